Background: an optimization exercise with open tools, aiming at small area, a short achievable clock period and few clock cycles per item. Do not read the settings as production practice.
RTL that was checked went through simulation tests only; none was proved equivalent to the original.
Order is by start time. A run may have started before the one above it ended, and the first run may already hold edits.
Some runs may be left out. An edit can pass the tests and still lose a function that they never use.
Only the layout flow was run in runs 2 to 6, 10, 12, 14 and 18; the RTL was not checked for function there.

<file path="flow/run.sh">
#!/bin/bash
# synth_recipe.tcl (not shown) runs the flow's synth.tcl, then flattens the netlist and writes it again
# the make line also repeats each setting of config.mk as NAME=value (left out here)
make -C /OpenROAD-flow-scripts/flow DESIGN_CONFIG=/design/flow/config.mk WORK_HOME=/design/flow/orfs CLKGATE_MAP_FILE= SYNTH_SCRIPT=/design/flow/synth_recipe.tcl finish
</file>
<file path="flow/config.mk">
export PLATFORM = sky130hd
export DESIGN_NAME = data_mem_responder
export DESIGN_NICKNAME = data_mem_responder
export VERILOG_FILES = /design/flow/design.v
export SDC_FILE = /design/flow/constraint.sdc
export NUM_CORES = 4
export LEC_CHECK = 0
export CAP_MARGIN = 20
export CORE_MARGIN = 2
export CORE_UTILIZATION = 40
export SLEW_MARGIN = 20
</file>
<file path="flow/constraint.sdc">
create_clock -name core_clock -period 5.0 [get_ports {clk}]
set_input_delay 1.0000 -clock core_clock [delete_from_list [all_inputs] [get_ports {clk}]]
set_output_delay 1.0000 -clock core_clock [all_outputs]
set_load 0.01 [all_outputs]
</file>
<file path="flow/design.v">
module data_mem_responder #(
  parameter int DEPTH   = 64,
  parameter int LATENCY = 2
) (
  input  logic        clk,
  input  logic        rst,
  input  logic        req_valid,
  output logic        req_ready,
  input  logic        req_we,
  input  logic [31:0] req_addr,
  input  logic [31:0] req_wdata,
  output logic        resp_valid,
  input  logic        resp_ready,
  output logic [31:0] resp_rdata,
  output logic        resp_err
);
  logic        v1_q;
  logic        wr1_q;     
  logic        rd1_q;     
  logic        err1_q;    
  logic [5:0]  idx1_q;
  logic [31:0] wd1_q;
  logic        v2_q;
  logic [31:0] rdata2_q;
  logic        err2_q;
  logic [31:0] mem [64];
  logic adv2, adv1, bad_in;
  assign adv2      = !v2_q || resp_ready;
  assign adv1      = !v1_q || adv2;
  assign req_ready = adv1;
  assign bad_in    = (|req_addr[1:0]) || (|req_addr[31:8]);
  assign resp_valid = v2_q;
  assign resp_rdata = rdata2_q;
  assign resp_err   = err2_q;
  always_ff @(posedge clk or posedge rst) begin
    if (rst) begin
      v1_q <= 1'b0;
      v2_q <= 1'b0;
    end else begin
      if (adv1) v1_q <= req_valid;
      if (adv2) v2_q <= v1_q;
    end
  end
  always_ff @(posedge clk) begin
    if (adv1) begin
      wr1_q  <= req_we && !bad_in;
      rd1_q  <= !req_we && !bad_in;
      err1_q <= bad_in;
      idx1_q <= req_addr[7:2];
      wd1_q  <= req_wdata;
    end
    if (adv2) begin
      rdata2_q <= rd1_q ? mem[idx1_q] : 32'd0;
      err2_q   <= err1_q;
    end
  end
  always_ff @(posedge clk) begin
    if (v1_q && wr1_q) mem[idx1_q] <= wd1_q;
  end
endmodule
</file>
==> results of run 1 <==
## sequential cells by signal (all words and copies together) (netlist names)
signal / flops
err1_q: 1
mem: 2048
rd1_q: 1
err2_q: 1
v1_q: 1
wr1_q: 1
idx1_q: 6
wd1_q: 32
v2_q: 1
rdata2_q: 32
## worst max-delay path, cell delays in order, from the launching register on
cell and delay [ps]:
edfxtp_1 1020, nor2b_4 320, buf_12 390, buf_12 340, a221oi_1 130, o211a_1 360, o22ai_1 920, o31a_1 250
## cells by family after synthesis
| kind of cell | count (synthesis) | synth area share |
|---|---|---|
| AO/OA/AOI/OAI | 1040 | 0.104 |
| multiplexers | 375 | 0.0579 |
| buffers and inverters | 299 | 0.0183 |
| AND/OR/NAND/NOR | 349 | 0.0191 |
| flip-flops | 2124 | 0.801 |
## placed cells by master (no fill, tap or decap), types with 68 or more instances in the layout
cell,instances
o21ai_1,81
nor2_4,69
mux2i_1,303
clkbuf_16,206
buf_4,175
o22ai_1,161
mux4_2,68
nor2_1,168
edfxtp_1,2122
clkdlybuf4s50_1,103
a22oi_1,122
a221oi_1,364
o21ai_0,77
## per-stage QoR
step / cell area (um^2) / cells / hold WS (ps)
after detailed placement: 84900 / 6836 / 422
final: 91000 / 7204 / 318
after CTS: 91000 / 7199 / 269
after global placement: 84900 / 6835 / 405
after global routing: 91000 / 7200 / 284
after floorplan: 79600 / 4187 / 400
## worst max path at each step
| stage | startpoint | to | slack [ps] | cells after the start |
|---|---|---|---|---|
| 2_1_floorplan | idx1_q[2] | mem[57][0] | 1610 | 6 |
| 6_report | idx1_q[0] | rdata2_q[6] | 960 | 7 |
| 3_5_place_dp | idx1_q[0] | rdata2_q[3] | 950 | 6 |
| 4_1_cts | idx1_q[0] | rdata2_q[3] | 930 | 6 |
| 3_3_place_gp | idx1_q[0] | rdata2_q[3] | 950 | 6 |
| 5_1_grt | idx1_q[0] | rdata2_q[6] | 930 | 7 |
## cell type report
type | instances | share of cell area
Antenna cell | 4 | 0.000110
Clock buffer | 264 | 0.0590
Clock inverter | 99 | 0.00744
Inverter | 4 | 0.000247
Multi-Input combinational cell | 1764 | 0.164
Sequential cell | 2124 | 0.701
Tap cell | 2640 | 0.0363
Timing Repair Buffer | 305 | 0.0317
## synthesized netlist by cell type, types with 25 or more instances
master	n	area [um^2]
o21ai_0	77	385
a221oi_2	38	571
a22o_1	61	534
a22oi_1	122	916
and3_1	32	200
o211a_1	29	290
o2111ai_1	29	254
buf_6	25	282
mux2i_1	303	3030
edfxtp_1	2122	63700
buf_2	110	551
mux4_2	68	1530
a221oi_1	364	3190
nand2_1	42	158
o22ai_1	162	1010
o21ai_1	81	405
o31a_1	30	263
nor2_1	234	878
clkbuf_1	134	503
a221o_1	32	320
## metal layers
metal,part of all wire,GRT usage
met5,0.00025,0
met4,0.042,0.0836
met3,0.091,0.0372
met2,0.46,0.342
met1,0.40,0.310
==> qor.yml, run 1 <==
hold_path:
  hp-class: "in -> async"
synth:
  synth_edf_count: 2122
  ys_seq_area_frac: 0.801
  synth_area_um2: 79600
  synthFlopType: "edfxtp_1"
  synth-seq-cells: 2124
  ys_async_sr_fraction: 0.000942
  ys_types: 54
  avgSynthCellArea_um2: 19.0
  syn_nets: 4256
  ys_warn_count: 1
  synthCells: 4187
clocking:
  clkSinkCount: 2124
  cts_buffer_depth: 3
  cts_tree: "done"
  cts_root_buf: "clkbuf_16"
  clock_latency_ps: 840
  cts_made_buffers: 202
  clk_pin_slew_ps: 60
  cts_hold_buf: 0
  post_cts_buffers: 0
  cts-resized-gates: 0
  htree_levels: 4
timing:
  setup_viol: 0
  hold_violations: 0
  relSlewSlack: 0.211
  finalCritPeriodShare: 0.808
  rsz0062_at_grt: "false"
  max_freq_mhz: 248
  timing.final.ws_setup_ps: 962
  clock_skew_ps: 53.1
  layout_min_cycle_time_ps: 4040
  tightest_slew_ps: 1180
  drv_slew: 0
  tns_ps: 0
setup_path:
  required_ps: 5700
  end_kind: "register"
  cp-start-kind: "register"
  r2r_start: "idx1_q[0]"
  cp_max_fo: 96
  crit_type: "reg -> reg"
  arrival_ps: 4740
  reg2reg_to: "rdata2_q[6]"
  reg2reg_depth: 7
  rrSetupSlack_ps: 960
grt:
  grt_pass1_wl_um: 319000
  grt_antenna_before_repair: 16
  grt_overflow: 0
  grt_usage: 0.220
  grt_pass1_vias: 41300
  grt_start_max_net_pins: 125
floorplan:
  dieHeight_um: 450
  initial_utilization: 0.403
  ios: 104
  fp.coreArea_um2: 198000
  die-area_um2: 203000
  die_w_um: 450
  placementRows: 163
final_layout:
  layout.area.seq_um2: 63800
  drive_gt1_frac: 0.144
  syn_to_final_growth_pct: 14.3
  fin_util: 0.461
  fillCellCount: 16500
  nets: 4470
  multi_input_area_um2: 15000
route:
  dr.pass1.iters: 5
  wl_um: 227000
  drc_errors: 0
  ant_nets: 0
  vias: 43400
  avgRoutedWirePerCell_um: 31.5
  vias_per_cell: 6.03
  first_iter_violations: 6082
placement:
  place.gp.congestion: 0.860
  dpl.hpwl_um: 128000
  pre_cts_ws_ps: 950
  port_buffers: 103
flow_run:
  drv_cap: 0
run_status:
  outcome: "timing/DRC/antenna clean"
Testbench counts, summed over its fixed seeds: cycles 4,816, items 4,800.
Power of run 1 is not shown: the default activity estimate is doubtful for this run.
==> run 2, diff against run 1 <==
--- a/flow/design.v
+++ b/flow/design.v
@@ -41,6 +41,15 @@
       if (adv2) v2_q <= v1_q;
     end
   end
+  logic [63:0] sel;
+  logic [31:0] rd_word;
+  always_comb begin
+    rd_word = 32'd0;
+    for (int w = 0; w < 64; w++) begin
+      sel[w]  = rd1_q && (idx1_q == 6'(w));
+      rd_word = rd_word | (mem[w] & {32{sel[w]}});
+    end
+  end
   always_ff @(posedge clk) begin
     if (adv1) begin
       wr1_q  <= req_we && !bad_in;
@@ -50,7 +59,7 @@
       wd1_q  <= req_wdata;
     end
     if (adv2) begin
-      rdata2_q <= rd1_q ? mem[idx1_q] : 32'd0;
+      rdata2_q <= rd_word;
       err2_q   <= err1_q;
     end
   end
--- a/flow/config.mk
+++ b/flow/config.mk
@@ -5,7 +5,11 @@
 export SDC_FILE = /design/flow/constraint.sdc
 export NUM_CORES = 4
 export LEC_CHECK = 0
+export ABC_CLOCK_PERIOD_IN_PS = 2000
 export CAP_MARGIN = 20
 export CORE_MARGIN = 2
-export CORE_UTILIZATION = 40
+export CORE_UTILIZATION = 60
+export CTS_BUF_LIST = sky130_fd_sc_hd__clkbuf_8
+export CTS_CLUSTER_SIZE = 30
+export SETUP_SLACK_MARGIN = 3.0
 export SLEW_MARGIN = 20
==> run 2 against run 1 <==
Against the previous run: the run now fails in global routing (5_1_grt); synthesized cell count decreased by 0.76%; synthesized area decreased by 3.3%.
==> qor.yml, run 2 <==
floorplan:
  placementRows: 131  # -20%
  ios: 104  # unchanged
  die_w_um: 362  # -20%
  dieHeight_um: 362  # -20%
  initial_utilization: 0.604  # +0.201
grt:
  grt_overflow: 21
  grt_usage: 0.737
  grt_start_max_net_pins: 65
synth:
  synth_edf_count: 2122  # unchanged
  ys_warn_count: 1  # unchanged
  synthFlopType: "edfxtp_1"
  synth-seq-cells: 2124  # unchanged
  synthCells: 4155  # -0.76%
  ys_seq_area_frac: 0.828  # +0.0270
  synthTopCellsByArea: "edfxtp_1 83%, a22oi_1 6.8%, a222oi_1 0.92%"
  avgSynthCellArea_um2: 18.5  # -2.5%
  synth_top_area_cell: "edfxtp_1"
  synth_area_um2: 77000  # -3.3%
  synth_common_cells: "2122 x edfxtp_1, 694 x a22oi_1, 176 x clkbuf_1, 154 x nor2_1, 124 x nand2_1"
  ys_async_sr_fraction: 0.000942  # unchanged
  syn_nets: 4224  # -0.75%
  synth.most_common_cell: "edfxtp_1"
  ys_types: 61  # +13%
  yosys.area.top_type_share: 0.827  # +0.0270
placement:
  dpl.hpwl_um: 188000  # +47%
  port_buffers: 103  # unchanged
  place.gp.congestion: 0.951  # +11%
  dpl-instance-area_um2: 83200  # -2.0%
run_status:
  outcome: "aborted with a tool error"
  tool.error: "[ERROR GRT-0232] Routing congestion too high. Check the congestion heatmap in the GUI."
  lastStage: "global routing (5_1_grt)"
clocking:
  cts_buffer_depth: 4  # +1
  clkSinkCount: 2124  # unchanged
  cts_root_buf: "clkbuf_8"
  htree_levels: 5  # +1
  cts_made_buffers: 343  # +70%
==> run 2: cell count changes after synthesis, sizes merged, moves of 43 or more <==
cell    previous run  this run
a22oi            122       694
a221oi           402        22
mux2i            303        47
o21ai            158        22
o22ai            162        35
nand4              3       109
buf              160        72
nor2             238       154
nand2             43       124
a222oi             0        71
mux4              68         0
nand3              3        52
a21oi              3        48
nor3               0        43
==> run 2: routing by layer <==
metal,GRT overflow,GRT usage
met5,1,0.401
met4,9,0.661
met3,0,0.637
met2,11,0.856
met1,0,0.763
==> run 2: how the worst max path moves through the flow <==
stage | start | to | slack, ps | cells past startpoint
after detailed placement | idx1_q[0] | rdata2_q[23] | 560 | 6
after CTS | idx1_q[3] | rdata2_q[9] | 2030 | 9
after floorplan | resp_ready | req_ready | 1920 | 1
after global placement | idx1_q[0] | rdata2_q[23] | 670 | 6
==> run 2: metrics by stage <==
stage,utilization,setup slack [ps],instances
2_1_floorplan,-,1920,4155
3_3_place_gp,0.652,670,5950
3_5_place_dp,0.653,560,5953
4_1_cts,0.808,2030,7233
==> run 2: kinds of logic after synthesis <==
kind of cell,Yosys count,share of synthesized area
AO/OA/AOI/OAI,1079,0.108
buffers and inverters,251,0.0135
multiplexers,51,0.00669
flip-flops,2124,0.828
AND/OR/NAND/NOR,650,0.0442
==> run 2: timing repair <==
| item | 4_1_cts |
|---|---|
| endpoints found under the setup margin | 2131 |
| setup buffers | 524 |
| gates cloned | 187 |
| hold endpoints to repair | 0 |
| hold buffers | 0 |
| pin swaps | 187 |
| resized for setup | 1003 |
==> run 3, diff against run 2 <==
==> flow/design.v (replaced) <==
module data_mem_responder #(
  parameter int DEPTH   = 64,
  parameter int LATENCY = 2
) (
  input  logic        clk,
  input  logic        rst,
  input  logic        req_valid,
  output logic        req_ready,
  input  logic        req_we,
  input  logic [31:0] req_addr,
  input  logic [31:0] req_wdata,
  output logic        resp_valid,
  input  logic        resp_ready,
  output logic [31:0] resp_rdata,
  output logic        resp_err
);
  logic        v1_q;
  logic        wr1_q;     
  logic        rd1_q;     
  logic        err1_q;    
  logic [63:0] sel1_q;    
  logic [31:0] wd1_q;
  logic        v2_q;
  logic [31:0] rdata2_q;
  logic        err2_q;
  logic        vk_q;
  logic [31:0] rdatak_q;
  logic        errk_q;
  logic [31:0] mem [64];
  logic bad_in, acc, adv2;
  assign bad_in    = (|req_addr[1:0]) || (|req_addr[31:8]);
  assign adv2      = !v2_q || resp_ready;
  assign req_ready = !vk_q && !(v1_q && v2_q && !resp_ready);
  assign acc       = req_valid && req_ready;
  assign resp_valid = v2_q;
  assign resp_rdata = rdata2_q;
  assign resp_err   = err2_q;
  logic [31:0] rd_word;
  always_comb begin
    rd_word = 32'd0;
    for (int w = 0; w < 64; w++) rd_word = rd_word | (mem[w] & {32{sel1_q[w]}});
  end
  logic [31:0] res1;
  assign res1 = rd1_q ? rd_word : 32'd0;
  always_ff @(posedge clk or posedge rst) begin
    if (rst) begin
      v1_q <= 1'b0;
      v2_q <= 1'b0;
      vk_q <= 1'b0;
    end else begin
      v1_q <= acc;
      if (adv2) v2_q <= vk_q || v1_q;
      vk_q <= !adv2 && (vk_q || v1_q);
    end
  end
  always_ff @(posedge clk) begin
    wr1_q  <= acc && req_we && !bad_in;
    rd1_q  <= !req_we && !bad_in;
    err1_q <= bad_in;
    wd1_q  <= req_wdata;
    for (int w = 0; w < 64; w++) sel1_q[w] <= (req_addr[7:2] == 6'(w));
    if (!vk_q) begin
      rdatak_q <= res1;
      errk_q   <= err1_q;
    end
    if (adv2) begin
      rdata2_q <= vk_q ? rdatak_q : res1;
      err2_q   <= vk_q ? errk_q : err1_q;
    end
  end
  always_ff @(posedge clk) begin
    for (int w = 0; w < 64; w++) if (wr1_q && sel1_q[w]) mem[w] <= wd1_q;
  end
endmodule
==> flow/config.mk (replaced) <==
export PLATFORM = sky130hd
export DESIGN_NAME = data_mem_responder
export DESIGN_NICKNAME = data_mem_responder
export VERILOG_FILES = /design/flow/design.v
export SDC_FILE = /design/flow/constraint.sdc
export NUM_CORES = 4
export LEC_CHECK = 0
export CAP_MARGIN = 20
export CORE_MARGIN = 2
export CORE_UTILIZATION = 40
export SLEW_MARGIN = 20
==> run 3 against run 2 <==
Against the previous run: now clean on timing, DRC and antenna; synthesized area up 1.6%; synthesized cell count down 6.5%.
==> qor.yml, run 3 <==
placement:
  dpl.hpwl_um: 123000  # -35%
  port_buffers: 103  # unchanged
  place.gp.congestion: 0.842  # -11%
grt:
  grt_start_max_net_pins: 65
  gr-usage-met1: 0.307
  use_met2: 0.353
  grt_overflow: 0
  grt_pass1_wl_um: 308000
  grt_busiest_layer: "met2"
  gr-usage-met3: 0.0402
  grt_pass1_vias: 39700
  grt_usage: 0.220
  grt_antenna_before_repair: 24
final_layout:
  fillCellCount: 16300
  syn_to_final_growth_pct: 13.2
  nets: 4140
  layout_common_cells: "2081 x edfxtp_1, 541 x a22o_1, 498 x a221oi_1"
  final_common_cell: "edfxtp_1"
  drive_gt1_frac: 0.130
  largest_register_ffs: 2048
route:
  first_iter_violations: 4951
  avgRoutedWirePerCell_um: 32.6
  wl_um: 222000
  vias_per_cell: 6.10
  ant_nets: 0
  dr.pass1.iters: 6
  vias: 41500
  drc_errors: 0
floorplan:
  initial_utilization: 0.402  # -0.202
  placementRows: 162  # +24%
  die-area_um2: 199000
  ios: 104  # unchanged
  dieHeight_um: 446  # +23%
  fp.coreArea_um2: 195000
  die_w_um: 446  # +23%
synth:
  synth_edf_count: 2081  # -1.9%
  yosys.area.top_type_share: 0.799  # -0.0286
  ys_async_sr_fraction: 0.00135  # +0.000412
  synth_top_area_cell: "edfxtp_1"
  synthTopCellsByArea: "edfxtp_1 80%, a22o_1 6.1%, a221oi_1 5.6%"
  synthCells: 3887  # -6.5%
  synth.most_common_cell: "edfxtp_1"
  avgSynthCellArea_um2: 20.1  # +8.6%
  ys_types: 30  # -51%
  synthFlopType: "edfxtp_1"
  synth_common_cells: "2081 x edfxtp_1, 541 x a22o_1, 498 x a221oi_1, 152 x clkbuf_1, 132 x dfxtp_1"
  ys_seq_area_frac: 0.834  # +0.00550
  synth_area_um2: 78200  # +1.6%
  ys_warn_count: 2  # +1
  synth-seq-cells: 2216  # +4.3%
  syn_nets: 3956  # -6.3%
clocking:
  cts_buffer_depth: 3  # -1
  htree_levels: 4  # -1
  clock_latency_ps: 840
  cts_made_buffers: 215  # -37%
  cts_root_buf: "clkbuf_16"
  cts_hold_buf: 0  # unchanged
  clk_pin_slew_ps: 60
  cts_tree: "done"
  cts-resized-gates: 0  # -100%
  clkSinkCount: 2216  # +4.3%
  post_cts_buffers: 0  # -100%
setup_path:
  crit_type: "reg -> reg"
  cp_common_cell: "a22o_1"
  path_delay_family: "simple AND/OR/NAND/NOR gates"
  cp-start-kind: "register"
  worst-path-buf-inv: 1
  end_kind: "register"
  slowest_delay_ps: 790
  required_ps: 5580
  crit_slowest_cell: "or4_1"
  cp_max_fo: 19
  arrival_ps: 4160
  crit_chain: "buf_4, a22o_1, a221oi_1, nand4_1, or4_1, a22o_1"
timing:
  max_freq_mhz: 279
  rsz0062_at_grt: "false"
  tns_ps: 0
  finalCritPeriodShare: 0.717
  clock_skew_ps: 28.1
  drv_slew: 0
  tightest_slew_ps: 1200
  layout_min_cycle_time_ps: 3590
  relSlewSlack: 0.201
  setup_viol: 0
  hold_violations: 0
flow_run:
  drv_cap: 0
hold_path:
  hp-class: "in -> async"
run_status:
  outcome: "timing/DRC/antenna clean"
[run 3: cell types whose count changed after synthesis, moves of 43 or more]
cell	previous run	this run
nor2_1	154	71
a22oi_1	694	0
a222oi_1	71	0
a21oi_1	48	0
buf_6	6	63
dfxtp_1	0	132
mux2i_1	47	0
nand3_1	52	7
nand2_1	124	12
a22o_1	77	541
and2_1	7	65
and3_1	53	1
a221oi_1	22	498
nor3_1	43	0
[run 3: layout make-up]
type / instances / area (um^2) / area share
Timing Repair Buffer: 245 / 2140 / 0.0242
Sequential cell: 2216 / 65300 / 0.737
Antenna cell: 11 / 27.5 / 0.000311
Inverter: 3 / 11.3 / 0.000127
Tap cell: 2542 / 3180 / 0.0359
Clock inverter: 78 / 508 / 0.00573
Multi-Input combinational cell: 1390 / 11400 / 0.128
Clock buffer: 324 / 6080 / 0.0686
[run 3: cell families after synthesis]
| logic type | count (synthesis) | synth area share |
|---|---|---|
| flip-flops | 2216 | 0.834 |
| AO/OA/AOI/OAI | 1057 | 0.119 |
| buffers and inverters | 281 | 0.0225 |
| multiplexers | 1 | 0.000144 |
| AND/OR/NAND/NOR | 332 | 0.0243 |
[run 3: worst paths after layout]
check,start,end,slack [ps],cells past startpoint
setup / recovery,sel1_q[51],rdata2_q[12],1410,6
hold / removal,rst,v1_q,320,2
setup reg to reg,sel1_q[51],rdata2_q[12],1410,6
hold reg to reg,err1_q,errk_q,470,1
max in group asynchronous,rst,vk_q,4540,2
min in group core_clock,err1_q,errk_q,470,1
[run 3: layer usage]
| layer | vias up | wire length, um |
|---|---|---|
| li1 | 17100 | - |
| met1 | 21900 | 90000 |
| met2 | 2202 | 105000 |
| met3 | 367 | 20100 |
| met4 | 8 | 6130 |
| met5 | - | 60 |
[run 3: worst reg2reg max path: stages (launching register included)]
cell and delay (ps):
dfxtp_1 690, buf_4 450, a22o_1 240, a221oi_1 220
nand4_1 700, or4_1 800, a22o_1 230
[run 3: metrics by stage]
step                      setup WS [ps]  cell area, um^2  instances  hold WS [ps]  utilization
after global placement             1510            81900       6393           453        0.421
after detailed placement           1530            81900       6394           464        0.421
after floorplan                    2700            78200       3887           444            -
final                              1410            88600       6809           322        0.455
after CTS                          1520            88500       6796           270        0.455
after global routing               1390            88600       6801           329        0.455
Power of run 3 is not shown: the default activity estimate is doubtful for this run.
==> run 4, diff against run 3 <==
--- a/flow/config.mk
+++ b/flow/config.mk
@@ -7,5 +7,6 @@
 export LEC_CHECK = 0
 export CAP_MARGIN = 20
 export CORE_MARGIN = 2
-export CORE_UTILIZATION = 40
+export CORE_UTILIZATION = 50
+export SETUP_SLACK_MARGIN = 2.6
 export SLEW_MARGIN = 20
==> run 4 against run 3 <==
Against the previous run: first-iteration DRC count is 8.4% higher; clock skew is 22 ps higher; via count is 2.1% higher; worst hold slack better by 11 ps; synthesized area stayed put; wire length is 1.6% higher; register-to-register slack better by 800 ps; critical path depth is 1 higher; cell count is 4.6% lower; synthesized cell count stayed put; clock-buffer cell count is 14 lower.
==> qor.yml, run 4 <==
synth:
  synth_top_area_cell: "edfxtp_1"
  synthCells: 3887  # unchanged
  synth_edf_count: 2081  # unchanged
  synthFlopType: "edfxtp_1"
  ys_async_sr_fraction: 0.00135  # unchanged
  synth-seq-cells: 2216  # unchanged
  synth.most_common_cell: "edfxtp_1"
  synth_area_um2: 78200  # unchanged
  syn_nets: 3956  # unchanged
  synth_common_cells: "2081 x edfxtp_1, 541 x a22o_1, 498 x a221oi_1, 152 x clkbuf_1, 132 x dfxtp_1"
  ys_seq_area_frac: 0.834  # unchanged
  ys_types: 30  # unchanged
  yosys.area.top_type_share: 0.799  # unchanged
  avgSynthCellArea_um2: 20.1  # unchanged
  ys_warn_count: 2  # unchanged
  synthTopCellsByArea: "edfxtp_1 80%, a22o_1 6.1%, a221oi_1 5.6%"
setup_path:
  cp-start-kind: "register"
  reg2reg_to: "rdata2_q[4]"
  required_ps: 5570  # about the same
  cp.depth: 7  # +1
  startpoint: "sel1_q[46]"
  r2r_start: "sel1_q[46]"
  crit_slowest_cell: "or4_1"
  arrival_ps: 3350  # -810 ps
  crit_chain: "buf_6, buf_6, a22o_1, a221oi_2, nand4_1, or4_1, a22o_1"
  slowest_delay_ps: 690  # -100 ps
  reg2reg_depth: 7  # +1
  end_kind: "register"
  cp_max_fo: 5  # -14
  crit_type: "reg -> reg"
  worst-path-buf-inv: 2  # +1
  rrSetupSlack_ps: 2210  # +800 ps
  endpoint: "rdata2_q[4]"
  path_delay_family: "simple AND/OR/NAND/NOR gates"
timing:
  rsz0062_at_grt: "true"
  max_freq_mhz: 359  # +29%
  relSlewSlack: 0.232  # +0.0308
  layout_min_cycle_time_ps: 2790  # -799 ps
  clock_skew_ps: 49.9  # +21.9 ps
  drv_slew: 0  # unchanged
  tns_ps: 0  # unchanged
  hold_violations: 0  # unchanged
  setup_viol: 0  # unchanged
  tightest_slew_ps: 1150  # -44.6 ps
  finalCritPeriodShare: 0.558  # -0.160
clocking:
  cts_made_buffers: 213  # -0.93%
  htree_levels: 4  # unchanged
  cts_tree: "done"
  cts_root_buf: "clkbuf_16"
  cts_buffer_depth: 3  # unchanged
  clk_pin_slew_ps: 60  # about the same
  cts_hold_buf: 0  # unchanged
  clkSinkCount: 2216  # unchanged
  clock_latency_ps: 850  # about the same
grt:
  grt_antenna_before_repair: 22  # -8.3%
  grt_start_max_net_pins: 65  # unchanged
  grt_pass1_vias: 40400  # +2.0%
  grt_usage: 0.278  # +0.0581
  grt_overflow: 0  # unchanged
  grt_pass1_wl_um: 309000  # +0.26%
floorplan:
  initial_utilization: 0.502  # +0.0999
  dieHeight_um: 400  # -10%
  ios: 104  # unchanged
  die_w_um: 400  # -10%
  placementRows: 145  # -10%
  fp.coreArea_um2: 156000  # -20%
  die-area_um2: 160000  # -20%
placement:
  place.gp.congestion: 0.900  # +6.8%
  dpl.hpwl_um: 124000  # +0.38%
  port_buffers: 103  # unchanged
run_status:
  outcome: "timing/DRC/antenna clean"
route:
  wl_met1_um: 89000  # -1.1%
  wl_met2_um: 105000  # -0.54%
  ant_nets: 0  # unchanged
  dr.pass1.iters: 7  # +1
  drc_errors: 0  # unchanged
  top_layer_used: "met5"
  wl_um: 225000  # +1.6%
  met3_length_um: 23600  # +18%
  first_iter_violations: 5367  # +8.4%
  vias_per_cell: 6.53  # +7.0%
  avgRoutedWirePerCell_um: 34.7  # +6.4%
  vias: 42400  # +2.1%
hold_path:
  hp-class: "in -> async"
final_layout:
  layout_common_cells: "2081 x edfxtp_1, 540 x a22o_1, 287 x a221oi_1"
  final_common_cell: "edfxtp_1"
  layout.area.seq_um2: 65500  # +0.30%
  nets: 4316  # +4.3%
  fillCellCount: 11100  # -32%
  syn_to_final_growth_pct: 18.0
  drive_gt1_frac: 0.239  # +0.109
  largest_register_ffs: 2048  # unchanged
  multi_input_area_um2: 12800  # +13%
flow_run:
  drv_cap: 0  # unchanged
[run 4: worst min-delay path by stage]
stage,end,cells after the start
after floorplan,rdatak_q[30],1
after global routing,vk_q,2
after CTS,vk_q,2
after detailed placement,errk_q,1
after global placement,errk_q,1
final,v2_q,2
[run 4: cell type report]
cell class / instances / share of cell area
sequential: 2216 / 0.709
multi-input combinational: 1390 / 0.139
clock buffer: 310 / 0.0661
timing repair buffer: 423 / 0.0479
tap: 2058 / 0.0279
clock inverter: 90 / 0.00946
antenna: 9 / 0.000244
inverter: 3 / 0.000122
[run 4: cells by family (layout without fill, tap and decap cells)]
group           count (synthesis)  count (layout)  synth area share
other cells                     0               9                 0
compound gates               1057            1057             0.119
simple gates                  332             332            0.0243
flops                        2216            2216             0.834
buf+inv                       281             826            0.0225
mux                             1               1          0.000144
[run 4: stage by stage]
step	instance area, um^2	hold WS, ps	worst slack, ps	utilization	cells
final	92300	333	2210	0.592	6499
after global routing	92300	320	2190	0.592	6491
after CTS	90400	289	2280	0.580	6402
after detailed placement	81400	459	1720	0.522	5924
after global placement	81400	456	1700	0.522	5922
after floorplan	78200	444	2700	-	3887
[run 4: timing repair]
action / 4_1_cts / 5_1_grt
pin swaps: 114 / 116
resized for setup: 478 / 172
endpoints found under the hold margin: 0 / 0
setup buffers: 74 / 80
gates cloned: 4 / 5
endpoints found under the setup margin: 1195 / 441
[run 4: routing by layer]
layer / global-route usage / vias up
met5: 0 / -
met3: 0.0686 / 393
met2: 0.431 / 2256
li1: - / 17500
met4: 0.0927 / 14
met1: 0.388 / 22300
Power of run 4 is not shown: the default activity estimate is doubtful for this run.
==> run 5, diff against run 4 <==
--- a/flow/config.mk
+++ b/flow/config.mk
@@ -7,6 +7,9 @@
 export LEC_CHECK = 0
 export CAP_MARGIN = 20
 export CORE_MARGIN = 2
-export CORE_UTILIZATION = 50
-export SETUP_SLACK_MARGIN = 2.6
+export CORE_UTILIZATION = 55
+export CTS_BUF_LIST = sky130_fd_sc_hd__clkbuf_16
+export CTS_CLUSTER_DIAMETER = 60
+export CTS_CLUSTER_SIZE = 24
+export SETUP_SLACK_MARGIN = 2.8
 export SLEW_MARGIN = 20
==> run 5 against run 4 <==
Against the previous run: largest cell class unchanged; synthesized cell count stayed put; via count hardly changed; global-route usage is 3.4 points higher.
==> qor.yml, run 5 <==
setup_path:
  required_ps: 5560  # about the same
  r2r_start: "sel1_q[54]"
  reg2reg_to: "rdata2_q[3]"
  startpoint: "sel1_q[54]"
  arrival_ps: 3420  # +70 ps
  crit_type: "reg -> reg"
  cp-start-kind: "register"
  end_kind: "register"
  cp_max_fo: 6  # +1
  reg2reg_depth: 7  # unchanged
  rrSetupSlack_ps: 2140  # -70 ps
route:
  ant_nets: 0  # unchanged
  vias: 42400  # +0.0024%
  first_iter_violations: 5779  # +7.7%
  dr.pass1.iters: 6  # -1
  wl_um: 231000  # +2.6%
  avgRoutedWirePerCell_um: 37.4  # +8.0%
  vias_per_cell: 6.87  # +5.3%
  drc_errors: 0  # unchanged
timing:
  rsz0062_at_grt: "true"
  drv_slew: 0  # unchanged
  setup_viol: 0  # unchanged
  max_freq_mhz: 350  # -2.5%
  timing.final.ws_setup_ps: 2140  # -71.9 ps
  relSlewSlack: 0.226  # -0.00504
  clock_skew_ps: 36.2  # -13.7 ps
  tns_ps: 0  # unchanged
  hold_violations: 0  # unchanged
  layout_min_cycle_time_ps: 2860  # +71.9 ps
  finalCritPeriodShare: 0.572  # +0.0144
  tightest_slew_ps: 1160  # +7.56 ps
synth:
  synthTopCellsByArea: "edfxtp_1 80%, a22o_1 6.1%, a221oi_1 5.6%"
  ys_async_sr_fraction: 0.00135  # unchanged
  synthFlopType: "edfxtp_1"
  ys_seq_area_frac: 0.834  # unchanged
  synth_area_um2: 78200  # unchanged
  syn_nets: 3956  # unchanged
  synth_top_area_cell: "edfxtp_1"
  synthCells: 3887  # unchanged
  synth_common_cells: "2081 x edfxtp_1, 541 x a22o_1, 498 x a221oi_1, 152 x clkbuf_1, 132 x dfxtp_1"
  ys_types: 30  # unchanged
  synth-seq-cells: 2216  # unchanged
  yosys.area.top_type_share: 0.799  # unchanged
  avgSynthCellArea_um2: 20.1  # unchanged
  synth.most_common_cell: "edfxtp_1"
  synth_edf_count: 2081  # unchanged
  ys_warn_count: 2  # unchanged
grt:
  grt_start_max_net_pins: 65  # unchanged
  grt_usage: 0.312  # +0.0340
  grt_antenna_before_repair: 25  # +14%
  grt_overflow: 0  # unchanged
  grt_pass1_wl_um: 315000  # +1.9%
  grt_pass1_vias: 39700  # -2.0%
final_layout:
  final_common_cell: "edfxtp_1"
  fin_cells: 6174  # -5.0%
  largest_register_ffs: 2048  # unchanged
  nets: 4238  # -1.8%
  syn_to_final_growth_pct: 14.6
  layout_common_cells: "2081 x edfxtp_1, 540 x a22o_1, 326 x a221oi_1"
  drive_gt1_frac: 0.217  # -0.0217
placement:
  place.gp.congestion: 0.894  # -0.68%
  pre_cts_ws_ps: 1660  # -55.4 ps
  dpl.hpwl_um: 125000  # +1.5%
  port_buffers: 103  # unchanged
  place_inst: 5747  # -3.0%
hold_path:
  hp-class: "in -> async"
clocking:
  clock_latency_ps: 810  # -40 ps
  cts_tree: "done"
  cts_root_buf: "clkbuf_16"
  cts_buffer_depth: 3  # unchanged
  clkSinkCount: 2216  # unchanged
  cts_made_buffers: 141  # -34%
  clk_pin_slew_ps: 90  # +30 ps
  htree_levels: 4  # unchanged
floorplan:
  die-area_um2: 145000  # -9.0%
  ios: 104  # unchanged
  initial_utilization: 0.553  # +0.0512
  dieHeight_um: 381  # -4.6%
  die_w_um: 381  # -4.6%
  fp.coreArea_um2: 141000  # -9.3%
  placementRows: 138  # -4.8%
run_status:
  outcome: "timing/DRC/antenna clean"
flow_run:
  drv_cap: 0  # unchanged
-- run 5: cell types whose count changed in the layout (fill, tap and decap cells not counted), moves of 25 or more --
cell,previous run,this run
a221oi_1,287,326
a221oi_2,218,178
and2_2,48,21
and2_4,16,43
clkbuf_1,64,0
clkbuf_16,225,153
clkbuf_8,26,1
-- run 5: logic make-up after synthesis --
logic type             share of synthesized area
AND/OR/NAND/NOR                           0.0243
AO/OA/AOI/OAI                              0.119
flip-flops                                 0.834
multiplexers                            0.000144
buffers and inverters                     0.0225
-- run 5: what timing repair did --
| action | CTS | global route |
|---|---|---|
| gates cloned | 10 | 8 |
| endpoints found under the setup margin | 1929 | 124 |
| pin swaps | 103 | 94 |
| resized for setup | 523 | 135 |
| setup buffers | 86 | 64 |
| hold buffers | 0 | 0 |
-- run 5: per-stage QoR --
stage	hold slack [ps]	area, um^2	utilization
floorplan	444	78200	-
global placement	455	81100	0.574
detailed placement	465	81200	0.574
CTS	400	88200	0.623
global route	429	89600	0.634
finish	425	89600	0.634
-- run 5: critical path, stage by stage (launching register included) --
cell and delay (ps):
dfxtp_4 400, buf_12 160, buf_8 140, a22o_1 180, a221oi_2 180, nand4_1 600, or4_4 710, a22o_1 220
-- run 5: how the worst max path moves through the flow --
stage                   endpoint  slack, ps  depth (start not counted)
floorplan              req_ready       2800                          2
global placement    rdata2_q[21]       1680                          6
detailed placement  rdata2_q[21]       1660                          6
CTS                  rdata2_q[5]       2260                          6
global route         rdata2_q[4]       2110                          7
finish               rdata2_q[3]       2140                          7
-- run 5: layout make-up --
| type | instances | area [um^2] |
|---|---|---|
| sequential | 2216 | 65400 |
| fill | 9742 | 51800 |
| multi-input combinational | 1390 | 12600 |
| timing repair buffer | 417 | 4560 |
| clock buffer | 146 | 3650 |
| tap | 1890 | 2360 |
| clock inverter | 105 | 987 |
| antenna | 7 | 17.5 |
| inverter | 3 | 11.3 |
-- run 5: layer usage --
metal,track usage,routed length (um),up-vias
met2,0.480,107000,2366
met1,0.453,92200,22400
met4,0.0921,7470,22
met3,0.0675,24200,366
met5,0,127,-
li1,-,-,17300
Power of run 5 is not shown: the default activity estimate is doubtful for this run.
==> run 6, diff against run 5 <==
--- a/flow/config.mk
+++ b/flow/config.mk
@@ -7,9 +7,10 @@
 export LEC_CHECK = 0
 export CAP_MARGIN = 20
 export CORE_MARGIN = 2
-export CORE_UTILIZATION = 55
+export CORE_UTILIZATION = 50
 export CTS_BUF_LIST = sky130_fd_sc_hd__clkbuf_16
 export CTS_CLUSTER_DIAMETER = 60
 export CTS_CLUSTER_SIZE = 24
-export SETUP_SLACK_MARGIN = 2.8
+export GPL_TIMING_DRIVEN = 1
+export SETUP_SLACK_MARGIN = 2.6
 export SLEW_MARGIN = 20
==> run 6 against run 5 <==
Against the previous run: synthesized area stayed put; still clean on timing, DRC and antenna; first-iteration DRC count shrank 2.4%; worst hold slack worse by 68 ps; highest routed layer unchanged; largest cell class unchanged; critical path type unchanged; utilization fell by 5.8 points; non-clock buffer count fell by 11; register-to-register slack worse by 20 ps; design area grew 0.11%.
==> qor.yml, run 6 <==
final_layout:
  layout_common_cells: "2081 x edfxtp_1, 540 x a22o_1, 311 x a221oi_1"
  drive_gt1_frac: 0.220  # +0.00335
  fillCellCount: 11300  # +16%
  final_common_cell: "edfxtp_1"
  fin_cells: 6342  # +2.7%
  largest_register_ffs: 2048  # unchanged
  nets: 4224  # -0.33%
  syn_to_final_growth_pct: 14.7
floorplan:
  die_w_um: 400  # +4.8%
  placementRows: 145  # +5.1%
  initial_utilization: 0.502  # -0.0512
  die-area_um2: 160000  # +9.9%
  dieHeight_um: 400  # +4.8%
  fp.coreArea_um2: 156000  # +10%
  ios: 104  # unchanged
route:
  drc_errors: 0  # unchanged
  vias_per_cell: 6.57  # -4.4%
  ant_nets: 0  # unchanged
  dr.pass1.iters: 5  # -1
  first_iter_violations: 5641  # -2.4%
  vias: 41700  # -1.8%
  wl_um: 222000  # -3.9%
  avgRoutedWirePerCell_um: 35.0  # -6.4%
timing:
  tns_ps: 0  # unchanged
  max_freq_mhz: 347  # -0.73%
  rsz0062_at_grt: "true"
  layout_min_cycle_time_ps: 2880  # +21.0 ps
  relSlewSlack: 0.216  # -0.0110
  setup_viol: 0  # unchanged
  clock_skew_ps: 40.4  # +4.14 ps
  timing.final.ws_setup_ps: 2120  # -21.0 ps
  drv_slew: 0  # unchanged
  finalCritPeriodShare: 0.576  # +0.00421
  hold_violations: 0  # unchanged
  tightest_slew_ps: 1180  # +16.5 ps
clocking:
  cts_hold_buf: 0  # unchanged
  clk_pin_slew_ps: 90  # about the same
  htree_levels: 4  # unchanged
  cts_buffer_depth: 3  # unchanged
  cts_tree: "done"
  clkSinkCount: 2216  # unchanged
  cts_root_buf: "clkbuf_16"
  clock_latency_ps: 820  # about the same
  cts_made_buffers: 138  # -2.1%
run_status:
  outcome: "timing/DRC/antenna clean"
setup_path:
  crit_type: "reg -> reg"
  rrSetupSlack_ps: 2120  # -20 ps
  cp_max_fo: 8  # +2
  arrival_ps: 3440  # +20 ps
  required_ps: 5560  # about the same
  cp-start-kind: "register"
  end_kind: "register"
synth:
  synth_edf_count: 2081  # unchanged
  ys_types: 30  # unchanged
  synth_top_area_cell: "edfxtp_1"
  ys_seq_area_frac: 0.834  # unchanged
  avgSynthCellArea_um2: 20.1  # unchanged
  synthFlopType: "edfxtp_1"
  synthTopCellsByArea: "edfxtp_1 80%, a22o_1 6.1%, a221oi_1 5.6%"
  synth-seq-cells: 2216  # unchanged
  ys_async_sr_fraction: 0.00135  # unchanged
  ys_warn_count: 2  # unchanged
  synthCells: 3887  # unchanged
  synth.most_common_cell: "edfxtp_1"
  syn_nets: 3956  # unchanged
  synth_common_cells: "2081 x edfxtp_1, 541 x a22o_1, 498 x a221oi_1, 152 x clkbuf_1, 132 x dfxtp_1"
  synth_area_um2: 78200  # unchanged
  yosys.area.top_type_share: 0.799  # unchanged
hold_path:
  hp-class: "in -> async"
placement:
  place_inst: 5924  # +3.1%
  pre_cts_ws_ps: 1720  # +55.4 ps
  port_buffers: 103  # unchanged
  dpl.hpwl_um: 124000  # -1.5%
  place.gp.congestion: 0.900  # +0.68%
grt:
  grt_usage: 0.276  # -0.0364
  grt_antenna_before_repair: 17  # -32%
  grt_pass1_vias: 39600  # -0.11%
  grt_pass1_wl_um: 306000  # -2.8%
  grt_start_max_net_pins: 65  # unchanged
  grt_overflow: 0  # unchanged
flow_run:
  drv_cap: 0  # unchanged
[run 6: worst paths after layout]
kind                             from            to  cells after the start
max                        sel1_q[22]  rdata2_q[24]                      7
min                               rst          v1_q                      2
max reg2reg                sel1_q[22]  rdata2_q[24]                      7
min reg2reg                    errk_q        errk_q                      1
max in group asynchronous         rst          v2_q                      2
min in group core_clock        errk_q        errk_q                      1
[run 6: critical path, stage by stage (launching register included)]
cell,delay [ps]
dfxtp_4,420
buf_12,170
buf_4,140
a22o_1,230
a221oi_2,220
nand4_1,450
or4_4,750
a22o_1,250
[run 6: logic make-up after synthesis]
family | count (synthesis) | synth area share
DFF | 2216 | 0.834
AOI/OAI and AO/OA | 1057 | 0.119
and+or+nand+nor | 332 | 0.0243
buffers and inverters | 281 | 0.0225
muxes | 1 | 0.000144
[run 6: cell type report]
class	instances	area [um^2]	share of cell area
tap	2058	2570	0.0287
clock inverter	108	1120	0.0124
sequential	2216	65500	0.729
inverter	3	11.3	0.000125
timing repair buffer	406	4220	0.0470
clock buffer	148	3700	0.0413
antenna	13	32.5	0.000362
multi-input combinational	1390	12600	0.141
[run 6: per-layer routing]
metal / up-vias / GRT usage / share of wire
met1: 22000 / 0.392 / 0.40
met2: 2107 / 0.428 / 0.47
li1: 17300 / - / -
met4: 8 / 0.0876 / 0.030
met5: - / 0 / 0.00026
met3: 320 / 0.0592 / 0.10
[run 6: repair_timing]
item | CTS | global route
cloned | 5 | 0
setup buffers | 93 | 49
pin swaps | 111 | 103
endpoints found under the setup margin | 1207 | 451
resized for setup | 467 | 130
[run 6: stage by stage]
stage | instance area (um^2) | hold WS (ps) | util
floorplan | 78200 | 444 | -
global placement | 81400 | 456 | 0.522
detailed placement | 81400 | 459 | 0.522
CTS | 88500 | 308 | 0.568
global route | 89700 | 341 | 0.576
finish | 89700 | 357 | 0.576
Power of run 6 is not shown: the default activity estimate is doubtful for this run.
==> run 7, diff against run 6 <==
==> flow/design.v (replaced) <==
module data_mem_responder #(
  parameter int DEPTH   = 64,
  parameter int LATENCY = 2
) (
  input  logic        clk,
  input  logic        rst,
  input  logic        req_valid,
  output logic        req_ready,
  input  logic        req_we,
  input  logic [31:0] req_addr,
  input  logic [31:0] req_wdata,
  output logic        resp_valid,
  input  logic        resp_ready,
  output logic [31:0] resp_rdata,
  output logic        resp_err
);
  logic        v1_q;
  logic        wr1_q;     
  logic        rd1_q;     
  logic        err1_q;    
  logic [63:0] sel1_q;    
  logic [31:0] wd1_q;
  logic        v2_q;
  logic        rd2_q;
  logic        err2_q;
  logic [31:0] lo2_q, hi2_q;
  logic        v3_q;
  logic [31:0] rdata3_q, hold3_q;
  logic        err3_q, herr3_q;
  logic [31:0] mem [64];
  logic bad_in, adv3, adv2, adv1;
  assign bad_in    = (|req_addr[1:0]) || (|req_addr[31:8]);
  assign adv3      = !v3_q || resp_ready;
  assign adv2      = !v2_q || adv3;
  assign adv1      = !v1_q || adv2;
  assign req_ready = adv1;
  assign resp_valid = v3_q;
  assign resp_rdata = rdata3_q;
  assign resp_err   = err3_q;
  logic [31:0] lo1, hi1;
  always_comb begin
    lo1 = 32'd0;
    hi1 = 32'd0;
    for (int w = 0; w < 32; w++) begin
      lo1 = lo1 | (mem[w] & {32{sel1_q[w]}});
      hi1 = hi1 | (mem[w+32] & {32{sel1_q[w+32]}});
    end
  end
  logic [31:0] res2;
  assign res2 = rd2_q ? (lo2_q | hi2_q) : 32'd0;
  always_ff @(posedge clk or posedge rst) begin
    if (rst) begin
      v1_q <= 1'b0;
      v2_q <= 1'b0;
      v3_q <= 1'b0;
    end else begin
      if (adv1) v1_q <= req_valid;
      if (adv2) v2_q <= v1_q;
      if (adv3) v3_q <= v2_q;
    end
  end
  always_ff @(posedge clk) begin
    if (adv1) begin
      wr1_q  <= req_we && !bad_in;
      rd1_q  <= !req_we && !bad_in;
      err1_q <= bad_in;
      wd1_q  <= req_wdata;
      for (int w = 0; w < 64; w++) sel1_q[w] <= (req_addr[7:2] == 6'(w));
    end
    if (adv2) begin
      rd2_q  <= rd1_q;
      err2_q <= err1_q;
      lo2_q  <= lo1;
      hi2_q  <= hi1;
    end
    if (adv3) begin
      hold3_q <= res2;
      herr3_q <= err2_q;
    end
    rdata3_q <= !adv3 ? hold3_q : (v2_q ? res2 : 32'd0);
    err3_q   <= !adv3 ? herr3_q : (v2_q && err2_q);
  end
  always_ff @(posedge clk) begin
    for (int w = 0; w < 64; w++) if (v1_q && wr1_q && sel1_q[w]) mem[w] <= wd1_q;
  end
endmodule
--- a/flow/config.mk
+++ b/flow/config.mk
@@ -12,5 +12,5 @@
 export CTS_CLUSTER_DIAMETER = 60
 export CTS_CLUSTER_SIZE = 24
 export GPL_TIMING_DRIVEN = 1
-export SETUP_SLACK_MARGIN = 2.6
+export SETUP_SLACK_MARGIN = 2.7
 export SLEW_MARGIN = 20
==> run 7 against run 6 <==
Against the previous run: clock skew decreased by 7.3 ps; clock-buffer cell count decreased by 9; global-route usage is 0.79 points lower; first-iteration DRC count decreased by 1.4%; design area about the same; cell count rose by 4.4%; synthesized area rose by 4.0%; utilization decreased by 2.3 points; register-to-register slack better by 350 ps; sequential share of layout area up 3.2 points; fmax is 6.5% higher; flip-flop and latch count up 66; critical path type is now in -> out.
==> qor.yml, run 7 <==
setup_path:
  end_kind: "primary output"
  required_ps: 4000  # -1560 ps
  cp_max_fo: 2  # -6
  reg2reg_to: "mem[60][22]"
  rrSetupSlack_ps: 2470  # +350 ps
  reg2reg_depth: 2  # -5
  r2r_start: "v1_q"
  arrival_ps: 1700  # -1740 ps
  crit_type: "in -> out"
  cp-start-kind: "input pin"
clocking:
  cts_root_buf: "clkbuf_16"
  cts_hold_buf: 0  # unchanged
  cts_tree: "done"
  htree_levels: 4  # unchanged
  clkSinkCount: 2282  # +3.0%
  cts_buffer_depth: 3  # unchanged
  cts_made_buffers: 138  # unchanged
  clock_latency_ps: 800  # -20 ps
  clk_pin_slew_ps: 90  # about the same
route:
  vias: 42500  # +2.1%
  vias_per_cell: 6.43  # -2.2%
  dr.pass1.iters: 5  # unchanged
  ant_nets: 0  # unchanged
  drc_errors: 0  # unchanged
  wl_um: 225000  # +1.4%
  first_iter_violations: 5564  # -1.4%
  avgRoutedWirePerCell_um: 34.0  # -2.9%
placement:
  dpl.hpwl_um: 125000  # +1.1%
  place.gp.congestion: 0.835  # -7.2%
  port_buffers: 103  # unchanged
flow_run:
  drv_cap: 0  # unchanged
timing:
  hold_slack_ps: 361  # +4.17 ps
  tns_ps: 0  # unchanged
  rsz0062_at_grt: "true"
  hold_violations: 0  # unchanged
  max_freq_mhz: 370  # +6.5%
  clock_skew_ps: 33.0  # -7.35 ps
  relSlewSlack: 0.290  # +0.0744
  tightest_slew_ps: 1070  # -112 ps
  layout_min_cycle_time_ps: 2700  # -176 ps
  setup_viol: 0  # unchanged
  finalCritPeriodShare: 0.541  # -0.0352
  drv_slew: 0  # unchanged
run_status:
  outcome: "timing/DRC/antenna clean"
floorplan:
  fp.coreArea_um2: 162000  # +4.1%
  initial_utilization: 0.502  # about the same
  dieHeight_um: 407  # +2.0%
  die_w_um: 407  # +2.0%
  die-area_um2: 166000  # +4.0%
  placementRows: 148  # +2.1%
  ios: 104  # unchanged
synth:
  ys_warn_count: 2  # unchanged
  synth_common_cells: "2246 x edfxtp_1, 1024 x a22oi_1, 258 x nand4_1, 103 x clkbuf_1, 96 x buf_6"
  synthCells: 4220  # +8.6%
  synth.most_common_cell: "edfxtp_1"
  ys_seq_area_frac: 0.838  # +0.00409
  synthFlopType: "edfxtp_1"
  synth_area_um2: 81400  # +4.0%
  synth-seq-cells: 2282  # +3.0%
  ys_types: 23  # -23%
  ys_async_sr_fraction: 0.00131  # -0.0000392
  avgSynthCellArea_um2: 19.3  # -4.2%
  yosys.area.top_type_share: 0.829  # +0.0298
  synthTopCellsByArea: "edfxtp_1 83%, a22oi_1 9.4%, nand4_1 2.0%"
  synth_top_area_cell: "edfxtp_1"
  syn_nets: 4289  # +8.4%
  synth_edf_count: 2246  # +7.9%
final_layout:
  multi_input_area_um2: 11600  # -8.4%
  syn_to_final_growth_pct: 10.2
  drive_gt1_frac: 0.122  # -0.0987
  largest_register_ffs: 2048  # unchanged
  fin_util: 0.553  # -0.0227
  layout.area.seq_um2: 68300  # +4.3%
  nets: 4387  # +3.9%
  final_common_cell: "edfxtp_1"
  fillCellCount: 12500  # +10%
  layout_common_cells: "2246 x edfxtp_1, 1018 x a22oi_1, 258 x nand4_1"
hold_path:
  hp-class: "in -> async"
grt:
  grt_antenna_before_repair: 26  # +9
  grt_pass1_wl_um: 313000  # +2.3%
  grt_start_max_net_pins: 77  # +18%
  grt_usage: 0.268  # -0.00787
  grt_pass1_vias: 40200  # +1.6%
  grt_overflow: 0  # unchanged
run 7: cell count changes after synthesis, moves of 64 or more:
cell and delta:
o21ai_0 +64, dfxtp_1 -99, and2_1 -65, edfxtp_1 +165, a22oi_1 +1024, a221oi_1 -498, a22o_1 -541, nand4_1 +128
run 7: timing repair:
action	4_1_cts	5_1_grt
setup endpoints to repair	2316	2154
setup buffers	34	0
resized for setup	312	43
cloned	1	0
pin swaps	20	15
run 7: kinds of logic after synthesis:
family,share of synthesized area
buffers and inverters,0.0261
flip-flops,0.838
AND/OR/NAND/NOR,0.0379
AO/OA/AOI/OAI,0.0984
run 7: worst max path at each step:
stage	end	cells after the start	from
final	req_ready	4	resp_ready
after global routing	req_ready	3	v3_q
after CTS	req_ready	3	v3_q
after detailed placement	req_ready	4	resp_ready
after global placement	req_ready	4	resp_ready
after floorplan	req_ready	3	resp_ready
run 7: layer usage:
| layer | vias to the layer above | GRT usage | share of wire | wire length [um] |
|---|---|---|---|---|
| met3 | 323 | 0.0448 | 0.085 | 19200 |
| met4 | 14 | 0.0969 | 0.039 | 8850 |
| li1 | 17900 | - | - | - |
| met2 | 2020 | 0.429 | 0.48 | 109000 |
| met1 | 22300 | 0.373 | 0.39 | 88200 |
| met5 | - | 0 | 0.00039 | 87 |
run 7: cell type report:
class	instances	share of cell area
diodes	12	0.000335
clock buffers	139	0.0388
clock inverters	116	0.0136
inverters	35	0.00146
multi-input cells	1617	0.129
flip-flops and latches	2282	0.761
well taps	2175	0.0303
repair buffers	244	0.0256
run 7: worst max-delay path: stages:
cell	delay, ps
clkdlybuf4s15_2	210
nor2b_4	140
nand3_4	160
buf_6	170
run 7: per-stage QoR:
step	instances	cell area, um^2	worst slack [ps]
after floorplan	4220	81400	1980
after global placement	6315	84000	1190
after detailed placement	6317	84100	1210
after CTS	6607	89500	2310
after global routing	6608	89700	2280
final	6620	89700	2300
Testbench counts for the RTL of run 7, summed over its fixed seeds: cycles 4,824, items 4,800.
Power of run 7 is not shown: the default activity estimate is doubtful for this run.
==> run 8, diff against run 7 <==
--- a/flow/config.mk
+++ b/flow/config.mk
@@ -12,5 +12,5 @@
 export CTS_CLUSTER_DIAMETER = 60
 export CTS_CLUSTER_SIZE = 24
 export GPL_TIMING_DRIVEN = 1
-export SETUP_SLACK_MARGIN = 2.7
+export SETUP_SLACK_MARGIN = 2.4
 export SLEW_MARGIN = 20
==> run 8 against run 7 <==
Against the previous run: still clean; flip-flop and latch count did not move; synthesized area did not move; synthesized cell count unchanged; cell count decreased by 0.11%; first-iteration DRC count down 12%; worst hold slack barely moved; sequential share of layout area increased by 0.25 points; register-to-register slack got worse by 50 ps; non-clock buffer count is 5 lower; global-route usage shrank 1.2 points; highest routed layer unchanged.
==> qor.yml, run 8 <==
run_status:
  outcome: "timing/DRC/antenna clean"
synth:
  ys_async_sr_fraction: 0.00131  # unchanged
  synth_edf_count: 2246  # unchanged
  synth_compound_area_frac: 0.0984  # unchanged
  synth.most_common_cell: "edfxtp_1"
  synth_top_area_cell: "edfxtp_1"
  synthTopCellsByArea: "edfxtp_1 83%, a22oi_1 9.4%, nand4_1 2.0%"
  synthCells: 4220  # unchanged
  ys_types: 23  # unchanged
  ys_warn_count: 2  # unchanged
  synth_area_um2: 81400  # unchanged
  yosys.area.top_type_share: 0.829  # unchanged
  synth_mux_area_frac: 0  # unchanged
  synth-seq-cells: 2282  # unchanged
  ys_seq_area_frac: 0.838  # unchanged
  synth_comb_area_leader: "compound AO/OA/AOI/OAI gates"
  avgSynthCellArea_um2: 19.3  # unchanged
  synth_fa_ha_area_frac: 0  # unchanged
  synthFlopType: "edfxtp_1"
  syn_nets: 4289  # unchanged
  yosys.area_share.simple: 0.0379  # unchanged
  synth_common_cells: "2246 x edfxtp_1, 1024 x a22oi_1, 258 x nand4_1, 103 x clkbuf_1, 96 x buf_6"
  synth-xor-area-share: 0  # unchanged
grt:
  grt_antenna_before_repair: 16  # -38%
  grt_overflow: 0  # unchanged
  grt_pass1_vias: 39400  # -2.0%
  grt_pass1_wl_um: 302000  # -3.7%
  grt_start_max_net_pins: 77  # unchanged
  grt_usage: 0.256  # -0.0117
route:
  dr.pass1.iters: 6  # +1
  ant_nets: 0  # unchanged
  drc_errors: 0  # unchanged
  vias: 41700  # -1.9%
  vias_per_cell: 6.31  # -1.8%
  wl_um: 216000  # -4.0%
  avgRoutedWirePerCell_um: 32.7  # -3.9%
  first_iter_violations: 4905  # -12%
placement:
  port_buffers: 103  # unchanged
  dpl.hpwl_um: 119000  # -4.4%
  place.gp.congestion: 0.841  # +0.67%
  place_inst: 6317  # unchanged
setup_path:
  arrival_ps: 1670  # -30 ps
  crit_type: "reg -> out"
  end_kind: "primary output"
  cp-start-kind: "register"
  cp_max_fo: 2  # unchanged
  required_ps: 4000  # about the same
  reg2reg_depth: 4  # +2
clocking:
  cts_made_buffers: 142  # +2.9%
  cts_buffer_depth: 3  # unchanged
  clk_pin_slew_ps: 90  # about the same
  clock_latency_ps: 810  # about the same
  cts_tree: "done"
  htree_levels: 4  # unchanged
  cts_root_buf: "clkbuf_16"
  clkSinkCount: 2282  # unchanged
timing:
  hold_violations: 0  # unchanged
  layout_min_cycle_time_ps: 2670  # -30.9 ps
  tns_ps: 0  # unchanged
  clock_skew_ps: 39.2  # +6.19 ps
  tightest_slew_ps: 1110  # +46.1 ps
  setup_viol: 0  # unchanged
  drv_slew: 0  # unchanged
  relSlewSlack: 0.259  # -0.0307
  rsz0062_at_grt: "true"
  hold_slack_ps: 362  # +0.481 ps
  finalCritPeriodShare: 0.535  # -0.00618
  max_freq_mhz: 374  # +1.2%
flow_run:
  drv_cap: 0  # unchanged
final_layout:
  fin_cells: 6613  # -0.11%
  nets: 4386  # -0.023%
  drive_gt1_frac: 0.106  # -0.0153
  final_common_cell: "edfxtp_1"
  layout.area.seq_um2: 68300  # about the same
  syn_to_final_growth_pct: 9.86
  layout_common_cells: "2246 x edfxtp_1, 1024 x a22oi_1, 258 x nand4_1"
  multi_input_area_um2: 11200  # -3.0%
  largest_register_ffs: 2048  # unchanged
  fillCellCount: 12400  # -0.33%
floorplan:
  die-area_um2: 166000  # unchanged
  initial_utilization: 0.502  # unchanged
  die_w_um: 407  # unchanged
  ios: 104  # unchanged
  placementRows: 148  # unchanged
  dieHeight_um: 407  # unchanged
  fp.coreArea_um2: 162000  # unchanged
hold_path:
  hp-class: "in -> async"
==> run 8: logic make-up after synthesis <==
group	count (synthesis)
buffers and inverters	322
AND/OR/NAND/NOR	528
AO/OA/AOI/OAI	1088
flip-flops	2282
==> run 8: critical path, stage by stage, from the launching register on <==
cell,delay [ps]
dfrtp_1,370
nor2b_4,180
nand3_4,160
buf_6,170
==> run 8: per-stage QoR <==
step	worst slack, ps	utilization	instance area (um^2)
after floorplan	1980	-	81400
after global placement	1170	0.518	84100
after detailed placement	1150	0.518	84100
after CTS	2190	0.550	89200
after global routing	2260	0.551	89400
final	2330	0.551	89400
==> run 8: routing by layer <==
layer	track usage	wire length (um)	up-vias
li1	-	-	17900
met1	0.346	84600	21800
met2	0.423	107000	1746
met3	0.0356	14600	307
met4	0.103	9640	12
met5	0	74	-
==> run 8: final cells by class <==
cell class,instances,share of cell area
well taps,2175,0.0304
multi-input cells,1617,0.126
clock buffers,151,0.0423
diodes,7,0.000196
flip-flops and latches,2282,0.763
repair buffers,239,0.0233
inverters,35,0.00147
clock inverters,107,0.0133
==> run 8: timing repair <==
item / 4_1_cts / 5_1_grt
pin swaps: 1 / 0
resized for setup: 85 / 9
cloned: 1 / 0
endpoints found under the setup margin: 104 / 93
hold buffers: 0 / 0
setup buffers: 14 / 14
==> run 8: final timing paths <==
kind                                    end  slack (ps)  startpoint
worst max-delay path              req_ready        2330        v3_q
worst min-delay path                   v2_q         360         rst
worst max register to register    lo2_q[13]        2420   sel1_q[3]
worst min register to register  rdata3_q[9]         430  hold3_q[9]
max in group asynchronous              v1_q        4490         rst
min in group core_clock         rdata3_q[9]         430  hold3_q[9]
Power of run 8 is not shown: the default activity estimate is doubtful for this run.
==> run 9, diff against run 8 <==
--- a/flow/design.v
+++ b/flow/design.v
@@ -28,12 +28,13 @@
   logic [31:0] rdata3_q, hold3_q;
   logic        err3_q, herr3_q;
   logic [31:0] mem [64];
+  logic        full_q;    
   logic bad_in, adv3, adv2, adv1;
   assign bad_in    = (|req_addr[1:0]) || (|req_addr[31:8]);
   assign adv3      = !v3_q || resp_ready;
   assign adv2      = !v2_q || adv3;
   assign adv1      = !v1_q || adv2;
-  assign req_ready = adv1;
+  assign req_ready = !full_q || resp_ready;
   assign resp_valid = v3_q;
   assign resp_rdata = rdata3_q;
   assign resp_err   = err3_q;
@@ -53,7 +54,9 @@
       v1_q <= 1'b0;
       v2_q <= 1'b0;
       v3_q <= 1'b0;
+      full_q <= 1'b0;
     end else begin
+      full_q <= (adv1 ? req_valid : v1_q) && (adv2 ? v1_q : v2_q) && (adv3 ? v2_q : v3_q);
       if (adv1) v1_q <= req_valid;
       if (adv2) v2_q <= v1_q;
       if (adv3) v3_q <= v2_q;
@@ -61,7 +64,7 @@
   end
   always_ff @(posedge clk) begin
     if (adv1) begin
-      wr1_q  <= req_we && !bad_in;
+      wr1_q  <= req_valid && req_we && !bad_in;
       rd1_q  <= !req_we && !bad_in;
       err1_q <= bad_in;
       wd1_q  <= req_wdata;
@@ -81,6 +84,6 @@
     err3_q   <= !adv3 ? herr3_q : (v2_q && err2_q);
   end
   always_ff @(posedge clk) begin
-    for (int w = 0; w < 64; w++) if (v1_q && wr1_q && sel1_q[w]) mem[w] <= wd1_q;
+    for (int w = 0; w < 64; w++) if (wr1_q && sel1_q[w]) mem[w] <= wd1_q;
   end
 endmodule
==> run 9 against run 8 <==
Against the previous run: still clean on timing, DRC and antenna; setup slack improved by 76 ps; fmax increased by 2.9%; utilization increased by 0.095 points; flip-flop and latch count up 1; synthesized area about the same; critical path type is now reg -> reg.
==> qor.yml, run 9 <==
clocking:
  htree_levels: 4  # unchanged
  cts_buffer_depth: 3  # unchanged
  clkSinkCount: 2283  # +0.044%
  cts_root_buf: "clkbuf_16"
  cts_made_buffers: 133  # -6.3%
  cts_hold_buf: 0  # unchanged
  clk_pin_slew_ps: 90  # about the same
  clock_latency_ps: 820  # about the same
  cts_tree: "done"
timing:
  drv_slew: 0  # unchanged
  relSlewSlack: 0.240  # -0.0189
  max_freq_mhz: 385  # +2.9%
  tns_ps: 0  # unchanged
  clock_skew_ps: 32.6  # -6.60 ps
  layout_min_cycle_time_ps: 2600  # -76.3 ps
  hold_violations: 0  # unchanged
  finalCritPeriodShare: 0.519  # -0.0153
  tightest_slew_ps: 1140  # +28.3 ps
  rsz0062_at_grt: "true"
  setup_viol: 0  # unchanged
flow_run:
  drv_cap: 0  # unchanged
final_layout:
  syn_to_final_growth_pct: 10.1
  drive_gt1_frac: 0.113  # +0.00654
  largest_register_ffs: 2048  # unchanged
  nets: 4398  # +0.27%
  fillCellCount: 12400  # unchanged
  final_common_cell: "edfxtp_1"
  layout_common_cells: "2246 x edfxtp_1, 1024 x a22oi_1, 258 x nand4_1"
placement:
  place.gp.congestion: 0.838  # -0.27%
  port_buffers: 103  # unchanged
  dpl.hpwl_um: 125000  # +5.0%
floorplan:
  die_w_um: 407  # about the same
  fp.coreArea_um2: 162000  # unchanged
  die-area_um2: 166000  # about the same
  dieHeight_um: 407  # about the same
  ios: 104  # unchanged
  initial_utilization: 0.502  # about the same
  placementRows: 148  # unchanged
setup_path:
  arrival_ps: 3160  # +1490 ps
  end_kind: "register"
  cp-start-kind: "register"
  crit_type: "reg -> reg"
  cp_max_fo: 13  # +11
  required_ps: 5560  # +1560 ps
route:
  vias: 42500  # +2.0%
  avgRoutedWirePerCell_um: 33.4  # +2.3%
  first_iter_violations: 5877  # +20%
  vias_per_cell: 6.43  # +1.9%
  wl_um: 221000  # +2.4%
  ant_nets: 0  # unchanged
  dr.pass1.iters: 5  # -1
  drc_errors: 0  # unchanged
hold_path:
  hp-class: "in -> async"
synth:
  synth_top_area_cell: "edfxtp_1"
  synth_common_cells: "2246 x edfxtp_1, 1024 x a22oi_1, 258 x nand4_1, 99 x buf_6, 94 x clkbuf_1"
  syn_nets: 4224  # -1.5%
  synth.most_common_cell: "edfxtp_1"
  avgSynthCellArea_um2: 19.6  # +1.6%
  ys_warn_count: 2  # unchanged
  ys_seq_area_frac: 0.838  # about the same
  synth_area_um2: 81400  # about the same
  synth-seq-cells: 2283  # +0.044%
  yosys.area.top_type_share: 0.829  # about the same
  ys_types: 28  # +22%
  ys_async_sr_fraction: 0.00175  # +0.000437
  synthCells: 4155  # -1.5%
  synth_edf_count: 2246  # unchanged
  synthFlopType: "edfxtp_1"
  synthTopCellsByArea: "edfxtp_1 83%, a22oi_1 9.4%, nand4_1 2.0%"
grt:
  grt_pass1_wl_um: 307000  # +1.9%
  grt_usage: 0.262  # +0.00605
  grt_start_max_net_pins: 86  # +12%
  grt_pass1_vias: 39800  # +0.79%
  grt_overflow: 0  # unchanged
  grt_antenna_before_repair: 24  # +8
run_status:
  outcome: "timing/DRC/antenna clean"
-- run 9: cell count changes in the layout (fill, tap and decap cells not counted), sizes merged, moves of 29 or more --
cell	before	now
buf	137	217
inv	81	52
and2	0	64
a22o	0	32
nand2	46	15
o21ai	64	0
o21a	0	32
and3	64	1
-- run 9: path summary, 6_finish.rpt --
check | endpoint | start | slack (ps) | depth (start not counted)
hold / removal | v3_q | rst | 390 | 2
setup reg to reg | hi2_q[27] | sel1_q[51] | 2400 | 4
min in group core_clock | err2_q | err1_q | 450 | 0
max in group asynchronous | full_q | rst | 4440 | 2
setup / recovery | hi2_q[27] | sel1_q[51] | 2400 | 4
hold reg to reg | err2_q | err1_q | 450 | 0
-- run 9: per-stage QoR --
| step | util | hold WS (ps) | setup WS, ps | instance area, um^2 | instances |
|---|---|---|---|---|---|
| final | 0.552 | 385 | 2400 | 89600 | 6620 |
| after global placement | 0.519 | 442 | 1740 | 84100 | 6264 |
| after floorplan | - | 400 | 2440 | 81400 | 4155 |
| after global routing | 0.552 | 372 | 2360 | 89500 | 6606 |
| after detailed placement | 0.519 | 442 | 1750 | 84200 | 6268 |
| after CTS | 0.550 | 359 | 2320 | 89200 | 6571 |
-- run 9: area by class of cell --
class | count | area [um^2] | share of cell area
flip-flops and latches | 2283 | 68200 | 0.761
clock inverters | 97 | 947 | 0.0106
clock buffers | 140 | 3500 | 0.0391
well taps | 2175 | 2720 | 0.0304
repair buffers | 319 | 2820 | 0.0315
inverters | 3 | 11.3 | 0.000126
diodes | 14 | 35.0 | 0.000391
multi-input cells | 1589 | 11300 | 0.126
-- run 9: repair_timing --
item,4_1_cts,5_1_grt
resized for setup,45,2
gates cloned,0,0
setup endpoints to repair,524,124
setup buffers,66,35
pin swaps,1,3
-- run 9: critical path, stage by stage (launching register included) --
cell and delay [ps]:
edfxtp_1 750, buf_4 360, a22oi_1 180, nand4_1 400, or4_1 630
-- run 9: metal layers --
metal	up-vias	global-route usage	part of all wire	wire length, um
li1	17800	-	-	-
met1	22300	0.395	0.42	93500
met2	2137	0.401	0.46	102000
met3	227	0.0540	0.099	21800
met4	6	0.0510	0.018	3880
met5	-	0	0.00017	38
-- run 9: cells by family (layout without fill, tap and decap cells) --
family | count (synthesis) | after routing | share of synthesized area
AO/OA/AOI/OAI | 1089 | 1089 | 0.101
flip-flops | 2283 | 2283 | 0.838
buffers and inverters | 283 | 559 | 0.0243
AND/OR/NAND/NOR | 499 | 499 | 0.0366
adder cells (fa/ha/maj) | 1 | 1 | 0.000123
other | 0 | 14 | 0
Testbench counts for the RTL of run 9, summed over its fixed seeds: cycles 4,824, items 4,800.
Power of run 9 is not shown: the default activity estimate is doubtful for this run.
==> run 10, diff against run 9 <==
--- a/flow/design.v
+++ b/flow/design.v
@@ -23,7 +23,7 @@
   logic        v2_q;
   logic        rd2_q;
   logic        err2_q;
-  logic [31:0] lo2_q, hi2_q;
+  logic [31:0] part2_q [4];
   logic        v3_q;
   logic [31:0] rdata3_q, hold3_q;
   logic        err3_q, herr3_q;
@@ -38,17 +38,15 @@
   assign resp_valid = v3_q;
   assign resp_rdata = rdata3_q;
   assign resp_err   = err3_q;
-  logic [31:0] lo1, hi1;
+  logic [31:0] part1 [4];
   always_comb begin
-    lo1 = 32'd0;
-    hi1 = 32'd0;
-    for (int w = 0; w < 32; w++) begin
-      lo1 = lo1 | (mem[w] & {32{sel1_q[w]}});
-      hi1 = hi1 | (mem[w+32] & {32{sel1_q[w+32]}});
+    for (int g = 0; g < 4; g++) begin
+      part1[g] = 32'd0;
+      for (int w = 0; w < 16; w++) part1[g] = part1[g] | (mem[16*g+w] & {32{sel1_q[16*g+w]}});
     end
   end
   logic [31:0] res2;
-  assign res2 = rd2_q ? (lo2_q | hi2_q) : 32'd0;
+  assign res2 = rd2_q ? (part2_q[0] | part2_q[1] | part2_q[2] | part2_q[3]) : 32'd0;
   always_ff @(posedge clk or posedge rst) begin
     if (rst) begin
       v1_q <= 1'b0;
@@ -73,8 +71,7 @@
     if (adv2) begin
       rd2_q  <= rd1_q;
       err2_q <= err1_q;
-      lo2_q  <= lo1;
-      hi2_q  <= hi1;
+      for (int g = 0; g < 4; g++) part2_q[g] <= part1[g];
     end
     if (adv3) begin
       hold3_q <= res2;
==> run 10 against run 9 <==
Against the previous run: synthesized cell count decreased by 1.5%; non-clock buffer count down 25; highest routed layer unchanged; fmax down 0.97%; clock-buffer cell count increased by 5; wire length is 5.2% higher; clock skew grew 4.3 ps; sequential share of layout area grew 0.25 points; worst hold slack got worse by 13 ps; synthesized area is 1.7% higher; via count rose by 2.8%; first-iteration DRC count increased by 9.0%; global-route usage up 1.1 points.
==> qor.yml, run 10 <==
run_status:
  outcome: "timing/DRC/antenna clean"
synth:
  syn_nets: 4160  # -1.5%
  ys_types: 23  # -18%
  yosys.area_share.simple: 0.0254  # -0.0112
  synth_mux_area_frac: 0  # unchanged
  synth_fa_ha_area_frac: 0  # -0.000123
  avgSynthCellArea_um2: 20.2  # +3.3%
  synthFlopType: "edfxtp_1"
  synth_area_um2: 82800  # +1.7%
  synth-seq-cells: 2347  # +2.8%
  synthCells: 4091  # -1.5%
  synth_edf_count: 2310  # +2.8%
  synth_common_cells: "2310 x edfxtp_1, 512 x a221oi_1, 512 x a22o_1, 164 x clkbuf_1, 130 x nand4_1"
  yosys.area.top_type_share: 0.838  # +0.00926
  ys_async_sr_fraction: 0.00170  # -0.0000478
  ys_seq_area_frac: 0.847  # +0.00911
  synth_top_area_cell: "edfxtp_1"
  synth_comb_area_leader: "compound AO/OA/AOI/OAI gates"
  ys_warn_count: 4  # +2
  synth.most_common_cell: "edfxtp_1"
  synthTopCellsByArea: "edfxtp_1 84%, a221oi_1 5.4%, a22o_1 5.4%"
  synth_compound_area_frac: 0.113  # +0.0119
  synth-xor-area-share: 0  # unchanged
route:
  avgRoutedWirePerCell_um: 35.5  # +6.3%
  dr.pass1.iters: 5  # unchanged
  vias_per_cell: 6.68  # +3.9%
  first_iter_violations: 6407  # +9.0%
  ant_nets: 0  # unchanged
  wl_um: 233000  # +5.2%
  vias: 43800  # +2.8%
  drc_errors: 0  # unchanged
clocking:
  clk_pin_slew_ps: 80  # about the same
  clkSinkCount: 2347  # +2.8%
  cts_tree: "done"
  cts_root_buf: "clkbuf_16"
  clock_latency_ps: 830  # about the same
  htree_levels: 4  # unchanged
  cts_buffer_depth: 3  # unchanged
  cts_made_buffers: 140  # +5.3%
setup_path:
  rrSetupSlack_ps: 2380  # -30 ps
  reg2reg_to: "mem[49][5]"
  worst-path-buf-inv: 2  # +1
  cp.depth: 3  # -1
  arrival_ps: 3100  # -60 ps
  slowest_delay_ps: 700  # -50 ps
  end_kind: "register"
  reg2reg_depth: 3  # -1
  cp-start-kind: "register"
  required_ps: 5470  # -90 ps
  cp_max_fo: 64  # +51
  crit_slowest_cell: "and2_2"
  crit_type: "reg -> reg"
  cp_common_cell: "buf_4"
  path_delay_family: "buffers and inverters"
  crit_chain: "buf_4, and2_2, buf_4"
  r2r_start: "wr1_q"
final_layout:
  largest_register_ffs: 2048  # unchanged
  fillCellCount: 12400  # -0.42%
  final_common_cell: "edfxtp_1"
  layout.area.seq_um2: 70100  # +2.8%
  final_cell_area_um2: 91800  # +2.5%
  multi_input_area_um2: 11600  # +2.3%
  fin_util: 0.558  # +0.00554
  drive_gt1_frac: 0.115  # +0.00197
  syn_to_final_growth_pct: 10.9
  layout_common_cells: "2310 x edfxtp_1, 512 x a22o_1, 512 x a221oi_1"
  nets: 4315  # -1.9%
floorplan:
  fp.coreArea_um2: 165000  # +1.5%
  initial_utilization: 0.503  # +0.00115
  die-area_um2: 169000  # +1.7%
  ios: 104  # unchanged
  dieHeight_um: 411  # +0.84%
  die_w_um: 411  # +0.84%
  placementRows: 149  # +0.68%
grt:
  grt_usage: 0.273  # +0.0112
  grt_pass1_wl_um: 322000  # +4.7%
  grt_overflow: 0  # unchanged
  grt_antenna_before_repair: 19  # -21%
  grt_pass1_vias: 40800  # +2.5%
  grt_start_max_net_pins: 132  # +53%
hold_path:
  hp-class: "in -> async"
placement:
  dpl-instance-area_um2: 86800  # +3.1%
  place.gp.congestion: 0.869  # +3.7%
  dpl.hpwl_um: 129000  # +2.7%
  port_buffers: 103  # unchanged
timing:
  tns_ps: 0  # unchanged
  clock_skew_ps: 36.9  # +4.29 ps
  hold_violations: 0  # unchanged
  layout_min_cycle_time_ps: 2620  # +25.4 ps
  tightest_slew_ps: 1170  # +34.6 ps
  max_freq_mhz: 381  # -0.97%
  rsz0062_at_grt: "true"
  relSlewSlack: 0.217  # -0.0231
  drv_slew: 0  # unchanged
  finalCritPeriodShare: 0.525  # +0.00509
  setup_viol: 0  # unchanged
flow_run:
  drv_cap: 0  # unchanged
## run 10: cell types whose count changed in the layout (fill, tap and decap cells not counted), moves of 32 or more
| cell | previous run | this run |
|---|---|---|
| or4_1 | 64 | 0 |
| o21a_1 | 32 | 0 |
| o41a_1 | 0 | 32 |
| nand4_1 | 258 | 130 |
| a22o_1 | 32 | 512 |
| a221oi_1 | 0 | 512 |
| a22oi_1 | 1024 | 0 |
| edfxtp_1 | 2246 | 2310 |
| nand2_1 | 14 | 79 |
## run 10: how the worst max path moves through the flow
stage / startpoint / end / slack, ps
after detailed placement: resp_ready / wd1_q[7] / 1500
after CTS: resp_ready / req_ready / 2310
after floorplan: resp_ready / err1_q / 2400
after global routing: wr1_q / mem[49][15] / 2350
after global placement: resp_ready / wd1_q[7] / 1580
final: wr1_q / mem[49][5] / 2380
## run 10: cells by family after synthesis
family / count (synthesis)
flip-flops: 2347
AO/OA/AOI/OAI: 1058
buffers and inverters: 284
AND/OR/NAND/NOR: 402
## run 10: cell type report
type | instances | area share
flip-flops and latches | 2347 | 0.764
well taps | 2189 | 0.0298
clock buffers | 145 | 0.0395
repair buffers | 294 | 0.0278
multi-input cells | 1461 | 0.126
clock inverters | 106 | 0.0123
diodes | 7 | 0.000191
inverters | 2 | 0.000109
## run 10: per-stage QoR
step	hold WS, ps	instances	worst slack, ps
global route	361	6544	2350
finish	373	6551	2380
detailed placement	411	6270	1500
global placement	404	6264	1580
CTS	329	6523	2310
floorplan	400	4091	2400
## run 10: per-layer routing
metal	wire, um	vias to the layer above	track usage	share of wire
met4	5560	20	0.0712	0.024
met2	106000	2391	0.413	0.46
met5	130	-	0	0.00056
met3	24400	297	0.0560	0.11
li1	-	17800	-	-
met1	96100	23200	0.409	0.41
## run 10: worst reg2reg max path, stage by stage, from the launching register on
cell	delay (ps)
edfxtp_1	330
buf_4	650
and2_2	820
buf_4	480
## run 10: what timing repair did
action | in CTS | in global routing
resized for setup | 51 | 4
gates cloned | 0 | 1
hold buffers | 0 | 0
setup endpoints to repair | 182 | 174
pin swaps | 0 | 2
setup buffers | 2 | 18
Power of run 10 is not shown: the default activity estimate is doubtful for this run.
==> run 11, diff against run 10 <==
--- a/flow/design.v
+++ b/flow/design.v
@@ -23,7 +23,7 @@
   logic        v2_q;
   logic        rd2_q;
   logic        err2_q;
-  logic [31:0] part2_q [4];
+  logic [31:0] lo2_q, hi2_q;
   logic        v3_q;
   logic [31:0] rdata3_q, hold3_q;
   logic        err3_q, herr3_q;
@@ -38,15 +38,17 @@
   assign resp_valid = v3_q;
   assign resp_rdata = rdata3_q;
   assign resp_err   = err3_q;
-  logic [31:0] part1 [4];
+  logic [31:0] lo1, hi1;
   always_comb begin
-    for (int g = 0; g < 4; g++) begin
-      part1[g] = 32'd0;
-      for (int w = 0; w < 16; w++) part1[g] = part1[g] | (mem[16*g+w] & {32{sel1_q[16*g+w]}});
+    lo1 = 32'd0;
+    hi1 = 32'd0;
+    for (int w = 0; w < 32; w++) begin
+      lo1 = lo1 | (mem[w] & {32{sel1_q[w]}});
+      hi1 = hi1 | (mem[w+32] & {32{sel1_q[w+32]}});
     end
   end
   logic [31:0] res2;
-  assign res2 = rd2_q ? (part2_q[0] | part2_q[1] | part2_q[2] | part2_q[3]) : 32'd0;
+  assign res2 = rd2_q ? (lo2_q | hi2_q) : 32'd0;
   always_ff @(posedge clk or posedge rst) begin
     if (rst) begin
       v1_q <= 1'b0;
@@ -71,7 +73,8 @@
     if (adv2) begin
       rd2_q  <= rd1_q;
       err2_q <= err1_q;
-      for (int g = 0; g < 4; g++) part2_q[g] <= part1[g];
+      lo2_q  <= lo1;
+      hi2_q  <= hi1;
     end
     if (adv3) begin
       hold3_q <= res2;
==> flow/flow/run.sh (new file) <==
#!/bin/bash
# Standard layout with two changes: the ports are buffered with buf_2 cells
# instead of the delay cells buffer_ports picks by default, and clock tree
# synthesis inserts no dummy loads. Everything else is standard.sh.
set -euo pipefail
export BUFFER_PORTS_ARGS="-buffer_cell sky130_fd_sc_hd__buf_2"
export CTS_ARGS="-sink_clustering_enable -repair_clock_nets -sink_clustering_size 24 -sink_clustering_max_diameter 60 -buf_list sky130_fd_sc_hd__clkbuf_16 -dont_use_dummy_load"
bash standard.sh finish > standard.log 2>&1
==> flow/standard.sh (new file) <==
#!/bin/bash
# synth_recipe.tcl (not shown) runs the flow's synth.tcl, then flattens the netlist and writes it again
# the make line also repeats each setting of config.mk as NAME=value (left out here)
make -C /OpenROAD-flow-scripts/flow DESIGN_CONFIG=/design/flow/config.mk WORK_HOME=/design/flow/orfs CLKGATE_MAP_FILE= SYNTH_SCRIPT=/design/flow/synth_recipe.tcl "${@:-finish}"
removed: flow/run.sh
==> run 11 against run 10 <==
Against the previous run: clock skew is 58 ps higher; utilization is 1.4 points lower; still clean; setup slack worse by 7.2 ps; via count is 3.6% lower; critical path type unchanged; first-iteration DRC count is 6.0% lower; register-to-register slack hardly changed; critical path depth is 1 higher; die area is 1.7% lower; cell count is 0.55% lower; wire length is 4.9% lower; clock-buffer cell count is 6 lower; highest routed layer unchanged; fmax is 0.27% lower.
==> qor.yml, run 11 <==
run_status:
  outcome: "timing/DRC/antenna clean"
synth:
  yosys.area.top_type_share: 0.829  # -0.00926
  syn_nets: 4224  # +1.5%
  synth_edf_count: 2246  # -2.8%
  synthTopCellsByArea: "edfxtp_1 83%, a22oi_1 9.4%, nand4_1 2.0%"
  ys_warn_count: 2  # -2
  synth.most_common_cell: "edfxtp_1"
  ys_seq_area_frac: 0.838  # -0.00911
  avgSynthCellArea_um2: 19.6  # -3.2%
  ys_types: 28  # +22%
  synth_common_cells: "2246 x edfxtp_1, 1024 x a22oi_1, 258 x nand4_1, 99 x buf_6, 94 x clkbuf_1"
  synthFlopType: "edfxtp_1"
  synth_top_area_cell: "edfxtp_1"
  synth_area_um2: 81400  # -1.7%
  ys_async_sr_fraction: 0.00175  # +0.0000478
  synthCells: 4155  # +1.6%
  synth-seq-cells: 2283  # -2.7%
timing:
  setup_viol: 0  # unchanged
  relSlewSlack: 0.260  # +0.0428
  tns_ps: 0  # unchanged
  finalCritPeriodShare: 0.526  # +0.00144
  drv_slew: 0  # unchanged
  clock_skew_ps: 94.7  # +57.7 ps
  tightest_slew_ps: 1110  # -64.3 ps
  hold_violations: 0  # unchanged
  rsz0062_at_grt: "true"
  max_freq_mhz: 380  # -0.27%
  layout_min_cycle_time_ps: 2630  # +7.21 ps
placement:
  place_inst: 6263  # -0.11%
  dpl.hpwl_um: 124000  # -3.8%
  port_buffers: 103  # unchanged
  place.gp.congestion: 0.846  # -2.7%
route:
  avgRoutedWirePerCell_um: 34.0  # -4.4%
  vias: 42200  # -3.6%
  first_iter_violations: 6024  # -6.0%
  ant_nets: 0  # unchanged
  dr.pass1.iters: 5  # unchanged
  vias_per_cell: 6.47  # -3.1%
  drc_errors: 0  # unchanged
  wl_um: 221000  # -4.9%
setup_path:
  reg2reg_to: "hi2_q[0]"
  r2r_start: "sel1_q[46]"
  crit_chain: "buf_4, a22oi_1, nand4_1, or4_1"
  arrival_ps: 3160  # +60 ps
  cp_max_fo: 20  # -69%
  slowest_delay_ps: 710  # about the same
  cp-start-kind: "register"
  crit_type: "reg -> reg"
  required_ps: 5530  # +60 ps
  rrSetupSlack_ps: 2370  # about the same
  crit_slowest_cell: "edfxtp_1"
  reg2reg_depth: 4  # +1
  end_kind: "register"
floorplan:
  fp.coreArea_um2: 162000  # -1.5%
  initial_utilization: 0.502  # -0.00115
  dieHeight_um: 407  # -0.84%
  placementRows: 148  # -0.67%
  ios: 104  # unchanged
  die_w_um: 407  # -0.84%
  die-area_um2: 166000  # -1.7%
final_layout:
  final_common_cell: "edfxtp_1"
  largest_register_ffs: 2048  # unchanged
  drive_gt1_frac: 0.121  # +0.00606
  nets: 4398  # +1.9%
  fin_cells: 6515  # -0.55%
  syn_to_final_growth_pct: 8.30
  layout_common_cells: "2246 x edfxtp_1, 1024 x a22oi_1, 258 x nand4_1"
grt:
  grt_overflow: 0  # unchanged
  grt_antenna_before_repair: 32  # +13
  grt_usage: 0.262  # -0.0113
  grt_pass1_vias: 39700  # -2.5%
  grt_start_max_net_pins: 68  # -48%
  grt_pass1_wl_um: 306000  # -4.9%
clocking:
  cts_made_buffers: 139  # -0.71%
  clk_pin_slew_ps: 80  # about the same
  cts_root_buf: "clkbuf_16"
  clock_latency_ps: 820  # about the same
  htree_levels: 4  # unchanged
  clkSinkCount: 2283  # -2.7%
  cts_tree: "done"
  cts_buffer_depth: 3  # unchanged
hold_path:
  hp-class: "in -> async"
flow_run:
  drv_cap: 0  # unchanged
## run 11: worst max path at each step
stage                    start        end  depth (start not counted)
global placement    resp_ready  wd1_q[17]                          4
floorplan           resp_ready     err1_q                          3
detailed placement  resp_ready  wd1_q[10]                          5
global route        sel1_q[53]  hi2_q[30]                          4
finish              sel1_q[46]   hi2_q[0]                          4
CTS                 sel1_q[12]   lo2_q[1]                          4
## run 11: per-stage QoR
step	utilization	hold slack [ps]	setup slack (ps)	cell area [um^2]
3_5_place_dp	0.516	418	2010	83600
4_1_cts	0.541	33.5	2400	87700
2_1_floorplan	-	400	2440	81400
6_report	0.543	78.5	2370	88100
3_3_place_gp	0.515	405	1660	83600
5_1_grt	0.543	60.5	2390	88100
## run 11: critical path, delay by kind of cell (launching register included)
kind / cells / cell delay (ps)
buffers and inverters: 1 / 390
flip-flops: 1 / 710
AO/OA/AOI/OAI: 1 / 230
AND/OR/NAND/NOR: 2 / 1030
## run 11: logic make-up (layout without fill, tap and decap cells)
family	count (synthesis)	in the layout	synth area share
compound gates	1089	1089	0.101
fa+ha+maj	1	1	0.000123
buf+inv	283	455	0.0243
flops	2283	2283	0.838
other cells	0	13	0
simple gates	499	499	0.0366
## run 11: area by class of cell
class	count	area [um^2]
diodes	13	32.5
clock buffers	139	3480
fillers	12500	74100
inverters	3	15.0
multi-input cells	1589	11300
flip-flops and latches	2283	68200
well taps	2175	2720
repair buffers	313	2360
## run 11: timing repair
| item | in CTS | in global routing |
|---|---|---|
| endpoints found under the hold margin | 0 | 0 |
| endpoints found under the setup margin | 669 | 78 |
| hold buffers | 0 | 0 |
| pin swaps | 2 | 3 |
| resized for setup | 7 | 1 |
| setup buffers | 63 | 36 |
## run 11: layer usage
metal / global-route usage / part of all wire / vias up
li1: - / - / 17700
met1: 0.383 / 0.41 / 22100
met2: 0.406 / 0.47 / 2034
met3: 0.0594 / 0.10 / 274
met4: 0.0572 / 0.020 / 16
met5: 0 / 0.00057 / -
Testbench counts for the RTL of run 11, summed over its fixed seeds: cycles 4,824, items 4,800.
Power of run 11 is not shown: the default activity estimate is doubtful for this run.
==> run 12, diff against run 11 <==
==> flow/design.v (replaced) <==
module data_mem_responder #(
  parameter int DEPTH   = 64,
  parameter int LATENCY = 2
) (
  input  logic        clk,
  input  logic        rst,
  input  logic        req_valid,
  output logic        req_ready,
  input  logic        req_we,
  input  logic [31:0] req_addr,
  input  logic [31:0] req_wdata,
  output logic        resp_valid,
  input  logic        resp_ready,
  output logic [31:0] resp_rdata,
  output logic        resp_err
);
  logic        v1_q;
  logic        err1_q;    
  logic [63:0] sel1_q;    
  logic        v2_q;
  logic        err2_q;
  logic [31:0] lo2_q, hi2_q;
  logic        v3_q;
  logic [31:0] rdata3_q, hold3_q;
  logic        err3_q, herr3_q;
  logic        full_q;    
  logic [31:0] mem [64];
  logic bad_in, acc, adv3, adv2, adv1;
  assign bad_in    = (|req_addr[1:0]) || (|req_addr[31:8]);
  assign adv3      = !v3_q || resp_ready;
  assign adv2      = !v2_q || adv3;
  assign adv1      = !v1_q || adv2;
  assign req_ready = !full_q || resp_ready;
  assign acc       = req_valid && req_ready;
  assign resp_valid = v3_q;
  assign resp_rdata = rdata3_q;
  assign resp_err   = err3_q;
  logic [31:0] lo1, hi1;
  always_comb begin
    lo1 = 32'd0;
    hi1 = 32'd0;
    for (int w = 0; w < 32; w++) begin
      lo1 = lo1 | (mem[w] & {32{sel1_q[w]}});
      hi1 = hi1 | (mem[w+32] & {32{sel1_q[w+32]}});
    end
  end
  logic [31:0] res2;
  assign res2 = lo2_q | hi2_q;
  always_ff @(posedge clk or posedge rst) begin
    if (rst) begin
      v1_q   <= 1'b0;
      v2_q   <= 1'b0;
      v3_q   <= 1'b0;
      full_q <= 1'b0;
    end else begin
      if (adv1) v1_q <= req_valid;
      if (adv2) v2_q <= v1_q;
      if (adv3) v3_q <= v2_q;
      full_q <= (adv1 ? req_valid : v1_q) && (adv2 ? v1_q : v2_q) && (adv3 ? v2_q : v3_q);
    end
  end
  always_ff @(posedge clk) begin
    if (adv1) begin
      err1_q <= bad_in;
      for (int w = 0; w < 64; w++) sel1_q[w] <= !req_we && !bad_in && (req_addr[7:2] == 6'(w));
    end
    if (adv2) begin
      err2_q <= err1_q;
      lo2_q  <= lo1;
      hi2_q  <= hi1;
    end
    if (adv3) begin
      hold3_q <= res2;
      herr3_q <= err2_q;
    end
    rdata3_q <= !adv3 ? hold3_q : (v2_q ? res2 : 32'd0);
    err3_q   <= !adv3 ? herr3_q : (v2_q && err2_q);
  end
  always_ff @(posedge clk) begin
    if (acc && req_we && !bad_in && !rst) mem[req_addr[7:2]] <= req_wdata;
  end
endmodule
--- a/flow/config.mk
+++ b/flow/config.mk
@@ -12,5 +12,5 @@
 export CTS_CLUSTER_DIAMETER = 60
 export CTS_CLUSTER_SIZE = 24
 export GPL_TIMING_DRIVEN = 1
-export SETUP_SLACK_MARGIN = 2.4
+export SETUP_SLACK_MARGIN = 2.8
 export SLEW_MARGIN = 20
==> run 12 against run 11 <==
Against the previous run: wire length up 50%; cell count increased by 6.2%; still clean; via count grew 25%; first-iteration DRC count grew 99%; synthesized area down 1.7%; clock skew down 6.2 ps; global-route usage grew 12 points; non-clock buffer count up 403; die area is 1.7% lower; largest cell class unchanged; setup slack gained 150 ps; clock-buffer cell count shrank 4; utilization rose by 7.6 points.
==> qor.yml, run 12 <==
clocking:
  clk_pin_slew_ps: 70  # about the same
  clock_latency_ps: 830  # about the same
  cts_tree: "done"
  clkSinkCount: 2248  # -1.5%
  cts_root_buf: "clkbuf_16"
  htree_levels: 4  # unchanged
  cts_made_buffers: 135  # -2.9%
  cts_hold_buf: 0  # unchanged
  cts_buffer_depth: 3  # unchanged
route:
  avgRoutedWirePerCell_um: 47.8  # +41%
  first_iter_violations: 12000  # +99%
  vias_per_cell: 7.60  # +17%
  dr.pass1.iters: 9  # +4
  vias: 52600  # +25%
  ant_nets: 0  # unchanged
  wl_um: 331000  # +50%
  drc_errors: 0  # unchanged
setup_path:
  slowest_delay_ps: 340  # -370 ps
  crit_chain: "buf_2, nor4_4, nand3_4, buf_16, buf_12, buf_12, buf_4, nor4_4, buf_6, buf_6, buf_12"
  cp_common_cell: "buf_12"
  reg2reg_depth: 4  # unchanged
  required_ps: 5480  # -50 ps
  reg2reg_to: "hi2_q[20]"
  path_delay_family: "buffers and inverters"
  cp_max_fo: 8  # -60%
  end_kind: "register"
  crit_type: "in -> reg"
  r2r_start: "sel1_q[35]"
  worst-path-buf-inv: 8  # +7
  crit_slowest_cell: "nor4_4"
  arrival_ps: 2960  # -200 ps
  rrSetupSlack_ps: 2670  # +300 ps
  cp-start-kind: "input pin"
grt:
  grt_pass1_vias: 46200  # +16%
  grt_antenna_before_repair: 8  # -75%
  grt_overflow: 0  # unchanged
  grt_pass1_wl_um: 417000  # +36%
  gr-usage-met3: 0.170  # +0.111
  grt_usage: 0.385  # +0.123
  use_met2: 0.517  # +0.111
  grt_start_max_net_pins: 67  # -1.5%
  gr-usage-met1: 0.534  # +0.150
  grt_busiest_layer: "met1"
final_layout:
  drive_gt1_frac: 0.214  # +0.0928
  fillCellCount: 10700  # -14%
  final_common_cell: "edfxtp_1"
  multi_input_area_um2: 13300  # +17%
  syn_to_final_growth_pct: 22.8
  largest_register_ffs: 2048  # unchanged
  layout_common_cells: "2211 x edfxtp_1, 1002 x a22oi_1, 263 x nand4_1"
  nets: 4911  # +12%
  final_cell_area_um2: 98200  # +11%
  fin_cells: 6922  # +6.2%
  layout.area.seq_um2: 67200  # -1.5%
synth:
  ys_warn_count: 1  # -1
  avgSynthCellArea_um2: 18.9  # -3.6%
  syn_nets: 4306  # +1.9%
  synth.most_common_cell: "edfxtp_1"
  synth_common_cells: "2211 x edfxtp_1, 1024 x a22oi_1, 263 x nand4_1, 234 x clkbuf_1, 141 x nand2_1"
  ys_types: 33  # +18%
  yosys.area.top_type_share: 0.830  # +0.00122
  synth_comb_area_leader: "compound AO/OA/AOI/OAI gates"
  synthTopCellsByArea: "edfxtp_1 83%, a22oi_1 9.6%, nand4_1 2.1%"
  synth_edf_count: 2211  # -1.6%
  synth_area_um2: 80000  # -1.7%
  synth_mux_area_frac: 0  # unchanged
  synthFlopType: "edfxtp_1"
  synth_compound_area_frac: 0.0982  # -0.00276
  ys_seq_area_frac: 0.839  # +0.00138
  synth-seq-cells: 2248  # -1.5%
  yosys.area_share.simple: 0.0503  # +0.0137
  synthCells: 4237  # +2.0%
  synth_fa_ha_area_frac: 0.000125  # +0.00000213
  synth_top_area_cell: "edfxtp_1"
  synth-xor-area-share: 0  # unchanged
  ys_async_sr_fraction: 0.00178  # +0.0000273
floorplan:
  ios: 104  # unchanged
  die-area_um2: 163000  # -1.7%
  placementRows: 146  # -1.4%
  dieHeight_um: 404  # -0.85%
  die_w_um: 404  # -0.85%
  fp.coreArea_um2: 159000  # -2.3%
  initial_utilization: 0.505  # +0.00282
run_status:
  outcome: "timing/DRC/antenna clean"
placement:
  port_buffers: 103  # unchanged
  pre_cts_ws_ps: 968  # -1050 ps
  dpl-instance-area_um2: 84800  # +1.4%
  place.gp.congestion: 0.803  # -5.1%
  place_inst: 6334  # +1.1%
  dpl.hpwl_um: 126000  # +1.6%
timing:
  drv_slew: 0  # unchanged
  layout_min_cycle_time_ps: 2480  # -148 ps
  relSlewSlack: 0.188  # -0.0718
  tns_ps: 0  # unchanged
  setup_viol: 0  # unchanged
  timing.final.ws_setup_ps: 2520  # +148 ps
  max_freq_mhz: 403  # +6.0%
  rsz0062_at_grt: "true"
  clock_skew_ps: 88.4  # -6.21 ps
  hold_violations: 0  # unchanged
  finalCritPeriodShare: 0.496  # -0.0296
  tightest_slew_ps: 1220  # +108 ps
flow_run:
  drv_cap: 0  # unchanged
hold_path:
  hp-class: "in -> async"
## run 12: cell count changes after synthesis, moves of 7 or more
| cell | delta |
|---|---|
| o21ai_0 | +32 |
| edfxtp_1 | -35 |
| nor4_1 | +55 |
| a22o_1 | -32 |
| nor4_2 | +7 |
| buf_2 | -58 |
| buf_6 | -99 |
| or2_2 | +31 |
| o21a_1 | -32 |
| and2_1 | -63 |
| nand2_1 | +126 |
| nor3_1 | +63 |
| clkbuf_1 | +140 |
| nor2_1 | -64 |
## run 12: repair_timing
action / 4_1_cts / 5_1_grt
gates resized for setup: 509 / 134
endpoints found under the setup margin: 2139 / 2121
setup buffers: 197 / 50
gates cloned: 152 / 44
pin swaps: 56 / 51
## run 12: area by class of cell
cell class,count,area share
well taps,2072,0.0264
clock buffers,135,0.0344
flip-flops and latches,2248,0.684
multi-input cells,1738,0.135
inverters,3,0.000153
repair buffers,716,0.120
diodes,10,0.000255
## run 12: worst max path at each step
stage	endpoint	cells after the start	slack (ps)	startpoint
detailed placement	mem[2][7]	7	970	req_addr[18]
global route	mem[59][23]	11	2480	req_addr[25]
finish	mem[59][23]	11	2520	req_addr[20]
floorplan	mem[61][0]	4	1510	req_addr[13]
global placement	mem[29][29]	7	1050	req_addr[18]
CTS	resp_err	1	2600	err3_q
## run 12: cells by family after synthesis
logic type / count (synthesis)
adders and majority gates: 1
buffers and inverters: 251
DFF: 2248
and+or+nand+nor: 680
AOI/OAI and AO/OA: 1057
## run 12: metrics by stage
stage               hold slack, ps   util
finish                         108  0.620
floorplan                      400      -
detailed placement             420  0.535
global placement               409  0.535
CTS                           84.9  0.606
global route                   101  0.619
## run 12: layer usage
metal,up-vias,wire [um]
li1,19100,-
met1,26500,112000
met2,5785,131000
met3,1226,64200
met4,16,22900
met5,-,658
Power of run 12 is not shown: the default activity estimate is doubtful for this run.
==> run 13, diff against run 12 <==
--- a/flow/design.v
+++ b/flow/design.v
@@ -15,23 +15,26 @@
   output logic        resp_err
 );
   logic        v1_q;
+  logic        wr1_q;     
+  logic        rd1_q;     
   logic        err1_q;    
   logic [63:0] sel1_q;    
+  logic [31:0] wd1_q;
   logic        v2_q;
+  logic        rd2_q;
   logic        err2_q;
   logic [31:0] lo2_q, hi2_q;
   logic        v3_q;
   logic [31:0] rdata3_q, hold3_q;
   logic        err3_q, herr3_q;
+  logic [31:0] mem [64];
   logic        full_q;    
-  logic [31:0] mem [64];
-  logic bad_in, acc, adv3, adv2, adv1;
+  logic bad_in, adv3, adv2, adv1;
   assign bad_in    = (|req_addr[1:0]) || (|req_addr[31:8]);
   assign adv3      = !v3_q || resp_ready;
   assign adv2      = !v2_q || adv3;
   assign adv1      = !v1_q || adv2;
   assign req_ready = !full_q || resp_ready;
-  assign acc       = req_valid && req_ready;
   assign resp_valid = v3_q;
   assign resp_rdata = rdata3_q;
   assign resp_err   = err3_q;
@@ -45,26 +48,30 @@
     end
   end
   logic [31:0] res2;
-  assign res2 = lo2_q | hi2_q;
+  assign res2 = rd2_q ? (lo2_q | hi2_q) : 32'd0;
   always_ff @(posedge clk or posedge rst) begin
     if (rst) begin
-      v1_q   <= 1'b0;
-      v2_q   <= 1'b0;
-      v3_q   <= 1'b0;
+      v1_q <= 1'b0;
+      v2_q <= 1'b0;
+      v3_q <= 1'b0;
       full_q <= 1'b0;
     end else begin
+      full_q <= (adv1 ? req_valid : v1_q) && (adv2 ? v1_q : v2_q) && (adv3 ? v2_q : v3_q);
       if (adv1) v1_q <= req_valid;
       if (adv2) v2_q <= v1_q;
       if (adv3) v3_q <= v2_q;
-      full_q <= (adv1 ? req_valid : v1_q) && (adv2 ? v1_q : v2_q) && (adv3 ? v2_q : v3_q);
     end
   end
   always_ff @(posedge clk) begin
     if (adv1) begin
+      wr1_q  <= req_valid && req_we && !bad_in;
+      rd1_q  <= !req_we && !bad_in;
       err1_q <= bad_in;
-      for (int w = 0; w < 64; w++) sel1_q[w] <= !req_we && !bad_in && (req_addr[7:2] == 6'(w));
+      wd1_q  <= req_wdata;
+      for (int w = 0; w < 64; w++) sel1_q[w] <= (req_addr[7:2] == 6'(w));
     end
     if (adv2) begin
+      rd2_q  <= rd1_q;
       err2_q <= err1_q;
       lo2_q  <= lo1;
       hi2_q  <= hi1;
@@ -77,6 +84,6 @@
     err3_q   <= !adv3 ? herr3_q : (v2_q && err2_q);
   end
   always_ff @(posedge clk) begin
-    if (acc && req_we && !bad_in && !rst) mem[req_addr[7:2]] <= req_wdata;
+    for (int w = 0; w < 64; w++) if (wr1_q && sel1_q[w]) mem[w] <= wd1_q;
   end
 endmodule
==> run 13 against run 12 <==
Against the previous run: still clean; fmax grew 1.6%; critical path depth down 6; sequential share of layout area is 6.4 points higher; register-to-register slack got worse by 110 ps; die area is 1.7% higher; clock skew rose by 5.6 ps; global-route usage is 12 points lower; flip-flop and latch count grew 35; clock-buffer cell count up 4; cell count shrank 4.3%; non-clock buffer count decreased by 287; largest cell class unchanged.
==> qor.yml, run 13 <==
run_status:
  outcome: "timing/DRC/antenna clean"
synth:
  synth_top_area_cell: "edfxtp_1"
  synth_common_cells: "2246 x edfxtp_1, 1024 x a22oi_1, 258 x nand4_1, 99 x buf_6, 94 x clkbuf_1"
  synthFlopType: "edfxtp_1"
  synth.most_common_cell: "edfxtp_1"
  ys_seq_area_frac: 0.838  # -0.00138
  ys_async_sr_fraction: 0.00175  # -0.0000273
  avgSynthCellArea_um2: 19.6  # +3.7%
  synth_area_um2: 81400  # +1.7%
  ys_types: 28  # -15%
  yosys.area.top_type_share: 0.829  # -0.00122
  synth-seq-cells: 2283  # +1.6%
  synth_edf_count: 2246  # +1.6%
  synthCells: 4155  # -1.9%
  syn_nets: 4224  # -1.9%
  synthTopCellsByArea: "edfxtp_1 83%, a22oi_1 9.4%, nand4_1 2.0%"
  ys_warn_count: 2  # +1
final_layout:
  drive_gt1_frac: 0.199  # -0.0149
  fillCellCount: 12100  # +13%
  final_common_cell: "edfxtp_1"
  layout_common_cells: "2246 x edfxtp_1, 852 x a22oi_1, 258 x nand4_1"
  syn_to_final_growth_pct: 12.1
  largest_register_ffs: 2048  # unchanged
  nets: 4515  # -8.1%
setup_path:
  slowest_delay_ps: 690  # +350 ps
  required_ps: 5520  # +40 ps
  end_kind: "register"
  crit_slowest_cell: "or4_1"
  crit_type: "reg -> reg"
  cp_max_fo: 6  # -2
  r2r_start: "sel1_q[15]"
  crit_chain: "buf_6, buf_12, a22oi_2, nand4_1, or4_1"
  cp-start-kind: "register"
  startpoint: "sel1_q[15]"
  arrival_ps: 2970  # about the same
placement:
  place.gp.congestion: 0.846  # +5.4%
  dpl.hpwl_um: 124000  # -1.6%
  port_buffers: 103  # unchanged
timing:
  drv_slew: 0  # unchanged
  relSlewSlack: 0.213  # +0.0247
  setup_viol: 0  # unchanged
  hold_violations: 0  # unchanged
  clock_skew_ps: 94.1  # +5.62 ps
  layout_min_cycle_time_ps: 2440  # -38.9 ps
  rsz0062_at_grt: "true"
  finalCritPeriodShare: 0.489  # -0.00777
  tightest_slew_ps: 1180  # -37.1 ps
  tns_ps: 0  # unchanged
  max_freq_mhz: 409  # +1.6%
floorplan:
  placementRows: 148  # +1.4%
  dieHeight_um: 407  # +0.86%
  die-area_um2: 166000  # +1.7%
  fp.coreArea_um2: 162000  # +2.3%
  die_w_um: 407  # +0.86%
  initial_utilization: 0.502  # -0.00282
  ios: 104  # unchanged
route:
  first_iter_violations: 6343  # -47%
  avgRoutedWirePerCell_um: 34.3  # -28%
  vias_per_cell: 6.49  # -15%
  wl_um: 228000  # -31%
  ant_nets: 0  # unchanged
  dr.pass1.iters: 6  # -3
  vias: 43000  # -18%
  drc_errors: 0  # unchanged
clocking:
  cts_root_buf: "clkbuf_16"
  clkSinkCount: 2283  # +1.6%
  htree_levels: 4  # unchanged
  clk_pin_slew_ps: 90  # +20 ps
  cts_buffer_depth: 3  # unchanged
  cts_made_buffers: 139  # +3.0%
  clock_latency_ps: 830  # about the same
  cts_tree: "done"
grt:
  grt_antenna_before_repair: 22  # +14
  grt_pass1_wl_um: 314000  # -25%
  grt_pass1_vias: 40600  # -12%
  grt_overflow: 0  # unchanged
  grt_start_max_net_pins: 68  # +1.5%
  grt_usage: 0.269  # -0.116
flow_run:
  drv_cap: 0  # unchanged
hold_path:
  hp-class: "in -> async"
## run 13: cell types whose count changed after synthesis, sizes merged, moves of 31 or more
cell / before / now
a22o: 0 / 32
edfxtp: 2211 / 2246
o21ai: 32 / 0
or2: 33 / 2
nor2: 4 / 68
o21a: 0 / 32
buf: 14 / 178
nand2: 141 / 15
and2: 1 / 64
clkbuf: 234 / 102
nor4: 71 / 6
nor3: 65 / 2
## run 13: through the flow
step / area, um^2 / util / hold slack [ps] / setup WS [ps] / cells
after CTS: 90100 / 0.555 / 33.5 / 2540 / 6572
after detailed placement: 83600 / 0.516 / 418 / 2010 / 6263
after floorplan: 81400 / - / 400 / 2440 / 4155
final: 91300 / 0.563 / 78.3 / 2560 / 6627
after global placement: 83600 / 0.515 / 405 / 1660 / 6259
after global routing: 91300 / 0.563 / 59.1 / 2550 / 6619
## run 13: cell families after synthesis
| kind of cell | Yosys count | share of synthesized area |
|---|---|---|
| buf+inv | 283 | 0.0243 |
| simple gates | 499 | 0.0366 |
| fa+ha+maj | 1 | 0.000123 |
| flops | 2283 | 0.838 |
| compound gates | 1089 | 0.101 |
## run 13: timing repair
item / CTS / global route
cloned: 8 / 5
endpoints found under the hold margin: 0 / 0
pin swaps: 151 / 120
hold buffers: 0 / 0
gates resized for setup: 318 / 197
endpoints found under the setup margin: 2162 / 1767
setup buffers: 162 / 41
## run 13: final timing paths
path | end | slack [ps] | cells past startpoint
max | lo2_q[0] | 2560 | 5
min | v1_q | 80 | 2
max reg2reg | lo2_q[0] | 2560 | 5
min reg2reg | rdata3_q[16] | 440 | 1
max in group asynchronous | v3_q | 4740 | 2
min in group core_clock | wd1_q[8] | 340 | 1
## run 13: worst max-delay path, delay by kind of cell, from the launching register on
kind            cells  cell delay [ps]
compound gates      1              120
simple gates        2             1170
flops               1              520
buf+inv             2              320
## run 13: final cells by class
class                      count  area (um^2)  share of cell area
clock buffer                 139         3480              0.0381
timing repair buffer         429         4360              0.0477
tap                         2175         2720              0.0298
sequential                  2283        68200               0.748
antenna                        8         20.0            0.000219
multi-input combinational   1590        12400               0.136
inverter                       3         15.0            0.000164
## run 13: layer usage
layer | part of all wire | GRT usage | vias up
li1 | - | - | 18000
met1 | 0.42 | 0.395 | 22700
met4 | 0.022 | 0.0615 | 10
met5 | 0.00033 | 0 | -
met3 | 0.095 | 0.0564 | 281
met2 | 0.47 | 0.416 | 2129
Testbench counts for the RTL of run 13, summed over its fixed seeds: cycles 4,824, items 4,800.
Power of run 13 is not shown: the default activity estimate is doubtful for this run.
==> run 14, diff against run 13 <==
==> flow/design.v (replaced) <==
module data_mem_responder #(
  parameter int DEPTH   = 64,
  parameter int LATENCY = 2
) (
  input  logic        clk,
  input  logic        rst,
  input  logic        req_valid,
  output logic        req_ready,
  input  logic        req_we,
  input  logic [31:0] req_addr,
  input  logic [31:0] req_wdata,
  output logic        resp_valid,
  input  logic        resp_ready,
  output logic [31:0] resp_rdata,
  output logic        resp_err
);
  logic        v2_q;
  logic        rd2_q;     
  logic        err2_q;    
  logic [31:0] lo2_q, hi2_q;
  logic        v3_q;
  logic [31:0] rdata3_q, hold3_q;
  logic        err3_q, herr3_q;
  logic        full_q;    
  logic [31:0] mem [64];
  logic bad_in, acc, adv3, adv2;
  assign bad_in    = (|req_addr[1:0]) || (|req_addr[31:8]);
  assign adv3      = !v3_q || resp_ready;
  assign adv2      = !v2_q || adv3;
  assign req_ready = !full_q || resp_ready;
  assign acc       = req_valid && req_ready;
  assign resp_valid = v3_q;
  assign resp_rdata = rdata3_q;
  assign resp_err   = err3_q;
  logic [63:0] sel;
  logic [31:0] lo1, hi1;
  dmr_word_decoder u_dec (.idx(req_addr[7:2]), .sel(sel));
  always_comb begin
    lo1 = 32'd0;
    hi1 = 32'd0;
    for (int w = 0; w < 32; w++) begin
      lo1 = lo1 | (mem[w] & {32{sel[w]}});
      hi1 = hi1 | (mem[w+32] & {32{sel[w+32]}});
    end
  end
  logic [31:0] res2;
  assign res2 = rd2_q ? (lo2_q | hi2_q) : 32'd0;
  always_ff @(posedge clk or posedge rst) begin
    if (rst) begin
      v2_q   <= 1'b0;
      v3_q   <= 1'b0;
      full_q <= 1'b0;
    end else begin
      if (adv2) v2_q <= req_valid;
      if (adv3) v3_q <= v2_q;
      full_q <= (adv2 ? req_valid : v2_q) && (adv3 ? v2_q : v3_q);
    end
  end
  always_ff @(posedge clk) begin
    if (adv2) begin
      rd2_q  <= !req_we && !bad_in;
      err2_q <= bad_in;
      lo2_q  <= lo1;
      hi2_q  <= hi1;
    end
    if (adv3) begin
      hold3_q <= res2;
      herr3_q <= err2_q;
    end
    rdata3_q <= !adv3 ? hold3_q : (v2_q ? res2 : 32'd0);
    err3_q   <= !adv3 ? herr3_q : (v2_q && err2_q);
  end
  always_ff @(posedge clk) begin
    if (acc && req_we && !bad_in && !rst) mem[req_addr[7:2]] <= req_wdata;
  end
endmodule
module dmr_word_decoder (
  input  logic [5:0]  idx,
  output logic [63:0] sel
);
  always_comb begin
    for (int w = 0; w < 64; w++) sel[w] = (idx == 6'(w));
  end
endmodule
--- a/flow/config.mk
+++ b/flow/config.mk
@@ -12,5 +12,7 @@
 export CTS_CLUSTER_DIAMETER = 60
 export CTS_CLUSTER_SIZE = 24
 export GPL_TIMING_DRIVEN = 1
-export SETUP_SLACK_MARGIN = 2.8
+export SETUP_SLACK_MARGIN = 2.5
 export SLEW_MARGIN = 20
+export SYNTH_HIERARCHICAL = 1
+export SYNTH_MINIMUM_KEEP_SIZE = 0
==> run 14 against run 13 <==
Against the previous run: cell count is 2.2% lower; still clean on timing, DRC and antenna; utilization is 0.45 points higher; critical path type is now in -> reg; non-clock buffer count down 62; via count increased by 9.0%.
==> qor.yml, run 14 <==
run_status:
  outcome: "timing/DRC/antenna clean"
setup_path:
  required_ps: 5460  # -60 ps
  crit_slowest_cell: "or4_1"
  crit_chain: "buf_6, nand2b_4, buf_4, nor2_4, buf_4, a22oi_1, nand4_1, or4_1"
  end_kind: "register"
  crit_type: "in -> reg"
  cp.depth: 8  # +3
  reg2reg_depth: 3  # -2
  arrival_ps: 2990  # +20 ps
  cp_common_cell: "buf_4"
  path_delay_family: "simple AND/OR/NAND/NOR gates"
  cp_max_fo: 30  # +24
  slowest_delay_ps: 580  # -110 ps
  worst-path-buf-inv: 3  # +1
  cp-start-kind: "input pin"
placement:
  dpl-instance-area_um2: 83000  # -0.74%
  pre_cts_ws_ps: 1080  # -930 ps
  place.gp.congestion: 0.799  # -5.5%
  dpl.hpwl_um: 134000  # +8.0%
  port_buffers: 103  # unchanged
clocking:
  cts_buffer_depth: 3  # unchanged
  cts_made_buffers: 136  # -2.2%
  cts_tree: "done"
  htree_levels: 4  # unchanged
  clk_pin_slew_ps: 50  # -40 ps
  cts_hold_buf: 0  # unchanged
  cts_root_buf: "clkbuf_16"
  clock_latency_ps: 810  # -20 ps
  clkSinkCount: 2183  # -4.4%
final_layout:
  nets: 4483  # -0.71%
  fillCellCount: 11700  # -3.7%
  final_common_cell: "edfxtp_1"
  drive_gt1_frac: 0.151  # -0.0477
  final_cell_area_um2: 88300  # -3.3%
  largest_register_ffs: 2048  # unchanged
  syn_to_final_growth_pct: 13.1
  layout_common_cells: "2147 x edfxtp_1, 1020 x a22oi_1, 259 x nand4_1"
floorplan:
  initial_utilization: 0.502  # about the same
  dieHeight_um: 399  # -2.0%
  placementRows: 145  # -2.0%
  die_w_um: 399  # -2.0%
  die-area_um2: 159000  # -4.0%
  fp.coreArea_um2: 156000  # -4.0%
  ios: 104  # unchanged
timing:
  tightest_slew_ps: 1190  # +8.42 ps
  setup_viol: 0  # unchanged
  hold_slack_ps: 137  # +58.4 ps
  finalCritPeriodShare: 0.506  # +0.0175
  timing.final.ws_setup_ps: 2470  # -87.6 ps
  drv_slew: 0  # unchanged
  max_freq_mhz: 395  # -3.5%
  rsz0062_at_grt: "true"
  hold_violations: 0  # unchanged
  clock_skew_ps: 81.4  # -12.7 ps
  layout_min_cycle_time_ps: 2530  # +87.6 ps
  relSlewSlack: 0.199  # -0.0140
  tns_ps: 0  # unchanged
synth:
  synthTopCellsByArea: "edfxtp_1 83%, a22oi_1 9.8%, nand4_1 2.1%"
  yosys.area.top_type_share: 0.826  # -0.00308
  synth.most_common_cell: "edfxtp_1"
  avgSynthCellArea_um2: 18.8  # -4.0%
  syn_nets: 4223  # -0.024%
  synthFlopType: "edfxtp_1"
  synth-seq-cells: 2183  # -4.4%
  ys_async_sr_fraction: 0.00137  # -0.000378
  synth_top_area_cell: "edfxtp_1"
  synth_edf_count: 2147  # -4.4%
  synth_area_um2: 78100  # -4.1%
  ys_types: 32  # +14%
  ys_warn_count: 8  # +6
  synth_common_cells: "2147 x edfxtp_1, 1024 x a22oi_1, 259 x nand4_1, 226 x clkbuf_1, 101 x nand2_1"
  synthCells: 4154  # -0.024%
  ys_seq_area_frac: 0.835  # -0.00301
grt:
  grt_overflow: 0  # unchanged
  grt_pass1_vias: 43900  # +7.9%
  grt_antenna_before_repair: 23  # +4.5%
  grt_pass1_wl_um: 366000  # +16%
  grt_usage: 0.339  # +0.0701
  grt_start_max_net_pins: 67  # -1.5%
route:
  dr.pass1.iters: 6  # unchanged
  ant_nets: 0  # unchanged
  wl_um: 271000  # +19%
  vias_per_cell: 7.24  # +11%
  vias: 46900  # +9.0%
  avgRoutedWirePerCell_um: 41.9  # +22%
  drc_errors: 0  # unchanged
  first_iter_violations: 8053  # +27%
hold_path:
  hp-class: "in -> async"
flow_run:
  drv_cap: 0  # unchanged
==> run 14: changes by cell type in the layout (fill, tap and decap cells not counted), sizes merged, moves of 58 or more <==
cell    delta
edfxtp    -99
nand2     +86
nor4      +64
o21ai     +64
and2      -63
buf       -58
==> run 14: metrics by stage <==
stage	instances	utilization
after floorplan	4154	-
after global placement	6237	0.533
after detailed placement	6238	0.533
after CTS	6465	0.565
after global routing	6474	0.567
final	6478	0.567
==> run 14: final timing paths <==
| path | end | from | slack (ps) |
|---|---|---|---|
| worst max-delay path | hi2_q[3] | req_addr[3] | 2470 |
| worst min-delay path | v2_q | rst | 140 |
| worst max register to register | hi2_q[25] | v3_q | 2840 |
| worst min register to register | rdata3_q[23] | hold3_q[23] | 450 |
| max in group asynchronous | full_q | rst | 4720 |
| min in group core_clock | rdata3_q[23] | hold3_q[23] | 450 |
==> run 14: Yosys stat by module (local to each module, per instance) <==
module              cell area, um^2  cells inside
data_mem_responder            77600          4059
dmr_word_decoder                465            95
==> run 14: logic make-up (layout without fill, tap and decap cells) <==
kind of cell | Yosys count | count (layout) | synth area share
AO/OA/AOI/OAI | 1089 | 1089 | 0.103
flip-flops | 2183 | 2183 | 0.835
other | 0 | 8 | 0
buffers and inverters | 281 | 537 | 0.0141
AND/OR/NAND/NOR | 601 | 603 | 0.0482
==> run 14: layer usage <==
layer	part of all wire	global-route usage	up-vias
met4	0.048	0.134	14
met5	0.00034	0	-
met2	0.47	0.540	3641
met1	0.36	0.461	24600
li1	-	-	17900
met3	0.12	0.0692	709
==> run 14: repair_timing <==
action | CTS | global route
gates cloned | 2 | 0
resized for setup | 157 | 70
endpoints found under the hold margin | 0 | 0
pin swaps | 32 | 4
setup buffers | 89 | 5
setup endpoints to repair | 1712 | 1314
==> run 14: cell type report <==
type	count	area (um^2)	area share
antenna	8	20.0	0.000227
multi-input combinational	1692	13200	0.150
tap	2058	2570	0.0292
sequential	2183	65200	0.739
inverter	34	128	0.00145
timing repair buffer	367	3720	0.0422
clock buffer	136	3400	0.0385
Power of run 14 is not shown: the default activity estimate is doubtful for this run.
==> run 15, diff against run 14 <==
==> flow/design.v: back to that of run 9 <==
--- a/flow/config.mk
+++ b/flow/config.mk
@@ -12,7 +12,6 @@
 export CTS_CLUSTER_DIAMETER = 60
 export CTS_CLUSTER_SIZE = 24
 export GPL_TIMING_DRIVEN = 1
-export SETUP_SLACK_MARGIN = 2.5
+export SETUP_SLACK_MARGIN = 2.8
 export SLEW_MARGIN = 20
-export SYNTH_HIERARCHICAL = 1
-export SYNTH_MINIMUM_KEEP_SIZE = 0
+export TNS_END_PERCENT = 10
==> run 15 against run 14 <==
Against the previous run: still clean on timing, DRC and antenna; utilization down 1.7 points; setup slack better by 55 ps; critical path depth down 3.
==> qor.yml, run 15 <==
synth:
  ys_types: 28  # -13%
  synth_common_cells: "2246 x edfxtp_1, 1024 x a22oi_1, 258 x nand4_1, 99 x buf_6, 94 x clkbuf_1"
  synth_area_um2: 81400  # +4.2%
  ys_warn_count: 2  # -6
  synth_edf_count: 2246  # +4.6%
  ys_seq_area_frac: 0.838  # +0.00301
  synthCells: 4155  # +0.024%
  yosys.area.top_type_share: 0.829  # +0.00308
  synth_top_area_cell: "edfxtp_1"
  synthTopCellsByArea: "edfxtp_1 83%, a22oi_1 9.4%, nand4_1 2.0%"
  avgSynthCellArea_um2: 19.6  # +4.2%
  synth.most_common_cell: "edfxtp_1"
  syn_nets: 4224  # +0.024%
  ys_async_sr_fraction: 0.00175  # +0.000378
  synth-seq-cells: 2283  # +4.6%
  synthFlopType: "edfxtp_1"
floorplan:
  fp.coreArea_um2: 162000  # +4.2%
  dieHeight_um: 407  # +2.1%
  die-area_um2: 166000  # +4.2%
  placementRows: 148  # +2.1%
  die_w_um: 407  # +2.1%
  ios: 104  # unchanged
  initial_utilization: 0.502  # about the same
route:
  drc_errors: 0  # unchanged
  vias: 42700  # -8.8%
  first_iter_violations: 5986  # -26%
  ant_nets: 0  # unchanged
  wl_um: 225000  # -17%
  vias_per_cell: 6.50  # -10%
  dr.pass1.iters: 6  # unchanged
  avgRoutedWirePerCell_um: 34.2  # -18%
placement:
  place.gp.congestion: 0.846  # +5.9%
  dpl.hpwl_um: 124000  # -7.4%
  dpl-instance-area_um2: 83600  # +0.74%
  port_buffers: 103  # unchanged
grt:
  grt_pass1_vias: 40300  # -8.0%
  grt_overflow: 0  # unchanged
  grt_antenna_before_repair: 25  # +8.7%
  grt_pass1_wl_um: 312000  # -15%
  grt_usage: 0.267  # -0.0719
  grt_start_max_net_pins: 68  # +1.5%
final_layout:
  final_common_cell: "edfxtp_1"
  nets: 4459  # -0.54%
  layout_common_cells: "2246 x edfxtp_1, 991 x a22oi_1, 258 x nand4_1"
  drive_gt1_frac: 0.143  # -0.00806
  final_cell_area_um2: 89300  # +1.1%
  syn_to_final_growth_pct: 9.67
  largest_register_ffs: 2048  # unchanged
timing:
  clock_skew_ps: 88.3  # +6.91 ps
  hold_violations: 0  # unchanged
  rsz0062_at_grt: "true"
  setup_viol: 0  # unchanged
  tns_ps: 0  # unchanged
  drv_slew: 0  # unchanged
  layout_min_cycle_time_ps: 2480  # -55.2 ps
  relSlewSlack: 0.241  # +0.0425
  tightest_slew_ps: 1140  # -51.2 ps
  finalCritPeriodShare: 0.495  # -0.0110
  max_freq_mhz: 404  # +2.2%
  hold_slack_ps: 73.8  # -62.8 ps
clocking:
  clk_pin_slew_ps: 90  # +40 ps
  cts_root_buf: "clkbuf_16"
  htree_levels: 4  # unchanged
  clkSinkCount: 2283  # +4.6%
  cts_made_buffers: 139  # +2.2%
  clock_latency_ps: 820  # about the same
  cts_hold_buf: 0  # unchanged
  cts_tree: "done"
  cts_buffer_depth: 3  # unchanged
flow_run:
  drv_cap: 0  # unchanged
run_status:
  outcome: "timing/DRC/antenna clean"
setup_path:
  cp_max_fo: 12  # -60%
  cp-start-kind: "register"
  rrSetupSlack_ps: 2520  # -320 ps
  end_kind: "register"
  crit_type: "reg -> reg"
  required_ps: 5530  # +70 ps
  arrival_ps: 3010  # +20 ps
hold_path:
  hp-class: "in -> async"
run 15: cell types whose count changed after synthesis, moves of 24 or more:
cell / change
inv_1: -31
a22o_1: +32
nor4_1: -24
nand2_1: -86
o21ai_0: -64
buf_2: +55
clkbuf_1: -132
and2_1: +63
o21a_1: +32
edfxtp_1: +99
buf_6: +95
nor4_2: -40
run 15: layer usage:
layer | up-vias | wire length [um] | track usage
met1 | 22500 | 92800 | 0.390
li1 | 17800 | - | -
met2 | 2108 | 105000 | 0.412
met5 | - | 100 | 0
met4 | 14 | 4730 | 0.0612
met3 | 281 | 22600 | 0.0607
run 15: cells by family (layout without fill, tap and decap cells):
logic type	count (synthesis)	count (layout)	synth area share
compound gates	1089	1089	0.101
fa+ha+maj	1	1	0.000123
buf+inv	283	516	0.0243
flops	2283	2283	0.838
other cells	0	16	0
simple gates	499	499	0.0366
run 15: final cells by class:
type                            instances  area [um^2]
Timing Repair Buffer                  374         3240
Multi-Input combinational cell       1589        11600
Sequential cell                      2283        68200
Fill cell                           12300        73000
Antenna cell                           16         40.0
Inverter                                3         15.0
Clock buffer                          139         3480
Tap cell                             2175         2720
run 15: repair_timing:
action	4_1_cts	5_1_grt
pin swaps	43	0
setup buffers	154	0
setup endpoints to repair	2162	1887
gates cloned	6	0
resized for setup	112	18
hold endpoints to repair	0	0
run 15: final timing paths:
| path | startpoint | endpoint | cells past startpoint |
|---|---|---|---|
| hold reg to reg | err1_q | err2_q | 0 |
| max in group asynchronous | rst | v3_q | 2 |
| hold / removal | rst | v1_q | 2 |
| min in group core_clock | req_wdata[8] | wd1_q[8] | 1 |
| setup / recovery | sel1_q[14] | lo2_q[25] | 5 |
| setup reg to reg | sel1_q[14] | lo2_q[25] | 5 |
run 15: worst max-delay path, stage by stage (launching register included):
cell	delay, ps
edfxtp_1	370
buf_4	190
buf_4	200
a22oi_1	230
nand4_1	450
or4_1	730
run 15: stage by stage:
stage / util / cells / setup WS [ps]
after global routing: 0.550 / 6563 / 2530
after detailed placement: 0.516 / 6263 / 2010
after CTS: 0.550 / 6562 / 2530
after floorplan: - / 4155 / 2440
final: 0.550 / 6579 / 2520
after global placement: 0.515 / 6259 / 1660
Testbench counts for the RTL of run 15, summed over its fixed seeds: cycles 4,824, items 4,800.
Power of run 15 is not shown: the default activity estimate is doubtful for this run.
==> run 16, diff against run 15 <==
==> flow/flow/run.sh (replaced) <==
#!/bin/bash
# Standard layout with two changes: the ports are buffered with buf_2 cells
# instead of the delay cells buffer_ports picks by default, and clock tree
# synthesis inserts no dummy loads. Everything else is standard.sh.
set -euo pipefail
export BUFFER_PORTS_ARGS="-buffer_cell sky130_fd_sc_hd__buf_2"
export CTS_ARGS="-sink_clustering_enable -repair_clock_nets -sink_clustering_size 20 -sink_clustering_max_diameter 50 -buf_list sky130_fd_sc_hd__clkbuf_8 -dont_use_dummy_load"
bash standard.sh finish > standard.log 2>&1
--- a/flow/config.mk
+++ b/flow/config.mk
@@ -8,10 +8,9 @@
 export CAP_MARGIN = 20
 export CORE_MARGIN = 2
 export CORE_UTILIZATION = 50
-export CTS_BUF_LIST = sky130_fd_sc_hd__clkbuf_16
-export CTS_CLUSTER_DIAMETER = 60
-export CTS_CLUSTER_SIZE = 24
+export CTS_BUF_LIST = sky130_fd_sc_hd__clkbuf_8
+export CTS_CLUSTER_DIAMETER = 50
+export CTS_CLUSTER_SIZE = 20
 export GPL_TIMING_DRIVEN = 1
 export SETUP_SLACK_MARGIN = 2.8
 export SLEW_MARGIN = 20
-export TNS_END_PERCENT = 10
==> run 16 against run 15 <==
Against the previous run: still clean on timing, DRC and antenna; synthesized cell count unchanged; fmax decreased by 2.3%; setup slack worse by 58 ps; sequential share of layout area decreased by 1.3 points; flip-flop and latch count did not move; critical path depth is 3 lower; non-clock buffer count grew 79; wire length is 2.1% higher; first-iteration DRC count is 2.3% higher; register-to-register slack about the same; clock skew is 38 ps higher; die area unchanged; critical path type is now reg -> out; critical endpoint is now req_ready; highest routed layer unchanged.
==> qor.yml, run 16 <==
timing:
  layout_min_cycle_time_ps: 2530  # +58.0 ps
  drv_slew: 0  # unchanged
  max_freq_mhz: 395  # -2.3%
  finalCritPeriodShare: 0.507  # +0.0116
  setup_viol: 0  # unchanged
  tightest_slew_ps: 1210  # +75.3 ps
  rsz0062_at_grt: "true"
  clock_skew_ps: 126  # +37.9 ps
  tns_ps: 0  # unchanged
  hold_violations: 0  # unchanged
  relSlewSlack: 0.191  # -0.0502
final_layout:
  largest_register_ffs: 2048  # unchanged
  fin_cells: 6691  # +1.7%
  drive_gt1_frac: 0.211  # +0.0684
  final_common_cell: "edfxtp_1"
  layout_common_cells: "2246 x edfxtp_1, 846 x a22oi_1, 258 x nand4_1"
  syn_to_final_growth_pct: 11.6
  final_cell_area_um2: 90800  # +1.8%
  nets: 4577  # +2.6%
synth:
  synth_area_um2: 81400  # unchanged
  synthTopCellsByArea: "edfxtp_1 83%, a22oi_1 9.4%, nand4_1 2.0%"
  synthFlopType: "edfxtp_1"
  syn_nets: 4224  # unchanged
  synth_edf_count: 2246  # unchanged
  synthCells: 4155  # unchanged
  yosys.area.top_type_share: 0.829  # unchanged
  synth_top_area_cell: "edfxtp_1"
  ys_async_sr_fraction: 0.00175  # unchanged
  ys_warn_count: 2  # unchanged
  avgSynthCellArea_um2: 19.6  # unchanged
  synth-seq-cells: 2283  # unchanged
  synth_common_cells: "2246 x edfxtp_1, 1024 x a22oi_1, 258 x nand4_1, 99 x buf_6, 94 x clkbuf_1"
  ys_types: 28  # unchanged
  synth.most_common_cell: "edfxtp_1"
  ys_seq_area_frac: 0.838  # unchanged
floorplan:
  die_w_um: 407  # unchanged
  ios: 104  # unchanged
  initial_utilization: 0.502  # unchanged
  placementRows: 148  # unchanged
  dieHeight_um: 407  # unchanged
  fp.coreArea_um2: 162000  # unchanged
  die-area_um2: 166000  # unchanged
clocking:
  htree_levels: 4  # unchanged
  clk_pin_slew_ps: 90  # about the same
  clkSinkCount: 2283  # unchanged
  cts_made_buffers: 176  # +27%
  cts_buffer_depth: 3  # unchanged
  cts_tree: "done"
  clock_latency_ps: 990  # +170 ps
  cts_root_buf: "clkbuf_8"
setup_path:
  required_ps: 4000  # -1530 ps
  path_delay_family: "flip-flops"
  crit_chain: "nand2b_1, buf_2"
  cp-start-kind: "register"
  end_kind: "primary output"
  cp_max_fo: 1  # -11
  crit_slowest_cell: "dfrtp_1"
  worst-path-buf-inv: 1  # -1
  arrival_ps: 1530  # -1480 ps
  crit_type: "reg -> out"
  slowest_delay_ps: 370  # -360 ps
grt:
  grt_usage: 0.270  # +0.00273
  grt_overflow: 0  # unchanged
  grt_pass1_wl_um: 315000  # +0.96%
  grt_start_max_net_pins: 68  # unchanged
  grt_antenna_before_repair: 27  # +8.0%
  grt_pass1_vias: 41100  # +1.8%
route:
  ant_nets: 0  # unchanged
  wl_um: 230000  # +2.1%
  vias: 43500  # +1.8%
  first_iter_violations: 6121  # +2.3%
  dr.pass1.iters: 6  # unchanged
  avgRoutedWirePerCell_um: 34.3  # +0.42%
  vias_per_cell: 6.50  # +0.10%
  drc_errors: 0  # unchanged
placement:
  dpl.hpwl_um: 124000  # unchanged
  place.gp.congestion: 0.846  # unchanged
  place_inst: 6263  # unchanged
  port_buffers: 103  # unchanged
  dpl-instance-area_um2: 83600  # unchanged
flow_run:
  drv_cap: 0  # unchanged
run_status:
  outcome: "timing/DRC/antenna clean"
hold_path:
  hp-class: "in -> reg"
## run 16: metrics by stage
step	setup WS, ps	hold WS, ps	utilization
after floorplan	2440	400	-
after CTS	2380	97.7	0.551
final	2470	196	0.560
after global placement	1660	405	0.515
after global routing	2370	126	0.560
after detailed placement	2010	418	0.516
## run 16: worst register-to-register path, stage by stage (launching register included)
cell and delay [ps]:
edfxtp_1 500, buf_6 180, clkbuf_16 150, a22oi_1 170, nand4_1 490, or4_4 700
## run 16: layer usage
layer | global-route usage | part of all wire | wire length (um) | up-vias
li1 | - | - | - | 18000
met1 | 0.393 | 0.41 | 93400 | 22800
met2 | 0.415 | 0.46 | 106000 | 2379
met3 | 0.0615 | 0.10 | 23900 | 308
met4 | 0.0662 | 0.025 | 5810 | 14
met5 | 0 | 0.00040 | 93 | -
## run 16: area by class of cell
cell class	instances	area, um^2
Multi-Input combinational cell	1590	12500
Inverter	3	15.0
Clock buffer	176	2420
Timing Repair Buffer	453	4920
Antenna cell	10	25.0
Sequential cell	2283	68200
Tap cell	2175	2720
Fill cell	12100	71400
Timing Repair inverter	1	7.51
## run 16: cell families after synthesis
logic type,after synthesis,share of synthesized area
buffers and inverters,283,0.0243
flip-flops,2283,0.838
AO/OA/AOI/OAI,1089,0.101
AND/OR/NAND/NOR,499,0.0366
adder cells (fa/ha/maj),1,0.000123
## run 16: path summary, 6_finish.rpt
path	endpoint	slack, ps	depth (start not counted)	from
hold / removal	wd1_q[27]	200	1	req_wdata[27]
setup reg to reg	hi2_q[25]	2510	5	sel1_q[39]
hold reg to reg	rdata3_q[29]	440	1	hold3_q[29]
max in group asynchronous	v2_q	4330	3	rst
setup / recovery	req_ready	2470	2	full_q
min in group asynchronous	full_q	480	3	rst
## run 16: repair_timing
action,4_1_cts,5_1_grt
hold buffers,1,0
resized for setup,349,207
setup endpoints to repair,2145,1094
setup buffers,177,38
pin swaps,131,173
cloned,14,11
endpoints found under the hold margin,4,0
Power of run 16 is not shown: the default activity estimate is doubtful for this run.
==> run 17, diff against run 16 <==
==> flow/flow/run.sh (replaced) <==
#!/bin/bash
# Standard layout with two changes: the ports are buffered with buf_2 cells
# instead of the delay cells buffer_ports picks by default, and clock tree
# synthesis inserts no dummy loads. Everything else is standard.sh.
set -euo pipefail
export BUFFER_PORTS_ARGS="-buffer_cell sky130_fd_sc_hd__buf_2"
export CTS_ARGS="-sink_clustering_enable -repair_clock_nets -sink_clustering_size 24 -sink_clustering_max_diameter 60 -buf_list sky130_fd_sc_hd__clkbuf_16 -dont_use_dummy_load"
bash standard.sh finish > standard.log 2>&1
--- a/flow/config.mk
+++ b/flow/config.mk
@@ -8,9 +8,10 @@
 export CAP_MARGIN = 20
 export CORE_MARGIN = 2
 export CORE_UTILIZATION = 50
-export CTS_BUF_LIST = sky130_fd_sc_hd__clkbuf_8
-export CTS_CLUSTER_DIAMETER = 50
-export CTS_CLUSTER_SIZE = 20
+export CTS_BUF_LIST = sky130_fd_sc_hd__clkbuf_16
+export CTS_CLUSTER_DIAMETER = 60
+export CTS_CLUSTER_SIZE = 24
 export GPL_TIMING_DRIVEN = 1
-export SETUP_SLACK_MARGIN = 2.8
+export SETUP_SLACK_MARGIN = 3.0
 export SLEW_MARGIN = 20
+export TNS_END_PERCENT = 10
==> run 17 against run 16 <==
Against the previous run: first-iteration DRC count is 2.4% higher; synthesized area stayed put; synthesized cell count stayed put; critical path depth is 5 higher; worst hold slack worse by 120 ps; wire length is 0.35% lower; via count is 0.65% lower.
==> qor.yml, run 17 <==
run_status:
  outcome: "timing/DRC/antenna clean"
synth:
  synth.most_common_cell: "edfxtp_1"
  syn_nets: 4224  # unchanged
  synth_common_cells: "2246 x edfxtp_1, 1024 x a22oi_1, 258 x nand4_1, 99 x buf_6, 94 x clkbuf_1"
  synthFlopType: "edfxtp_1"
  synthCells: 4155  # unchanged
  synth_area_um2: 81400  # unchanged
  avgSynthCellArea_um2: 19.6  # unchanged
  ys_warn_count: 2  # unchanged
  synth-seq-cells: 2283  # unchanged
  ys_seq_area_frac: 0.838  # unchanged
  synthTopCellsByArea: "edfxtp_1 83%, a22oi_1 9.4%, nand4_1 2.0%"
  synth_top_area_cell: "edfxtp_1"
  synth_edf_count: 2246  # unchanged
  ys_types: 28  # unchanged
  yosys.area.top_type_share: 0.829  # unchanged
  ys_async_sr_fraction: 0.00175  # unchanged
timing:
  layout_min_cycle_time_ps: 2470  # -66.0 ps
  drv_slew: 0  # unchanged
  tightest_slew_ps: 1150  # -59.6 ps
  hold_slack_ps: 72.9  # -124 ps
  setup_viol: 0  # unchanged
  rsz0062_at_grt: "true"
  max_freq_mhz: 405  # +2.7%
  finalCritPeriodShare: 0.493  # -0.0132
  timing.final.ws_setup_ps: 2530  # +66.0 ps
  tns_ps: 0  # unchanged
  clock_skew_ps: 93.7  # -32.5 ps
  hold_violations: 0  # unchanged
  relSlewSlack: 0.231  # +0.0397
floorplan:
  die-area_um2: 166000  # unchanged
  initial_utilization: 0.502  # unchanged
  dieHeight_um: 407  # unchanged
  ios: 104  # unchanged
  die_w_um: 407  # unchanged
  fp.coreArea_um2: 162000  # unchanged
  placementRows: 148  # unchanged
route:
  dr.pass1.iters: 6  # unchanged
  vias_per_cell: 6.51  # about the same
  wl_met2_um: 106000  # about the same
  top_layer_used: "met5"
  ant_nets: 0  # unchanged
  wl_met1_um: 92600  # -0.86%
  avgRoutedWirePerCell_um: 34.5  # +0.37%
  vias: 43200  # -0.65%
  wl_um: 229000  # -0.35%
  drc_errors: 0  # unchanged
  first_iter_violations: 6265  # +2.4%
  met3_length_um: 24400  # +2.0%
final_layout:
  fillCellCount: 12000  # -0.86%
  layout_common_cells: "2246 x edfxtp_1, 867 x a22oi_1, 258 x nand4_1"
  syn_to_final_growth_pct: 12.5
  nets: 4532  # -0.98%
  largest_register_ffs: 2048  # unchanged
  final_common_cell: "edfxtp_1"
  drive_gt1_frac: 0.199  # -0.0127
  multi_input_area_um2: 12400  # -0.72%
  layout.area.seq_um2: 68200  # about the same
  fin_util: 0.564  # +0.00428
grt:
  grt_overflow: 0  # unchanged
  grt_pass1_wl_um: 312000  # -0.75%
  grt_usage: 0.267  # -0.00225
  grt_antenna_before_repair: 25  # -7.4%
  grt_start_max_net_pins: 68  # unchanged
  grt_pass1_vias: 40300  # -1.9%
clocking:
  htree_levels: 4  # unchanged
  cts_buffer_depth: 3  # unchanged
  cts_tree: "done"
  cts_made_buffers: 139  # -21%
  clkSinkCount: 2283  # unchanged
  clock_latency_ps: 830  # -160 ps
  cts_root_buf: "clkbuf_16"
  cts_hold_buf: 0  # -1
  clk_pin_slew_ps: 90  # about the same
flow_run:
  drv_cap: 0  # unchanged
placement:
  port_buffers: 103  # unchanged
  dpl.hpwl_um: 124000  # unchanged
  pre_cts_ws_ps: 2010  # unchanged
  place.gp.congestion: 0.846  # unchanged
setup_path:
  arrival_ps: 3000  # +1470 ps
  required_ps: 5530  # +1530 ps
  r2r_start: "sel1_q[9]"
  crit_slowest_cell: "or4_1"
  end_kind: "register"
  crit_type: "reg -> reg"
  slowest_delay_ps: 650  # +280 ps
  startpoint: "sel1_q[9]"
  cp_common_cell: "buf_4"
  cp_max_fo: 5  # +4
  cp-start-kind: "register"
  crit_chain: "buf_4, buf_12, buf_4, buf_6, a22oi_2, nand4_1, or4_1"
hold_path:
  hp-class: "in -> async"
run 17: per-stage QoR:
stage	instances	instance area (um^2)
2_1_floorplan	4155	81400
3_3_place_gp	6259	83600
3_5_place_dp	6263	83600
4_1_cts	6567	89300
5_1_grt	6636	91500
6_report	6643	91500
run 17: layout make-up:
class                           instances  share of cell area
Antenna cell                            7            0.000191
Timing Repair Buffer                  443              0.0508
Timing Repair inverter                  1           0.0000820
Inverter                                3            0.000164
Tap cell                             2175              0.0297
Sequential cell                      2283               0.746
Clock buffer                          139              0.0380
Multi-Input combinational cell       1592               0.135
run 17: routing by layer:
layer | vias to the layer above | track usage
met4 | 14 | 0.0628
met3 | 307 | 0.0594
met5 | - | 0
met1 | 22700 | 0.392
met2 | 2253 | 0.412
li1 | 18000 | -
run 17: what timing repair did:
item / in CTS / in global routing
setup buffers: 158 / 56
pin swaps: 47 / 157
gates resized for setup: 179 / 351
cloned: 7 / 12
setup endpoints to repair: 2275 / 1822
run 17: critical path, delay by kind of cell (launching register included):
kind                   cells  cell delay [ps]
AND/OR/NAND/NOR            2             1090
buffers and inverters      4              540
flip-flops                 1              410
AO/OA/AOI/OAI              1              130
run 17: logic make-up after synthesis:
| kind of cell | count (synthesis) | share of synthesized area |
|---|---|---|
| adder cells (fa/ha/maj) | 1 | 0.000123 |
| AND/OR/NAND/NOR | 499 | 0.0366 |
| buffers and inverters | 283 | 0.0243 |
| AO/OA/AOI/OAI | 1089 | 0.101 |
| flip-flops | 2283 | 0.838 |
run 17: worst paths after layout:
path	slack, ps	to	cells after the start
setup / recovery	2530	lo2_q[8]	7
max in group asynchronous	4740	v3_q	2
min in group core_clock	340	wd1_q[8]	1
hold / removal	70	v1_q	2
hold reg to reg	440	rdata3_q[16]	1
setup reg to reg	2530	lo2_q[8]	7
Power of run 17 is not shown: the default activity estimate is doubtful for this run.
==> run 18, diff against run 17 <==
==> flow/design.v (replaced) <==
module data_mem_responder #(
  parameter int DEPTH   = 64,
  parameter int LATENCY = 2
) (
  input  logic        clk,
  input  logic        rst,
  input  logic        req_valid,
  output logic        req_ready,
  input  logic        req_we,
  input  logic [31:0] req_addr,
  input  logic [31:0] req_wdata,
  output logic        resp_valid,
  input  logic        resp_ready,
  output logic [31:0] resp_rdata,
  output logic        resp_err
);
  logic        v2_q;
  logic        rd2_q;     
  logic        err2_q;    
  logic [31:0] lo2_q, hi2_q;
  logic        v3_q;
  logic [31:0] rdata3_q, hold3_q;
  logic        err3_q, herr3_q;
  logic        full_q;    
  logic [31:0] mem [64];
  logic bad_in, acc, adv3, adv2;
  assign bad_in    = (|req_addr[1:0]) || (|req_addr[31:8]);
  assign adv3      = !v3_q || resp_ready;
  assign adv2      = !v2_q || adv3;
  assign req_ready = !full_q || resp_ready;
  assign acc       = req_valid && req_ready;
  assign resp_valid = v3_q;
  assign resp_rdata = rdata3_q;
  assign resp_err   = err3_q;
  logic [63:0] sel;
  logic [31:0] lo1, hi1;
  dmr_word_decoder u_dec (.idx(req_addr[7:2]), .sel(sel));
  always_comb begin
    lo1 = 32'd0;
    hi1 = 32'd0;
    for (int w = 0; w < 32; w++) begin
      lo1 = lo1 | (mem[w] & {32{sel[w]}});
      hi1 = hi1 | (mem[w+32] & {32{sel[w+32]}});
    end
  end
  logic [31:0] res2;
  assign res2 = rd2_q ? (lo2_q | hi2_q) : 32'd0;
  always_ff @(posedge clk or posedge rst) begin
    if (rst) begin
      v2_q   <= 1'b0;
      v3_q   <= 1'b0;
      full_q <= 1'b0;
    end else begin
      if (adv2) v2_q <= req_valid;
      if (adv3) v3_q <= v2_q;
      full_q <= (adv2 ? req_valid : v2_q) && (adv3 ? v2_q : v3_q);
    end
  end
  always_ff @(posedge clk) begin
    if (adv2) begin
      rd2_q  <= !req_we && !bad_in;
      err2_q <= bad_in;
      lo2_q  <= lo1;
      hi2_q  <= hi1;
    end
    if (adv3) begin
      hold3_q <= res2;
      herr3_q <= err2_q;
    end
    rdata3_q <= !adv3 ? hold3_q : (v2_q ? res2 : 32'd0);
    err3_q   <= !adv3 ? herr3_q : (v2_q && err2_q);
  end
  always_ff @(posedge clk) begin
    if (acc && req_we && !bad_in && !rst) mem[req_addr[7:2]] <= req_wdata;
  end
endmodule
module dmr_word_decoder (
  input  logic [5:0]  idx,
  output logic [63:0] sel
);
  always_comb begin
    for (int w = 0; w < 64; w++) sel[w] = (idx == 6'(w));
  end
endmodule
--- a/flow/config.mk
+++ b/flow/config.mk
@@ -12,6 +12,8 @@
 export CTS_CLUSTER_DIAMETER = 60
 export CTS_CLUSTER_SIZE = 24
 export GPL_TIMING_DRIVEN = 1
-export SETUP_SLACK_MARGIN = 3.0
+export SETUP_SLACK_MARGIN = 2.8
 export SLEW_MARGIN = 20
+export SYNTH_HIERARCHICAL = 1
+export SYNTH_MINIMUM_KEEP_SIZE = 0
 export TNS_END_PERCENT = 10
==> run 18 against run 17 <==
Against the previous run: clock skew decreased by 14 ps; global-route usage increased by 9.8 points; critical path depth increased by 2.
==> qor.yml, run 18 <==
run_status:
  outcome: "timing/DRC/antenna clean"
route:
  vias: 49300  # +14%
  first_iter_violations: 9733  # +55%
  vias_per_cell: 7.40  # +14%
  ant_nets: 0  # unchanged
  dr.pass1.iters: 8  # +2
  wl_um: 301000  # +32%
  avgRoutedWirePerCell_um: 45.2  # +31%
  drc_errors: 0  # unchanged
floorplan:
  fp.coreArea_um2: 156000  # -4.0%
  die-area_um2: 159000  # -4.0%
  dieHeight_um: 399  # -2.0%
  initial_utilization: 0.502  # about the same
  ios: 104  # unchanged
  placementRows: 145  # -2.0%
  die_w_um: 399  # -2.0%
final_layout:
  layout_common_cells: "2147 x edfxtp_1, 968 x a22oi_1, 259 x nand4_1"
  nets: 4669  # +3.0%
  layout.area.seq_um2: 65200  # -4.5%
  syn_to_final_growth_pct: 18.6
  fillCellCount: 11100  # -8.1%
  drive_gt1_frac: 0.198  # -0.000263
  multi_input_area_um2: 13600  # +9.7%
  fin_cells: 6667  # +0.36%
  final_common_cell: "edfxtp_1"
  largest_register_ffs: 2048  # unchanged
setup_path:
  cp_max_fo: 16  # +11
  rrSetupSlack_ps: 2770  # +240 ps
  crit_type: "in -> reg"
  crit_chain: "buf_6, nor4_2, nand4_1, buf_4, buf_12, bufbuf_16, nor4_4, buf_4, buf_12"
  end_kind: "register"
  required_ps: 5490  # -40 ps
  worst-path-buf-inv: 6  # +2
  path_delay_family: "buffers and inverters"
  arrival_ps: 2930  # -70 ps
  slowest_delay_ps: 290  # -360 ps
  crit_slowest_cell: "bufbuf_16"
  cp-start-kind: "input pin"
  reg2reg_depth: 3  # -4
  r2r_start: "rd2_q"
  reg2reg_to: "rdata3_q[31]"
placement:
  place_inst: 6238  # -0.40%
  dpl.hpwl_um: 134000  # +8.0%
  port_buffers: 103  # unchanged
  place.gp.congestion: 0.799  # -5.5%
  pre_cts_ws_ps: 1080  # -930 ps
timing:
  hold_slack_ps: 127  # +54.1 ps
  tns_ps: 0  # unchanged
  rsz0062_at_grt: "true"
  setup_viol: 0  # unchanged
  finalCritPeriodShare: 0.488  # -0.00544
  timing.final.ws_setup_ps: 2560  # +27.2 ps
  layout_min_cycle_time_ps: 2440  # -27.2 ps
  max_freq_mhz: 410  # +1.1%
  drv_slew: 0  # unchanged
  clock_skew_ps: 80.2  # -13.5 ps
  relSlewSlack: 0.228  # -0.00340
  hold_violations: 0  # unchanged
  tightest_slew_ps: 1160  # +5.10 ps
synth:
  synth_top_area_cell: "edfxtp_1"
  ys_warn_count: 8  # +6
  ys_async_sr_fraction: 0.00137  # -0.000378
  synthTopCellsByArea: "edfxtp_1 83%, a22oi_1 9.8%, nand4_1 2.1%"
  synth_edf_count: 2147  # -4.4%
  yosys.area.top_type_share: 0.826  # -0.00308
  ys_types: 32  # +14%
  ys_seq_area_frac: 0.835  # -0.00301
  synth_common_cells: "2147 x edfxtp_1, 1024 x a22oi_1, 259 x nand4_1, 226 x clkbuf_1, 101 x nand2_1"
  synth.most_common_cell: "edfxtp_1"
  synthFlopType: "edfxtp_1"
  syn_nets: 4223  # -0.024%
  synth_area_um2: 78100  # -4.1%
  avgSynthCellArea_um2: 18.8  # -4.0%
  synth-seq-cells: 2183  # -4.4%
  synthCells: 4154  # -0.024%
clocking:
  cts_buffer_depth: 3  # unchanged
  clk_pin_slew_ps: 80  # about the same
  clock_latency_ps: 800  # -30 ps
  cts_tree: "done"
  cts_root_buf: "clkbuf_16"
  clkSinkCount: 2183  # -4.4%
  cts_made_buffers: 136  # -2.2%
  cts_hold_buf: 0  # unchanged
  htree_levels: 4  # unchanged
grt:
  grt_start_max_net_pins: 65  # -4.4%
  grt_antenna_before_repair: 28  # +12%
  grt_overflow: 0  # unchanged
  grt_pass1_vias: 45300  # +12%
  grt_pass1_wl_um: 390000  # +25%
  grt_usage: 0.365  # +0.0978
hold_path:
  hp-class: "in -> async"
flow_run:
  drv_cap: 0  # unchanged
==> run 18: changes by cell type after synthesis, moves of 55 or more <==
cell,change
clkbuf_1,+132
o21ai_0,+64
buf_2,-55
buf_6,-95
nand2_1,+86
edfxtp_1,-99
and2_1,-63
==> run 18: worst max-delay path by stage <==
stage / start / to / slack (ps) / cells after the start
finish: req_addr[13] / mem[16][31] / 2560 / 9
global route: req_addr[11] / mem[16][31] / 2540 / 9
CTS: full_q / req_ready / 2650 / 2
detailed placement: req_addr[3] / hi2_q[6] / 1080 / 8
global placement: req_addr[3] / hi2_q[9] / 1100 / 7
floorplan: req_addr[18] / mem[1][0] / 1490 / 4
==> run 18: area by class of cell <==
class                      instances  share of cell area
antenna                           11            0.000297
clock buffer                     136              0.0367
inverter                          34             0.00138
multi-input combinational       1693               0.147
sequential                      2183               0.704
tap                             2058              0.0278
timing repair buffer             552              0.0834
==> run 18: cell families (layout without fill, tap and decap cells) <==
kind of cell | after synthesis | in the layout | share of synthesized area
AO/OA/AOI/OAI | 1089 | 1089 | 0.103
buffers and inverters | 281 | 722 | 0.0141
flip-flops | 2183 | 2183 | 0.835
other | 0 | 11 | 0
AND/OR/NAND/NOR | 601 | 604 | 0.0482
==> run 18: modules after synthesis, one instance, submodules excluded <==
module              flip-flops and latches  area, um^2
data_mem_responder                    2183       77600
dmr_word_decoder                         0         465
==> run 18: per-stage QoR <==
step	utilization	area, um^2
after CTS	0.589	91700
after global placement	0.533	83000
after floorplan	-	78800
after global routing	0.595	92600
after detailed placement	0.533	83000
final	0.595	92700
==> run 18: per-layer routing <==
| layer | global-route usage | vias to the layer above | routed length, um |
|---|---|---|---|
| met2 | 0.560 | 4370 | 135000 |
| li1 | - | 18300 | - |
| met3 | 0.0897 | 957 | 41700 |
| met4 | 0.194 | 16 | 20300 |
| met5 | 0 | - | 290 |
| met1 | 0.485 | 25600 | 103000 |
==> run 18: worst reg2reg max path, delay by kind of cell, from the launching register on <==
kind | cells | cell delay (ps)
AO/OA/AOI/OAI | 2 | 1120
buffers and inverters | 1 | 630
flip-flops | 1 | 350
==> run 18: what timing repair did <==
item / 4_1_cts / 5_1_grt
pin swaps: 113 / 18
endpoints found under the setup margin: 2147 / 2147
gates resized for setup: 432 / 66
hold endpoints to repair: 0 / 0
gates cloned: 52 / 28
setup buffers: 185 / 17
Power of run 18 is not shown: the default activity estimate is doubtful for this run.
==> run 19, diff against run 18 <==
==> flow/design.v: back to that of run 9 <==
--- a/flow/config.mk
+++ b/flow/config.mk
@@ -14,6 +14,4 @@
 export GPL_TIMING_DRIVEN = 1
 export SETUP_SLACK_MARGIN = 2.8
 export SLEW_MARGIN = 20
-export SYNTH_HIERARCHICAL = 1
-export SYNTH_MINIMUM_KEEP_SIZE = 0
-export TNS_END_PERCENT = 10
+export TNS_END_PERCENT = 3
==> run 19 against run 18 <==
Against the previous run: still clean; first-iteration DRC count is 37% lower; register-to-register slack worse by 230 ps; flip-flop and latch count rose by 100; clock skew increased by 13 ps; wire length decreased by 26%; worst hold slack lost 51 ps; via count is 14% lower; design area is 3.9% lower; fmax shrank 0.75%; synthesized cell count hardly changed; non-clock buffer count is 187 lower; cell count is 1.4% lower; critical endpoint is now lo2_q[25].
==> qor.yml, run 19 <==
clocking:
  cts_root_buf: "clkbuf_16"
  clock_latency_ps: 830  # +30 ps
  cts_tree: "done"
  cts_buffer_depth: 3  # unchanged
  htree_levels: 4  # unchanged
  clk_pin_slew_ps: 90  # about the same
  cts_made_buffers: 139  # +2.2%
  clkSinkCount: 2283  # +4.6%
setup_path:
  reg2reg_to: "lo2_q[25]"
  reg2reg_depth: 5  # +2
  rrSetupSlack_ps: 2540  # -230 ps
  r2r_start: "sel1_q[14]"
  slowest_delay_ps: 730  # +440 ps
  cp_common_cell: "buf_4"
  cp-start-kind: "register"
  end_kind: "register"
  arrival_ps: 2990  # +60 ps
  crit_chain: "buf_4, buf_4, a22oi_1, nand4_1, or4_1"
  required_ps: 5530  # +40 ps
  cp_max_fo: 12  # -4
  crit_type: "reg -> reg"
  crit_slowest_cell: "or4_1"
route:
  dr.pass1.iters: 6  # -2
  ant_nets: 0  # unchanged
  vias_per_cell: 6.48  # -12%
  drc_errors: 0  # unchanged
  first_iter_violations: 6099  # -37%
  vias: 42600  # -14%
  wl_um: 224000  # -26%
  avgRoutedWirePerCell_um: 34.1  # -24%
placement:
  port_buffers: 103  # unchanged
  dpl-instance-area_um2: 83600  # +0.74%
  dpl.hpwl_um: 124000  # -7.4%
  place.gp.congestion: 0.846  # +5.9%
timing:
  hold_violations: 0  # unchanged
  max_freq_mhz: 407  # -0.75%
  setup_viol: 0  # unchanged
  rsz0062_at_grt: "true"
  finalCritPeriodShare: 0.492  # +0.00370
  relSlewSlack: 0.219  # -0.00808
  clock_skew_ps: 93.6  # +13.3 ps
  layout_min_cycle_time_ps: 2460  # +18.5 ps
  drv_slew: 0  # unchanged
  tightest_slew_ps: 1170  # +12.1 ps
  tns_ps: 0  # unchanged
synth:
  synth-seq-cells: 2283  # +4.6%
  synth_common_cells: "2246 x edfxtp_1, 1024 x a22oi_1, 258 x nand4_1, 99 x buf_6, 94 x clkbuf_1"
  synth_top_area_cell: "edfxtp_1"
  yosys.area.top_type_share: 0.829  # +0.00308
  synthTopCellsByArea: "edfxtp_1 83%, a22oi_1 9.4%, nand4_1 2.0%"
  synth.most_common_cell: "edfxtp_1"
  synth_edf_count: 2246  # +4.6%
  ys_async_sr_fraction: 0.00175  # +0.000378
  ys_types: 28  # -13%
  synthCells: 4155  # +0.024%
  synth_area_um2: 81400  # +4.2%
  synthFlopType: "edfxtp_1"
  ys_seq_area_frac: 0.838  # +0.00301
  syn_nets: 4224  # +0.024%
  avgSynthCellArea_um2: 19.6  # +4.2%
  ys_warn_count: 2  # -6
floorplan:
  fp.coreArea_um2: 162000  # +4.2%
  dieHeight_um: 407  # +2.1%
  ios: 104  # unchanged
  placementRows: 148  # +2.1%
  initial_utilization: 0.502  # about the same
  die-area_um2: 166000  # +4.2%
  die_w_um: 407  # +2.1%
grt:
  grt_pass1_wl_um: 310000  # -20%
  grt_overflow: 0  # unchanged
  grt_usage: 0.266  # -0.0994
  grt_antenna_before_repair: 23  # -18%
  grt_start_max_net_pins: 68  # +4.6%
  grt_pass1_vias: 40200  # -11%
final_layout:
  final_cell_area_um2: 89000  # -3.9%
  drive_gt1_frac: 0.137  # -0.0609
  nets: 4450  # -4.7%
  largest_register_ffs: 2048  # unchanged
  syn_to_final_growth_pct: 9.39
  layout_common_cells: "2246 x edfxtp_1, 1003 x a22oi_1, 258 x nand4_1"
  final_common_cell: "edfxtp_1"
flow_run:
  drv_cap: 0  # unchanged
hold_path:
  hp-class: "in -> async"
run_status:
  outcome: "timing/DRC/antenna clean"
==> run 19: cell types whose count changed in the layout (fill, tap and decap cells not counted), moves of 35 or more <==
cell / previous run / this run
nor2_4: 66 / 0
edfxtp_1: 2147 / 2246
nand2_1: 98 / 14
o21ai_0: 64 / 0
a22oi_1: 968 / 1003
buf_16: 43 / 4
buf_12: 111 / 20
nor4_4: 68 / 0
a22oi_2: 56 / 21
nor2_1: 1 / 67
and2_2: 0 / 45
buf_2: 68 / 103
==> run 19: final cells by class <==
cell class,instances,area [um^2]
flip-flops and latches,2283,68200
multi-input cells,1589,11500
inverters,3,15.0
repair buffers,365,3090
fillers,12300,73200
well taps,2175,2720
clock buffers,139,3480
diodes,19,47.5
==> run 19: repair_timing <==
item,CTS,global route
cloned,5,0
setup buffers,146,0
endpoints found under the hold margin,0,0
hold buffers,0,0
pin swaps,32,0
gates resized for setup,85,11
setup endpoints to repair,2162,1886
==> run 19: worst max path at each step <==
stage / end / from / cells past startpoint / slack (ps)
detailed placement: wd1_q[10] / resp_ready / 5 / 2010
CTS: mem[30][7] / wr1_q / 2 / 2530
finish: lo2_q[25] / sel1_q[14] / 5 / 2540
global placement: wd1_q[17] / resp_ready / 4 / 1660
global route: hi2_q[19] / sel1_q[32] / 5 / 2530
floorplan: err1_q / resp_ready / 3 / 2440
==> run 19: critical path: cells and delay by family (launching register included) <==
family,cells,cell delay (ps)
AO/OA/AOI/OAI,1,240
buffers and inverters,2,390
flip-flops,1,370
AND/OR/NAND/NOR,2,1160
==> run 19: stage by stage <==
step	hold WS (ps)	util	instances	worst slack [ps]
after global routing	59.1	0.549	6554	2530
after detailed placement	418	0.516	6263	2010
after floorplan	400	-	4155	2440
after CTS	33.5	0.548	6553	2530
after global placement	405	0.515	6259	1660
final	76.3	0.549	6573	2540
==> run 19: cell families after synthesis <==
family,Yosys count,synth area share
AO/OA/AOI/OAI,1089,0.101
adder cells (fa/ha/maj),1,0.000123
buffers and inverters,283,0.0243
AND/OR/NAND/NOR,499,0.0366
flip-flops,2283,0.838
==> run 19: per-layer routing <==
metal,vias to the layer above,GRT usage,wire [um]
li1,17800,-,-
met1,22400,0.390,92900
met2,2120,0.410,104000
met3,271,0.0600,22500
met4,12,0.0608,4670
met5,-,0,85
Testbench counts for the RTL of run 19, summed over its fixed seeds: cycles 4,824, items 4,800.
Power of run 19 is not shown: the default activity estimate is doubtful for this run.
==> run 20, diff against run 19 <==
--- a/flow/config.mk
+++ b/flow/config.mk
@@ -14,4 +14,4 @@
 export GPL_TIMING_DRIVEN = 1
 export SETUP_SLACK_MARGIN = 2.8
 export SLEW_MARGIN = 20
-export TNS_END_PERCENT = 3
+export TNS_END_PERCENT = 1
==> run 20 against run 19 <==
Against the previous run: die area unchanged; clock-buffer cell count unchanged; flip-flop and latch count unchanged; still clean; largest cell class unchanged; sequential share of layout area increased by 0.15 points; critical endpoint is now lo2_q[8]; wire length about the same.
==> qor.yml, run 20 <==
timing:
  hold_slack_ps: 73.3  # -3.09 ps
  clock_skew_ps: 90.3  # -3.26 ps
  relSlewSlack: 0.221  # +0.00144
  setup_viol: 0  # unchanged
  hold_violations: 0  # unchanged
  tightest_slew_ps: 1170  # -2.16 ps
  layout_min_cycle_time_ps: 2480  # +25.8 ps
  tns_ps: 0  # unchanged
  drv_slew: 0  # unchanged
  max_freq_mhz: 402  # -1.0%
  rsz0062_at_grt: "true"
  finalCritPeriodShare: 0.497  # +0.00516
synth:
  ys_types: 28  # unchanged
  synth_top_area_cell: "edfxtp_1"
  synthCells: 4155  # unchanged
  synthTopCellsByArea: "edfxtp_1 83%, a22oi_1 9.4%, nand4_1 2.0%"
  syn_nets: 4224  # unchanged
  yosys.area.top_type_share: 0.829  # unchanged
  ys_seq_area_frac: 0.838  # unchanged
  ys_warn_count: 2  # unchanged
  synth-seq-cells: 2283  # unchanged
  synth.most_common_cell: "edfxtp_1"
  synthFlopType: "edfxtp_1"
  synth_area_um2: 81400  # unchanged
  ys_async_sr_fraction: 0.00175  # unchanged
  avgSynthCellArea_um2: 19.6  # unchanged
  synth_edf_count: 2246  # unchanged
  synth_common_cells: "2246 x edfxtp_1, 1024 x a22oi_1, 258 x nand4_1, 99 x buf_6, 94 x clkbuf_1"
clocking:
  clock_latency_ps: 820  # about the same
  htree_levels: 4  # unchanged
  cts_tree: "done"
  cts_made_buffers: 139  # unchanged
  clk_pin_slew_ps: 90  # about the same
  cts_buffer_depth: 3  # unchanged
  cts_hold_buf: 0  # unchanged
  cts_root_buf: "clkbuf_16"
  clkSinkCount: 2283  # unchanged
route:
  avgRoutedWirePerCell_um: 34.1  # +0.15%
  wl_um: 224000  # about the same
  dr.pass1.iters: 7  # +1
  ant_nets: 0  # unchanged
  first_iter_violations: 6128  # +0.48%
  vias_per_cell: 6.51  # +0.43%
  drc_errors: 0  # unchanged
  vias: 42700  # +0.24%
grt:
  grt_overflow: 0  # unchanged
  grt_antenna_before_repair: 28  # +22%
  grt_start_max_net_pins: 68  # unchanged
  grt_pass1_vias: 40100  # -0.33%
  grt_usage: 0.264  # -0.00135
  grt_pass1_wl_um: 309000  # -0.41%
flow_run:
  drv_cap: 0  # unchanged
final_layout:
  layout.area.seq_um2: 68200  # unchanged
  layout_common_cells: "2246 x edfxtp_1, 1012 x a22oi_1, 258 x nand4_1"
  fillCellCount: 12400  # +0.31%
  multi_input_area_um2: 11400  # -0.59%
  syn_to_final_growth_pct: 9.18
  nets: 4448  # -0.045%
  drive_gt1_frac: 0.134  # -0.00336
  largest_register_ffs: 2048  # unchanged
  final_common_cell: "edfxtp_1"
setup_path:
  crit_type: "reg -> reg"
  cp-start-kind: "register"
  arrival_ps: 3010  # +20 ps
  required_ps: 5520  # about the same
  cp_max_fo: 7  # -5
  end_kind: "register"
floorplan:
  initial_utilization: 0.502  # unchanged
  ios: 104  # unchanged
  die_w_um: 407  # unchanged
  fp.coreArea_um2: 162000  # unchanged
  placementRows: 148  # unchanged
  die-area_um2: 166000  # unchanged
  dieHeight_um: 407  # unchanged
placement:
  place.gp.congestion: 0.846  # unchanged
  dpl.hpwl_um: 124000  # unchanged
  port_buffers: 103  # unchanged
run_status:
  outcome: "timing/DRC/antenna clean"
hold_path:
  hp-class: "in -> async"
[run 20: routing by layer]
metal  global-route usage  part of all wire
met1                0.387              0.41
met2                0.408              0.47
met3               0.0597              0.10
met4               0.0597             0.021
met5                    0           0.00050
[run 20: cell families (layout without fill, tap and decap cells)]
family                     Yosys count  in the layout  synth area share
AOI/OAI and AO/OA                 1089           1089             0.101
adders and majority gates            1              1          0.000123
buffers and inverters              283            505            0.0243
DFF                               2283           2283             0.838
other                                0              9                 0
and+or+nand+nor                    499            499            0.0366
[run 20: area by class of cell]
class / count / share of cell area
Inverter: 3 / 0.000169
Timing Repair Buffer: 363 / 0.0338
Antenna cell: 9 / 0.000253
Clock buffer: 139 / 0.0391
Sequential cell: 2283 / 0.768
Multi-Input combinational cell: 1589 / 0.128
Tap cell: 2175 / 0.0306
[run 20: critical path, stage by stage, from the launching register on]
cell      delay [ps]
edfxtp_1         480
buf_12           200
buf_6            160
a22oi_1          180
nand4_1          510
or4_1            660
[run 20: path summary, 6_finish.rpt]
check / cells past startpoint / to / slack (ps) / start
min reg2reg: 0 / err2_q / 440 / err1_q
max reg2reg: 5 / lo2_q[8] / 2520 / sel1_q[22]
max: 5 / lo2_q[8] / 2520 / sel1_q[22]
min: 2 / v1_q / 70 / rst
max in group asynchronous: 2 / v3_q / 4740 / rst
min in group core_clock: 1 / wd1_q[8] / 340 / req_wdata[8]
[run 20: repair_timing]
| item | in CTS | in global routing |
|---|---|---|
| cloned | 1 | 2 |
| setup endpoints to repair | 2162 | 1919 |
| pin swaps | 9 | 11 |
| setup buffers | 130 | 16 |
| resized for setup | 32 | 32 |
[run 20: per-stage QoR]
| step | area (um^2) | std cells | worst slack [ps] | util |
|---|---|---|---|---|
| final | 88900 | 6561 | 2520 | 0.548 |
| after global routing | 88800 | 6552 | 2460 | 0.548 |
| after CTS | 88500 | 6533 | 2530 | 0.545 |
| after detailed placement | 83600 | 6263 | 2010 | 0.516 |
| after global placement | 83600 | 6259 | 1660 | 0.515 |
| after floorplan | 81400 | 4155 | 2440 | - |
Power of run 20 is not shown: the default activity estimate is doubtful for this run.
==> run 21, diff against run 20 <==
--- a/flow/design.v
+++ b/flow/design.v
@@ -25,8 +25,8 @@
   logic        err2_q;
   logic [31:0] lo2_q, hi2_q;
   logic        v3_q;
-  logic [31:0] rdata3_q, hold3_q;
-  logic        err3_q, herr3_q;
+  logic [31:0] rdata3_q;
+  logic        err3_q;
   logic [31:0] mem [64];
   logic        full_q;    
   logic bad_in, adv3, adv2, adv1;
@@ -77,11 +77,9 @@
       hi2_q  <= hi1;
     end
     if (adv3) begin
-      hold3_q <= res2;
-      herr3_q <= err2_q;
+      rdata3_q <= res2;
+      err3_q   <= err2_q;
     end
-    rdata3_q <= !adv3 ? hold3_q : (v2_q ? res2 : 32'd0);
-    err3_q   <= !adv3 ? herr3_q : (v2_q && err2_q);
   end
   always_ff @(posedge clk) begin
     for (int w = 0; w < 64; w++) if (wr1_q && sel1_q[w]) mem[w] <= wd1_q;
--- a/flow/config.mk
+++ b/flow/config.mk
@@ -14,4 +14,4 @@
 export GPL_TIMING_DRIVEN = 1
 export SETUP_SLACK_MARGIN = 2.8
 export SLEW_MARGIN = 20
-export TNS_END_PERCENT = 1
+export TNS_END_PERCENT = 3
==> run 21 against run 20 <==
Against the previous run: still clean on timing, DRC and antenna; via count is 0.71% higher; clock skew down 7.6 ps; non-clock buffer count fell by 15; die area fell by 1.2%; worst hold slack better by 9.3 ps; first-iteration DRC count increased by 22%; synthesized area decreased by 1.2%.
==> qor.yml, run 21 <==
placement:
  place.gp.congestion: 0.808  # -4.5%
  pre_cts_ws_ps: 1980  # -29.2 ps
  port_buffers: 103  # unchanged
  dpl.hpwl_um: 123000  # -0.48%
final_layout:
  multi_input_area_um2: 11200  # -2.1%
  nets: 4361  # -2.0%
  drive_gt1_frac: 0.135  # +0.000855
  layout.area.seq_um2: 67500  # -0.97%
  syn_to_final_growth_pct: 9.49
  final_common_cell: "edfxtp_1"
  largest_register_ffs: 2048  # unchanged
  fillCellCount: 12200  # -1.7%
  fin_util: 0.549  # +0.00163
  layout_common_cells: "2246 x edfxtp_1, 1005 x a22oi_1, 258 x nand4_1"
synth:
  ys_async_sr_fraction: 0.00178  # +0.0000257
  synth-seq-cells: 2250  # -1.4%
  avgSynthCellArea_um2: 19.7  # +0.63%
  ys_warn_count: 2  # unchanged
  synth_top_area_cell: "edfxtp_1"
  synth_common_cells: "2246 x edfxtp_1, 1024 x a22oi_1, 258 x nand4_1, 96 x buf_6, 91 x clkbuf_1"
  synth_area_um2: 80400  # -1.2%
  syn_nets: 4147  # -1.8%
  synthCells: 4078  # -1.9%
  ys_seq_area_frac: 0.840  # +0.00224
  synth_edf_count: 2246  # unchanged
  synth.most_common_cell: "edfxtp_1"
  synthFlopType: "edfxtp_1"
  ys_types: 24  # -14%
  yosys.area.top_type_share: 0.839  # +0.0103
  synthTopCellsByArea: "edfxtp_1 84%, a22oi_1 9.6%, nand4_1 2.0%"
run_status:
  outcome: "timing/DRC/antenna clean"
clocking:
  cts_root_buf: "clkbuf_16"
  clk_pin_slew_ps: 80  # about the same
  cts_hold_buf: 0  # unchanged
  cts_tree: "done"
  cts_buffer_depth: 3  # unchanged
  cts_made_buffers: 137  # -1.4%
  htree_levels: 4  # unchanged
  clkSinkCount: 2250  # -1.4%
  clock_latency_ps: 820  # about the same
setup_path:
  slowest_delay_ps: 660  # about the same
  cp_max_fo: 8  # +1
  arrival_ps: 3040  # +30 ps
  crit_slowest_cell: "or4_1"
  crit_type: "reg -> reg"
  startpoint: "sel1_q[45]"
  required_ps: 5520  # about the same
  end_kind: "register"
  r2r_start: "sel1_q[45]"
  crit_chain: "buf_6, clkbuf_16, a22oi_1, nand4_1, or4_1"
  cp-start-kind: "register"
floorplan:
  dieHeight_um: 405  # -0.61%
  fp.coreArea_um2: 160000  # -1.2%
  die_w_um: 405  # -0.61%
  placementRows: 147  # -0.68%
  die-area_um2: 164000  # -1.2%
  ios: 104  # unchanged
  initial_utilization: 0.502  # about the same
timing:
  setup_viol: 0  # unchanged
  rsz0062_at_grt: "true"
  clock_skew_ps: 82.7  # -7.61 ps
  relSlewSlack: 0.248  # +0.0269
  hold_violations: 0  # unchanged
  timing.final.ws_setup_ps: 2480  # -34.1 ps
  layout_min_cycle_time_ps: 2520  # +34.1 ps
  tns_ps: 0  # unchanged
  tightest_slew_ps: 1130  # -40.3 ps
  drv_slew: 0  # unchanged
  max_freq_mhz: 397  # -1.4%
  finalCritPeriodShare: 0.504  # +0.00683
route:
  first_iter_violations: 7492  # +22%
  vias_per_cell: 6.66  # +2.3%
  avgRoutedWirePerCell_um: 35.5  # +4.0%
  vias: 43000  # +0.71%
  ant_nets: 0  # unchanged
  drc_errors: 0  # unchanged
  dr.pass1.iters: 8  # +1
  wl_um: 229000  # +2.4%
grt:
  grt_usage: 0.272  # +0.00727
  grt_pass1_vias: 38900  # -3.1%
  grt_antenna_before_repair: 44  # +57%
  grt_pass1_wl_um: 309000  # -0.15%
  grt_start_max_net_pins: 68  # unchanged
  grt_overflow: 0  # unchanged
hold_path:
  hp-class: "in -> async"
flow_run:
  drv_cap: 0  # unchanged
run 21: cell types whose count changed in the layout (fill, tap and decap cells not counted), sizes merged, moves of 2 or more:
cell | before | now
dfxtp | 33 | 0
nand2 | 15 | 12
bufbuf | 1 | 3
buf | 360 | 332
a22o | 32 | 0
clkbuf | 141 | 149
run 21: final cells by class:
cell class | instances | share of cell area
antenna | 9 | 0.000256
multi-input combinational | 1553 | 0.127
tap | 2160 | 0.0307
timing repair buffer | 348 | 0.0357
inverter | 2 | 0.0000853
clock buffer | 137 | 0.0390
sequential | 2250 | 0.767
run 21: per-layer routing:
metal	routed length, um	part of all wire	global-route usage
met3	26300	0.11	0.0536
met1	94600	0.41	0.419
met5	80	0.00035	0
met2	104000	0.45	0.405
met4	4360	0.019	0.0560
run 21: final timing paths:
| check | endpoint | slack [ps] | depth (start not counted) |
|---|---|---|---|
| max | hi2_q[6] | 2480 | 5 |
| min in group core_clock | wd1_q[0] | 370 | 1 |
| max reg2reg | hi2_q[6] | 2480 | 5 |
| min reg2reg | err3_q | 420 | 0 |
| min | v3_q | 80 | 2 |
| max in group asynchronous | v1_q | 4750 | 2 |
run 21: cell families (layout without fill, tap and decap cells):
kind of cell    count (synthesis)  in the layout  synth area share
other cells                     0              9                 0
simple gates                  495            495            0.0369
fa+ha+maj                       1              1          0.000125
flops                        2250           2250             0.840
compound gates               1057           1057            0.0987
buf+inv                       275            487            0.0240
run 21: metrics by stage:
step           hold WS [ps]  cells  instance area [um^2]
2_1_floorplan           400   4078                 80400
3_3_place_gp            406   6169                 82500
4_1_cts                34.6   6398                 87100
5_1_grt                66.4   6450                 88000
6_report               82.6   6459                 88000
3_5_place_dp            408   6172                 82600
run 21: critical path: cells and delay by family, from the launching register on:
| family | cells | cell delay [ps] |
|---|---|---|
| simple gates | 2 | 1180 |
| flops | 1 | 490 |
| buf+inv | 2 | 370 |
| compound gates | 1 | 200 |
run 21: repair_timing:
| item | 4_1_cts | 5_1_grt |
|---|---|---|
| cloned | 3 | 12 |
| setup endpoints to repair | 2173 | 1984 |
| setup buffers | 86 | 40 |
| gates resized for setup | 45 | 69 |
| pin swaps | 11 | 11 |
Testbench counts for the RTL of run 21, summed over its fixed seeds: cycles 4,824, items 4,800.
Power of run 21 is not shown: the default activity estimate is doubtful for this run.
==> run 22, diff against run 21 <==
--- a/flow/design.v
+++ b/flow/design.v
@@ -25,8 +25,8 @@
   logic        err2_q;
   logic [31:0] lo2_q, hi2_q;
   logic        v3_q;
-  logic [31:0] rdata3_q;
-  logic        err3_q;
+  logic [31:0] rdata3_q, hold3_q;
+  logic        err3_q, herr3_q;
   logic [31:0] mem [64];
   logic        full_q;    
   logic bad_in, adv3, adv2, adv1;
@@ -77,9 +77,11 @@
       hi2_q  <= hi1;
     end
     if (adv3) begin
-      rdata3_q <= res2;
-      err3_q   <= err2_q;
+      hold3_q <= res2;
+      herr3_q <= err2_q;
     end
+    rdata3_q <= !adv3 ? hold3_q : (v2_q ? res2 : 32'd0);
+    err3_q   <= !adv3 ? herr3_q : (v2_q && err2_q);
   end
   always_ff @(posedge clk) begin
     for (int w = 0; w < 64; w++) if (wr1_q && sel1_q[w]) mem[w] <= wd1_q;
--- a/flow/config.mk
+++ b/flow/config.mk
@@ -12,6 +12,6 @@
 export CTS_CLUSTER_DIAMETER = 60
 export CTS_CLUSTER_SIZE = 24
 export GPL_TIMING_DRIVEN = 1
-export SETUP_SLACK_MARGIN = 2.8
+export SETUP_SLACK_MARGIN = 2.9
 export SLEW_MARGIN = 20
 export TNS_END_PERCENT = 3
==> run 22 against run 21 <==
Against the previous run: the layout now fails its checks (antenna rules); first-iteration DRC count down 14%; worst hold slack lost 6.3 ps; wire length fell by 1.8%; global-route usage decreased by 0.54 points; register-to-register slack improved by 80 ps; synthesized area increased by 1.2%; flip-flop and latch count is 33 higher; non-clock buffer count up 44; design area up 2.1%; utilization increased by 0.45 points; clock skew up 9.3 ps; via count is 0.46% lower.
==> qor.yml, run 22 <==
synth:
  synth-xor-area-share: 0  # unchanged
  synth_compound_area_frac: 0.101  # +0.00220
  synth_edf_count: 2246  # unchanged
  ys_types: 28  # +17%
  ys_async_sr_fraction: 0.00175  # -0.0000257
  ys_warn_count: 2  # unchanged
  synth-seq-cells: 2283  # +1.5%
  yosys.area.top_type_share: 0.829  # -0.0103
  synth_comb_area_leader: "compound AO/OA/AOI/OAI gates"
  synth_top_area_cell: "edfxtp_1"
  synth_common_cells: "2246 x edfxtp_1, 1024 x a22oi_1, 258 x nand4_1, 99 x buf_6, 94 x clkbuf_1"
  yosys.area_share.simple: 0.0366  # -0.000270
  synthFlopType: "edfxtp_1"
  synth_mux_area_frac: 0  # unchanged
  synth.most_common_cell: "edfxtp_1"
  avgSynthCellArea_um2: 19.6  # -0.63%
  synth_area_um2: 81400  # +1.2%
  ys_seq_area_frac: 0.838  # -0.00224
  synthTopCellsByArea: "edfxtp_1 83%, a22oi_1 9.4%, nand4_1 2.0%"
  syn_nets: 4224  # +1.9%
  synth_fa_ha_area_frac: 0.000123  # -0.00000154
  synthCells: 4155  # +1.9%
timing:
  layout_min_cycle_time_ps: 2440  # -77.0 ps
  rsz0062_at_grt: "true"
  clock_skew_ps: 92.0  # +9.27 ps
  drv_slew: 0  # unchanged
  tightest_slew_ps: 1210  # +77.0 ps
  relSlewSlack: 0.196  # -0.0514
  hold_violations: 0  # unchanged
  setup_viol: 0  # unchanged
  finalCritPeriodShare: 0.488  # -0.0154
  tns_ps: 0  # unchanged
  max_freq_mhz: 410  # +3.2%
clocking:
  cts_tree: "done"
  htree_levels: 4  # unchanged
  clkSinkCount: 2283  # +1.5%
  cts_buffer_depth: 3  # unchanged
  clk_pin_slew_ps: 90  # about the same
  cts_root_buf: "clkbuf_16"
  clock_latency_ps: 820  # about the same
  cts_hold_buf: 0  # unchanged
  cts_made_buffers: 139  # +1.5%
placement:
  port_buffers: 103  # unchanged
  place.gp.congestion: 0.846  # +4.7%
  dpl.hpwl_um: 124000  # +0.48%
grt:
  grt_overflow: 0  # unchanged
  grt_usage: 0.266  # -0.00535
  grt_pass1_vias: 40300  # +3.7%
  grt_antenna_before_repair: 26  # -41%
  grt_start_max_net_pins: 68  # unchanged
  grt_pass1_wl_um: 311000  # +0.81%
floorplan:
  placementRows: 148  # +0.68%
  ios: 104  # unchanged
  initial_utilization: 0.502  # about the same
  die_w_um: 407  # +0.62%
  dieHeight_um: 407  # +0.62%
  fp.coreArea_um2: 162000  # +1.3%
  die-area_um2: 166000  # +1.2%
final_layout:
  drive_gt1_frac: 0.154  # +0.0189
  final_common_cell: "edfxtp_1"
  layout_common_cells: "2246 x edfxtp_1, 962 x a22oi_1, 258 x nand4_1"
  syn_to_final_growth_pct: 10.4
  nets: 4477  # +2.7%
  fin_util: 0.554  # +0.00446
  largest_register_ffs: 2048  # unchanged
run_status:
  outcome: "complete, but fails checks"
  so_faults: "antenna rules"
flow_run:
  drv_cap: 0  # unchanged
setup_path:
  end_kind: "register"
  crit_type: "reg -> reg"
  cp_common_cell: "buf_4"
  arrival_ps: 2990  # -50 ps
  required_ps: 5550  # +30 ps
  crit_chain: "buf_4, clkbuf_16, buf_4, a22oi_2, nand4_1, or4_4"
  crit_slowest_cell: "or4_4"
  cp_max_fo: 5  # -3
  slowest_delay_ps: 660  # about the same
  cp-start-kind: "register"
route:
  ant_nets: 1  # +1
  vias: 42800  # -0.46%
  wl_um: 225000  # -1.8%
  drc_errors: 0  # unchanged
  first_iter_violations: 6442  # -14%
  vias_per_cell: 6.49  # -2.5%
  avgRoutedWirePerCell_um: 34.1  # -3.9%
  dr.pass1.iters: 6  # -2
hold_path:
  hp-class: "in -> async"
run 22: cells by family (layout without fill, tap and decap cells):
group | after synthesis | in the layout
flops | 2283 | 2283
fa+ha+maj | 1 | 1
simple gates | 499 | 499
other cells | 0 | 15
buf+inv | 283 | 534
compound gates | 1089 | 1089
run 22: stage by stage:
stage	std cells	instance area (um^2)	hold slack, ps	setup WS [ps]
floorplan	4155	81400	400	2440
global placement	6259	83600	405	1660
finish	6596	89800	76.3	2560
detailed placement	6263	83600	418	2010
global route	6581	89800	59.1	2550
CTS	6559	89100	33.5	2570
run 22: timing repair:
item | 4_1_cts | 5_1_grt
setup buffers | 150 | 18
gates cloned | 7 | 3
gates resized for setup | 117 | 103
pin swaps | 33 | 27
setup endpoints to repair | 2182 | 1460
run 22: critical path, delay by kind of cell (launching register included):
kind | cells | cell delay, ps
AND/OR/NAND/NOR | 2 | 1100
buffers and inverters | 3 | 480
flip-flops | 1 | 450
AO/OA/AOI/OAI | 1 | 140
run 22: final timing paths:
check                              from        end  slack (ps)  depth (start not counted)
setup / recovery             sel1_q[63]  hi2_q[23]        2560                          6
max in group asynchronous           rst       v3_q        4740                          2
min in group core_clock    req_wdata[8]   wd1_q[8]         340                          1
hold / removal                      rst       v1_q          80                          2
setup reg to reg             sel1_q[63]  hi2_q[23]        2560                          6
hold reg to reg                  err1_q     err2_q         440                          0
run 22: metal layers:
metal / up-vias / routed length, um / part of all wire / global-route usage
met2: 2164 / 105000 / 0.46 / 0.411
met1: 22500 / 92900 / 0.41 / 0.390
met3: 286 / 22600 / 0.10 / 0.0592
met4: 16 / 5000 / 0.022 / 0.0619
li1: 17900 / - / - / -
met5: - / 113 / 0.00050 / 0
run 22: area by class of cell:
cell class	count	area (um^2)
fill	12200	72400
sequential	2283	68200
multi-input combinational	1589	11700
timing repair buffer	392	3670
clock buffer	139	3480
tap	2175	2720
antenna	15	37.5
inverter	3	15.0
Testbench counts for the RTL of run 22, summed over its fixed seeds: cycles 4,824, items 4,800.
Power of run 22 is not shown: the default activity estimate is doubtful for this run.
==> run 23, diff against run 22 <==
--- a/flow/config.mk
+++ b/flow/config.mk
@@ -7,11 +7,11 @@
 export LEC_CHECK = 0
 export CAP_MARGIN = 20
 export CORE_MARGIN = 2
-export CORE_UTILIZATION = 50
+export CORE_UTILIZATION = 55
 export CTS_BUF_LIST = sky130_fd_sc_hd__clkbuf_16
 export CTS_CLUSTER_DIAMETER = 60
 export CTS_CLUSTER_SIZE = 24
 export GPL_TIMING_DRIVEN = 1
-export SETUP_SLACK_MARGIN = 2.9
+export SETUP_SLACK_MARGIN = 2.8
 export SLEW_MARGIN = 20
 export TNS_END_PERCENT = 3
==> run 23 against run 22 <==
Against the previous run: utilization increased by 5.0 points; now clean on timing, DRC and antenna; largest cell class unchanged; clock-buffer cell count up 1; global-route usage up 3.0 points; setup slack worse by 22 ps; clock skew up 5.8 ps; highest routed layer unchanged; fmax fell by 0.91%.
==> qor.yml, run 23 <==
run_status:
  outcome: "timing/DRC/antenna clean"
setup_path:
  reg2reg_to: "hi2_q[4]"
  crit_chain: "buf_4, a22oi_1, nand4_1, or4_1"
  r2r_start: "sel1_q[48]"
  slowest_delay_ps: 650  # about the same
  cp-start-kind: "register"
  reg2reg_depth: 4  # -2
  required_ps: 5510  # -40 ps
  endpoint: "hi2_q[4]"
  crit_slowest_cell: "or4_1"
  rrSetupSlack_ps: 2540  # -20 ps
  crit_type: "reg -> reg"
  arrival_ps: 2980  # about the same
  startpoint: "sel1_q[48]"
  end_kind: "register"
  cp_max_fo: 18  # +13
clocking:
  clock_latency_ps: 840  # +20 ps
  htree_levels: 4  # unchanged
  cts_hold_buf: 0  # unchanged
  clk_pin_slew_ps: 80  # about the same
  clkSinkCount: 2283  # unchanged
  cts_buffer_depth: 3  # unchanged
  cts_tree: "done"
  cts_made_buffers: 140  # +0.72%
  cts_root_buf: "clkbuf_16"
route:
  drc_errors: 0  # unchanged
  dr.pass1.iters: 5  # -1
  vias_per_cell: 6.78  # +4.4%
  avgRoutedWirePerCell_um: 35.6  # +4.4%
  first_iter_violations: 5446  # -15%
  wl_um: 226000  # +0.43%
  vias: 43000  # +0.50%
  ant_nets: 0  # -1
grt:
  grt_overflow: 0  # unchanged
  grt_pass1_vias: 40200  # -0.24%
  grt_start_max_net_pins: 65  # -4.4%
  grt_usage: 0.296  # +0.0301
  grt_antenna_before_repair: 42  # +62%
  grt_pass1_wl_um: 312000  # +0.30%
placement:
  place.gp.congestion: 0.814  # -3.7%
  dpl.hpwl_um: 125000  # +1.3%
  dpl-instance-area_um2: 83300  # -0.39%
  port_buffers: 103  # unchanged
synth:
  avgSynthCellArea_um2: 19.6  # unchanged
  synthFlopType: "edfxtp_1"
  synth-seq-cells: 2283  # unchanged
  ys_warn_count: 2  # unchanged
  ys_types: 28  # unchanged
  ys_async_sr_fraction: 0.00175  # unchanged
  synthTopCellsByArea: "edfxtp_1 83%, a22oi_1 9.4%, nand4_1 2.0%"
  synth_common_cells: "2246 x edfxtp_1, 1024 x a22oi_1, 258 x nand4_1, 99 x buf_6, 94 x clkbuf_1"
  synthCells: 4155  # unchanged
  syn_nets: 4224  # unchanged
  synth.most_common_cell: "edfxtp_1"
  synth_edf_count: 2246  # unchanged
  yosys.area.top_type_share: 0.829  # unchanged
  synth_area_um2: 81400  # unchanged
  synth_top_area_cell: "edfxtp_1"
  ys_seq_area_frac: 0.838  # unchanged
floorplan:
  die-area_um2: 151000  # -9.0%
  initial_utilization: 0.553  # +0.0508
  fp.coreArea_um2: 147000  # -9.2%
  placementRows: 141  # -4.7%
  ios: 104  # unchanged
  die_w_um: 389  # -4.6%
  dieHeight_um: 389  # -4.6%
timing:
  finalCritPeriodShare: 0.493  # +0.00447
  setup_viol: 0  # unchanged
  relSlewSlack: 0.279  # +0.0824
  clock_skew_ps: 97.7  # +5.77 ps
  tns_ps: 0  # unchanged
  layout_min_cycle_time_ps: 2460  # +22.4 ps
  tightest_slew_ps: 1080  # -124 ps
  rsz0062_at_grt: "true"
  hold_violations: 0  # unchanged
  max_freq_mhz: 406  # -0.91%
  drv_slew: 0  # unchanged
final_layout:
  layout_common_cells: "2246 x edfxtp_1, 1004 x a22oi_1, 258 x nand4_1"
  largest_register_ffs: 2048  # unchanged
  fillCellCount: 10400  # -15%
  drive_gt1_frac: 0.140  # -0.0134
  nets: 4471  # -0.13%
  final_cell_area_um2: 89000  # -0.96%
  final_common_cell: "edfxtp_1"
  syn_to_final_growth_pct: 9.34
flow_run:
  drv_cap: 0  # unchanged
hold_path:
  hp-class: "in -> async"
run 23: cell counts after synthesis:
No cell type changed its count.
run 23: area by class of cell:
class | instances | area, um^2 | area share
Inverter | 3 | 11.3 | 0.000127
Tap cell | 1930 | 2410 | 0.0271
Clock buffer | 140 | 3500 | 0.0394
Sequential cell | 2283 | 68200 | 0.766
Antenna cell | 17 | 42.5 | 0.000478
Timing Repair Buffer | 385 | 3350 | 0.0377
Multi-Input combinational cell | 1589 | 11500 | 0.129
run 23: cells by family after synthesis:
family | after synthesis | share of synthesized area
adder cells (fa/ha/maj) | 1 | 0.000123
buffers and inverters | 283 | 0.0243
AND/OR/NAND/NOR | 499 | 0.0366
AO/OA/AOI/OAI | 1089 | 0.101
flip-flops | 2283 | 0.838
run 23: repair_timing:
item,CTS,global route
resized for setup,64,50
setup buffers,137,22
gates cloned,4,5
endpoints found under the hold margin,0,0
pin swaps,14,14
setup endpoints to repair,2206,1655
run 23: worst min-delay path by stage:
| stage | start | endpoint | slack, ps | cells past startpoint |
|---|---|---|---|---|
| final | rst | full_q | 70 | 2 |
| after floorplan | err1_q | err2_q | 400 | 0 |
| after detailed placement | rd1_q | rd2_q | 420 | 0 |
| after CTS | rst | full_q | 30 | 2 |
| after global routing | rst | full_q | 60 | 2 |
| after global placement | rd1_q | rd2_q | 410 | 0 |
run 23: metal layers:
layer / GRT usage / up-vias / part of all wire
met5: 0 / - / 0.00097
met4: 0.0762 / 28 / 0.025
met3: 0.0651 / 321 / 0.10
met2: 0.449 / 2200 / 0.46
met1: 0.442 / 22600 / 0.41
li1: - / 17900 / -
run 23: worst max-delay path: cells and delay by family, from the launching register on:
family          cells  cell delay [ps]
buf+inv             1              290
compound gates      1              180
simple gates        2             1170
flops               1              540
run 23: stage by stage:
step / std cells / hold WS [ps] / util / setup slack, ps
final: 6347 / 65.6 / 0.604 / 2540
after global routing: 6330 / 58.1 / 0.604 / 2510
after CTS: 6301 / 30.0 / 0.600 / 2500
after detailed placement: 6020 / 415 / 0.566 / 1930
after global placement: 6020 / 405 / 0.566 / 1920
after floorplan: 4155 / 400 / - / 2440
Power of run 23 is not shown: the default activity estimate is doubtful for this run.
==> run 24, diff against run 23 <==
--- a/flow/design.v
+++ b/flow/design.v
@@ -25,8 +25,8 @@
   logic        err2_q;
   logic [31:0] lo2_q, hi2_q;
   logic        v3_q;
-  logic [31:0] rdata3_q, hold3_q;
-  logic        err3_q, herr3_q;
+  logic [31:0] rdata3_q;
+  logic        err3_q;
   logic [31:0] mem [64];
   logic        full_q;    
   logic bad_in, adv3, adv2, adv1;
@@ -77,11 +77,9 @@
       hi2_q  <= hi1;
     end
     if (adv3) begin
-      hold3_q <= res2;
-      herr3_q <= err2_q;
+      rdata3_q <= res2;
+      err3_q   <= err2_q;
     end
-    rdata3_q <= !adv3 ? hold3_q : (v2_q ? res2 : 32'd0);
-    err3_q   <= !adv3 ? herr3_q : (v2_q && err2_q);
   end
   always_ff @(posedge clk) begin
     for (int w = 0; w < 64; w++) if (wr1_q && sel1_q[w]) mem[w] <= wd1_q;
--- a/flow/config.mk
+++ b/flow/config.mk
@@ -7,11 +7,11 @@
 export LEC_CHECK = 0
 export CAP_MARGIN = 20
 export CORE_MARGIN = 2
-export CORE_UTILIZATION = 55
+export CORE_UTILIZATION = 50
 export CTS_BUF_LIST = sky130_fd_sc_hd__clkbuf_16
 export CTS_CLUSTER_DIAMETER = 60
 export CTS_CLUSTER_SIZE = 24
 export GPL_TIMING_DRIVEN = 1
-export SETUP_SLACK_MARGIN = 2.8
+export SETUP_SLACK_MARGIN = 2.9
 export SLEW_MARGIN = 20
 export TNS_END_PERCENT = 3
==> run 24 against run 23 <==
Against the previous run: design area decreased by 1.3%; global-route usage decreased by 2.5 points; cell count increased by 1.6%; synthesized cell count decreased by 1.9%; wire length increased by 1.5%; setup slack got worse by 14 ps; flip-flop and latch count decreased by 33; still clean on timing, DRC and antenna; non-clock buffer count decreased by 61; worst hold slack improved by 13 ps; clock skew decreased by 12 ps; via count decreased by 0.54%; first-iteration DRC count increased by 33%.
==> qor.yml, run 24 <==
setup_path:
  rrSetupSlack_ps: 2560  # +20 ps
  cp.depth: 1  # -3
  crit_slowest_cell: "edfxtp_1"
  slowest_delay_ps: 480  # -170 ps
  cp-start-kind: "register"
  reg2reg_to: "hi2_q[4]"
  path_delay_family: "flip-flops"
  cp_max_fo: 1  # -17
  arrival_ps: 1480  # -1500 ps
  crit_chain: "buf_2"
  r2r_start: "sel1_q[45]"
  worst-path-buf-inv: 1  # unchanged
  required_ps: 4000  # -1510 ps
  crit_type: "reg -> out"
  end_kind: "primary output"
  reg2reg_depth: 4  # unchanged
synth:
  ys_types: 24  # -14%
  synth_area_um2: 80400  # -1.2%
  synth_top_area_cell: "edfxtp_1"
  avgSynthCellArea_um2: 19.7  # +0.63%
  syn_nets: 4147  # -1.8%
  synth.most_common_cell: "edfxtp_1"
  synthTopCellsByArea: "edfxtp_1 84%, a22oi_1 9.6%, nand4_1 2.0%"
  synthFlopType: "edfxtp_1"
  ys_async_sr_fraction: 0.00178  # +0.0000257
  synth-seq-cells: 2250  # -1.4%
  ys_warn_count: 2  # unchanged
  synth_common_cells: "2246 x edfxtp_1, 1024 x a22oi_1, 258 x nand4_1, 96 x buf_6, 91 x clkbuf_1"
  ys_seq_area_frac: 0.840  # +0.00224
  yosys.area.top_type_share: 0.839  # +0.0103
  synth_edf_count: 2246  # unchanged
  synthCells: 4078  # -1.9%
timing:
  clock_skew_ps: 85.4  # -12.3 ps
  relSlewSlack: 0.339  # +0.0599
  layout_min_cycle_time_ps: 2480  # +13.9 ps
  setup_viol: 0  # unchanged
  hold_violations: 0  # unchanged
  rsz0062_at_grt: "true"
  drv_slew: 0  # unchanged
  max_freq_mhz: 404  # -0.56%
  finalCritPeriodShare: 0.496  # +0.00278
  tightest_slew_ps: 992  # -89.8 ps
  tns_ps: 0  # unchanged
clocking:
  cts_buffer_depth: 3  # unchanged
  clock_latency_ps: 820  # -20 ps
  htree_levels: 4  # unchanged
  cts_root_buf: "clkbuf_16"
  cts_made_buffers: 137  # -2.1%
  clk_pin_slew_ps: 70  # about the same
  cts_tree: "done"
  clkSinkCount: 2250  # -1.4%
  cts_hold_buf: 0  # unchanged
run_status:
  outcome: "timing/DRC/antenna clean"
final_layout:
  drive_gt1_frac: 0.130  # -0.00996
  syn_to_final_growth_pct: 9.23  # about the same
  final_common_cell: "edfxtp_1"
  largest_register_ffs: 2048  # unchanged
  nets: 4347  # -2.8%
  layout_common_cells: "2246 x edfxtp_1, 1012 x a22oi_1, 258 x nand4_1"
floorplan:
  initial_utilization: 0.502  # -0.0507
  die_w_um: 405  # +4.2%
  dieHeight_um: 405  # +4.2%
  fp.coreArea_um2: 160000  # +8.8%
  placementRows: 147  # +4.3%
  ios: 104  # unchanged
  die-area_um2: 164000  # +8.6%
route:
  wl_um: 230000  # +1.5%
  avgRoutedWirePerCell_um: 35.6  # about the same
  vias: 42800  # -0.54%
  ant_nets: 0  # unchanged
  vias_per_cell: 6.64  # -2.1%
  drc_errors: 0  # unchanged
  first_iter_violations: 7238  # +33%
  dr.pass1.iters: 8  # +3
grt:
  grt_start_max_net_pins: 68  # +4.6%
  grt_pass1_wl_um: 309000  # -1.1%
  grt_usage: 0.272  # -0.0246
  grt_pass1_vias: 39000  # -3.1%
  grt_antenna_before_repair: 48  # +14%
  grt_overflow: 0  # unchanged
placement:
  dpl.hpwl_um: 123000  # -1.8%
  place.gp.congestion: 0.808  # -0.81%
  port_buffers: 103  # unchanged
hold_path:
  hp-class: "in -> async"
flow_run:
  drv_cap: 0  # unchanged
==> run 24: changes by cell type in the layout (fill, tap and decap cells not counted), sizes merged, moves of 3 or more <==
cell / previous run / this run
nand2: 15 / 12
a22o: 32 / 0
buf: 376 / 312
diode: 17 / 12
dfxtp: 33 / 0
and2: 64 / 74
==> run 24: through the flow <==
| stage | util | worst slack (ps) | hold WS (ps) | cells | instance area (um^2) |
|---|---|---|---|---|---|
| 2_1_floorplan | - | 2510 | 400 | 4078 | 80400 |
| 6_report | 0.548 | 2520 | 78.3 | 6448 | 87800 |
| 5_1_grt | 0.548 | 2520 | 66.4 | 6436 | 87800 |
| 3_3_place_gp | 0.515 | 1760 | 406 | 6169 | 82500 |
| 3_5_place_dp | 0.516 | 1980 | 408 | 6172 | 82600 |
| 4_1_cts | 0.544 | 2500 | 34.6 | 6403 | 87200 |
==> run 24: how the worst max path moves through the flow <==
| stage | to | slack [ps] | start |
|---|---|---|---|
| final | resp_rdata[31] | 2520 | rdata3_q[31] |
| after global routing | lo2_q[13] | 2520 | sel1_q[17] |
| after CTS | resp_rdata[31] | 2500 | rdata3_q[31] |
| after detailed placement | wd1_q[30] | 1980 | resp_ready |
| after global placement | wd1_q[13] | 1760 | resp_ready |
| after floorplan | err1_q | 2510 | resp_ready |
==> run 24: what timing repair did <==
item	CTS	global route
pin swaps	13	18
gates resized for setup	62	92
cloned	3	18
endpoints found under the setup margin	2173	1989
setup buffers	91	15
==> run 24: cells by family after synthesis <==
kind of cell             share of synthesized area
flip-flops                                   0.840
adder cells (fa/ha/maj)                   0.000125
AND/OR/NAND/NOR                             0.0369
buffers and inverters                       0.0240
AO/OA/AOI/OAI                               0.0987
==> run 24: layout make-up <==
class,instances,area [um^2]
timing repair buffer,324,2840
multi-input combinational,1563,11300
antenna,12,30.0
fill,12200,72400
tap,2160,2700
sequential,2250,67500
clock buffer,137,3430
inverter,2,7.51
==> run 24: routing by layer <==
metal | up-vias | track usage | share of wire
li1 | 17500 | - | -
met1 | 22500 | 0.417 | 0.42
met2 | 2484 | 0.402 | 0.45
met3 | 256 | 0.0560 | 0.11
met4 | 18 | 0.0623 | 0.022
met5 | - | 0 | 0.00055
Testbench counts for the RTL of run 24, summed over its fixed seeds: cycles 4,824, items 4,800.
Power of run 24 is not shown: the default activity estimate is doubtful for this run.
==> run 25, diff against run 24 <==
--- a/flow/config.mk
+++ b/flow/config.mk
@@ -7,7 +7,7 @@
 export LEC_CHECK = 0
 export CAP_MARGIN = 20
 export CORE_MARGIN = 2
-export CORE_UTILIZATION = 50
+export CORE_UTILIZATION = 45
 export CTS_BUF_LIST = sky130_fd_sc_hd__clkbuf_16
 export CTS_CLUSTER_DIAMETER = 60
 export CTS_CLUSTER_SIZE = 24
==> run 25 against run 24 <==
Against the previous run: utilization decreased by 5.4 points; wire length shrank 1.0%; sequential share of layout area down 0.082 points; highest routed layer unchanged; critical endpoint is now resp_rdata[24]; largest cell class unchanged.
==> qor.yml, run 25 <==
final_layout:
  drive_gt1_frac: 0.137  # +0.00625
  syn_to_final_growth_pct: 9.35
  fillCellCount: 14500  # +19%
  largest_register_ffs: 2048  # unchanged
  layout_common_cells: "2246 x edfxtp_1, 1004 x a22oi_1, 258 x nand4_1"
  final_cell_area_um2: 87900  # +0.11%
  final_common_cell: "edfxtp_1"
  nets: 4371  # +0.55%
setup_path:
  worst-path-buf-inv: 1  # unchanged
  cp-start-kind: "register"
  crit_chain: "buf_6"
  r2r_start: "sel1_q[34]"
  end_kind: "primary output"
  arrival_ps: 1610  # +130 ps
  crit_type: "reg -> out"
  path_delay_family: "flip-flops"
  rrSetupSlack_ps: 2470  # -90 ps
  reg2reg_to: "hi2_q[15]"
  slowest_delay_ps: 580  # +100 ps
  crit_slowest_cell: "edfxtp_1"
  reg2reg_depth: 4  # unchanged
  required_ps: 4000  # about the same
  cp_max_fo: 1  # unchanged
synth:
  avgSynthCellArea_um2: 19.7  # unchanged
  synth-seq-cells: 2250  # unchanged
  ys_async_sr_fraction: 0.00178  # unchanged
  yosys.area.top_type_share: 0.839  # unchanged
  synth_edf_count: 2246  # unchanged
  ys_warn_count: 2  # unchanged
  synthFlopType: "edfxtp_1"
  synthCells: 4078  # unchanged
  ys_seq_area_frac: 0.840  # unchanged
  synth_area_um2: 80400  # unchanged
  syn_nets: 4147  # unchanged
  synth.most_common_cell: "edfxtp_1"
  synthTopCellsByArea: "edfxtp_1 84%, a22oi_1 9.6%, nand4_1 2.0%"
  synth_top_area_cell: "edfxtp_1"
  ys_types: 24  # unchanged
  synth_common_cells: "2246 x edfxtp_1, 1024 x a22oi_1, 258 x nand4_1, 96 x buf_6, 91 x clkbuf_1"
floorplan:
  dieHeight_um: 427  # +5.4%
  die_w_um: 427  # +5.4%
  die-area_um2: 182000  # +11%
  ios: 104  # unchanged
  initial_utilization: 0.452  # -0.0503
  fp.coreArea_um2: 178000  # +11%
  placementRows: 155  # +5.4%
grt:
  grt_pass1_vias: 39000  # +0.18%
  grt_overflow: 0  # unchanged
  grt_start_max_net_pins: 65  # -4.4%
  grt_pass1_wl_um: 310000  # +0.53%
  grt_antenna_before_repair: 48  # unchanged
  grt_usage: 0.244  # -0.0274
placement:
  place.gp.congestion: 0.844  # +4.4%
  pre_cts_ws_ps: 1840  # -142 ps
  dpl-instance-area_um2: 82800  # +0.26%
  port_buffers: 103  # unchanged
  dpl.hpwl_um: 129000  # +4.5%
timing:
  tightest_slew_ps: 1100  # +105 ps
  hold_violations: 0  # unchanged
  timing.final.ws_setup_ps: 2390  # -127 ps
  clock_skew_ps: 79.2  # -6.13 ps
  hold_slack_ps: 69.1  # -9.19 ps
  finalCritPeriodShare: 0.521  # +0.0255
  tns_ps: 0  # unchanged
  drv_slew: 0  # unchanged
  max_freq_mhz: 384  # -4.9%
  rsz0062_at_grt: "true"
  layout_min_cycle_time_ps: 2610  # +127 ps
  relSlewSlack: 0.269  # -0.0697
  setup_viol: 0  # unchanged
route:
  wl_um: 227000  # -1.0%
  avgRoutedWirePerCell_um: 34.1  # -4.3%
  vias: 42600  # -0.34%
  dr.pass1.iters: 5  # -3
  drc_errors: 0  # unchanged
  first_iter_violations: 7160  # -1.1%
  vias_per_cell: 6.39  # -3.7%
  ant_nets: 0  # unchanged
clocking:
  cts_tree: "done"
  cts_buffer_depth: 3  # unchanged
  cts_root_buf: "clkbuf_16"
  clk_pin_slew_ps: 100  # +30 ps
  htree_levels: 4  # unchanged
  cts_made_buffers: 134  # -2.2%
  clock_latency_ps: 810  # about the same
  cts_hold_buf: 0  # unchanged
  clkSinkCount: 2250  # unchanged
flow_run:
  drv_cap: 0  # unchanged
run_status:
  outcome: "timing/DRC/antenna clean"
hold_path:
  hp-class: "in -> async"
## run 25: how the worst max path moves through the flow
stage	from	endpoint	depth (start not counted)
detailed placement	resp_ready	wd1_q[18]	4
global route	rdata3_q[26]	resp_rdata[26]	1
global placement	resp_ready	wd1_q[24]	4
floorplan	resp_ready	err1_q	2
CTS	rdata3_q[28]	resp_rdata[28]	1
finish	rdata3_q[24]	resp_rdata[24]	1
## run 25: cell families (layout without fill, tap and decap cells)
kind of cell    count (synthesis)  count (layout)  synth area share
fa+ha+maj                       1               1          0.000125
simple gates                  495             495            0.0369
flops                        2250            2250             0.840
buf+inv                       275             497            0.0240
compound gates               1057            1057            0.0987
other cells                     0              15                 0
## run 25: area by class of cell
class                           instances  area, um^2  area share
Tap cell                             2355        2950      0.0335
Antenna cell                           15        37.5    0.000427
Sequential cell                      2250       67500       0.768
Multi-Input combinational cell       1553       11200       0.127
Timing Repair Buffer                  361        2830      0.0322
Clock buffer                          134        3350      0.0381
Inverter                                2        7.51   0.0000854
## run 25: through the flow
stage	util	cells
finish	0.494	6670
global route	0.494	6660
CTS	0.487	6548
detailed placement	0.465	6367
global placement	0.465	6366
floorplan	-	4078
## run 25: layer usage
| metal | GRT usage | wire [um] |
|---|---|---|
| met1 | 0.367 | 94700 |
| met2 | 0.373 | 104000 |
| met3 | 0.0437 | 22900 |
| met4 | 0.0577 | 5270 |
| met5 | 0 | 13 |
## run 25: timing repair
action / 4_1_cts / 5_1_grt
gates resized for setup: 43 / 72
pin swaps: 4 / 19
endpoints found under the setup margin: 2236 / 1035
setup buffers: 47 / 104
cloned: 0 / 2
Power of run 25 is not shown: the default activity estimate is doubtful for this run.

## re-timing with driven ports
In the flow no input, the clock included, has a driving cell. The finished layouts below were timed again as built, in two steps.
Step 1 sets driving cells, clkbuf_16 on the clock port and buf_2 on the other inputs (assumed; they add their load-dependent delay and slew).
Step 2 times the ports against the registers' clock, not the clock port: input delays grow and output delays shrink by t, the midpoint of the rising clock arrivals with the driver on.
a / b / c = ideal ports / drivers / drivers and shift; a / b = the first two.
run	shift t [ns]	setup slack, ns	worst hold slack (ns)	worst register clock-pin slew, ns
run 1	0.907	0.962 / 0.962 / 0.962	0.318 / 0.250 / 0.431	0.06 / 0.06
run 3	0.915	1.413 / 1.413 / 1.413	0.322 / 0.257 / 0.474	0.07 / 0.07
run 4	0.908	2.212 / 2.208 / 2.120	0.333 / 0.270 / 0.475	0.07 / 0.07
run 5	0.876	2.140 / 2.140 / 2.075	0.425 / 0.362 / 0.478	0.09 / 0.09
run 6	0.873	2.119 / 2.119 / 2.119	0.357 / 0.298 / 0.478	0.10 / 0.10
run 7	0.869	2.296 / 2.253 / 2.146	0.361 / 0.314 / 0.442	0.10 / 0.10
run 8	0.878	2.326 / 2.240 / 1.864	0.362 / 0.315 / 0.433	0.10 / 0.10
run 9	0.891	2.403 / 2.376 / 1.990	0.385 / 0.330 / 0.448	0.10 / 0.10
run 10	0.897	2.377 / 2.358 / 1.854	0.373 / 0.321 / 0.441	0.10 / 0.10
run 11	0.860	2.370 / 2.370 / 1.939	0.079 / 0.020 / 0.441	0.10 / 0.10
run 12	0.877	2.518 / 2.517 / 1.698	0.108 / 0.047 / 0.403	0.10 / 0.10
run 13	0.863	2.557 / 2.540 / 2.199	0.078 / 0.020 / 0.442	0.10 / 0.10
run 14	0.853	2.469 / 2.502 / 1.650	0.137 / 0.072 / 0.447	0.10 / 0.10
run 15	0.866	2.525 / 2.524 / 1.932	0.074 / 0.014 / 0.442	0.09 / 0.09
run 16	1.012	2.467 / 2.384 / 2.367	0.196 / 0.136 / 0.443	0.12 / 0.12
run 17	0.867	2.533 / 2.533 / 2.265	0.073 / 0.012 / 0.440	0.10 / 0.10
run 18	0.855	2.560 / 2.548 / 1.693	0.127 / 0.062 / 0.442	0.10 / 0.10
run 19	0.862	2.541 / 2.539 / 1.932	0.076 / 0.019 / 0.441	0.10 / 0.10
run 20	0.865	2.516 / 2.516 / 1.935	0.073 / 0.014 / 0.441	0.09 / 0.09
run 21	0.852	2.481 / 2.471 / 1.982	0.083 / 0.028 / 0.422	0.10 / 0.10
run 22	0.859	2.558 / 2.540 / 1.906	0.076 / 0.019 / 0.441	0.09 / 0.09
run 23	0.866	2.536 / 2.533 / 1.988	0.066 / 0.004 / 0.432	0.10 / 0.10
run 24	0.854	2.522 / 2.444 / 1.967	0.078 / 0.023 / 0.423	0.10 / 0.10
run 25	0.871	2.395 / 2.304 / 1.856	0.069 / -0.002 / 0.418	0.10 / 0.10
For run 18, which loses most, drivers alone change the setup slack by -0.012 ns; drivers and shift together by -0.867 ns.
